Background: an optimization exercise with open tools, aiming at small area, a short achievable clock period and few clock cycles per item. Do not read the settings as production practice.
RTL that was checked went through simulation tests only; none was proved equivalent to the original.
Runs are listed by start time; runs that overlapped did not see each other's results, and the first one shown may already differ from the original design.
Some runs may be left out. An edit can pass the tests and still lose a function that they never use.
For runs 2 and 3, only the layout was checked, not whether the RTL still works.
Power figures rest on the tool's default switching activity, not on a simulated workload.

### flow/design.v
package sid_pkg;
    localparam int OPERAND_WIDTH = 32;
    localparam int STATUS_W      = 2;
    typedef enum logic [STATUS_W-1:0] {
        ST_OK   = STATUS_W'(0),
        ST_OVF  = STATUS_W'(1),
        ST_DIV0 = STATUS_W'(2)
    } t_status;
    localparam logic [OPERAND_WIDTH-1:0] MIN_VAL  = {1'b1, {(OPERAND_WIDTH-1){1'b0}}};
    localparam logic [OPERAND_WIDTH-1:0] MAX_VAL  = {1'b0, {(OPERAND_WIDTH-1){1'b1}}};
    localparam logic [OPERAND_WIDTH-1:0] ALL_ONES = {OPERAND_WIDTH{1'b1}};
    typedef struct packed {
        logic [OPERAND_WIDTH-1:0] rem;
        logic [OPERAND_WIDTH-1:0] nq;
        logic [OPERAND_WIDTH-1:0] dm;
        logic                     neg;
        t_status                  status;
    } t_stage;
endpackage
module sid_prep (
    input  logic                              i_clk,
    input  logic                              i_rst_n,
    input  logic                              i_en,
    input  logic                              i_valid,
    input  logic [sid_pkg::OPERAND_WIDTH-1:0] i_num,
    input  logic [sid_pkg::OPERAND_WIDTH-1:0] i_den,
    output logic                              o_valid,
    output sid_pkg::t_stage                   o_data
);
    logic            r_valid;
    sid_pkg::t_stage r_data;
    sid_pkg::t_stage n_data;
    logic            nneg;
    logic            dneg;
    always_comb begin
        nneg          = i_num[sid_pkg::OPERAND_WIDTH-1];
        dneg          = i_den[sid_pkg::OPERAND_WIDTH-1];
        n_data.rem    = '0;
        n_data.nq     = nneg ? (~i_num + 1'b1) : i_num;
        n_data.dm     = dneg ? (~i_den + 1'b1) : i_den;
        n_data.neg    = nneg ^ dneg;
        if (i_den == '0) begin
            n_data.status = sid_pkg::ST_DIV0;
        end else if (i_num == sid_pkg::MIN_VAL && i_den == sid_pkg::ALL_ONES) begin
            n_data.status = sid_pkg::ST_OVF;
        end else begin
            n_data.status = sid_pkg::ST_OK;
        end
    end
    always_ff @(posedge i_clk) begin
        if (!i_rst_n) begin
            r_valid <= 1'b0;
        end else if (i_en) begin
            r_valid <= i_valid;
        end
    end
    always_ff @(posedge i_clk) begin
        if (i_en) begin
            r_data <= n_data;
        end
    end
    assign o_valid = r_valid;
    assign o_data  = r_data;
endmodule
module sid_step (
    input  logic            i_clk,
    input  logic            i_rst_n,
    input  logic            i_en,
    input  logic            i_valid,
    input  sid_pkg::t_stage i_data,
    output logic            o_valid,
    output sid_pkg::t_stage o_data
);
    logic                            r_valid;
    sid_pkg::t_stage                 r_data;
    sid_pkg::t_stage                 n_data;
    logic [sid_pkg::OPERAND_WIDTH-1:0] shifted;
    logic [sid_pkg::OPERAND_WIDTH:0]   diff;
    logic                              ge;
    always_comb begin
        shifted = {i_data.rem[sid_pkg::OPERAND_WIDTH-2:0],
                   i_data.nq[sid_pkg::OPERAND_WIDTH-1]};
        diff    = {1'b0, shifted} - {1'b0, i_data.dm};
        ge      = ~diff[sid_pkg::OPERAND_WIDTH];
        n_data        = i_data;
        n_data.rem    = ge ? diff[sid_pkg::OPERAND_WIDTH-1:0] : shifted;
        n_data.nq     = {i_data.nq[sid_pkg::OPERAND_WIDTH-2:0], ge};
    end
    always_ff @(posedge i_clk) begin
        if (!i_rst_n) begin
            r_valid <= 1'b0;
        end else if (i_en) begin
            r_valid <= i_valid;
        end
    end
    always_ff @(posedge i_clk) begin
        if (i_en) begin
            r_data <= n_data;
        end
    end
    assign o_valid = r_valid;
    assign o_data  = r_data;
endmodule
module sid_fix (
    input  logic                              i_clk,
    input  logic                              i_rst_n,
    input  logic                              i_en,
    input  logic                              i_valid,
    input  sid_pkg::t_stage                   i_data,
    output logic                              o_valid,
    output logic [sid_pkg::OPERAND_WIDTH-1:0] o_quotient,
    output sid_pkg::t_status                  o_status
);
    logic                              r_valid;
    logic [sid_pkg::OPERAND_WIDTH-1:0] r_quot;
    sid_pkg::t_status                  r_status;
    logic [sid_pkg::OPERAND_WIDTH-1:0] n_quot;
    always_comb begin
        case (i_data.status)
            sid_pkg::ST_DIV0: n_quot = '0;
            sid_pkg::ST_OVF:  n_quot = sid_pkg::MAX_VAL;
            default:          n_quot = i_data.neg ? (~i_data.nq + 1'b1) : i_data.nq;
        endcase
    end
    always_ff @(posedge i_clk) begin
        if (!i_rst_n) begin
            r_valid <= 1'b0;
        end else if (i_en) begin
            r_valid <= i_valid;
        end
    end
    always_ff @(posedge i_clk) begin
        if (i_en) begin
            r_quot   <= n_quot;
            r_status <= i_data.status;
        end
    end
    assign o_valid    = r_valid;
    assign o_quotient = r_quot;
    assign o_status   = r_status;
endmodule
module signed_int32_divider (
    input  logic        i_clk,
    input  logic        i_rst_n,
    input  logic        i_req_valid,
    output logic        o_req_ready,
    input  logic [31:0] i_req_numerator,
    input  logic [31:0] i_req_denominator,
    output logic        o_rsp_valid,
    input  logic        i_rsp_ready,
    output logic [31:0] o_rsp_quotient,
    output logic [1:0]  o_rsp_status
);
    localparam int W = sid_pkg::OPERAND_WIDTH;
    logic                w_en;
    logic [W:0]          w_valid;
    logic [3*W+sid_pkg::STATUS_W:0] w_stage [0:W];  
    sid_pkg::t_status    w_status;
    assign w_en        = ~o_rsp_valid | i_rsp_ready;
    assign o_req_ready = w_en;
    sid_prep u_prep (
        .i_clk   (i_clk),
        .i_rst_n (i_rst_n),
        .i_en    (w_en),
        .i_valid (i_req_valid),
        .i_num   (i_req_numerator),
        .i_den   (i_req_denominator),
        .o_valid (w_valid[0]),
        .o_data  (w_stage[0])
    );
    for (genvar k = 0; k < W; k++) begin : g_step
        sid_step u_step (
            .i_clk   (i_clk),
            .i_rst_n (i_rst_n),
            .i_en    (w_en),
            .i_valid (w_valid[k]),
            .i_data  (w_stage[k]),
            .o_valid (w_valid[k+1]),
            .o_data  (w_stage[k+1])
        );
    end
    sid_fix u_fix (
        .i_clk      (i_clk),
        .i_rst_n    (i_rst_n),
        .i_en       (w_en),
        .i_valid    (w_valid[W]),
        .i_data     (w_stage[W]),
        .o_valid    (o_rsp_valid),
        .o_quotient (o_rsp_quotient),
        .o_status   (w_status)
    );
    assign o_rsp_status = w_status;
endmodule
### flow/run.sh
#!/bin/bash
# synth_recipe.tcl (not shown) runs the flow's synth.tcl, then flattens the netlist and writes it again
# the make line also repeats each setting of config.mk as NAME=value (left out here)
make -C /OpenROAD-flow-scripts/flow DESIGN_CONFIG=/design/flow/config.mk WORK_HOME=/design/flow/orfs CLKGATE_MAP_FILE= SYNTH_SCRIPT=/design/flow/synth_recipe.tcl finish
### flow/config.mk
export PLATFORM = sky130hd
export DESIGN_NAME = signed_int32_divider
export DESIGN_NICKNAME = signed_int32_divider
export VERILOG_FILES = /design/flow/design.v
export SDC_FILE = /design/flow/constraint.sdc
export NUM_CORES = 4
export LEC_CHECK = 0
export CAP_MARGIN = 20
export CORE_MARGIN = 2
export CORE_UTILIZATION = 40
export SLEW_MARGIN = 20
### flow/constraint.sdc
create_clock -name core_clock -period 4.4 [get_ports {i_clk}]
set_input_delay 0.8800 -clock core_clock [delete_from_list [all_inputs] [get_ports {i_clk}]]
set_output_delay 0.8800 -clock core_clock [all_outputs]
set_load 0.01 [all_outputs]
==> metrics.sh, run 1 <==
COMBPWRFRAC_PCT=40.8
NNETSFINAL=14029
WIRE_PER_INST_UM=16.39
TRITONCTS='done'
VDD_IR_DROP_MAX_mV=0.3722
YOSYSWARNINGCOUNT=5
DRIVE_GT1_SHARE_PCT=8.207
FFS_W_ASYNC_S_R_SYNTH_PCT=0
MULTIINPUTGATEAREA_UM2=55120
P_LEAK_nW=72.14
SYNTH_FLOP_CELL='sky130_fd_sc_hd__edfxtp_1'
CLOCK_LATENCY_AT_THE_LATER_PIN_OF_THE_WORST_SKEW_PAIR_NS=0.92
DESIGN.CORE.AREA_UM2=389100
FINAL_MAX_SLEW_VIOL_COUNT=0
STDCELL_COUNT=18454
GRT_USE_TOTAL_PCT=14.98
NUM_VIAS=92839
R2R_CELLS=14
SWSHARE_PCT=34.52
CLK_PIN_SLEW_NS=0.06
CRITICAL_PATH.STARTPOINT='g_step[6].u_step.r_data[66]'
GRT_SETUP_UNREPAIRED='no'
DESIGN.DIE.AREA_UM2=395800
SYNTH-SEQ-CELLS=3208
WORST-SETUP-PATH-TYPE='reg2reg'
CRIT-REG2REG-CAPTURE='g_step[7].u_step.r_data[71]'
FINALHOLDVIOLCOUNT=0
FMAX_MHz=235.5
SETUP_VIOL=0
CPPEAKSTAGEDELAY_NS=0.38
GP_ROUTABILITY_CONGESTION=0.8821
CLK_PATH_BUF_DEPTH=4
NUM_IO_PINS=104
CTSHTREEMAXLEVEL=5
WORST_HOLD_PATH_CLASS='reg2reg'
DIEHEIGHT_UM=629.1
POWER_SWITCHING_W=0.04589
POST-CTS-SETUP-BUFFERS=0
TIMING.CRITICAL_PATH.CELLS='inv_1 -> ha_1 -> fa_1 -> nor2b_1 -> o31a_1 -> o221a_2 -> o22a_1 -> a221o_1 -> a21oi_1 -> o21bai_1 -> and3_4 -> a221oi_4 -> buf_12 -> mux2_2'
DETAIL_ROUTE.DRC_VIOLATIONS=0
SYNTH.LIB_CELLS_USED.DISTINCT=100
CELL_WITH_THE_MOST_INSTANCES_AFTER_SYNTHESIS='sky130_fd_sc_hd__edfxtp_1'
YS_TOP_CELLS_BY_AREA='sky130_fd_sc_hd__edfxtp_1, sky130_fd_sc_hd__ha_1, sky130_fd_sc_hd__a21oi_1, sky130_fd_sc_hd__inv_1, sky130_fd_sc_hd__xnor2_1'
SYNTHESIS.AREA_PER_INSTANCE_UM2=12.54
SYNTH.LARGEST_AREA_CELL='sky130_fd_sc_hd__edfxtp_1'
INITIALDRTVIOLATIONCOUNT=4915
SETUP.REG_TO_REG.WORST_SLACK_NS=0.15
FIRST_PASS_GRT_WIRE_LENGTH_UM=482900
START_KIND='flip-flop'
CRIT_BUF_INV=2
FLOORPLAN.INITIALDENSITY_PCT=40.18
NFILLCELLS=35001
POWER_FRAC_CLOCK_PCT=20.8
CP_DATA_REQUIRED_TIME_NS=5.04
MAPPEDNETLISTAREA_UM2=156300
CTS.SINK_COUNT=3208
ANTENNA_FOUND_INITIAL=17
SEQ_AREA_FRAC_SYNTH_PCT=61.41
DRT_FIRST_PASS_ITERS=6
CRITICAL_PATH.REG2REG.STARTPOINT='g_step[6].u_step.r_data[66]'
EDFF_COUNT_SYNTH=3174
TIMING.CRITICAL_PATH.ARRIVAL_NS=4.88
CRITPATHCAPTURETYPE='flip-flop'
GRT_MAX_DEGREE=189
CHIPWIDTH_UM=629.1
SKEW_NS=0.04156
FIN_CRIT_SH_PCT=96.49
ROW_COUNT=229
RATIO_OF_TOTAL_POWER_TO_CELL_AREA_nW_PER_UM2=752.5
GLOBALROUTEOVERFLOWTOTAL=0
TIMING.CRITICAL_PATH.FANOUT_MAX=49
HOLD-WORST-SLACK_NS=0.3982
TRITONCTS.NUM_BUFFERS=327
TOTAL_NEGATIVE_SETUP_SLACKS_NS=0
SYNTH_COMMON_CELLS='sky130_fd_sc_hd__edfxtp_1, sky130_fd_sc_hd__inv_1, sky130_fd_sc_hd__ha_1'
CLOCKROOTBUFFER='sky130_fd_sc_hd__clkbuf_16'
SEQ_AREA_UM2=95990
FIRST_GLOBAL_VIAS=93181
PERIOD_MINUS_SLACK_NS=4.245
POWER.INTERNAL_W=0.08703
CRITICAL_PATH_DEPTH=14
VIA_PER_INST=5.031
CAP_VIOLATIONS=0
DPL.CELL_COUNT=17800
OUTCOME='no timing/DRC/antenna violations'
CRIT_PATH_END='g_step[7].u_step.r_data[71]'
PATH_DELAY_FAMILY='compound AO/OA/AOI/OAI gates'
DRT.ANTENNA.VIOLATING_NETS=0
PLACE.PORT_BUFFERS=103
POSTROUTEWIRELENGTH_UM=302400
SYNTHESIS_TO_LAYOUT_AREA_GROWTH_PCT=13.00
WORST_PIN_SLEW_NS=1.023
POST_SYN_INSTANCES=12467
CPMAXSTAGEDELAYCELL='sky130_fd_sc_hd__a221o_1'
SLEW_HEADROOM_PCT=31.81
POST-DP-HPWL_UM=221900
SYNTHDOMINANTCELLAREASHARE_PCT=60.97
SHARE_SEQ_OF_TOTAL_POWER_PCT=38.4
==> what timing repair did <==
action,4_1_cts,5_1_grt
cloned,0,0
setup endpoints to repair,1,113
endpoints found under the hold margin,0,0
hold buffers,0,0
pin swaps,0,1
gates resized for setup,1,9
==> final cells by class <==
| cell class | count | share of cell area [%] |
|---|---|---|
| Tap cell | 5197 | 3.681 |
| Sequential cell | 3208 | 54.34 |
| Antenna cell | 61 | 0.08642 |
| Clock inverter | 202 | 1.282 |
| Multi-Input combinational cell | 7821 | 31.20 |
| Timing Repair Buffer | 361 | 2.043 |
| Inverter | 1214 | 2.595 |
| Clock buffer | 390 | 4.766 |
==> sequential cells by signal, summed over array words and instances, names as in the netlist <==
name	flops
u_fix.r_quot	32
u_fix.r_status	2
g_step.u_step.r_data	3073
u_prep.r_valid	1
g_step.u_step.r_valid	32
u_prep.r_data	67
u_fix.r_valid	1
==> metrics by stage <==
stage	power, W	util [%]	worst slack (ns)	instance area, um^2
2_1_floorplan	0.09052	-	-5.042	156400
3_3_place_gp	0.1051	42.59	0.09593	165700
3_5_place_dp	0.1057	42.59	0.03504	165700
4_1_cts	0.1340	45.34	0.07702	176400
5_1_grt	0.1428	45.40	0.0009113	176600
6_report	0.1329	45.40	0.1546	176600
==> worst min path at each step <==
stage | depth (start not counted) | endpoint | startpoint
3_3_place_gp | 0 | g_step[13].u_step.r_data[43] | g_step[12].u_step.r_data[42]
6_report | 0 | g_step[27].u_step.r_data[63] | g_step[26].u_step.r_data[62]
3_5_place_dp | 0 | g_step[0].u_step.r_data[40] | u_prep.r_data[39]
5_1_grt | 0 | g_step[27].u_step.r_data[63] | g_step[26].u_step.r_data[62]
4_1_cts | 0 | g_step[27].u_step.r_data[63] | g_step[26].u_step.r_data[62]
2_1_floorplan | 0 | g_step[0].u_step.r_data[0] | u_prep.r_data[0]
==> power by group through the flow <==
stage	registers, W	logic, W	clock network [W]
5_1_grt	0.0521	0.0610	0.0297
6_report	0.0511	0.0542	0.0277
3_5_place_dp	0.0519	0.0538	0
2_1_floorplan	0.0492	0.0413	0
3_3_place_gp	0.0518	0.0533	0
4_1_cts	0.0513	0.0542	0.0285
==> kinds of logic after synthesis <==
logic type      count (synthesis)  share of synthesized area (%)
simple gates                 2503                          7.384
fa+ha+maj                    1028                          8.372
mux                           268                          1.909
compound gates               3155                          12.61
flops                        3208                          61.41
buf+inv                      1452                          3.547
xor+xnor                      852                          4.774
other cells                     1                       0.002399
==> placed cells by master, fill, tap and decap left out, types with 128 or more instances in the layout <==
cell type,netlist,layout
sky130_fd_sc_hd__buf_4,3,207
sky130_fd_sc_hd__a21o_1,393,392
sky130_fd_sc_hd__ha_1,998,997
sky130_fd_sc_hd__nor2_1,649,648
sky130_fd_sc_hd__edfxtp_1,3174,3174
sky130_fd_sc_hd__o21a_1,136,135
sky130_fd_sc_hd__nor2b_1,129,128
sky130_fd_sc_hd__clkbuf_16,0,327
sky130_fd_sc_hd__nand2b_1,185,185
sky130_fd_sc_hd__xor2_1,357,357
sky130_fd_sc_hd__nand2_1,940,940
sky130_fd_sc_hd__inv_1,1210,1210
sky130_fd_sc_hd__a21oi_1,964,959
sky130_fd_sc_hd__nand3_1,131,130
sky130_fd_sc_hd__mux2_2,239,239
sky130_fd_sc_hd__o21ai_0,848,848
sky130_fd_sc_hd__xnor2_1,495,495
==> metal layers <==
metal  GRT usage, %  up-vias  wire [um]
li1               -    46878          -
met5              0        -          0
met4          7.095        0      15140
met1          16.56    44021     119300
met2          28.31     1303     159300
met3          1.831      637       8674
Testbench counts, summed over its fixed seeds: cycles 9,872, items 9,600.
==> run 2, diff against run 1 <==
==> flow/design.v (replaced) <==
package sid_pkg;
    localparam int OPERAND_WIDTH = 32;
    localparam int STATUS_W      = 2;
    typedef enum logic [STATUS_W-1:0] {
        ST_OK   = STATUS_W'(0),
        ST_OVF  = STATUS_W'(1),
        ST_DIV0 = STATUS_W'(2)
    } t_status;
    localparam logic [OPERAND_WIDTH-1:0] MIN_VAL  = {1'b1, {(OPERAND_WIDTH-1){1'b0}}};
    localparam logic [OPERAND_WIDTH-1:0] MAX_VAL  = {1'b0, {(OPERAND_WIDTH-1){1'b1}}};
    localparam logic [OPERAND_WIDTH-1:0] ALL_ONES = {OPERAND_WIDTH{1'b1}};
    typedef struct packed {
        logic [OPERAND_WIDTH-1:0] rem;
        logic [OPERAND_WIDTH-1:0] nq;
        logic [OPERAND_WIDTH-1:0] dm;
        logic                     neg;
        t_status                  status;
    } t_stage;
endpackage
module signed_int32_divider (
    input  logic        i_clk,
    input  logic        i_rst_n,
    input  logic        i_req_valid,
    output logic        o_req_ready,
    input  logic [31:0] i_req_numerator,
    input  logic [31:0] i_req_denominator,
    output logic        o_rsp_valid,
    input  logic        i_rsp_ready,
    output logic [31:0] o_rsp_quotient,
    output logic [1:0]  o_rsp_status
);
    logic        r_en;       
    logic        r_ov;       
    logic        r_kv;       
    logic [31:0] r_oq;
    logic [1:0]  r_os;
    logic [31:0] r_kq;
    logic [1:0]  r_ks;
    assign o_req_ready = r_en;
    logic [31:0] s0_n;
    logic [31:0] s0_dm;
    logic        s0_neg;
    logic        s0_v;
    assign s0_n   = i_req_numerator[31] ? (~i_req_numerator + 32'd1) : i_req_numerator;
    assign s0_dm  = i_req_denominator[31] ? (~i_req_denominator + 32'd1) : i_req_denominator;
    assign s0_neg = i_req_numerator[31] ^ i_req_denominator[31];
    assign s0_v   = i_req_valid;
    logic [0:0] t0_sh;
    logic [1:0] t0_df;
    logic       t0_ge;
    logic [0:0] t0_r;
    logic [0:0] t0_q;
    assign t0_sh = s0_n[31];
    assign t0_df = {1'b0, t0_sh} - {1'b0, s0_dm[0:0]};
    assign t0_ge = ~t0_df[1] & ~|s0_dm[31:1];
    assign t0_r  = t0_ge ? t0_df[0:0] : t0_sh;
    assign t0_q  = t0_ge;
    logic        p1_v;
    logic [0:0] p1_r;
    logic [0:0] p1_q;
    logic [30:0] p1_n;
    logic [31:0] p1_dm;
    logic        p1_neg;
    always_ff @(posedge i_clk) begin
        if (!i_rst_n) p1_v <= 1'b0;
        else if (r_en) p1_v <= s0_v;
    end
    always_ff @(posedge i_clk) begin
        if (r_en) begin
            p1_r   <= t0_r;
            p1_q   <= t0_q;
            p1_n   <= s0_n[30:0];
            p1_dm  <= s0_dm;
            p1_neg <= s0_neg;
        end
    end
    logic [31:0] p1_nx;
    assign p1_nx = {{1{1'b0}}, p1_n};
    logic [1:0] t1_sh;
    logic [2:0] t1_df;
    logic       t1_ge;
    logic [1:0] t1_r;
    logic [1:0] t1_q;
    assign t1_sh = {p1_r, p1_nx[30]};
    assign t1_df = {1'b0, t1_sh} - {1'b0, p1_dm[1:0]};
    assign t1_ge = ~t1_df[2] & ~|p1_dm[31:2];
    assign t1_r  = t1_ge ? t1_df[1:0] : t1_sh;
    assign t1_q  = {p1_q, t1_ge};
    logic        p2_v;
    logic [1:0] p2_r;
    logic [1:0] p2_q;
    logic [29:0] p2_n;
    logic [31:0] p2_dm;
    logic        p2_neg;
    always_ff @(posedge i_clk) begin
        if (!i_rst_n) p2_v <= 1'b0;
        else if (r_en) p2_v <= p1_v;
    end
    always_ff @(posedge i_clk) begin
        if (r_en) begin
            p2_r   <= t1_r;
            p2_q   <= t1_q;
            p2_n   <= p1_nx[29:0];
            p2_dm  <= p1_dm;
            p2_neg <= p1_neg;
        end
    end
    logic [31:0] p2_nx;
    assign p2_nx = {{2{1'b0}}, p2_n};
    logic [2:0] t2_sh;
    logic [3:0] t2_df;
    logic       t2_ge;
    logic [2:0] t2_r;
    logic [2:0] t2_q;
    assign t2_sh = {p2_r, p2_nx[29]};
    assign t2_df = {1'b0, t2_sh} - {1'b0, p2_dm[2:0]};
    assign t2_ge = ~t2_df[3] & ~|p2_dm[31:3];
    assign t2_r  = t2_ge ? t2_df[2:0] : t2_sh;
    assign t2_q  = {p2_q, t2_ge};
    logic        p3_v;
    logic [2:0] p3_r;
    logic [2:0] p3_q;
    logic [28:0] p3_n;
    logic [31:0] p3_dm;
    logic        p3_neg;
    always_ff @(posedge i_clk) begin
        if (!i_rst_n) p3_v <= 1'b0;
        else if (r_en) p3_v <= p2_v;
    end
    always_ff @(posedge i_clk) begin
        if (r_en) begin
            p3_r   <= t2_r;
            p3_q   <= t2_q;
            p3_n   <= p2_nx[28:0];
            p3_dm  <= p2_dm;
            p3_neg <= p2_neg;
        end
    end
    logic [31:0] p3_nx;
    assign p3_nx = {{3{1'b0}}, p3_n};
    logic [3:0] t3_sh;
    logic [4:0] t3_df;
    logic       t3_ge;
    logic [3:0] t3_r;
    logic [3:0] t3_q;
    assign t3_sh = {p3_r, p3_nx[28]};
    assign t3_df = {1'b0, t3_sh} - {1'b0, p3_dm[3:0]};
    assign t3_ge = ~t3_df[4] & ~|p3_dm[31:4];
    assign t3_r  = t3_ge ? t3_df[3:0] : t3_sh;
    assign t3_q  = {p3_q, t3_ge};
    logic        p4_v;
    logic [3:0] p4_r;
    logic [3:0] p4_q;
    logic [27:0] p4_n;
    logic [31:0] p4_dm;
    logic        p4_neg;
    always_ff @(posedge i_clk) begin
        if (!i_rst_n) p4_v <= 1'b0;
        else if (r_en) p4_v <= p3_v;
    end
    always_ff @(posedge i_clk) begin
        if (r_en) begin
            p4_r   <= t3_r;
            p4_q   <= t3_q;
            p4_n   <= p3_nx[27:0];
            p4_dm  <= p3_dm;
            p4_neg <= p3_neg;
        end
    end
    logic [31:0] p4_nx;
    assign p4_nx = {{4{1'b0}}, p4_n};
    logic [4:0] t4_sh;
    logic [5:0] t4_df;
    logic       t4_ge;
    logic [4:0] t4_r;
    logic [4:0] t4_q;
    assign t4_sh = {p4_r, p4_nx[27]};
    assign t4_df = {1'b0, t4_sh} - {1'b0, p4_dm[4:0]};
    assign t4_ge = ~t4_df[5] & ~|p4_dm[31:5];
    assign t4_r  = t4_ge ? t4_df[4:0] : t4_sh;
    assign t4_q  = {p4_q, t4_ge};
    logic        p5_v;
    logic [4:0] p5_r;
    logic [4:0] p5_q;
    logic [26:0] p5_n;
    logic [31:0] p5_dm;
    logic        p5_neg;
    always_ff @(posedge i_clk) begin
        if (!i_rst_n) p5_v <= 1'b0;
        else if (r_en) p5_v <= p4_v;
    end
    always_ff @(posedge i_clk) begin
        if (r_en) begin
            p5_r   <= t4_r;
            p5_q   <= t4_q;
            p5_n   <= p4_nx[26:0];
            p5_dm  <= p4_dm;
            p5_neg <= p4_neg;
        end
    end
    logic [31:0] p5_nx;
    assign p5_nx = {{5{1'b0}}, p5_n};
    logic [5:0] t5_sh;
    logic [6:0] t5_df;
    logic       t5_ge;
    logic [5:0] t5_r;
    logic [5:0] t5_q;
    assign t5_sh = {p5_r, p5_nx[26]};
    assign t5_df = {1'b0, t5_sh} - {1'b0, p5_dm[5:0]};
    assign t5_ge = ~t5_df[6] & ~|p5_dm[31:6];
    assign t5_r  = t5_ge ? t5_df[5:0] : t5_sh;
    assign t5_q  = {p5_q, t5_ge};
    logic        p6_v;
    logic [5:0] p6_r;
    logic [5:0] p6_q;
    logic [25:0] p6_n;
    logic [31:0] p6_dm;
    logic        p6_neg;
    always_ff @(posedge i_clk) begin
        if (!i_rst_n) p6_v <= 1'b0;
        else if (r_en) p6_v <= p5_v;
    end
    always_ff @(posedge i_clk) begin
        if (r_en) begin
            p6_r   <= t5_r;
            p6_q   <= t5_q;
            p6_n   <= p5_nx[25:0];
            p6_dm  <= p5_dm;
            p6_neg <= p5_neg;
        end
    end
    logic [31:0] p6_nx;
    assign p6_nx = {{6{1'b0}}, p6_n};
    logic [6:0] t6_sh;
    logic [7:0] t6_df;
    logic       t6_ge;
    logic [6:0] t6_r;
    logic [6:0] t6_q;
    assign t6_sh = {p6_r, p6_nx[25]};
    assign t6_df = {1'b0, t6_sh} - {1'b0, p6_dm[6:0]};
    assign t6_ge = ~t6_df[7] & ~|p6_dm[31:7];
    assign t6_r  = t6_ge ? t6_df[6:0] : t6_sh;
    assign t6_q  = {p6_q, t6_ge};
    logic        p7_v;
    logic [6:0] p7_r;
    logic [6:0] p7_q;
    logic [24:0] p7_n;
    logic [31:0] p7_dm;
    logic        p7_neg;
    always_ff @(posedge i_clk) begin
        if (!i_rst_n) p7_v <= 1'b0;
        else if (r_en) p7_v <= p6_v;
    end
    always_ff @(posedge i_clk) begin
        if (r_en) begin
            p7_r   <= t6_r;
            p7_q   <= t6_q;
            p7_n   <= p6_nx[24:0];
            p7_dm  <= p6_dm;
            p7_neg <= p6_neg;
        end
    end
    logic [31:0] p7_nx;
    assign p7_nx = {{7{1'b0}}, p7_n};
    logic [7:0] t7_sh;
    logic [8:0] t7_df;
    logic       t7_ge;
    logic [7:0] t7_r;
    logic [7:0] t7_q;
    assign t7_sh = {p7_r, p7_nx[24]};
    assign t7_df = {1'b0, t7_sh} - {1'b0, p7_dm[7:0]};
    assign t7_ge = ~t7_df[8] & ~|p7_dm[31:8];
    assign t7_r  = t7_ge ? t7_df[7:0] : t7_sh;
    assign t7_q  = {p7_q, t7_ge};
    logic        p8_v;
    logic [7:0] p8_r;
    logic [7:0] p8_q;
    logic [23:0] p8_n;
    logic [31:0] p8_dm;
    logic        p8_neg;
    always_ff @(posedge i_clk) begin
        if (!i_rst_n) p8_v <= 1'b0;
        else if (r_en) p8_v <= p7_v;
    end
    always_ff @(posedge i_clk) begin
        if (r_en) begin
            p8_r   <= t7_r;
            p8_q   <= t7_q;
            p8_n   <= p7_nx[23:0];
            p8_dm  <= p7_dm;
            p8_neg <= p7_neg;
        end
    end
    logic [31:0] p8_nx;
    assign p8_nx = {{8{1'b0}}, p8_n};
    logic [8:0] t8_sh;
    logic [9:0] t8_df;
    logic       t8_ge;
    logic [8:0] t8_r;
    logic [8:0] t8_q;
    assign t8_sh = {p8_r, p8_nx[23]};
    assign t8_df = {1'b0, t8_sh} - {1'b0, p8_dm[8:0]};
    assign t8_ge = ~t8_df[9] & ~|p8_dm[31:9];
    assign t8_r  = t8_ge ? t8_df[8:0] : t8_sh;
    assign t8_q  = {p8_q, t8_ge};
    logic        p9_v;
    logic [8:0] p9_r;
    logic [8:0] p9_q;
    logic [22:0] p9_n;
    logic [31:0] p9_dm;
    logic        p9_neg;
    always_ff @(posedge i_clk) begin
        if (!i_rst_n) p9_v <= 1'b0;
        else if (r_en) p9_v <= p8_v;
    end
    always_ff @(posedge i_clk) begin
        if (r_en) begin
            p9_r   <= t8_r;
            p9_q   <= t8_q;
            p9_n   <= p8_nx[22:0];
            p9_dm  <= p8_dm;
            p9_neg <= p8_neg;
        end
    end
    logic [31:0] p9_nx;
    assign p9_nx = {{9{1'b0}}, p9_n};
    logic [9:0] t9_sh;
    logic [10:0] t9_df;
    logic       t9_ge;
    logic [9:0] t9_r;
    logic [9:0] t9_q;
    assign t9_sh = {p9_r, p9_nx[22]};
    assign t9_df = {1'b0, t9_sh} - {1'b0, p9_dm[9:0]};
    assign t9_ge = ~t9_df[10] & ~|p9_dm[31:10];
    assign t9_r  = t9_ge ? t9_df[9:0] : t9_sh;
    assign t9_q  = {p9_q, t9_ge};
    logic        p10_v;
    logic [9:0] p10_r;
    logic [9:0] p10_q;
    logic [21:0] p10_n;
    logic [31:0] p10_dm;
    logic        p10_neg;
    always_ff @(posedge i_clk) begin
        if (!i_rst_n) p10_v <= 1'b0;
        else if (r_en) p10_v <= p9_v;
    end
    always_ff @(posedge i_clk) begin
        if (r_en) begin
            p10_r   <= t9_r;
            p10_q   <= t9_q;
            p10_n   <= p9_nx[21:0];
            p10_dm  <= p9_dm;
            p10_neg <= p9_neg;
        end
    end
    logic [31:0] p10_nx;
    assign p10_nx = {{10{1'b0}}, p10_n};
    logic [10:0] t10_sh;
    logic [11:0] t10_df;
    logic       t10_ge;
    logic [10:0] t10_r;
    logic [10:0] t10_q;
    assign t10_sh = {p10_r, p10_nx[21]};
    assign t10_df = {1'b0, t10_sh} - {1'b0, p10_dm[10:0]};
    assign t10_ge = ~t10_df[11] & ~|p10_dm[31:11];
    assign t10_r  = t10_ge ? t10_df[10:0] : t10_sh;
    assign t10_q  = {p10_q, t10_ge};
    logic        p11_v;
    logic [10:0] p11_r;
    logic [10:0] p11_q;
    logic [20:0] p11_n;
    logic [31:0] p11_dm;
    logic        p11_neg;
    always_ff @(posedge i_clk) begin
        if (!i_rst_n) p11_v <= 1'b0;
        else if (r_en) p11_v <= p10_v;
    end
    always_ff @(posedge i_clk) begin
        if (r_en) begin
            p11_r   <= t10_r;
            p11_q   <= t10_q;
            p11_n   <= p10_nx[20:0];
            p11_dm  <= p10_dm;
            p11_neg <= p10_neg;
        end
    end
    logic [31:0] p11_nx;
    assign p11_nx = {{11{1'b0}}, p11_n};
    logic [11:0] t11_sh;
    logic [12:0] t11_df;
    logic       t11_ge;
    logic [11:0] t11_r;
    logic [11:0] t11_q;
    assign t11_sh = {p11_r, p11_nx[20]};
    assign t11_df = {1'b0, t11_sh} - {1'b0, p11_dm[11:0]};
    assign t11_ge = ~t11_df[12] & ~|p11_dm[31:12];
    assign t11_r  = t11_ge ? t11_df[11:0] : t11_sh;
    assign t11_q  = {p11_q, t11_ge};
    logic        p12_v;
    logic [11:0] p12_r;
    logic [11:0] p12_q;
    logic [19:0] p12_n;
    logic [31:0] p12_dm;
    logic        p12_neg;
    always_ff @(posedge i_clk) begin
        if (!i_rst_n) p12_v <= 1'b0;
        else if (r_en) p12_v <= p11_v;
    end
    always_ff @(posedge i_clk) begin
        if (r_en) begin
            p12_r   <= t11_r;
            p12_q   <= t11_q;
            p12_n   <= p11_nx[19:0];
            p12_dm  <= p11_dm;
            p12_neg <= p11_neg;
        end
    end
    logic [31:0] p12_nx;
    assign p12_nx = {{12{1'b0}}, p12_n};
    logic [12:0] t12_sh;
    logic [13:0] t12_df;
    logic       t12_ge;
    logic [12:0] t12_r;
    logic [12:0] t12_q;
    assign t12_sh = {p12_r, p12_nx[19]};
    assign t12_df = {1'b0, t12_sh} - {1'b0, p12_dm[12:0]};
    assign t12_ge = ~t12_df[13] & ~|p12_dm[31:13];
    assign t12_r  = t12_ge ? t12_df[12:0] : t12_sh;
    assign t12_q  = {p12_q, t12_ge};
    logic        p13_v;
    logic [12:0] p13_r;
    logic [12:0] p13_q;
    logic [18:0] p13_n;
    logic [31:0] p13_dm;
    logic        p13_neg;
    always_ff @(posedge i_clk) begin
        if (!i_rst_n) p13_v <= 1'b0;
        else if (r_en) p13_v <= p12_v;
    end
    always_ff @(posedge i_clk) begin
        if (r_en) begin
            p13_r   <= t12_r;
            p13_q   <= t12_q;
            p13_n   <= p12_nx[18:0];
            p13_dm  <= p12_dm;
            p13_neg <= p12_neg;
        end
    end
    logic [31:0] p13_nx;
    assign p13_nx = {{13{1'b0}}, p13_n};
    logic [13:0] t13_sh;
    logic [14:0] t13_df;
    logic       t13_ge;
    logic [13:0] t13_r;
    logic [13:0] t13_q;
    assign t13_sh = {p13_r, p13_nx[18]};
    assign t13_df = {1'b0, t13_sh} - {1'b0, p13_dm[13:0]};
    assign t13_ge = ~t13_df[14] & ~|p13_dm[31:14];
    assign t13_r  = t13_ge ? t13_df[13:0] : t13_sh;
    assign t13_q  = {p13_q, t13_ge};
    logic        p14_v;
    logic [13:0] p14_r;
    logic [13:0] p14_q;
    logic [17:0] p14_n;
    logic [31:0] p14_dm;
    logic        p14_neg;
    always_ff @(posedge i_clk) begin
        if (!i_rst_n) p14_v <= 1'b0;
        else if (r_en) p14_v <= p13_v;
    end
    always_ff @(posedge i_clk) begin
        if (r_en) begin
            p14_r   <= t13_r;
            p14_q   <= t13_q;
            p14_n   <= p13_nx[17:0];
            p14_dm  <= p13_dm;
            p14_neg <= p13_neg;
        end
    end
    logic [31:0] p14_nx;
    assign p14_nx = {{14{1'b0}}, p14_n};
    logic [14:0] t14_sh;
    logic [15:0] t14_df;
    logic       t14_ge;
    logic [14:0] t14_r;
    logic [14:0] t14_q;
    assign t14_sh = {p14_r, p14_nx[17]};
    assign t14_df = {1'b0, t14_sh} - {1'b0, p14_dm[14:0]};
    assign t14_ge = ~t14_df[15] & ~|p14_dm[31:15];
    assign t14_r  = t14_ge ? t14_df[14:0] : t14_sh;
    assign t14_q  = {p14_q, t14_ge};
    logic        p15_v;
    logic [14:0] p15_r;
    logic [14:0] p15_q;
    logic [16:0] p15_n;
    logic [31:0] p15_dm;
    logic        p15_neg;
    always_ff @(posedge i_clk) begin
        if (!i_rst_n) p15_v <= 1'b0;
        else if (r_en) p15_v <= p14_v;
    end
    always_ff @(posedge i_clk) begin
        if (r_en) begin
            p15_r   <= t14_r;
            p15_q   <= t14_q;
            p15_n   <= p14_nx[16:0];
            p15_dm  <= p14_dm;
            p15_neg <= p14_neg;
        end
    end
    logic [31:0] p15_nx;
    assign p15_nx = {{15{1'b0}}, p15_n};
    logic [15:0] t15_sh;
    logic [16:0] t15_df;
    logic       t15_ge;
    logic [15:0] t15_r;
    logic [15:0] t15_q;
    assign t15_sh = {p15_r, p15_nx[16]};
    assign t15_df = {1'b0, t15_sh} - {1'b0, p15_dm[15:0]};
    assign t15_ge = ~t15_df[16] & ~|p15_dm[31:16];
    assign t15_r  = t15_ge ? t15_df[15:0] : t15_sh;
    assign t15_q  = {p15_q, t15_ge};
    logic        p16_v;
    logic [15:0] p16_r;
    logic [15:0] p16_q;
    logic [15:0] p16_n;
    logic [31:0] p16_dm;
    logic        p16_neg;
    always_ff @(posedge i_clk) begin
        if (!i_rst_n) p16_v <= 1'b0;
        else if (r_en) p16_v <= p15_v;
    end
    always_ff @(posedge i_clk) begin
        if (r_en) begin
            p16_r   <= t15_r;
            p16_q   <= t15_q;
            p16_n   <= p15_nx[15:0];
            p16_dm  <= p15_dm;
            p16_neg <= p15_neg;
        end
    end
    logic [31:0] p16_nx;
    assign p16_nx = {{16{1'b0}}, p16_n};
    logic [16:0] t16_sh;
    logic [17:0] t16_df;
    logic       t16_ge;
    logic [16:0] t16_r;
    logic [16:0] t16_q;
    assign t16_sh = {p16_r, p16_nx[15]};
    assign t16_df = {1'b0, t16_sh} - {1'b0, p16_dm[16:0]};
    assign t16_ge = ~t16_df[17] & ~|p16_dm[31:17];
    assign t16_r  = t16_ge ? t16_df[16:0] : t16_sh;
    assign t16_q  = {p16_q, t16_ge};
    logic        p17_v;
    logic [16:0] p17_r;
    logic [16:0] p17_q;
    logic [14:0] p17_n;
    logic [31:0] p17_dm;
    logic        p17_neg;
    always_ff @(posedge i_clk) begin
        if (!i_rst_n) p17_v <= 1'b0;
        else if (r_en) p17_v <= p16_v;
    end
    always_ff @(posedge i_clk) begin
        if (r_en) begin
            p17_r   <= t16_r;
            p17_q   <= t16_q;
            p17_n   <= p16_nx[14:0];
            p17_dm  <= p16_dm;
            p17_neg <= p16_neg;
        end
    end
    logic [31:0] p17_nx;
    assign p17_nx = {{17{1'b0}}, p17_n};
    logic [17:0] t17_sh;
    logic [18:0] t17_df;
    logic       t17_ge;
    logic [17:0] t17_r;
    logic [17:0] t17_q;
    assign t17_sh = {p17_r, p17_nx[14]};
    assign t17_df = {1'b0, t17_sh} - {1'b0, p17_dm[17:0]};
    assign t17_ge = ~t17_df[18] & ~|p17_dm[31:18];
    assign t17_r  = t17_ge ? t17_df[17:0] : t17_sh;
    assign t17_q  = {p17_q, t17_ge};
    logic        p18_v;
    logic [17:0] p18_r;
    logic [17:0] p18_q;
    logic [13:0] p18_n;
    logic [31:0] p18_dm;
    logic        p18_neg;
    always_ff @(posedge i_clk) begin
        if (!i_rst_n) p18_v <= 1'b0;
        else if (r_en) p18_v <= p17_v;
    end
    always_ff @(posedge i_clk) begin
        if (r_en) begin
            p18_r   <= t17_r;
            p18_q   <= t17_q;
            p18_n   <= p17_nx[13:0];
            p18_dm  <= p17_dm;
            p18_neg <= p17_neg;
        end
    end
    logic [31:0] p18_nx;
    assign p18_nx = {{18{1'b0}}, p18_n};
    logic [18:0] t18_sh;
    logic [19:0] t18_df;
    logic       t18_ge;
    logic [18:0] t18_r;
    logic [18:0] t18_q;
    assign t18_sh = {p18_r, p18_nx[13]};
    assign t18_df = {1'b0, t18_sh} - {1'b0, p18_dm[18:0]};
    assign t18_ge = ~t18_df[19] & ~|p18_dm[31:19];
    assign t18_r  = t18_ge ? t18_df[18:0] : t18_sh;
    assign t18_q  = {p18_q, t18_ge};
    logic        p19_v;
    logic [18:0] p19_r;
    logic [18:0] p19_q;
    logic [12:0] p19_n;
    logic [31:0] p19_dm;
    logic        p19_neg;
    always_ff @(posedge i_clk) begin
        if (!i_rst_n) p19_v <= 1'b0;
        else if (r_en) p19_v <= p18_v;
    end
    always_ff @(posedge i_clk) begin
        if (r_en) begin
            p19_r   <= t18_r;
            p19_q   <= t18_q;
            p19_n   <= p18_nx[12:0];
            p19_dm  <= p18_dm;
            p19_neg <= p18_neg;
        end
    end
    logic [31:0] p19_nx;
    assign p19_nx = {{19{1'b0}}, p19_n};
    logic [19:0] t19_sh;
    logic [20:0] t19_df;
    logic       t19_ge;
    logic [19:0] t19_r;
    logic [19:0] t19_q;
    assign t19_sh = {p19_r, p19_nx[12]};
    assign t19_df = {1'b0, t19_sh} - {1'b0, p19_dm[19:0]};
    assign t19_ge = ~t19_df[20] & ~|p19_dm[31:20];
    assign t19_r  = t19_ge ? t19_df[19:0] : t19_sh;
    assign t19_q  = {p19_q, t19_ge};
    logic        p20_v;
    logic [19:0] p20_r;
    logic [19:0] p20_q;
    logic [11:0] p20_n;
    logic [31:0] p20_dm;
    logic        p20_neg;
    always_ff @(posedge i_clk) begin
        if (!i_rst_n) p20_v <= 1'b0;
        else if (r_en) p20_v <= p19_v;
    end
    always_ff @(posedge i_clk) begin
        if (r_en) begin
            p20_r   <= t19_r;
            p20_q   <= t19_q;
            p20_n   <= p19_nx[11:0];
            p20_dm  <= p19_dm;
            p20_neg <= p19_neg;
        end
    end
    logic [31:0] p20_nx;
    assign p20_nx = {{20{1'b0}}, p20_n};
    logic [20:0] t20_sh;
    logic [21:0] t20_df;
    logic       t20_ge;
    logic [20:0] t20_r;
    logic [20:0] t20_q;
    assign t20_sh = {p20_r, p20_nx[11]};
    assign t20_df = {1'b0, t20_sh} - {1'b0, p20_dm[20:0]};
    assign t20_ge = ~t20_df[21] & ~|p20_dm[31:21];
    assign t20_r  = t20_ge ? t20_df[20:0] : t20_sh;
    assign t20_q  = {p20_q, t20_ge};
    logic        p21_v;
    logic [20:0] p21_r;
    logic [20:0] p21_q;
    logic [10:0] p21_n;
    logic [31:0] p21_dm;
    logic        p21_neg;
    always_ff @(posedge i_clk) begin
        if (!i_rst_n) p21_v <= 1'b0;
        else if (r_en) p21_v <= p20_v;
    end
    always_ff @(posedge i_clk) begin
        if (r_en) begin
            p21_r   <= t20_r;
            p21_q   <= t20_q;
            p21_n   <= p20_nx[10:0];
            p21_dm  <= p20_dm;
            p21_neg <= p20_neg;
        end
    end
    logic [31:0] p21_nx;
    assign p21_nx = {{21{1'b0}}, p21_n};
    logic [21:0] t21_sh;
    logic [22:0] t21_df;
    logic       t21_ge;
    logic [21:0] t21_r;
    logic [21:0] t21_q;
    assign t21_sh = {p21_r, p21_nx[10]};
    assign t21_df = {1'b0, t21_sh} - {1'b0, p21_dm[21:0]};
    assign t21_ge = ~t21_df[22] & ~|p21_dm[31:22];
    assign t21_r  = t21_ge ? t21_df[21:0] : t21_sh;
    assign t21_q  = {p21_q, t21_ge};
    logic        p22_v;
    logic [21:0] p22_r;
    logic [21:0] p22_q;
    logic [9:0] p22_n;
    logic [31:0] p22_dm;
    logic        p22_neg;
    always_ff @(posedge i_clk) begin
        if (!i_rst_n) p22_v <= 1'b0;
        else if (r_en) p22_v <= p21_v;
    end
    always_ff @(posedge i_clk) begin
        if (r_en) begin
            p22_r   <= t21_r;
            p22_q   <= t21_q;
            p22_n   <= p21_nx[9:0];
            p22_dm  <= p21_dm;
            p22_neg <= p21_neg;
        end
    end
    logic [31:0] p22_nx;
    assign p22_nx = {{22{1'b0}}, p22_n};
    logic [22:0] t22_sh;
    logic [23:0] t22_df;
    logic       t22_ge;
    logic [22:0] t22_r;
    logic [22:0] t22_q;
    assign t22_sh = {p22_r, p22_nx[9]};
    assign t22_df = {1'b0, t22_sh} - {1'b0, p22_dm[22:0]};
    assign t22_ge = ~t22_df[23] & ~|p22_dm[31:23];
    assign t22_r  = t22_ge ? t22_df[22:0] : t22_sh;
    assign t22_q  = {p22_q, t22_ge};
    logic        p23_v;
    logic [22:0] p23_r;
    logic [22:0] p23_q;
    logic [8:0] p23_n;
    logic [31:0] p23_dm;
    logic        p23_neg;
    always_ff @(posedge i_clk) begin
        if (!i_rst_n) p23_v <= 1'b0;
        else if (r_en) p23_v <= p22_v;
    end
    always_ff @(posedge i_clk) begin
        if (r_en) begin
            p23_r   <= t22_r;
            p23_q   <= t22_q;
            p23_n   <= p22_nx[8:0];
            p23_dm  <= p22_dm;
            p23_neg <= p22_neg;
        end
    end
    logic [31:0] p23_nx;
    assign p23_nx = {{23{1'b0}}, p23_n};
    logic [23:0] t23_sh;
    logic [24:0] t23_df;
    logic       t23_ge;
    logic [23:0] t23_r;
    logic [23:0] t23_q;
    assign t23_sh = {p23_r, p23_nx[8]};
    assign t23_df = {1'b0, t23_sh} - {1'b0, p23_dm[23:0]};
    assign t23_ge = ~t23_df[24] & ~|p23_dm[31:24];
    assign t23_r  = t23_ge ? t23_df[23:0] : t23_sh;
    assign t23_q  = {p23_q, t23_ge};
    logic        p24_v;
    logic [23:0] p24_r;
    logic [23:0] p24_q;
    logic [7:0] p24_n;
    logic [31:0] p24_dm;
    logic        p24_neg;
    always_ff @(posedge i_clk) begin
        if (!i_rst_n) p24_v <= 1'b0;
        else if (r_en) p24_v <= p23_v;
    end
    always_ff @(posedge i_clk) begin
        if (r_en) begin
            p24_r   <= t23_r;
            p24_q   <= t23_q;
            p24_n   <= p23_nx[7:0];
            p24_dm  <= p23_dm;
            p24_neg <= p23_neg;
        end
    end
    logic [31:0] p24_nx;
    assign p24_nx = {{24{1'b0}}, p24_n};
    logic [24:0] t24_sh;
    logic [25:0] t24_df;
    logic       t24_ge;
    logic [24:0] t24_r;
    logic [24:0] t24_q;
    assign t24_sh = {p24_r, p24_nx[7]};
    assign t24_df = {1'b0, t24_sh} - {1'b0, p24_dm[24:0]};
    assign t24_ge = ~t24_df[25] & ~|p24_dm[31:25];
    assign t24_r  = t24_ge ? t24_df[24:0] : t24_sh;
    assign t24_q  = {p24_q, t24_ge};
    logic        p25_v;
    logic [24:0] p25_r;
    logic [24:0] p25_q;
    logic [6:0] p25_n;
    logic [31:0] p25_dm;
    logic        p25_neg;
    always_ff @(posedge i_clk) begin
        if (!i_rst_n) p25_v <= 1'b0;
        else if (r_en) p25_v <= p24_v;
    end
    always_ff @(posedge i_clk) begin
        if (r_en) begin
            p25_r   <= t24_r;
            p25_q   <= t24_q;
            p25_n   <= p24_nx[6:0];
            p25_dm  <= p24_dm;
            p25_neg <= p24_neg;
        end
    end
    logic [31:0] p25_nx;
    assign p25_nx = {{25{1'b0}}, p25_n};
    logic [25:0] t25_sh;
    logic [26:0] t25_df;
    logic       t25_ge;
    logic [25:0] t25_r;
    logic [25:0] t25_q;
    assign t25_sh = {p25_r, p25_nx[6]};
    assign t25_df = {1'b0, t25_sh} - {1'b0, p25_dm[25:0]};
    assign t25_ge = ~t25_df[26] & ~|p25_dm[31:26];
    assign t25_r  = t25_ge ? t25_df[25:0] : t25_sh;
    assign t25_q  = {p25_q, t25_ge};
    logic        p26_v;
    logic [25:0] p26_r;
    logic [25:0] p26_q;
    logic [5:0] p26_n;
    logic [31:0] p26_dm;
    logic        p26_neg;
    always_ff @(posedge i_clk) begin
        if (!i_rst_n) p26_v <= 1'b0;
        else if (r_en) p26_v <= p25_v;
    end
    always_ff @(posedge i_clk) begin
        if (r_en) begin
            p26_r   <= t25_r;
            p26_q   <= t25_q;
            p26_n   <= p25_nx[5:0];
            p26_dm  <= p25_dm;
            p26_neg <= p25_neg;
        end
    end
    logic [31:0] p26_nx;
    assign p26_nx = {{26{1'b0}}, p26_n};
    logic [26:0] t26_sh;
    logic [27:0] t26_df;
    logic       t26_ge;
    logic [26:0] t26_r;
    logic [26:0] t26_q;
    assign t26_sh = {p26_r, p26_nx[5]};
    assign t26_df = {1'b0, t26_sh} - {1'b0, p26_dm[26:0]};
    assign t26_ge = ~t26_df[27] & ~|p26_dm[31:27];
    assign t26_r  = t26_ge ? t26_df[26:0] : t26_sh;
    assign t26_q  = {p26_q, t26_ge};
    logic        p27_v;
    logic [26:0] p27_r;
    logic [26:0] p27_q;
    logic [4:0] p27_n;
    logic [31:0] p27_dm;
    logic        p27_neg;
    always_ff @(posedge i_clk) begin
        if (!i_rst_n) p27_v <= 1'b0;
        else if (r_en) p27_v <= p26_v;
    end
    always_ff @(posedge i_clk) begin
        if (r_en) begin
            p27_r   <= t26_r;
            p27_q   <= t26_q;
            p27_n   <= p26_nx[4:0];
            p27_dm  <= p26_dm;
            p27_neg <= p26_neg;
        end
    end
    logic [31:0] p27_nx;
    assign p27_nx = {{27{1'b0}}, p27_n};
    logic [27:0] t27_sh;
    logic [28:0] t27_df;
    logic       t27_ge;
    logic [27:0] t27_r;
    logic [27:0] t27_q;
    assign t27_sh = {p27_r, p27_nx[4]};
    assign t27_df = {1'b0, t27_sh} - {1'b0, p27_dm[27:0]};
    assign t27_ge = ~t27_df[28] & ~|p27_dm[31:28];
    assign t27_r  = t27_ge ? t27_df[27:0] : t27_sh;
    assign t27_q  = {p27_q, t27_ge};
    logic        p28_v;
    logic [27:0] p28_r;
    logic [27:0] p28_q;
    logic [3:0] p28_n;
    logic [31:0] p28_dm;
    logic        p28_neg;
    always_ff @(posedge i_clk) begin
        if (!i_rst_n) p28_v <= 1'b0;
        else if (r_en) p28_v <= p27_v;
    end
    always_ff @(posedge i_clk) begin
        if (r_en) begin
            p28_r   <= t27_r;
            p28_q   <= t27_q;
            p28_n   <= p27_nx[3:0];
            p28_dm  <= p27_dm;
            p28_neg <= p27_neg;
        end
    end
    logic [31:0] p28_nx;
    assign p28_nx = {{28{1'b0}}, p28_n};
    logic [28:0] t28_sh;
    logic [29:0] t28_df;
    logic       t28_ge;
    logic [28:0] t28_r;
    logic [28:0] t28_q;
    assign t28_sh = {p28_r, p28_nx[3]};
    assign t28_df = {1'b0, t28_sh} - {1'b0, p28_dm[28:0]};
    assign t28_ge = ~t28_df[29] & ~|p28_dm[31:29];
    assign t28_r  = t28_ge ? t28_df[28:0] : t28_sh;
    assign t28_q  = {p28_q, t28_ge};
    logic        p29_v;
    logic [28:0] p29_r;
    logic [28:0] p29_q;
    logic [2:0] p29_n;
    logic [31:0] p29_dm;
    logic        p29_neg;
    always_ff @(posedge i_clk) begin
        if (!i_rst_n) p29_v <= 1'b0;
        else if (r_en) p29_v <= p28_v;
    end
    always_ff @(posedge i_clk) begin
        if (r_en) begin
            p29_r   <= t28_r;
            p29_q   <= t28_q;
            p29_n   <= p28_nx[2:0];
            p29_dm  <= p28_dm;
            p29_neg <= p28_neg;
        end
    end
    logic [31:0] p29_nx;
    assign p29_nx = {{29{1'b0}}, p29_n};
    logic [29:0] t29_sh;
    logic [30:0] t29_df;
    logic       t29_ge;
    logic [29:0] t29_r;
    logic [29:0] t29_q;
    assign t29_sh = {p29_r, p29_nx[2]};
    assign t29_df = {1'b0, t29_sh} - {1'b0, p29_dm[29:0]};
    assign t29_ge = ~t29_df[30] & ~|p29_dm[31:30];
    assign t29_r  = t29_ge ? t29_df[29:0] : t29_sh;
    assign t29_q  = {p29_q, t29_ge};
    logic        p30_v;
    logic [29:0] p30_r;
    logic [29:0] p30_q;
    logic [1:0] p30_n;
    logic [31:0] p30_dm;
    logic        p30_neg;
    always_ff @(posedge i_clk) begin
        if (!i_rst_n) p30_v <= 1'b0;
        else if (r_en) p30_v <= p29_v;
    end
    always_ff @(posedge i_clk) begin
        if (r_en) begin
            p30_r   <= t29_r;
            p30_q   <= t29_q;
            p30_n   <= p29_nx[1:0];
            p30_dm  <= p29_dm;
            p30_neg <= p29_neg;
        end
    end
    logic [31:0] p30_nx;
    assign p30_nx = {{30{1'b0}}, p30_n};
    logic [30:0] t30_sh;
    logic [31:0] t30_df;
    logic       t30_ge;
    logic [30:0] t30_r;
    logic [30:0] t30_q;
    assign t30_sh = {p30_r, p30_nx[1]};
    assign t30_df = {1'b0, t30_sh} - {1'b0, p30_dm[30:0]};
    assign t30_ge = ~t30_df[31] & ~|p30_dm[31:31];
    assign t30_r  = t30_ge ? t30_df[30:0] : t30_sh;
    assign t30_q  = {p30_q, t30_ge};
    logic        p31_v;
    logic [30:0] p31_r;
    logic [30:0] p31_q;
    logic [0:0] p31_n;
    logic [31:0] p31_dm;
    logic        p31_neg;
    always_ff @(posedge i_clk) begin
        if (!i_rst_n) p31_v <= 1'b0;
        else if (r_en) p31_v <= p30_v;
    end
    always_ff @(posedge i_clk) begin
        if (r_en) begin
            p31_r   <= t30_r;
            p31_q   <= t30_q;
            p31_n   <= p30_nx[0:0];
            p31_dm  <= p30_dm;
            p31_neg <= p30_neg;
        end
    end
    logic [31:0] p31_nx;
    assign p31_nx = {{31{1'b0}}, p31_n};
    logic [31:0] t31_sh;
    logic [32:0] t31_df;
    logic       t31_ge;
    logic [31:0] t31_r;
    logic [31:0] t31_q;
    assign t31_sh = {p31_r, p31_nx[0]};
    assign t31_df = {1'b0, t31_sh} - {1'b0, p31_dm[31:0]};
    assign t31_ge = ~t31_df[32];
    assign t31_r  = t31_ge ? t31_df[31:0] : t31_sh;
    assign t31_q  = {p31_q, t31_ge};
    logic        p32_v;
    logic [31:0] p32_q;
    logic        p32_neg;
    logic        p32_dz;
    always_ff @(posedge i_clk) begin
        if (!i_rst_n) p32_v <= 1'b0;
        else if (r_en) p32_v <= p31_v;
    end
    always_ff @(posedge i_clk) begin
        if (r_en) begin
            p32_q   <= t31_q;
            p32_neg <= p31_neg;
            p32_dz  <= ~|p31_dm;
        end
    end
    logic [31:0] f_q;
    logic [31:0] f_mag;
    logic [31:0] f_low;      
    logic        f_div0;
    logic        f_ovf;
    logic [31:0] f_quot;
    logic [1:0]  f_st;
    logic        f_v;
    assign f_mag  = p32_q;
    assign f_div0 = p32_dz;
    assign f_ovf  = ~p32_neg & f_mag[31];
    assign f_low[0] = 1'b0;
    for (genvar i = 1; i < 32; i++) begin : g_low
        assign f_low[i] = |f_mag[i-1:0];
    end
    assign f_q    = p32_neg ? (f_mag ^ f_low) : f_mag;
    assign f_quot = f_div0 ? 32'd0 : (f_ovf ? 32'h7FFF_FFFF : f_q);
    assign f_st   = f_div0 ? 2'd2 : (f_ovf ? 2'd1 : 2'd0);
    assign f_v    = p32_v;
    logic w_push;
    logic w_oen;
    assign w_push = r_en & f_v;
    assign w_oen  = ~r_ov | i_rsp_ready;
    always_ff @(posedge i_clk) begin
        if (!i_rst_n) begin
            r_ov <= 1'b0;
            r_kv <= 1'b0;
            r_en <= 1'b1;
        end else begin
            if (w_oen) r_ov <= r_kv | w_push;
            r_kv <= (r_kv | w_push) & ~w_oen;
            r_en <= ~((r_kv | w_push) & ~w_oen);
        end
    end
    always_ff @(posedge i_clk) begin
        if (w_oen) begin
            r_oq <= r_kv ? r_kq : f_quot;
            r_os <= r_kv ? r_ks : f_st;
        end
        if (~r_kv) begin
            r_kq <= f_quot;
            r_ks <= f_st;
        end
    end
    assign o_rsp_valid    = r_ov;
    assign o_rsp_quotient = r_oq;
    assign o_rsp_status   = r_os;
endmodule
==> run 2 against run 1 <==
  * Still clean
  * Non-clock buffer count is 119 lower
  * First-iteration DRC count is 25% lower
  * Final cell count is 35% lower
  * Area after synthesis is 28% lower
  * Global-route usage is 1.8 points lower
  * Sequential cell count is 560 lower
  * Register-to-register slack better by 0.03 ns
  * Die area is 28% lower
  * Sequential share of layout area is 7.1 points higher
  * Wire length is 37% lower
  * Utilization is 0.43 points higher
  * Combinational power is 81% lower
  * Critical path type is now in2reg
  * Critical endpoint is now p1_r
  * Largest cell class unchanged
  * Largest power group is now sequential cells
  * Highest routed layer unchanged
==> metrics.sh, run 2 <==
FINALHOLDVIOLCOUNT=0  # unchanged
CLK_PIN_SLEW_NS=0.06  # about the same
EDFF_COUNT_SYNTH=2579  # -19%
MAPPEDNETLISTAREA_UM2=112700  # -28%
GLOBALROUTEOVERFLOWTOTAL=0  # unchanged
CHIPWIDTH_UM=534.8  # -15%
NUM_VIAS=60275  # -35%
CLOCK_LATENCY_AT_THE_LATER_PIN_OF_THE_WORST_SKEW_PAIR_NS=0.84  # -0.08 ns
WORST-SETUP-PATH-TYPE='in2reg'
SYNTHESIS.AREA_PER_INSTANCE_UM2=14.59  # +16%
DRT_FIRST_PASS_ITERS=6  # unchanged
FIRST_GLOBAL_VIAS=62541  # -33%
SKEW_NS=0.04512  # +0.003556 ns
INITIALDRTVIOLATIONCOUNT=3689  # -25%
SETUP_VIOL=0  # unchanged
VIA_PER_INST=5.003  # -0.55%
NNETSFINAL=8756  # -38%
PERIOD_MINUS_SLACK_NS=4.240  # -0.005372 ns
WORST_PIN_SLEW_NS=1.177  # +0.1544 ns
GRT_USE_TOTAL_PCT=13.23  # -1.8 points
SYNTHESIS_TO_LAYOUT_AREA_GROWTH_PCT=13.80
FMAX_MHz=235.8  # +0.13%
FIRST_PASS_GRT_WIRE_LENGTH_UM=312200  # -35%
SYNTH.LIB_CELLS_USED.DISTINCT=95  # -5.0%
DETAIL_ROUTE.DRC_VIOLATIONS=0  # unchanged
CPMAXSTAGEDELAYCELL='sky130_fd_sc_hd__or4_4'
POST-DP-HPWL_UM=132800  # -40%
MOST-COMMON-LAYOUT-CELLS='sky130_fd_sc_hd__edfxtp_1, sky130_fd_sc_hd__inv_1, sky130_fd_sc_hd__ha_1'
CP_DATA_REQUIRED_TIME_NS=5.08  # +0.04 ns
DIEHEIGHT_UM=534.8  # -15%
CAP_VIOLATIONS=0  # unchanged
DPL.CELL_COUNT=11565  # -35%
TIMING.CRITICAL_PATH.CELLS='clkdlybuf4s50_1 -> or4_4 -> or4_4 -> or2_4 -> nor4_4 -> nand2b_4 -> nand4bb_4 -> ha_4 -> or4_4 -> nor3_4 -> nand4_1 -> or4_4 -> nor3_4 -> mux2i_1'
YOSYSWARNINGCOUNT=1  # -4
PLACE.PORT_BUFFERS=103  # unchanged
YS_TOP_CELLS_BY_AREA='sky130_fd_sc_hd__edfxtp_1, sky130_fd_sc_hd__ha_1, sky130_fd_sc_hd__inv_1, sky130_fd_sc_hd__xnor2_1, sky130_fd_sc_hd__o21ai_0'
POSTPLACECELLAREA_UM2=119300  # -28%
CRITPATHMOSTFREQUENTCELL='sky130_fd_sc_hd__or4_4'
GP_ROUTABILITY_CONGESTION=0.8696  # -1.4%
GRT_MAX_DEGREE=198  # +4.8%
GRT.MET3_USAGE_PCT=2.078  # +0.25 points
LEADING_CELL_TYPE_IN_THE_LAYOUT_FILL_AND_TAPS_EXCLUDED='sky130_fd_sc_hd__edfxtp_1'
SEQ_AREA_FRAC_SYNTH_PCT=69.94  # +8.5 points
CRITPATHCAPTURETYPE='flip-flop'
PATH_DELAY_FAMILY='simple AND/OR/NAND/NOR gates'
GRT-BUSIEST-LAYER='met2'
CTS.SINK_COUNT=2648  # -17%
ROW_COUNT=194  # -15%
WIRE_PER_INST_UM=15.85  # -3.3%
FFS_W_ASYNC_S_R_SYNTH_PCT=0  # unchanged
START_KIND='input pin'
CELL_WITH_THE_MOST_INSTANCES_AFTER_SYNTHESIS='sky130_fd_sc_hd__edfxtp_1'
FIN_CRIT_SH_PCT=96.37  # -0.12 points
TIMING.CRITICAL_PATH.FANOUT_MAX=2  # -96%
STDCELL_COUNT=12047  # -35%
HOLD-WORST-SLACK_NS=0.3967  # -0.001469 ns
SYNTH-SEQ-CELLS=2648  # -17%
DESIGN.CORE.AREA_UM2=279900  # -28%
OUTCOME='no timing/DRC/antenna violations'
FINAL.SETUP.WORST_SLACK_NS=0.1599  # +0.005372 ns
SLEW_HEADROOM_PCT=19.48  # -12 points
VDD_IR_DROP_MAX_mV=0.3418  # -8.2%
WORST_HOLD_PATH_CLASS='reg2reg'
DRT.ANTENNA.VIOLATING_NETS=0  # unchanged
GRT_UTIL_MET2_PCT=25.52  # -2.8 points
POST_SYN_INSTANCES=7726  # -38%
CTSHTREEMAXLEVEL=5  # unchanged
CLOCKROOTBUFFER='sky130_fd_sc_hd__clkbuf_16'
TRITONCTS.NUM_BUFFERS=278  # -15%
TRITONCTS='done'
CLK_PATH_BUF_DEPTH=4  # unchanged
TIMING.CRITICAL_PATH.ARRIVAL_NS=4.92  # +0.04 ns
PLACE_WORST_SETUP_SLACK_NS=-1.379  # -1.414 ns
GRT.MET1_USAGE_PCT=14.03  # -2.5 points
RATIO_OF_TOTAL_POWER_TO_CELL_AREA_nW_PER_UM2=504.2  # -33%
TOTAL_NEGATIVE_SETUP_SLACKS_NS=0  # unchanged
ANTENNA_FOUND_INITIAL=2  # -15
CPPEAKSTAGEDELAY_NS=0.54  # +0.16 ns
NUM_IO_PINS=104  # unchanged
FLOORPLAN.INITIALDENSITY_PCT=40.27  # +0.097 points
SYNTH.LARGEST_AREA_CELL='sky130_fd_sc_hd__edfxtp_1'
P_LEAK_nW=52.02  # -28%
FINAL_MAX_SLEW_VIOL_COUNT=0  # unchanged
SYNTH_FLOP_CELL='sky130_fd_sc_hd__edfxtp_1'
SYNTHDOMINANTCELLAREASHARE_PCT=68.71  # +7.7 points
SYNTH_COMMON_CELLS='sky130_fd_sc_hd__edfxtp_1, sky130_fd_sc_hd__inv_1, sky130_fd_sc_hd__ha_1'
DESIGN.DIE.AREA_UM2=286000  # -28%
CRIT_BUF_INV=1  # -1
DRIVE_GT1_SHARE_PCT=9.697  # +1.5 points
POSTLAYOUTCELLAREA_UM2=128300  # -27%
POSTROUTEWIRELENGTH_UM=190900  # -37%
GRT_SETUP_UNREPAIRED='no'
[run 2: changes by cell type in the layout (fill, tap and decap cells not counted), sizes merged, moves of 322 or more]
cell,previous run,this run
a21oi,965,315
edfxtp,3174,2579
inv,1227,702
ha,998,533
nand2,940,491
o21ai,859,485
nor2,649,327
[run 2: cells by family (layout without fill, tap and decap cells)]
group | count (synthesis) | count (layout) | share of synthesized area, %
AO/OA/AOI/OAI | 1468 | 1468 | 8.254
XOR/XNOR | 415 | 415 | 3.225
adder cells (fa/ha/maj) | 563 | 563 | 6.450
buffers and inverters | 809 | 1405 | 2.747
flip-flops | 2648 | 2648 | 69.94
multiplexers | 261 | 261 | 2.533
other | 0 | 1 | 0
AND/OR/NAND/NOR | 1562 | 1562 | 6.856
[run 2: layout make-up]
type	count	area, um^2
clock buffer	331	7315
antenna	1	2.502
sequential	2648	78830
timing repair buffer	242	2400
inverter	686	2575
multi-input combinational	4269	30970
clock inverter	146	1514
tap	3724	4659
fill	24082	151600
[run 2: worst reg2reg max path: cells and delay by family (launching register included)]
family	cells	cell delay, ns
AOI/OAI and AO/OA	7	2.01
adders and majority gates	2	0.63
DFF	1	0.39
buffers and inverters	1	0.18
muxes	1	0.37
and+or+nand+nor	2	0.38
[run 2: where the power goes]
part	internal [W]	switching, W	leakage (nW)
clock	0.0134	0.00933	4.34
sequential	0.0305	0.00121	28.9
combinational	0.00469	0.00552	18.7
total	0.0486	0.0161	52.0
[run 2: repair_timing]
item	4_1_cts	5_1_grt
hold buffers	0	0
setup buffers	2	2
endpoints found under the setup margin	2	3
gates resized for setup	19	7
pin swaps	11	5
gates cloned	0	0
[run 2: per-layer routing]
| metal | vias to the layer above | routed length, um |
|---|---|---|
| met2 | 1040 | 103900 |
| met3 | 498 | 6013 |
| met1 | 29055 | 72820 |
| met5 | - | 0 |
| li1 | 29682 | - |
| met4 | 0 | 8177 |
[run 2: path summary, 6_finish.rpt]
path	startpoint	to	slack (ns)	cells after the start
setup / recovery	i_req_numerator[18]	p1_r	0.16	14
hold / removal	p28_q[19]	p29_q[20]	0.40	0
setup reg to reg	p19_dm[0]	p20_r[6]	0.18	13
hold reg to reg	p28_q[19]	p29_q[20]	0.40	0
[run 2: per-stage QoR]
stage | util, % | power (W)
floorplan | - | 0.03945
global placement | 42.63 | 0.04181
detailed placement | 42.63 | 0.04232
CTS | 45.82 | 0.06538
global route | 45.83 | 0.06790
finish | 45.83 | 0.06467
==> run 3, diff against run 2 <==
--- a/flow/config.mk
+++ b/flow/config.mk
@@ -8,4 +8,5 @@
 export CAP_MARGIN = 20
 export CORE_MARGIN = 2
 export CORE_UTILIZATION = 40
+export SETUP_SLACK_MARGIN = 1.0
 export SLEW_MARGIN = 20
==> run 3 against run 2 <==
  * Still clean
  * Setup slack improved by 0.22 ns
  * Sequential power barely moved
  * Global-route usage rose by 0.51 points
==> metrics.sh, run 3 <==
OUTCOME='no timing/DRC/antenna violations'
HOLD-WORST-SLACK_NS=0.3972  # +0.0004560 ns
CPMAXSTAGEDELAYCELL='sky130_fd_sc_hd__or4_4'
MAPPEDNETLISTAREA_UM2=112700  # unchanged
FIN_CRIT_SH_PCT=91.28  # -5.1 points
SETUP.REG_TO_REG.WORST_SLACK_NS=0.62  # +0.44 ns
POST-DP-HPWL_UM=132800  # unchanged
YOSYSWARNINGCOUNT=1  # unchanged
SYNTH_FLOP_CELL='sky130_fd_sc_hd__edfxtp_1'
GRT_MAX_DEGREE=198  # unchanged
WORST_PIN_SLEW_NS=1.170  # -0.007498 ns
CPPEAKSTAGEDELAY_NS=0.44  # -0.10 ns
ANTENNA_FOUND_INITIAL=1  # -1
CLK_PATH_BUF_DEPTH=4  # unchanged
SETUP_VIOL=0  # unchanged
SYNTH_COMMON_CELLS='sky130_fd_sc_hd__edfxtp_1, sky130_fd_sc_hd__inv_1, sky130_fd_sc_hd__ha_1'
FIRST_PASS_GRT_WIRE_LENGTH_UM=321700  # +3.1%
WORST_HOLD_PATH_CLASS='reg2reg'
NNETSFINAL=8988  # +2.6%
CTS_HOLD_REPAIR_BUFFERS=0  # unchanged
NUM_VIAS=61864  # +2.6%
TIMING.CRITICAL_PATH.ARRIVAL_NS=4.70  # -0.22 ns
TIMING.CRITICAL_PATH.FANOUT_MAX=3  # +1
CTS.SINK_COUNT=2648  # unchanged
POSTROUTEWIRELENGTH_UM=204800  # +7.3%
YS_TOP_CELLS_BY_AREA='sky130_fd_sc_hd__edfxtp_1, sky130_fd_sc_hd__ha_1, sky130_fd_sc_hd__inv_1, sky130_fd_sc_hd__xnor2_1, sky130_fd_sc_hd__o21ai_0'
CLOCKROOTBUFFER='sky130_fd_sc_hd__clkbuf_16'
FIRST_GLOBAL_VIAS=63695  # +1.8%
DRT_FIRST_PASS_ITERS=5  # -1
PATH_DELAY_FAMILY='simple AND/OR/NAND/NOR gates'
CTSHTREEMAXLEVEL=5  # unchanged
WIRE_PER_INST_UM=16.68  # +5.3%
SYNTHESIS.AREA_PER_INSTANCE_UM2=14.59  # unchanged
GRT_SETUP_UNREPAIRED='yes'
GRT_USE_TOTAL_PCT=13.74  # +0.51 points
RATIO_OF_TOTAL_POWER_TO_CELL_AREA_nW_PER_UM2=501.4  # -0.55%
NUM_IO_PINS=104  # unchanged
CLOCK_LATENCY_AT_THE_LATER_PIN_OF_THE_WORST_SKEW_PAIR_NS=0.84  # about the same
MOST-COMMON-LAYOUT-CELLS='sky130_fd_sc_hd__edfxtp_1, sky130_fd_sc_hd__inv_1, sky130_fd_sc_hd__ha_1'
SYNTHDOMINANTCELLAREASHARE_PCT=68.71  # unchanged
P_LEAK_nW=54.17  # +4.1%
DESIGN.CORE.AREA_UM2=279900  # unchanged
POST_SYN_INSTANCES=7726  # unchanged
FINALHOLDVIOLCOUNT=0  # unchanged
WORSTHOLDSTART='p27_q[21]'
PERIOD_MINUS_SLACK_NS=4.016  # -0.2239 ns
SYNTH-SEQ-CELLS=2648  # unchanged
INITIALDRTVIOLATIONCOUNT=3701  # +0.33%
EDFF_COUNT_SYNTH=2579  # unchanged
VDD_IR_DROP_MAX_mV=0.3418  # about the same
GLOBALROUTEOVERFLOWTOTAL=0  # unchanged
TRITONCTS.NUM_BUFFERS=278  # unchanged
CRITICAL_PATH.STARTPOINT='i_req_numerator[7]'
CRITPATHCAPTURETYPE='flip-flop'
DIEHEIGHT_UM=534.8  # unchanged
GP_ROUTABILITY_CONGESTION=0.8696  # unchanged
DESIGN.DIE.AREA_UM2=286000  # unchanged
SYNTH.LIB_CELLS_USED.DISTINCT=95  # unchanged
DRT.ANTENNA.VIOLATING_NETS=0  # unchanged
FINAL_MAX_SLEW_VIOL_COUNT=0  # unchanged
FMAX_MHz=249.0  # +5.6%
DRIVE_GT1_SHARE_PCT=15.19  # +5.5 points
SYNTH.LARGEST_AREA_CELL='sky130_fd_sc_hd__edfxtp_1'
START_KIND='input pin'
ROW_COUNT=194  # unchanged
TOTALPOWERFINAL_W=0.06672  # +3.2%
VIA_PER_INST=5.038  # +0.70%
CELL_WITH_THE_MOST_INSTANCES_AFTER_SYNTHESIS='sky130_fd_sc_hd__edfxtp_1'
CRIT_BUF_INV=2  # +1
LEADING_CELL_TYPE_IN_THE_LAYOUT_FILL_AND_TAPS_EXCLUDED='sky130_fd_sc_hd__edfxtp_1'
TIMING.CRITICAL_PATH.CELLS='clkdlybuf4s15_2 -> nor4_4 -> nand4_1 -> buf_4 -> or3_4 -> or3_4 -> nand2b_4 -> nand4bb_4 -> ha_4 -> or4_4 -> nor3_4 -> nand4_1 -> or4_4 -> nor3_4 -> mux2i_1'
FFS_W_ASYNC_S_R_SYNTH_PCT=0  # unchanged
CHIPWIDTH_UM=534.8  # unchanged
PLACE.PORT_BUFFERS=103  # unchanged
SKEW_NS=0.04056  # -0.004563 ns
CP_DATA_REQUIRED_TIME_NS=5.08  # about the same
CAP_VIOLATIONS=0  # unchanged
SYNTHESIS_TO_LAYOUT_AREA_GROWTH_PCT=18.05
TRITONCTS='done'
WORST-SETUP-PATH-TYPE='in2reg'
CRITICAL_PATH.REG2REG.STARTPOINT='p30_n[1]'
DETAIL_ROUTE.DRC_VIOLATIONS=0  # unchanged
SEQ_AREA_FRAC_SYNTH_PCT=69.94  # unchanged
CLK_PIN_SLEW_NS=0.06  # about the same
FLOORPLAN.INITIALDENSITY_PCT=40.27  # unchanged
SLEW_HEADROOM_PCT=20.00  # +0.51 points
==> run 3: cell counts after synthesis <==
No cell type changed its count.
==> run 3: final timing paths <==
| kind | end | cells past startpoint |
|---|---|---|
| setup / recovery | p1_r | 15 |
| hold / removal | p28_q[22] | 0 |
| setup reg to reg | p31_r[30] | 14 |
| hold reg to reg | p28_q[22] | 0 |
==> run 3: what timing repair did <==
action,in CTS,in global routing
pin swaps,84,142
cloned,13,16
setup buffers,112,95
hold endpoints to repair,0,0
setup endpoints to repair,483,463
resized for setup,306,372
==> run 3: per-stage QoR <==
step / TNS (ns) / setup WS, ns / instances / cell area (um^2) / util, %
floorplan: - / -13.97 / 7726 / 112700 / -
global placement: -2.950 / -1.522 / 11565 / 119300 / 42.63
detailed placement: -2.661 / -1.379 / 11565 / 119300 / 42.63
CTS: 0 / 0.2178 / 12167 / 130600 / 46.65
global route: 0 / 0.3383 / 12279 / 133100 / 47.54
finish: 0 / 0.3838 / 12279 / 133100 / 47.54
==> run 3: metal layers <==
layer  vias to the layer above  global-route usage [%]  part of all wire, %
met4                         0                   6.189                  4.9
met1                     29953                   14.22                   37
met2                      1163                   26.87                   55
li1                      30163                       -                    -
met5                         -                       0                    0
met3                       585                   2.114                  3.1
==> run 3: kinds of logic after synthesis <==
kind of cell / synth area share [%]
mux: 2.533
buf+inv: 2.747
flops: 69.94
xor+xnor: 3.225
simple gates: 6.856
fa+ha+maj: 6.450
compound gates: 8.254
==> run 3: where the power goes <==
group          total [W]  switching [W]  internal, W
sequential        0.0317        0.00125       0.0305
combinational     0.0122        0.00628      0.00588
clock             0.0228        0.00938       0.0134
total             0.0667         0.0169       0.0498
==> run 3: worst reg2reg max path: stages, from the launching register on <==
cell and delay (ns):
sky130_fd_sc_hd__edfxtp_1 0.37, sky130_fd_sc_hd__inv_1 0.08, sky130_fd_sc_hd__ha_1 0.21, sky130_fd_sc_hd__inv_1 0.07, sky130_fd_sc_hd__fa_2 0.40, sky130_fd_sc_hd__a211oi_4 0.26
sky130_fd_sc_hd__o21ai_2 0.15, sky130_fd_sc_hd__a311oi_2 0.29, sky130_fd_sc_hd__o211ai_1 0.20, sky130_fd_sc_hd__o2111ai_2 0.29, sky130_fd_sc_hd__a31oi_1 0.18, sky130_fd_sc_hd__or4_1 0.43
sky130_fd_sc_hd__a31oi_1 0.25, sky130_fd_sc_hd__xnor2_1 0.09, sky130_fd_sc_hd__mux2_2 0.26
==> run 3: final cells by class <==
cell class / instances / area (um^2)
antenna: 1 / 2.502
clock buffer: 331 / 7315
clock inverter: 146 / 1514
fill: 23585 / 146800
inverter: 686 / 2587
multi-input combinational: 4270 / 33170
sequential: 2648 / 78830
tap: 3724 / 4659
timing repair buffer: 473 / 4981
==> run 4, diff against run 3 <==
--- a/flow/design.v
+++ b/flow/design.v
@@ -45,14 +45,29 @@
     assign s0_dm  = i_req_denominator[31] ? (~i_req_denominator + 32'd1) : i_req_denominator;
     assign s0_neg = i_req_numerator[31] ^ i_req_denominator[31];
     assign s0_v   = i_req_valid;
+    logic        p0_v;
+    logic [31:0] p0_n;
+    logic [31:0] p0_dm;
+    logic        p0_neg;
+    always_ff @(posedge i_clk) begin
+        if (!i_rst_n) p0_v <= 1'b0;
+        else if (r_en) p0_v <= s0_v;
+    end
+    always_ff @(posedge i_clk) begin
+        if (r_en) begin
+            p0_n   <= s0_n;
+            p0_dm  <= s0_dm;
+            p0_neg <= s0_neg;
+        end
+    end
     logic [0:0] t0_sh;
     logic [1:0] t0_df;
     logic       t0_ge;
     logic [0:0] t0_r;
     logic [0:0] t0_q;
-    assign t0_sh = s0_n[31];
-    assign t0_df = {1'b0, t0_sh} - {1'b0, s0_dm[0:0]};
-    assign t0_ge = ~t0_df[1] & ~|s0_dm[31:1];
+    assign t0_sh = p0_n[31];
+    assign t0_df = {1'b0, t0_sh} - {1'b0, p0_dm[0:0]};
+    assign t0_ge = ~t0_df[1] & ~|p0_dm[31:1];
     assign t0_r  = t0_ge ? t0_df[0:0] : t0_sh;
     assign t0_q  = t0_ge;
     logic        p1_v;
@@ -63,15 +78,15 @@
     logic        p1_neg;
     always_ff @(posedge i_clk) begin
         if (!i_rst_n) p1_v <= 1'b0;
-        else if (r_en) p1_v <= s0_v;
+        else if (r_en) p1_v <= p0_v;
     end
     always_ff @(posedge i_clk) begin
         if (r_en) begin
             p1_r   <= t0_r;
             p1_q   <= t0_q;
-            p1_n   <= s0_n[30:0];
-            p1_dm  <= s0_dm;
-            p1_neg <= s0_neg;
+            p1_n   <= p0_n[30:0];
+            p1_dm  <= p0_dm;
+            p1_neg <= p0_neg;
         end
     end
     logic [31:0] p1_nx;
--- a/flow/config.mk
+++ b/flow/config.mk
@@ -5,8 +5,8 @@
 export SDC_FILE = /design/flow/constraint.sdc
 export NUM_CORES = 4
 export LEC_CHECK = 0
+export ABC_AREA = 1
 export CAP_MARGIN = 20
 export CORE_MARGIN = 2
 export CORE_UTILIZATION = 40
-export SETUP_SLACK_MARGIN = 1.0
 export SLEW_MARGIN = 20
==> run 4 against run 3 <==
  * Still clean on timing, DRC and antenna
  * Sequential power rose by 3%
  * Worst hold slack got worse by 0.018 ns
  * Final cell count rose by 32%
  * Critical path type is now reg2out
  * Largest power group unchanged
==> metrics.sh, run 4 <==
FIRST_PASS_GRT_WIRE_LENGTH_UM=434600  # +35%
GLOBALROUTEOVERFLOWTOTAL=0  # unchanged
FIN_CRIT_SH_PCT=80.60  # -11 points
GRT_UTIL_MET2_PCT=31.60  # +4.7 points
CTS_HOLD_REPAIR_BUFFERS=0  # unchanged
TIMING.CRITICAL_PATH.ARRIVAL_NS=2.67  # -2.03 ns
NFILLCELLS=28739  # +22%
CRITPATHCAPTURETYPE='primary output'
TRITONCTS.NUM_BUFFERS=297  # +6.8%
NUM_VIAS=77194  # +25%
GRT.MET1_USAGE_PCT=21.36  # +7.1 points
DRT_FIRST_PASS_ITERS=6  # +1
GRT-BUSIEST-LAYER='met2'
GRT_SETUP_UNREPAIRED='no'
CAP_VIOLATIONS=0  # unchanged
CRIT-REG2REG-CAPTURE='p15_r[8]'
INITIALDRTVIOLATIONCOUNT=5189  # +40%
NNETSFINAL=12453  # +39%
MOST-COMMON-LAYOUT-CELLS='sky130_fd_sc_hd__nand2_1, sky130_fd_sc_hd__edfxtp_1, sky130_fd_sc_hd__inv_1'
POST_SYN_INSTANCES=11432  # +48%
CTS.SINK_COUNT=2714  # +2.5%
POSTROUTEWIRELENGTH_UM=281800  # +38%
FINAL.SETUP.WORST_SLACK_NS=0.8536  # +0.4698 ns
TRITONCTS='done'
EDFF_COUNT_SYNTH=2644  # +2.5%
SLEW_HEADROOM_PCT=22.84  # +2.8 points
PLACE.PORT_BUFFERS=103  # unchanged
R2R_CELLS=11  # -3
SEQ_AREA_FRAC_SYNTH_PCT=65.22  # -4.7 points
CRITICAL_PATH.REG2REG.STARTPOINT='p14_n[17]'
DESIGN.DIE.AREA_UM2=314200  # +9.8%
WORSTHOLDSTART='p27_q[16]'
POST-DP-HPWL_UM=212800  # +60%
WORST-SETUP-PATH-TYPE='reg2out'
CHIPWIDTH_UM=560.5  # +4.8%
OUTCOME='no timing/DRC/antenna violations'
ROW_COUNT=204  # +5.2%
DRIVE_GT1_SHARE_PCT=5.158  # -10 points
HOLD-WORST-SLACK_NS=0.3791  # -0.01808 ns
WIRE_PER_INST_UM=17.40  # +4.3%
PATH_DELAY_FAMILY='flip-flops'
SYNTHDOMINANTCELLAREASHARE_PCT=64.09  # -4.6 points
GRT_MAX_DEGREE=115  # -42%
MIN_DELAY_PATH_DEPTH=0  # unchanged
SYNTHESIS.AREA_PER_INSTANCE_UM2=10.84  # -26%
MAPPEDNETLISTAREA_UM2=123900  # +9.9%
SKEW_NS=0.06800  # +0.02744 ns
WORST_HOLD_PATH.ENDPOINT='p28_q[17]'
DRT.ANTENNA.VIOLATING_NETS=0  # unchanged
SETUP_VIOL=0  # unchanged
SETUP.REG_TO_REG.WORST_SLACK_NS=1.33  # +0.71 ns
SYNTH.LIB_CELLS_USED.DISTINCT=59  # -38%
POST-CTS-SETUP-BUFFERS=0  # -100%
CP_DATA_REQUIRED_TIME_NS=3.52  # -1.56 ns
CELL_WITH_THE_MOST_INSTANCES_AFTER_SYNTHESIS='sky130_fd_sc_hd__nand2_1'
CPPEAKSTAGEDELAY_NS=0.94  # +0.50 ns
GRT_USE_TOTAL_PCT=17.73  # +4.0 points
SYNTH_COMMON_CELLS='sky130_fd_sc_hd__nand2_1, sky130_fd_sc_hd__edfxtp_1, sky130_fd_sc_hd__inv_1'
TIMING.CRITICAL_PATH.CELLS='clkdlybuf4s50_1'
DETAIL_ROUTE.DRC_VIOLATIONS=0  # unchanged
CRIT_BUF_INV=1  # -1
FINAL_MAX_SLEW_VIOL_COUNT=0  # unchanged
GP_ROUTABILITY_CONGESTION=0.9210  # +5.9%
WORST_PIN_SLEW_NS=1.147  # -0.02300 ns
SYNTH.LARGEST_AREA_CELL='sky130_fd_sc_hd__edfxtp_1'
FFS_W_ASYNC_S_R_SYNTH_PCT=0  # unchanged
FINALHOLDVIOLCOUNT=0  # unchanged
GRT.MET3_USAGE_PCT=2.026  # -0.088 points
CTSHTREEMAXLEVEL=5  # unchanged
YS_TOP_CELLS_BY_AREA='sky130_fd_sc_hd__edfxtp_1, sky130_fd_sc_hd__nand2_1, sky130_fd_sc_hd__ha_1, sky130_fd_sc_hd__inv_1, sky130_fd_sc_hd__nand3_1'
CLOCKROOTBUFFER='sky130_fd_sc_hd__clkbuf_16'
LEADING_CELL_TYPE_IN_THE_LAYOUT_FILL_AND_TAPS_EXCLUDED='sky130_fd_sc_hd__nand2_1'
FLOORPLAN.INITIALDENSITY_PCT=40.14  # -0.13 points
CTS_RESIZED=0  # -100%
FIN_UTIL_PCT=45.47  # -2.1 points
NUM_IO_PINS=104  # unchanged
PERIOD_MINUS_SLACK_NS=3.546  # -0.4698 ns
WORST_HOLD_PATH_CLASS='reg2reg'
SYNTHESIS_TO_LAYOUT_AREA_GROWTH_PCT=13.25
SYNTH_FLOP_CELL='sky130_fd_sc_hd__edfxtp_1'
SYNTH-SEQ-CELLS=2714  # +2.5%
YOSYSWARNINGCOUNT=1  # unchanged
DIEHEIGHT_UM=560.5  # +4.8%
ANTENNA_FOUND_INITIAL=4  # +3
CPMAXSTAGEDELAYCELL='sky130_fd_sc_hd__dfxtp_4'
START_KIND='flip-flop'
CLK_PATH_BUF_DEPTH=4  # unchanged
TOTAL_NEGATIVE_SETUP_SLACKS_NS=0  # unchanged
VIA_PER_INST=4.768  # -5.4%
PLACE_WORST_SETUP_SLACK_NS=1.245  # +2.623 ns
FMAX_MHz=282.0  # +13%
CLOCK_LATENCY_AT_THE_LATER_PIN_OF_THE_WORST_SKEW_PAIR_NS=0.90  # +0.06 ns
DESIGN.CORE.AREA_UM2=308600  # +10%
P_LEAK_nW=63.04  # +16%
RATIO_OF_TOTAL_POWER_TO_CELL_AREA_nW_PER_UM2=505.7  # +0.85%
TIMING.CRITICAL_PATH.FANOUT_MAX=26  # +23
VDD_IR_DROP_MAX_mV=0.3077  # -10%
FIRST_GLOBAL_VIAS=77082  # +21%
CLK_PIN_SLEW_NS=0.06  # about the same
[run 4: cell count changes after synthesis, moves of 100 or more]
cell	delta
sky130_fd_sc_hd__o21ai_1	+109
sky130_fd_sc_hd__nand2_1	+2880
sky130_fd_sc_hd__nor2b_1	-119
sky130_fd_sc_hd__o21ai_0	-146
sky130_fd_sc_hd__xnor2_1	-109
sky130_fd_sc_hd__mux2_2	-194
sky130_fd_sc_hd__inv_1	+984
sky130_fd_sc_hd__nand2b_1	-100
sky130_fd_sc_hd__nand3_1	+477
sky130_fd_sc_hd__a21o_1	-141
sky130_fd_sc_hd__nor2_1	+370
[run 4: report_power, final]
part	internal [W]	switching [W]	leakage (nW)
logic	0.00478	0.00870	28.6
registers	0.0313	0.00150	29.8
clock network	0.0144	0.0102	4.67
total	0.0505	0.0204	63.0
[run 4: worst max-delay path by stage]
stage,startpoint,endpoint,slack (ns),cells past startpoint
2_1_floorplan,r_en,p11_v,-16.27,4
3_3_place_gp,i_req_numerator[0],p0_n[22],1.25,12
3_5_place_dp,i_req_numerator[0],p0_n[22],1.24,12
4_1_cts,r_en,o_req_ready,0.72,1
5_1_grt,r_en,o_req_ready,0.74,1
6_report,r_en,o_req_ready,0.85,1
[run 4: routing by layer]
metal  part of all wire [%]  wire, um
met3                    3.6     10270
met5                      0         0
met4                    4.8     13400
met1                     41    116400
met2                     50    141700
[run 4: area by class of cell]
cell class	instances	area, um^2	area share (%)
tap	4120	5155	3.674
sequential	2714	80800	57.59
antenna	12	30.03	0.02140
multi-input combinational	6920	36140	25.76
timing repair buffer	199	2115	1.507
clock buffer	367	7836	5.585
inverter	1690	6344	4.521
clock inverter	169	1879	1.339
[run 4: per-stage QoR]
stage	instance area [um^2]	power [W]	instances
2_1_floorplan	123900	0.04252	11432
3_5_place_dp	130600	0.04688	15643
4_1_cts	140300	0.07182	16179
5_1_grt	140300	0.07488	16191
6_report	140300	0.07095	16191
3_3_place_gp	130600	0.04683	15643
[run 4: cells by family (layout without fill, tap and decap cells)]
family	Yosys count	count (layout)	share of synthesized area [%]
and+or+nand+nor	5041	5041	16.70
DFF	2714	2714	65.22
buffers and inverters	1798	2425	5.606
AOI/OAI and AO/OA	1006	1006	4.413
adders and majority gates	563	563	5.868
xor gates and xnor gates	310	310	2.192
other	0	12	0
Testbench counts for the RTL of run 4, summed over its fixed seeds: cycles 9,872, items 9,600.
==> run 5, diff against run 4 <==
--- a/flow/config.mk
+++ b/flow/config.mk
@@ -8,5 +8,6 @@
 export ABC_AREA = 1
 export CAP_MARGIN = 20
 export CORE_MARGIN = 2
-export CORE_UTILIZATION = 40
+export CORE_UTILIZATION = 55
+export SETUP_SLACK_MARGIN = 1.5
 export SLEW_MARGIN = 20
==> run 5 against run 4 <==
  * Largest power group unchanged
  * Synthesized cell count did not move
  * Via count up 4.0%
  * Count of clock-buffer cells in the layout shrank 14
  * Critical path type is now reg2reg
  * Sequential power about the same
  * Critical endpoint is now p17_r[8]
  * Wire length rose by 10%
  * Sequential cell count did not move
  * Die area shrank 27%
==> metrics.sh, run 5 <==
MOST-COMMON-LAYOUT-CELLS='sky130_fd_sc_hd__nand2_1, sky130_fd_sc_hd__edfxtp_1, sky130_fd_sc_hd__inv_1'
OUTCOME='no timing/DRC/antenna violations'
WORST_PIN_SLEW_NS=1.232  # +0.08504 ns
CPPEAKSTAGEDELAY_NS=0.50  # -0.44 ns
CP_DATA_REQUIRED_TIME_NS=5.04  # +1.52 ns
ROW_COUNT=174  # -15%
SYNTHESIS.AREA_PER_INSTANCE_UM2=10.84  # unchanged
DESIGN.CORE.AREA_UM2=224500  # -27%
CHIPWIDTH_UM=478.6  # -15%
TRITONCTS='done'
GRT-BUSIEST-LAYER='met2'
CRITPATHMOSTFREQUENTCELL='sky130_fd_sc_hd__o21ai_0'
START_KIND='flip-flop'
DRIVE_GT1_SHARE_PCT=5.279  # +0.12 points
FINAL_MAX_SLEW_VIOL_COUNT=0  # unchanged
TRITONCTS.NUM_BUFFERS=297  # unchanged
FIRST_GLOBAL_VIAS=81153  # +5.3%
SYNTH_COMMON_CELLS='sky130_fd_sc_hd__nand2_1, sky130_fd_sc_hd__edfxtp_1, sky130_fd_sc_hd__inv_1'
PLACE.PORT_BUFFERS=103  # unchanged
FLOORPLAN.INITIALDENSITY_PCT=55.19  # +15 points
YS_TOP_CELLS_BY_AREA='sky130_fd_sc_hd__edfxtp_1, sky130_fd_sc_hd__nand2_1, sky130_fd_sc_hd__ha_1, sky130_fd_sc_hd__inv_1, sky130_fd_sc_hd__nand3_1'
WORST_HOLD_PATH_CLASS='reg2reg'
CELL_WITH_THE_MOST_INSTANCES_AFTER_SYNTHESIS='sky130_fd_sc_hd__nand2_1'
DIEHEIGHT_UM=478.6  # -15%
CLOCK_LATENCY_AT_THE_LATER_PIN_OF_THE_WORST_SKEW_PAIR_NS=0.97  # +0.07 ns
MAPPEDNETLISTAREA_UM2=123900  # unchanged
GRT_UTIL_MET2_PCT=49.52  # +18 points
NFILLCELLS=17580  # -39%
ANTENNA_FOUND_INITIAL=8  # +4
SYNTH.LARGEST_AREA_CELL='sky130_fd_sc_hd__edfxtp_1'
HOLD-WORST-SLACK_NS=0.3676  # -0.01145 ns
POST-DP-HPWL_UM=229300  # +7.7%
CAP_VIOLATIONS=0  # unchanged
SLEW_HEADROOM_PCT=17.57  # -5.3 points
PERIOD_MINUS_SLACK_NS=2.871  # -0.6757 ns
POSTROUTEWIRELENGTH_UM=310600  # +10%
SYNTH-SEQ-CELLS=2714  # unchanged
TIMING.CRITICAL_PATH.CELLS='ha_1 -> fa_1 -> o21ai_0 -> nand3_1 -> nand2_1 -> xor2_1 -> o21ai_0'
TOTAL_NEGATIVE_SETUP_SLACKS_NS=0  # unchanged
LEADING_CELL_TYPE_IN_THE_LAYOUT_FILL_AND_TAPS_EXCLUDED='sky130_fd_sc_hd__nand2_1'
CLK_PATH_BUF_DEPTH=4  # unchanged
DRT.ANTENNA.VIOLATING_NETS=0  # unchanged
CTS_HOLD_REPAIR_BUFFERS=0  # unchanged
SETUP.REG_TO_REG.WORST_SLACK_NS=1.53  # +0.20 ns
PLACE_WORST_SETUP_SLACK_NS=1.163  # -0.08112 ns
DRT_FIRST_PASS_ITERS=5  # -1
NUM_VIAS=80290  # +4.0%
SETUP_VIOL=0  # unchanged
SYNTHDOMINANTCELLAREASHARE_PCT=64.09  # unchanged
VIA_PER_INST=5.342  # +12%
GRT.MET1_USAGE_PCT=30.78  # +9.4 points
WORST-SETUP-PATH-TYPE='reg2reg'
CLK_PIN_SLEW_NS=0.06  # about the same
WIRE_PER_INST_UM=20.67  # +19%
GP_ROUTABILITY_CONGESTION=0.9512  # +3.3%
SKEW_NS=0.07769  # +0.009687 ns
FIN_CRIT_SH_PCT=65.24  # -15 points
RATIO_OF_TOTAL_POWER_TO_CELL_AREA_nW_PER_UM2=516.8  # +2.2%
GRT_SETUP_UNREPAIRED='yes'
VDD_IR_DROP_MAX_mV=0.3923  # +28%
SEQ_AREA_FRAC_SYNTH_PCT=65.22  # unchanged
GRT.MET3_USAGE_PCT=3.098  # +1.1 points
FFS_W_ASYNC_S_R_SYNTH_PCT=0  # unchanged
NNETSFINAL=12444  # -0.072%
PATH_DELAY_FAMILY='compound AO/OA/AOI/OAI gates'
DETAIL_ROUTE.DRC_VIOLATIONS=0  # unchanged
TIMING.CRITICAL_PATH.ARRIVAL_NS=3.51  # +0.84 ns
CPMAXSTAGEDELAYCELL='sky130_fd_sc_hd__edfxtp_1'
TIMING.CRITICAL_PATH.FANOUT_MAX=3  # -88%
NUM_IO_PINS=104  # unchanged
FINAL.SETUP.WORST_SLACK_NS=1.529  # +0.6757 ns
POST_SYN_INSTANCES=11432  # unchanged
EDFF_COUNT_SYNTH=2644  # unchanged
GRT_USE_TOTAL_PCT=26.96  # +9.2 points
FIRST_PASS_GRT_WIRE_LENGTH_UM=469100  # +7.9%
CLOCKROOTBUFFER='sky130_fd_sc_hd__clkbuf_16'
CTS.SINK_COUNT=2714  # unchanged
P_LEAK_nW=62.93  # -0.17%
SYNTH_FLOP_CELL='sky130_fd_sc_hd__edfxtp_1'
FINALHOLDVIOLCOUNT=0  # unchanged
YOSYSWARNINGCOUNT=1  # unchanged
SYNTHESIS_TO_LAYOUT_AREA_GROWTH_PCT=11.93
GLOBALROUTEOVERFLOWTOTAL=0  # unchanged
CRITPATHCAPTURETYPE='flip-flop'
DESIGN.DIE.AREA_UM2=229100  # -27%
FMAX_MHz=348.3  # +24%
GRT_MAX_DEGREE=175  # +52%
SYNTH.LIB_CELLS_USED.DISTINCT=59  # unchanged
CRIT_BUF_INV=0  # -1
INITIALDRTVIOLATIONCOUNT=6021  # +16%
CTSHTREEMAXLEVEL=5  # unchanged
[run 5: cell counts after synthesis]
Identical to the previous run, type by type.
[run 5: final timing paths]
kind              from  endpoint  depth (start not counted)
max reg2reg  p16_dm[0]  p17_r[8]                          7
max          p16_dm[0]  p17_r[8]                          7
min reg2reg   p29_q[2]  p30_q[3]                          0
min           p29_q[2]  p30_q[3]                          0
[run 5: layout make-up]
cell class	instances	area (um^2)	share of cell area, %
inverters	1690	6364	4.589
flip-flops and latches	2714	80800	58.27
clock inverters	162	1708	1.232
repair buffers	187	1862	1.343
diodes	8	20.02	0.01444
well taps	2992	3744	2.700
clock buffers	353	7790	5.618
multi-input cells	6923	36380	26.23
[run 5: through the flow]
step / util, % / cell area (um^2) / power [W] / instances
2_1_floorplan: - / 123900 / 0.04252 / 11432
3_3_place_gp: 57.38 / 128800 / 0.04715 / 14495
3_5_place_dp: 57.38 / 128800 / 0.04742 / 14495
4_1_cts: 61.67 / 138400 / 0.07209 / 15013
5_1_grt: 61.78 / 138700 / 0.07511 / 15028
6_report: 61.78 / 138700 / 0.07167 / 15029
[run 5: cell families after synthesis]
family | after synthesis | share of synthesized area [%]
adders and majority gates | 563 | 5.868
and+or+nand+nor | 5041 | 16.70
xor gates and xnor gates | 310 | 2.192
buffers and inverters | 1798 | 5.606
AOI/OAI and AO/OA | 1006 | 4.413
DFF | 2714 | 65.22
[run 5: metal layers]
| layer | share of wire (%) | up-vias |
|---|---|---|
| li1 | - | 39187 |
| met1 | 38 | 38320 |
| met3 | 3.8 | 690 |
| met2 | 53 | 2093 |
| met5 | 0 | - |
| met4 | 5.6 | 0 |
[run 5: timing repair]
item	in CTS	in global routing
endpoints found under the hold margin	0	0
cloned	1	2
pin swaps	1	1
setup buffers	2	6
setup endpoints to repair	220	263
resized for setup	26	40
[run 5: worst reg2reg max path, delay by kind of cell, from the launching register on]
kind,cells,cell delay (ns)
fa+ha+maj,2,0.78
flops,1,0.50
compound gates,2,0.87
simple gates,2,0.34
xor+xnor,1,0.10
[run 5: where the power goes]
group	switching, W	internal (W)
Sequential	0.00160	0.0313
Combinational	0.00938	0.00486
Clock	0.00996	0.0145
Total	0.0209	0.0507
==> run 6, diff against run 5 <==
--- a/flow/design.v
+++ b/flow/design.v
@@ -36,7 +36,7 @@
     logic [1:0]  r_os;
     logic [31:0] r_kq;
     logic [1:0]  r_ks;
-    assign o_req_ready = r_en;
+    assign o_req_ready = ~r_kv;
     logic [31:0] s0_n;
     logic [31:0] s0_dm;
     logic        s0_neg;
@@ -1082,10 +1082,10 @@
     end
     always_ff @(posedge i_clk) begin
         if (w_oen) begin
-            r_oq <= r_kv ? r_kq : f_quot;
-            r_os <= r_kv ? r_ks : f_st;
+            r_oq <= r_en ? f_quot : r_kq;
+            r_os <= r_en ? f_st : r_ks;
         end
-        if (~r_kv) begin
+        if (r_en) begin
             r_kq <= f_quot;
             r_ks <= f_st;
         end
--- a/flow/config.mk
+++ b/flow/config.mk
@@ -8,6 +8,6 @@
 export ABC_AREA = 1
 export CAP_MARGIN = 20
 export CORE_MARGIN = 2
-export CORE_UTILIZATION = 55
-export SETUP_SLACK_MARGIN = 1.5
+export CORE_UTILIZATION = 60
+export SETUP_SLACK_MARGIN = 1.8
 export SLEW_MARGIN = 20
==> run 6 against run 5 <==
  * Die area fell by 8.1%
  * Largest cell class unchanged
  * Worst hold slack better by 0.019 ns
  * Sequential power about the same
  * Final cell count decreased by 1.5%
  * First-iteration DRC count is 34% higher
  * Critical path type unchanged
  * Total power decreased by 0.26%
  * Non-clock buffer count is 50 higher
  * Sequential share of layout area is 0.51 points lower
  * Critical endpoint is now p28_r[24]
==> metrics.sh, run 6 <==
HOLD-WORST-SLACK_NS=0.3867  # +0.01910 ns
CLOCKROOTBUFFER='sky130_fd_sc_hd__clkbuf_16'
WIRE_PER_INST_UM=22.85  # +11%
SYNTH.LARGEST_AREA_CELL='sky130_fd_sc_hd__edfxtp_1'
LEADING_CELL_TYPE_IN_THE_LAYOUT_FILL_AND_TAPS_EXCLUDED='sky130_fd_sc_hd__nand2_1'
CLK_PIN_SLEW_NS=0.07  # about the same
START_KIND='flip-flop'
SYNTHESIS.AREA_PER_INSTANCE_UM2=10.82  # -0.17%
SIMPLE_LOGIC_CELL_FRACTION_OF_THE_SYNTHESIZED_AREA_PCT=16.83  # +0.13 points
SETUP.REG_TO_REG.WORST_SLACK_NS=1.77  # +0.24 ns
SYNTH.LIB_CELLS_USED.DISTINCT=60  # +1.7%
FMAX_MHz=380.8  # +9.3%
DESIGN.DIE.AREA_UM2=210600  # -8.1%
CLOCK_LATENCY_AT_THE_LATER_PIN_OF_THE_WORST_SKEW_PAIR_NS=0.97  # about the same
TIMING.CRITICAL_PATH.ARRIVAL_NS=3.30  # -0.21 ns
DETAIL_ROUTE.DRC_VIOLATIONS=0  # unchanged
EDFF_COUNT_SYNTH=2644  # unchanged
CRITICAL_PATH_DEPTH=11  # +4
GRT_SETUP_UNREPAIRED='yes'
SKEW_NS=0.1028  # +0.02507 ns
ROW_COUNT=166  # -4.6%
CHIPWIDTH_UM=458.9  # -4.1%
FIRST_GLOBAL_VIAS=84809  # +4.5%
TIMING.CRITICAL_PATH.FANOUT_MAX=7  # +4
POST_SYNTH_XOR_AREA_FRACTION_PCT=2.173  # -0.019 points
CRIT-REG2REG-CAPTURE='p28_r[24]'
GRT_USE_TOTAL_PCT=31.38  # +4.4 points
MOST-COMMON-LAYOUT-CELLS='sky130_fd_sc_hd__nand2_1, sky130_fd_sc_hd__edfxtp_1, sky130_fd_sc_hd__inv_1'
CTS_HOLD_REPAIR_BUFFERS=0  # unchanged
CRITICAL_PATH.STARTPOINT='p27_dm[0]'
NNETSFINAL=12542  # +0.79%
FINALHOLDVIOLCOUNT=0  # unchanged
CELL_WITH_THE_MOST_INSTANCES_AFTER_SYNTHESIS='sky130_fd_sc_hd__nand2_1'
POSTPLACECELLAREA_UM2=128600  # -0.17%
SYNTH_FLOP_CELL='sky130_fd_sc_hd__edfxtp_1'
DESIGN.CORE.AREA_UM2=205200  # -8.6%
RATIO_OF_TOTAL_POWER_TO_CELL_AREA_nW_PER_UM2=511.0  # -1.1%
SYNTH-SEQ-CELLS=2714  # unchanged
YOSYSWARNINGCOUNT=1  # unchanged
CPPEAKSTAGEDELAY_NS=0.49  # about the same
DIEHEIGHT_UM=458.9  # -4.1%
WORST_HOLD_PATH_CLASS='reg2reg'
SETUP_VIOL=0  # unchanged
MAPPEDNETLISTAREA_UM2=124100  # +0.21%
CRITICAL_PATH.REG2REG.STARTPOINT='p27_dm[0]'
POST_SYN_INSTANCES=11475  # +0.38%
CP_DATA_REQUIRED_TIME_NS=5.07  # +0.03 ns
WORST_HOLD_PATH.ENDPOINT='p14_n[1]'
TOTAL_NEGATIVE_SETUP_SLACKS_NS=0  # unchanged
GLOBALROUTEOVERFLOWTOTAL=0  # unchanged
TRITONCTS='done'
NUM_VIAS=84336  # +5.0%
TRITONCTS.NUM_BUFFERS=289  # -2.7%
SYNTH_COMPOUND_GATE_AREA_SHARE_PCT=4.375  # -0.037 points
DRIVE_GT1_SHARE_PCT=7.563  # +2.3 points
FINAL_MAX_SLEW_VIOL_COUNT=0  # unchanged
P_LEAK_nW=63.79  # +1.4%
POST-DP-HPWL_UM=234600  # +2.3%
CTS.SINK_COUNT=2714  # unchanged
GP_ROUTABILITY_CONGESTION=0.9630  # +1.2%
FFS_W_ASYNC_S_R_SYNTH_PCT=0  # unchanged
CTSHTREEMAXLEVEL=5  # unchanged
SYNTHDOMINANTCELLAREASHARE_PCT=63.96  # -0.13 points
LARGEST_FAMILY_OF_LOGIC_CELLS_BY_SYNTHESIZED_AREA='simple AND/OR/NAND/NOR gates'
FIN_CRIT_SH_PCT=59.68  # -5.6 points
FINAL.SETUP.WORST_SLACK_NS=1.774  # +0.2448 ns
FIRST_PASS_GRT_WIRE_LENGTH_UM=496500  # +5.9%
WORST_PIN_SLEW_NS=1.183  # -0.04872 ns
GRT_MAX_DEGREE=179  # +2.3%
R2R_CELLS=11  # +4
PERIOD_MINUS_SLACK_NS=2.626  # -0.2448 ns
VDD_IR_DROP_MAX_mV=0.4591  # +17%
CPMAXSTAGEDELAYCELL='sky130_fd_sc_hd__edfxtp_1'
MIN_DELAY_PATH_DEPTH=0  # unchanged
POSTROUTEWIRELENGTH_UM=338300  # +8.9%
YS_TOP_CELLS_BY_AREA='sky130_fd_sc_hd__edfxtp_1, sky130_fd_sc_hd__nand2_1, sky130_fd_sc_hd__ha_1, sky130_fd_sc_hd__inv_1, sky130_fd_sc_hd__nor2_1'
SYNTH_COMMON_CELLS='sky130_fd_sc_hd__nand2_1, sky130_fd_sc_hd__edfxtp_1, sky130_fd_sc_hd__inv_1'
PATH_DELAY_FAMILY='simple AND/OR/NAND/NOR gates'
ANTENNA_FOUND_INITIAL=10  # +2
FLOORPLAN.INITIALDENSITY_PCT=60.50  # +5.3 points
MULTIPLEXER_AREA_FRACTION_AFTER_SYNTHESIS_PCT=0  # unchanged
SEQ_AREA_FRAC_SYNTH_PCT=65.08  # -0.14 points
SYNTHADDERAREAFRAC_PCT=5.856  # -0.012 points
NUM_IO_PINS=104  # unchanged
PLACE_WORST_SETUP_SLACK_NS=1.254  # +0.09098 ns
WORST-SETUP-PATH-TYPE='reg2reg'
CRITPATHCAPTURETYPE='flip-flop'
DRT.ANTENNA.VIOLATING_NETS=0  # unchanged
WORSTHOLDSTART='p13_n[1]'
POSTLAYOUTCELLAREA_UM2=139900  # +0.88%
SLEW_HEADROOM_PCT=20.40  # +2.8 points
CRITPATHMOSTFREQUENTCELL='sky130_fd_sc_hd__nand2_4'
INITIALDRTVIOLATIONCOUNT=8090  # +34%
CLK_PATH_BUF_DEPTH=4  # unchanged
CRIT_BUF_INV=1  # +1
PLACE.PORT_BUFFERS=103  # unchanged
SYNTHESIS_TO_LAYOUT_AREA_GROWTH_PCT=12.69
VIA_PER_INST=5.696  # +6.6%
CAP_VIOLATIONS=0  # unchanged
OUTCOME='no timing/DRC/antenna violations'
TIMING.CRITICAL_PATH.CELLS='ha_4 -> fa_2 -> o21bai_4 -> nand3_2 -> nand2_4 -> nand2_4 -> nand2_4 -> nand2_8 -> clkbuf_16 -> nand2_1 -> nand2_1'
DRT_FIRST_PASS_ITERS=9  # +4
run 6: changes by cell type in the layout (fill, tap and decap cells not counted), moves of 34 or more:
| cell | change |
|---|---|
| sky130_fd_sc_hd__o21ai_2 | +34 |
| sky130_fd_sc_hd__ha_1 | -39 |
| sky130_fd_sc_hd__dlygate4sd2_1 | +35 |
| sky130_fd_sc_hd__nand2_2 | +48 |
| sky130_fd_sc_hd__o21ai_0 | -40 |
| sky130_fd_sc_hd__nand3_1 | -36 |
| sky130_fd_sc_hd__clkdlybuf4s50_1 | -35 |
run 6: cell type report:
cell class | instances | area, um^2
diodes | 6 | 15.01
repair inverters | 2 | 17.52
clock inverters | 149 | 1494
clock buffers | 343 | 7550
multi-input cells | 6964 | 37650
inverters | 1703 | 6466
repair buffers | 237 | 2526
well taps | 2688 | 3363
fillers | 14421 | 65320
flip-flops and latches | 2714 | 80800
run 6: worst max-delay path by stage:
stage                     end  slack, ns
floorplan             r_oq[7]     -14.50
global placement     p31_r[5]       1.31
detailed placement  p0_dm[22]       1.25
CTS                 p27_r[20]       1.78
global route         p20_r[2]       1.73
finish              p28_r[24]       1.77
run 6: what timing repair did:
item                                    in CTS  in global routing
pin swaps                                   10                 21
cloned                                      10                 16
endpoints found under the setup margin     522                986
setup buffers                               22                 35
gates resized for setup                    186                200
run 6: power by group:
group          leakage (nW)  total [W]  internal (W)  switching, W
Sequential             29.8     0.0330        0.0313       0.00172
Combinational          29.6     0.0145       0.00495       0.00955
Clock                  4.42     0.0240        0.0139        0.0101
run 6: kinds of logic (layout without fill, tap and decap cells):
group | Yosys count | in the layout
compound gates | 980 | 980
xor+xnor | 308 | 308
fa+ha+maj | 563 | 563
buf+inv | 1812 | 2434
flops | 2714 | 2714
other cells | 0 | 6
simple gates | 5098 | 5113
run 6: worst register-to-register path, cell delays in order, from the launching register on:
cell	delay [ns]
sky130_fd_sc_hd__edfxtp_1	0.49
sky130_fd_sc_hd__ha_4	0.24
sky130_fd_sc_hd__fa_2	0.44
sky130_fd_sc_hd__o21bai_4	0.21
sky130_fd_sc_hd__nand3_2	0.12
sky130_fd_sc_hd__nand2_4	0.17
sky130_fd_sc_hd__nand2_4	0.08
sky130_fd_sc_hd__nand2_4	0.09
sky130_fd_sc_hd__nand2_8	0.12
sky130_fd_sc_hd__clkbuf_16	0.26
sky130_fd_sc_hd__nand2_1	0.08
sky130_fd_sc_hd__nand2_1	0.08
run 6: routing by layer:
| metal | track usage [%] | wire length [um] | vias to the layer above | part of all wire, % |
|---|---|---|---|---|
| met4 | 18.65 | 24100 | 8 | 7.1 |
| met1 | 33.92 | 115800 | 40153 | 34 |
| li1 | - | - | 39317 | - |
| met2 | 57.70 | 177100 | 3779 | 52 |
| met3 | 5.038 | 21280 | 1079 | 6.3 |
| met5 | 0 | 61 | - | 0.018 |
run 6: per-stage QoR:
step                total power [W]  util, %  cells
floorplan                   0.04211        -  11475
CTS                         0.07125    67.52  14748
detailed placement          0.04685    62.66  14224
finish                      0.07148    68.17  14806
global route                0.07440    68.16  14802
global placement            0.04647    62.65  14224
Testbench counts for the RTL of run 6, summed over its fixed seeds: cycles 9,872, items 9,600.
==> run 7, diff against run 6 <==
--- a/flow/design.v
+++ b/flow/design.v
@@ -29,36 +29,42 @@
     output logic [31:0] o_rsp_quotient,
     output logic [1:0]  o_rsp_status
 );
-    logic        r_en;       
+    localparam logic [5:0] RING_WAIT = 6'd32;  
+    logic        r_rdy;      
     logic        r_ov;       
     logic        r_kv;       
     logic [31:0] r_oq;
     logic [1:0]  r_os;
     logic [31:0] r_kq;
     logic [1:0]  r_ks;
-    assign o_req_ready = ~r_kv;
+    logic        r_park;     
+    logic [5:0]  r_cnt;      
+    assign o_req_ready = r_rdy;
     logic [31:0] s0_n;
     logic [31:0] s0_dm;
     logic        s0_neg;
-    logic        s0_v;
+    logic        w_park;     
+    logic        w_take;     
+    assign w_take = i_req_valid & r_rdy;
     assign s0_n   = i_req_numerator[31] ? (~i_req_numerator + 32'd1) : i_req_numerator;
     assign s0_dm  = i_req_denominator[31] ? (~i_req_denominator + 32'd1) : i_req_denominator;
     assign s0_neg = i_req_numerator[31] ^ i_req_denominator[31];
-    assign s0_v   = i_req_valid;
+    logic        e_v;        
+    logic [31:0] e_q;        
+    logic        e_neg;
+    logic        e_dz;       
     logic        p0_v;
     logic [31:0] p0_n;
     logic [31:0] p0_dm;
     logic        p0_neg;
     always_ff @(posedge i_clk) begin
         if (!i_rst_n) p0_v <= 1'b0;
-        else if (r_en) p0_v <= s0_v;
+        else          p0_v <= w_park | w_take;
     end
     always_ff @(posedge i_clk) begin
-        if (r_en) begin
-            p0_n   <= s0_n;
-            p0_dm  <= s0_dm;
-            p0_neg <= s0_neg;
-        end
+        p0_n   <= w_park ? e_q : s0_n;
+        p0_dm  <= w_park ? {31'd0, ~e_dz} : s0_dm;
+        p0_neg <= w_park ? e_neg : s0_neg;
     end
     logic [0:0] t0_sh;
     logic [1:0] t0_df;
@@ -78,16 +84,14 @@
     logic        p1_neg;
     always_ff @(posedge i_clk) begin
         if (!i_rst_n) p1_v <= 1'b0;
-        else if (r_en) p1_v <= p0_v;
+        else          p1_v <= p0_v;
     end
     always_ff @(posedge i_clk) begin
-        if (r_en) begin
-            p1_r   <= t0_r;
-            p1_q   <= t0_q;
-            p1_n   <= p0_n[30:0];
-            p1_dm  <= p0_dm;
-            p1_neg <= p0_neg;
-        end
+        p1_r   <= t0_r;
+        p1_q   <= t0_q;
+        p1_n   <= p0_n[30:0];
+        p1_dm  <= p0_dm;
+        p1_neg <= p0_neg;
     end
     logic [31:0] p1_nx;
     assign p1_nx = {{1{1'b0}}, p1_n};
@@ -109,16 +113,14 @@
     logic        p2_neg;
     always_ff @(posedge i_clk) begin
         if (!i_rst_n) p2_v <= 1'b0;
-        else if (r_en) p2_v <= p1_v;
+        else          p2_v <= p1_v;
     end
     always_ff @(posedge i_clk) begin
-        if (r_en) begin
-            p2_r   <= t1_r;
-            p2_q   <= t1_q;
-            p2_n   <= p1_nx[29:0];
-            p2_dm  <= p1_dm;
-            p2_neg <= p1_neg;
-        end
+        p2_r   <= t1_r;
+        p2_q   <= t1_q;
+        p2_n   <= p1_nx[29:0];
+        p2_dm  <= p1_dm;
+        p2_neg <= p1_neg;
     end
     logic [31:0] p2_nx;
     assign p2_nx = {{2{1'b0}}, p2_n};
@@ -140,16 +142,14 @@
     logic        p3_neg;
     always_ff @(posedge i_clk) begin
         if (!i_rst_n) p3_v <= 1'b0;
-        else if (r_en) p3_v <= p2_v;
+        else          p3_v <= p2_v;
     end
     always_ff @(posedge i_clk) begin
-        if (r_en) begin
-            p3_r   <= t2_r;
-            p3_q   <= t2_q;
-            p3_n   <= p2_nx[28:0];
-            p3_dm  <= p2_dm;
-            p3_neg <= p2_neg;
-        end
+        p3_r   <= t2_r;
+        p3_q   <= t2_q;
+        p3_n   <= p2_nx[28:0];
+        p3_dm  <= p2_dm;
+        p3_neg <= p2_neg;
     end
     logic [31:0] p3_nx;
     assign p3_nx = {{3{1'b0}}, p3_n};
@@ -171,16 +171,14 @@
     logic        p4_neg;
     always_ff @(posedge i_clk) begin
         if (!i_rst_n) p4_v <= 1'b0;
-        else if (r_en) p4_v <= p3_v;
+        else          p4_v <= p3_v;
     end
     always_ff @(posedge i_clk) begin
-        if (r_en) begin
-            p4_r   <= t3_r;
-            p4_q   <= t3_q;
-            p4_n   <= p3_nx[27:0];
-            p4_dm  <= p3_dm;
-            p4_neg <= p3_neg;
-        end
+        p4_r   <= t3_r;
+        p4_q   <= t3_q;
+        p4_n   <= p3_nx[27:0];
+        p4_dm  <= p3_dm;
+        p4_neg <= p3_neg;
     end
     logic [31:0] p4_nx;
     assign p4_nx = {{4{1'b0}}, p4_n};
@@ -202,16 +200,14 @@
     logic        p5_neg;
     always_ff @(posedge i_clk) begin
         if (!i_rst_n) p5_v <= 1'b0;
-        else if (r_en) p5_v <= p4_v;
+        else          p5_v <= p4_v;
     end
     always_ff @(posedge i_clk) begin
-        if (r_en) begin
-            p5_r   <= t4_r;
-            p5_q   <= t4_q;
-            p5_n   <= p4_nx[26:0];
-            p5_dm  <= p4_dm;
-            p5_neg <= p4_neg;
-        end
+        p5_r   <= t4_r;
+        p5_q   <= t4_q;
+        p5_n   <= p4_nx[26:0];
+        p5_dm  <= p4_dm;
+        p5_neg <= p4_neg;
     end
     logic [31:0] p5_nx;
     assign p5_nx = {{5{1'b0}}, p5_n};
@@ -233,16 +229,14 @@
     logic        p6_neg;
     always_ff @(posedge i_clk) begin
         if (!i_rst_n) p6_v <= 1'b0;
-        else if (r_en) p6_v <= p5_v;
+        else          p6_v <= p5_v;
     end
     always_ff @(posedge i_clk) begin
-        if (r_en) begin
-            p6_r   <= t5_r;
-            p6_q   <= t5_q;
-            p6_n   <= p5_nx[25:0];
-            p6_dm  <= p5_dm;
-            p6_neg <= p5_neg;
-        end
+        p6_r   <= t5_r;
+        p6_q   <= t5_q;
+        p6_n   <= p5_nx[25:0];
+        p6_dm  <= p5_dm;
+        p6_neg <= p5_neg;
     end
     logic [31:0] p6_nx;
     assign p6_nx = {{6{1'b0}}, p6_n};
@@ -264,16 +258,14 @@
     logic        p7_neg;
     always_ff @(posedge i_clk) begin
         if (!i_rst_n) p7_v <= 1'b0;
-        else if (r_en) p7_v <= p6_v;
+        else          p7_v <= p6_v;
     end
     always_ff @(posedge i_clk) begin
-        if (r_en) begin
-            p7_r   <= t6_r;
-            p7_q   <= t6_q;
-            p7_n   <= p6_nx[24:0];
-            p7_dm  <= p6_dm;
-            p7_neg <= p6_neg;
-        end
+        p7_r   <= t6_r;
+        p7_q   <= t6_q;
+        p7_n   <= p6_nx[24:0];
+        p7_dm  <= p6_dm;
+        p7_neg <= p6_neg;
     end
     logic [31:0] p7_nx;
     assign p7_nx = {{7{1'b0}}, p7_n};
@@ -295,16 +287,14 @@
     logic        p8_neg;
     always_ff @(posedge i_clk) begin
         if (!i_rst_n) p8_v <= 1'b0;
-        else if (r_en) p8_v <= p7_v;
+        else          p8_v <= p7_v;
     end
     always_ff @(posedge i_clk) begin
-        if (r_en) begin
-            p8_r   <= t7_r;
-            p8_q   <= t7_q;
-            p8_n   <= p7_nx[23:0];
-            p8_dm  <= p7_dm;
-            p8_neg <= p7_neg;
-        end
+        p8_r   <= t7_r;
+        p8_q   <= t7_q;
+        p8_n   <= p7_nx[23:0];
+        p8_dm  <= p7_dm;
+        p8_neg <= p7_neg;
     end
     logic [31:0] p8_nx;
     assign p8_nx = {{8{1'b0}}, p8_n};
@@ -326,16 +316,14 @@
     logic        p9_neg;
     always_ff @(posedge i_clk) begin
         if (!i_rst_n) p9_v <= 1'b0;
-        else if (r_en) p9_v <= p8_v;
+        else          p9_v <= p8_v;
     end
     always_ff @(posedge i_clk) begin
-        if (r_en) begin
-            p9_r   <= t8_r;
-            p9_q   <= t8_q;
-            p9_n   <= p8_nx[22:0];
-            p9_dm  <= p8_dm;
-            p9_neg <= p8_neg;
-        end
+        p9_r   <= t8_r;
+        p9_q   <= t8_q;
+        p9_n   <= p8_nx[22:0];
+        p9_dm  <= p8_dm;
+        p9_neg <= p8_neg;
     end
     logic [31:0] p9_nx;
     assign p9_nx = {{9{1'b0}}, p9_n};
@@ -357,16 +345,14 @@
     logic        p10_neg;
     always_ff @(posedge i_clk) begin
         if (!i_rst_n) p10_v <= 1'b0;
-        else if (r_en) p10_v <= p9_v;
+        else          p10_v <= p9_v;
     end
     always_ff @(posedge i_clk) begin
-        if (r_en) begin
-            p10_r   <= t9_r;
-            p10_q   <= t9_q;
-            p10_n   <= p9_nx[21:0];
-            p10_dm  <= p9_dm;
-            p10_neg <= p9_neg;
-        end
+        p10_r   <= t9_r;
+        p10_q   <= t9_q;
+        p10_n   <= p9_nx[21:0];
+        p10_dm  <= p9_dm;
+        p10_neg <= p9_neg;
     end
     logic [31:0] p10_nx;
     assign p10_nx = {{10{1'b0}}, p10_n};
@@ -388,16 +374,14 @@
     logic        p11_neg;
     always_ff @(posedge i_clk) begin
         if (!i_rst_n) p11_v <= 1'b0;
-        else if (r_en) p11_v <= p10_v;
+        else          p11_v <= p10_v;
     end
     always_ff @(posedge i_clk) begin
-        if (r_en) begin
-            p11_r   <= t10_r;
-            p11_q   <= t10_q;
-            p11_n   <= p10_nx[20:0];
-            p11_dm  <= p10_dm;
-            p11_neg <= p10_neg;
-        end
+        p11_r   <= t10_r;
+        p11_q   <= t10_q;
+        p11_n   <= p10_nx[20:0];
+        p11_dm  <= p10_dm;
+        p11_neg <= p10_neg;
     end
     logic [31:0] p11_nx;
     assign p11_nx = {{11{1'b0}}, p11_n};
@@ -419,16 +403,14 @@
     logic        p12_neg;
     always_ff @(posedge i_clk) begin
         if (!i_rst_n) p12_v <= 1'b0;
-        else if (r_en) p12_v <= p11_v;
+        else          p12_v <= p11_v;
     end
     always_ff @(posedge i_clk) begin
-        if (r_en) begin
-            p12_r   <= t11_r;
-            p12_q   <= t11_q;
-            p12_n   <= p11_nx[19:0];
-            p12_dm  <= p11_dm;
-            p12_neg <= p11_neg;
-        end
+        p12_r   <= t11_r;
+        p12_q   <= t11_q;
+        p12_n   <= p11_nx[19:0];
+        p12_dm  <= p11_dm;
+        p12_neg <= p11_neg;
     end
     logic [31:0] p12_nx;
     assign p12_nx = {{12{1'b0}}, p12_n};
@@ -450,16 +432,14 @@
     logic        p13_neg;
     always_ff @(posedge i_clk) begin
         if (!i_rst_n) p13_v <= 1'b0;
-        else if (r_en) p13_v <= p12_v;
+        else          p13_v <= p12_v;
     end
     always_ff @(posedge i_clk) begin
-        if (r_en) begin
-            p13_r   <= t12_r;
-            p13_q   <= t12_q;
-            p13_n   <= p12_nx[18:0];
-            p13_dm  <= p12_dm;
-            p13_neg <= p12_neg;
-        end
+        p13_r   <= t12_r;
+        p13_q   <= t12_q;
+        p13_n   <= p12_nx[18:0];
+        p13_dm  <= p12_dm;
+        p13_neg <= p12_neg;
     end
     logic [31:0] p13_nx;
     assign p13_nx = {{13{1'b0}}, p13_n};
@@ -481,16 +461,14 @@
     logic        p14_neg;
     always_ff @(posedge i_clk) begin
         if (!i_rst_n) p14_v <= 1'b0;
-        else if (r_en) p14_v <= p13_v;
+        else          p14_v <= p13_v;
     end
     always_ff @(posedge i_clk) begin
-        if (r_en) begin
-            p14_r   <= t13_r;
-            p14_q   <= t13_q;
-            p14_n   <= p13_nx[17:0];
-            p14_dm  <= p13_dm;
-            p14_neg <= p13_neg;
-        end
+        p14_r   <= t13_r;
+        p14_q   <= t13_q;
+        p14_n   <= p13_nx[17:0];
+        p14_dm  <= p13_dm;
+        p14_neg <= p13_neg;
     end
     logic [31:0] p14_nx;
     assign p14_nx = {{14{1'b0}}, p14_n};
@@ -512,16 +490,14 @@
     logic        p15_neg;
     always_ff @(posedge i_clk) begin
         if (!i_rst_n) p15_v <= 1'b0;
-        else if (r_en) p15_v <= p14_v;
+        else          p15_v <= p14_v;
     end
     always_ff @(posedge i_clk) begin
-        if (r_en) begin
-            p15_r   <= t14_r;
-            p15_q   <= t14_q;
-            p15_n   <= p14_nx[16:0];
-            p15_dm  <= p14_dm;
-            p15_neg <= p14_neg;
-        end
+        p15_r   <= t14_r;
+        p15_q   <= t14_q;
+        p15_n   <= p14_nx[16:0];
+        p15_dm  <= p14_dm;
+        p15_neg <= p14_neg;
     end
     logic [31:0] p15_nx;
     assign p15_nx = {{15{1'b0}}, p15_n};
@@ -543,16 +519,14 @@
     logic        p16_neg;
     always_ff @(posedge i_clk) begin
         if (!i_rst_n) p16_v <= 1'b0;
-        else if (r_en) p16_v <= p15_v;
+        else          p16_v <= p15_v;
     end
     always_ff @(posedge i_clk) begin
-        if (r_en) begin
-            p16_r   <= t15_r;
-            p16_q   <= t15_q;
-            p16_n   <= p15_nx[15:0];
-            p16_dm  <= p15_dm;
-            p16_neg <= p15_neg;
-        end
+        p16_r   <= t15_r;
+        p16_q   <= t15_q;
+        p16_n   <= p15_nx[15:0];
+        p16_dm  <= p15_dm;
+        p16_neg <= p15_neg;
     end
     logic [31:0] p16_nx;
     assign p16_nx = {{16{1'b0}}, p16_n};
@@ -574,16 +548,14 @@
     logic        p17_neg;
     always_ff @(posedge i_clk) begin
         if (!i_rst_n) p17_v <= 1'b0;
-        else if (r_en) p17_v <= p16_v;
+        else          p17_v <= p16_v;
     end
     always_ff @(posedge i_clk) begin
-        if (r_en) begin
-            p17_r   <= t16_r;
-            p17_q   <= t16_q;
-            p17_n   <= p16_nx[14:0];
-            p17_dm  <= p16_dm;
-            p17_neg <= p16_neg;
-        end
+        p17_r   <= t16_r;
+        p17_q   <= t16_q;
+        p17_n   <= p16_nx[14:0];
+        p17_dm  <= p16_dm;
+        p17_neg <= p16_neg;
     end
     logic [31:0] p17_nx;
     assign p17_nx = {{17{1'b0}}, p17_n};
@@ -605,16 +577,14 @@
     logic        p18_neg;
     always_ff @(posedge i_clk) begin
         if (!i_rst_n) p18_v <= 1'b0;
-        else if (r_en) p18_v <= p17_v;
+        else          p18_v <= p17_v;
     end
     always_ff @(posedge i_clk) begin
-        if (r_en) begin
-            p18_r   <= t17_r;
-            p18_q   <= t17_q;
-            p18_n   <= p17_nx[13:0];
-            p18_dm  <= p17_dm;
-            p18_neg <= p17_neg;
-        end
+        p18_r   <= t17_r;
+        p18_q   <= t17_q;
+        p18_n   <= p17_nx[13:0];
+        p18_dm  <= p17_dm;
+        p18_neg <= p17_neg;
     end
     logic [31:0] p18_nx;
     assign p18_nx = {{18{1'b0}}, p18_n};
@@ -636,16 +606,14 @@
     logic        p19_neg;
     always_ff @(posedge i_clk) begin
         if (!i_rst_n) p19_v <= 1'b0;
-        else if (r_en) p19_v <= p18_v;
+        else          p19_v <= p18_v;
     end
     always_ff @(posedge i_clk) begin
-        if (r_en) begin
-            p19_r   <= t18_r;
-            p19_q   <= t18_q;
-            p19_n   <= p18_nx[12:0];
-            p19_dm  <= p18_dm;
-            p19_neg <= p18_neg;
-        end
+        p19_r   <= t18_r;
+        p19_q   <= t18_q;
+        p19_n   <= p18_nx[12:0];
+        p19_dm  <= p18_dm;
+        p19_neg <= p18_neg;
     end
     logic [31:0] p19_nx;
     assign p19_nx = {{19{1'b0}}, p19_n};
@@ -667,16 +635,14 @@
     logic        p20_neg;
     always_ff @(posedge i_clk) begin
         if (!i_rst_n) p20_v <= 1'b0;
-        else if (r_en) p20_v <= p19_v;
+        else          p20_v <= p19_v;
     end
     always_ff @(posedge i_clk) begin
-        if (r_en) begin
-            p20_r   <= t19_r;
-            p20_q   <= t19_q;
-            p20_n   <= p19_nx[11:0];
-            p20_dm  <= p19_dm;
-            p20_neg <= p19_neg;
-        end
+        p20_r   <= t19_r;
+        p20_q   <= t19_q;
+        p20_n   <= p19_nx[11:0];
+        p20_dm  <= p19_dm;
+        p20_neg <= p19_neg;
     end
     logic [31:0] p20_nx;
     assign p20_nx = {{20{1'b0}}, p20_n};
@@ -698,16 +664,14 @@
     logic        p21_neg;
     always_ff @(posedge i_clk) begin
         if (!i_rst_n) p21_v <= 1'b0;
-        else if (r_en) p21_v <= p20_v;
+        else          p21_v <= p20_v;
     end
     always_ff @(posedge i_clk) begin
-        if (r_en) begin
-            p21_r   <= t20_r;
-            p21_q   <= t20_q;
-            p21_n   <= p20_nx[10:0];
-            p21_dm  <= p20_dm;
-            p21_neg <= p20_neg;
-        end
+        p21_r   <= t20_r;
+        p21_q   <= t20_q;
+        p21_n   <= p20_nx[10:0];
+        p21_dm  <= p20_dm;
+        p21_neg <= p20_neg;
     end
     logic [31:0] p21_nx;
     assign p21_nx = {{21{1'b0}}, p21_n};
@@ -729,16 +693,14 @@
     logic        p22_neg;
     always_ff @(posedge i_clk) begin
         if (!i_rst_n) p22_v <= 1'b0;
-        else if (r_en) p22_v <= p21_v;
+        else          p22_v <= p21_v;
     end
     always_ff @(posedge i_clk) begin
-        if (r_en) begin
-            p22_r   <= t21_r;
-            p22_q   <= t21_q;
-            p22_n   <= p21_nx[9:0];
-            p22_dm  <= p21_dm;
-            p22_neg <= p21_neg;
-        end
+        p22_r   <= t21_r;
+        p22_q   <= t21_q;
+        p22_n   <= p21_nx[9:0];
+        p22_dm  <= p21_dm;
+        p22_neg <= p21_neg;
     end
     logic [31:0] p22_nx;
     assign p22_nx = {{22{1'b0}}, p22_n};
@@ -760,16 +722,14 @@
     logic        p23_neg;
     always_ff @(posedge i_clk) begin
         if (!i_rst_n) p23_v <= 1'b0;
-        else if (r_en) p23_v <= p22_v;
+        else          p23_v <= p22_v;
     end
     always_ff @(posedge i_clk) begin
-        if (r_en) begin
-            p23_r   <= t22_r;
-            p23_q   <= t22_q;
-            p23_n   <= p22_nx[8:0];
-            p23_dm  <= p22_dm;
-            p23_neg <= p22_neg;
-        end
+        p23_r   <= t22_r;
+        p23_q   <= t22_q;
+        p23_n   <= p22_nx[8:0];
+        p23_dm  <= p22_dm;
+        p23_neg <= p22_neg;
     end
     logic [31:0] p23_nx;
     assign p23_nx = {{23{1'b0}}, p23_n};
@@ -791,16 +751,14 @@
     logic        p24_neg;
     always_ff @(posedge i_clk) begin
         if (!i_rst_n) p24_v <= 1'b0;
-        else if (r_en) p24_v <= p23_v;
+        else          p24_v <= p23_v;
     end
     always_ff @(posedge i_clk) begin
-        if (r_en) begin
-            p24_r   <= t23_r;
-            p24_q   <= t23_q;
-            p24_n   <= p23_nx[7:0];
-            p24_dm  <= p23_dm;
-            p24_neg <= p23_neg;
-        end
+        p24_r   <= t23_r;
+        p24_q   <= t23_q;
+        p24_n   <= p23_nx[7:0];
+        p24_dm  <= p23_dm;
+        p24_neg <= p23_neg;
     end
     logic [31:0] p24_nx;
     assign p24_nx = {{24{1'b0}}, p24_n};
@@ -822,16 +780,14 @@
     logic        p25_neg;
     always_ff @(posedge i_clk) begin
         if (!i_rst_n) p25_v <= 1'b0;
-        else if (r_en) p25_v <= p24_v;
+        else          p25_v <= p24_v;
     end
     always_ff @(posedge i_clk) begin
-        if (r_en) begin
-            p25_r   <= t24_r;
-            p25_q   <= t24_q;
-            p25_n   <= p24_nx[6:0];
-            p25_dm  <= p24_dm;
-            p25_neg <= p24_neg;
-        end
+        p25_r   <= t24_r;
+        p25_q   <= t24_q;
+        p25_n   <= p24_nx[6:0];
+        p25_dm  <= p24_dm;
+        p25_neg <= p24_neg;
     end
     logic [31:0] p25_nx;
     assign p25_nx = {{25{1'b0}}, p25_n};
@@ -853,16 +809,14 @@
     logic        p26_neg;
     always_ff @(posedge i_clk) begin
         if (!i_rst_n) p26_v <= 1'b0;
-        else if (r_en) p26_v <= p25_v;
+        else          p26_v <= p25_v;
     end
     always_ff @(posedge i_clk) begin
-        if (r_en) begin
-            p26_r   <= t25_r;
-            p26_q   <= t25_q;
-            p26_n   <= p25_nx[5:0];
-            p26_dm  <= p25_dm;
-            p26_neg <= p25_neg;
-        end
+        p26_r   <= t25_r;
+        p26_q   <= t25_q;
+        p26_n   <= p25_nx[5:0];
+        p26_dm  <= p25_dm;
+        p26_neg <= p25_neg;
     end
     logic [31:0] p26_nx;
     assign p26_nx = {{26{1'b0}}, p26_n};
@@ -884,16 +838,14 @@
     logic        p27_neg;
     always_ff @(posedge i_clk) begin
         if (!i_rst_n) p27_v <= 1'b0;
-        else if (r_en) p27_v <= p26_v;
+        else          p27_v <= p26_v;
     end
     always_ff @(posedge i_clk) begin
-        if (r_en) begin
-            p27_r   <= t26_r;
-            p27_q   <= t26_q;
-            p27_n   <= p26_nx[4:0];
-            p27_dm  <= p26_dm;
-            p27_neg <= p26_neg;
-        end
+        p27_r   <= t26_r;
+        p27_q   <= t26_q;
+        p27_n   <= p26_nx[4:0];
+        p27_dm  <= p26_dm;
+        p27_neg <= p26_neg;
     end
     logic [31:0] p27_nx;
     assign p27_nx = {{27{1'b0}}, p27_n};
@@ -915,16 +867,14 @@
     logic        p28_neg;
     always_ff @(posedge i_clk) begin
         if (!i_rst_n) p28_v <= 1'b0;
-        else if (r_en) p28_v <= p27_v;
+        else          p28_v <= p27_v;
     end
     always_ff @(posedge i_clk) begin
-        if (r_en) begin
-            p28_r   <= t27_r;
-            p28_q   <= t27_q;
-            p28_n   <= p27_nx[3:0];
-            p28_dm  <= p27_dm;
-            p28_neg <= p27_neg;
-        end
+        p28_r   <= t27_r;
+        p28_q   <= t27_q;
+        p28_n   <= p27_nx[3:0];
+        p28_dm  <= p27_dm;
+        p28_neg <= p27_neg;
     end
     logic [31:0] p28_nx;
     assign p28_nx = {{28{1'b0}}, p28_n};
@@ -946,16 +896,14 @@
     logic        p29_neg;
     always_ff @(posedge i_clk) begin
         if (!i_rst_n) p29_v <= 1'b0;
-        else if (r_en) p29_v <= p28_v;
+        else          p29_v <= p28_v;
     end
     always_ff @(posedge i_clk) begin
-        if (r_en) begin
-            p29_r   <= t28_r;
-            p29_q   <= t28_q;
-            p29_n   <= p28_nx[2:0];
-            p29_dm  <= p28_dm;
-            p29_neg <= p28_neg;
-        end
+        p29_r   <= t28_r;
+        p29_q   <= t28_q;
+        p29_n   <= p28_nx[2:0];
+        p29_dm  <= p28_dm;
+        p29_neg <= p28_neg;
     end
     logic [31:0] p29_nx;
     assign p29_nx = {{29{1'b0}}, p29_n};
@@ -977,16 +925,14 @@
     logic        p30_neg;
     always_ff @(posedge i_clk) begin
         if (!i_rst_n) p30_v <= 1'b0;
-        else if (r_en) p30_v <= p29_v;
+        else          p30_v <= p29_v;
     end
     always_ff @(posedge i_clk) begin
-        if (r_en) begin
-            p30_r   <= t29_r;
-            p30_q   <= t29_q;
-            p30_n   <= p29_nx[1:0];
-            p30_dm  <= p29_dm;
-            p30_neg <= p29_neg;
-        end
+        p30_r   <= t29_r;
+        p30_q   <= t29_q;
+        p30_n   <= p29_nx[1:0];
+        p30_dm  <= p29_dm;
+        p30_neg <= p29_neg;
     end
     logic [31:0] p30_nx;
     assign p30_nx = {{30{1'b0}}, p30_n};
@@ -1008,28 +954,24 @@
     logic        p31_neg;
     always_ff @(posedge i_clk) begin
         if (!i_rst_n) p31_v <= 1'b0;
-        else if (r_en) p31_v <= p30_v;
+        else          p31_v <= p30_v;
     end
     always_ff @(posedge i_clk) begin
-        if (r_en) begin
-            p31_r   <= t30_r;
-            p31_q   <= t30_q;
-            p31_n   <= p30_nx[0:0];
-            p31_dm  <= p30_dm;
-            p31_neg <= p30_neg;
-        end
+        p31_r   <= t30_r;
+        p31_q   <= t30_q;
+        p31_n   <= p30_nx[0:0];
+        p31_dm  <= p30_dm;
+        p31_neg <= p30_neg;
     end
     logic [31:0] p31_nx;
     assign p31_nx = {{31{1'b0}}, p31_n};
     logic [31:0] t31_sh;
     logic [32:0] t31_df;
     logic       t31_ge;
-    logic [31:0] t31_r;
     logic [31:0] t31_q;
     assign t31_sh = {p31_r, p31_nx[0]};
     assign t31_df = {1'b0, t31_sh} - {1'b0, p31_dm[31:0]};
     assign t31_ge = ~t31_df[32];
-    assign t31_r  = t31_ge ? t31_df[31:0] : t31_sh;
     assign t31_q  = {p31_q, t31_ge};
     logic        p32_v;
     logic [31:0] p32_q;
@@ -1037,55 +979,66 @@
     logic        p32_dz;
     always_ff @(posedge i_clk) begin
         if (!i_rst_n) p32_v <= 1'b0;
-        else if (r_en) p32_v <= p31_v;
+        else          p32_v <= p31_v;
     end
     always_ff @(posedge i_clk) begin
-        if (r_en) begin
-            p32_q   <= t31_q;
-            p32_neg <= p31_neg;
-            p32_dz  <= ~|p31_dm;
-        end
+        p32_q   <= t31_q;
+        p32_neg <= p31_neg;
+        p32_dz  <= ~|p31_dm;
     end
+    assign e_v   = p32_v;
+    assign e_q   = p32_q;
+    assign e_neg = p32_neg;
+    assign e_dz  = p32_dz;
     logic [31:0] f_q;
-    logic [31:0] f_mag;
     logic [31:0] f_low;      
-    logic        f_div0;
     logic        f_ovf;
     logic [31:0] f_quot;
     logic [1:0]  f_st;
-    logic        f_v;
-    assign f_mag  = p32_q;
-    assign f_div0 = p32_dz;
-    assign f_ovf  = ~p32_neg & f_mag[31];
+    assign f_ovf  = ~e_neg & e_q[31];
     assign f_low[0] = 1'b0;
     for (genvar i = 1; i < 32; i++) begin : g_low
-        assign f_low[i] = |f_mag[i-1:0];
+        assign f_low[i] = |e_q[i-1:0];
     end
-    assign f_q    = p32_neg ? (f_mag ^ f_low) : f_mag;
-    assign f_quot = f_div0 ? 32'd0 : (f_ovf ? 32'h7FFF_FFFF : f_q);
-    assign f_st   = f_div0 ? 2'd2 : (f_ovf ? 2'd1 : 2'd0);
-    assign f_v    = p32_v;
-    logic w_push;
-    logic w_oen;
-    assign w_push = r_en & f_v;
-    assign w_oen  = ~r_ov | i_rsp_ready;
+    assign f_q    = e_neg ? (e_q ^ f_low) : e_q;
+    assign f_quot = e_dz ? 32'd0 : (f_ovf ? 32'h7FFF_FFFF : f_q);
+    assign f_st   = e_dz ? 2'd2 : (f_ovf ? 2'd1 : 2'd0);
+    logic w_head;    
+    logic w_outok;   
+    logic w_push;    
+    logic w_oen;     
+    logic w_kv;      
+    logic w_parkn;   
+    assign w_head  = r_park & (r_cnt == 6'd0);
+    assign w_outok = ~r_kv & (~r_park | w_head);
+    assign w_push  = e_v & w_outok;
+    assign w_park  = e_v & ~w_outok;
+    assign w_oen   = ~r_ov | i_rsp_ready;
+    assign w_kv    = (r_kv | w_push) & ~w_oen;
+    assign w_parkn = w_park | (r_park & ~w_head);
     always_ff @(posedge i_clk) begin
         if (!i_rst_n) begin
-            r_ov <= 1'b0;
-            r_kv <= 1'b0;
-            r_en <= 1'b1;
+            r_ov   <= 1'b0;
+            r_kv   <= 1'b0;
+            r_park <= 1'b0;
+            r_rdy  <= 1'b1;
         end else begin
             if (w_oen) r_ov <= r_kv | w_push;
-            r_kv <= (r_kv | w_push) & ~w_oen;
-            r_en <= ~((r_kv | w_push) & ~w_oen);
+            r_kv   <= w_kv;
+            r_park <= w_parkn;
+            r_rdy  <= ~w_parkn & ~(p31_v & w_kv);
         end
     end
     always_ff @(posedge i_clk) begin
+        if (w_park & (~r_park | w_head)) r_cnt <= RING_WAIT;
+        else                             r_cnt <= r_cnt - 6'd1;
+    end
+    always_ff @(posedge i_clk) begin
         if (w_oen) begin
-            r_oq <= r_en ? f_quot : r_kq;
-            r_os <= r_en ? f_st : r_ks;
+            r_oq <= r_kv ? r_kq : f_quot;
+            r_os <= r_kv ? r_ks : f_st;
         end
-        if (r_en) begin
+        if (~r_kv) begin
             r_kq <= f_quot;
             r_ks <= f_st;
         end
==> run 7 against run 6 <==
  * First-iteration DRC count down 31%
  * Combinational power decreased by 27%
  * Highest routed layer unchanged
  * Still clean
  * Non-clock buffer count shrank 100
  * Utilization up 0.50 points
  * Largest power group unchanged
==> metrics.sh, run 7 <==
FINAL_MAX_SLEW_VIOL_COUNT=0  # unchanged
FLOORPLAN.INITIALDENSITY_PCT=60.58  # +0.086 points
PLACE_WORST_SETUP_SLACK_NS=1.296  # +0.04153 ns
DIEHEIGHT_UM=409.9  # -11%
DETAILROUTE.WIRELENGTH.MET3_UM=16100  # -24%
CTS_HOLD_REPAIR_BUFFERS=0  # unchanged
STDCELL_COUNT=14383  # -2.9%
DRIVE_GT1_SHARE_PCT=5.320  # -2.2 points
CPPEAKSTAGEDELAY_NS=0.55  # +0.06 ns
CLK_PIN_SLEW_NS=0.07  # about the same
CTS.SINK_COUNT=2721  # +0.26%
DESIGN.DIE.AREA_UM2=168000  # -20%
R2R_CELLS=11  # unchanged
FIRST_GLOBAL_VIAS=71390  # -16%
POSTROUTEWIRELENGTH_UM=253300  # -25%
YS_TOP_CELLS_BY_AREA='sky130_fd_sc_hd__dfxtp_1, sky130_fd_sc_hd__nand2_1, sky130_fd_sc_hd__ha_1, sky130_fd_sc_hd__inv_1, sky130_fd_sc_hd__nand3_1'
VIA_PER_INST=5.131  # -9.9%
LEADING_CELL_TYPE_IN_THE_LAYOUT_FILL_AND_TAPS_EXCLUDED='sky130_fd_sc_hd__nand2_1'
HIGHEST-SIGNAL-LAYER='met5'
SLEW_HEADROOM_PCT=27.15  # +6.8 points
WORST_PIN_SLEW_NS=1.087  # -0.09636 ns
DETAIL_ROUTE.DRC_VIOLATIONS=0  # unchanged
TOTALPOWERFINAL_W=0.06296  # -12%
ROUTEDLENGTHMET1_UM=110400  # -4.6%
SYNTH.LIB_CELLS_USED.DISTINCT=61  # +1.7%
DPL.CELL_COUNT=13874  # -2.5%
P_LEAK_nW=57.09  # -11%
FMAX_MHz=391.2  # +2.7%
MIN_DELAY_PATH_DEPTH=0  # unchanged
SYNTH-SEQ-CELLS=2721  # +0.26%
SYNTH.LARGEST_AREA_CELL='sky130_fd_sc_hd__dfxtp_1'
CLOCKROOTBUFFER='sky130_fd_sc_hd__clkbuf_16'
NNETSFINAL=12636  # +0.75%
DESIGN.CORE.AREA_UM2=163100  # -20%
CELL_WITH_THE_MOST_INSTANCES_AFTER_SYNTHESIS='sky130_fd_sc_hd__nand2_1'
CLOCK_LATENCY_AT_THE_LATER_PIN_OF_THE_WORST_SKEW_PAIR_NS=0.94  # -0.03 ns
WORST-SETUP-PATH-TYPE='reg2out'
TRITONCTS.NUM_BUFFERS=281  # -2.8%
NUM_IO_PINS=104  # unchanged
PATH_DELAY_FAMILY='flip-flops'
CRITPATHCAPTURETYPE='primary output'
GRT_USE_TOTAL_PCT=29.46  # -1.9 points
GP_ROUTABILITY_CONGESTION=0.9682  # +0.54%
CP_DATA_REQUIRED_TIME_NS=3.52  # -1.55 ns
OUTCOME='no timing/DRC/antenna violations'
RATIO_OF_TOTAL_POWER_TO_CELL_AREA_nW_PER_UM2=562.0  # +10%
SETUP.REG_TO_REG.WORST_SLACK_NS=1.87  # +0.10 ns
SYNTHDOMINANTCELLAREASHARE_PCT=54.43  # -9.5 points
SYNTH_COMMON_CELLS='sky130_fd_sc_hd__nand2_1, sky130_fd_sc_hd__dfxtp_1, sky130_fd_sc_hd__inv_1'
CRIT_BUF_INV=1  # unchanged
GLOBALROUTEOVERFLOWTOTAL=0  # unchanged
TOTAL_NEGATIVE_SETUP_SLACKS_NS=0  # unchanged
ANTENNA_FOUND_INITIAL=13  # +3
NUM_VIAS=73792  # -13%
MOST-COMMON-LAYOUT-CELLS='sky130_fd_sc_hd__nand2_1, sky130_fd_sc_hd__dfxtp_1, sky130_fd_sc_hd__inv_1'
FINALHOLDVIOLCOUNT=0  # unchanged
TIMING.CRITICAL_PATH.FANOUT_MAX=1  # -6
PERIOD_MINUS_SLACK_NS=2.557  # -0.06939 ns
START_KIND='flip-flop'
TIMING.CRITICAL_PATH.CELLS='clkbuf_2'
SYNTHESIS.AREA_PER_INSTANCE_UM2=8.456  # -22%
GRT_SETUP_UNREPAIRED='no'
WORST_HOLD_PATH_CLASS='reg2reg'
CTSHTREEMAXLEVEL=5  # unchanged
WORST_HOLD_PATH.ENDPOINT='p5_n[17]'
POST_SYN_INSTANCES=11688  # +1.9%
SETUP_VIOL=0  # unchanged
TRITONCTS='done'
YOSYSWARNINGCOUNT=1  # unchanged
VDD_IR_DROP_MAX_mV=0.5046  # +9.9%
FIN_CRIT_SH_PCT=58.10  # -1.6 points
FFS_W_ASYNC_S_R_SYNTH_PCT=0  # unchanged
ROW_COUNT=148  # -11%
CRITICAL_PATH.REG2REG.STARTPOINT='p27_n[4]'
MET2_WIRELENGTH_UM=118900  # -33%
TIMING.CRITICAL_PATH.ARRIVAL_NS=1.68  # -1.62 ns
CRIT-REG2REG-CAPTURE='p28_r[5]'
DRT_FIRST_PASS_ITERS=7  # -2
EDFF_COUNT_SYNTH=34  # -99%
DRT.ANTENNA.VIOLATING_NETS=0  # unchanged
WORSTHOLDSTART='p4_n[17]'
CHIPWIDTH_UM=409.9  # -11%
PLACE.PORT_BUFFERS=103  # unchanged
FINAL.SETUP.WORST_SLACK_NS=1.843  # +0.06939 ns
INITIALDRTVIOLATIONCOUNT=5617  # -31%
MAPPEDNETLISTAREA_UM2=98830  # -20%
POST-DP-HPWL_UM=188100  # -20%
SKEW_NS=0.1010  # -0.001769 ns
CPMAXSTAGEDELAYCELL='sky130_fd_sc_hd__edfxtp_1'
SYNTH_FLOP_CELL='sky130_fd_sc_hd__dfxtp_1'
FIRST_PASS_GRT_WIRE_LENGTH_UM=389700  # -22%
WIRE_PER_INST_UM=17.61  # -23%
GRT_MAX_DEGREE=47  # -74%
FIN_UTIL_PCT=68.67  # +0.50 points
SEQ_AREA_FRAC_SYNTH_PCT=55.46  # -9.6 points
CAP_VIOLATIONS=0  # unchanged
SYNTHESIS_TO_LAYOUT_AREA_GROWTH_PCT=13.35
CLK_PATH_BUF_DEPTH=4  # unchanged
## run 7: changes by cell type after synthesis, moves of 29 or more
cell | before | now
sky130_fd_sc_hd__inv_1 | 1684 | 1761
sky130_fd_sc_hd__dfxtp_1 | 70 | 2687
sky130_fd_sc_hd__nor2_1 | 721 | 647
sky130_fd_sc_hd__o21ai_2 | 48 | 19
sky130_fd_sc_hd__nand3_1 | 529 | 577
sky130_fd_sc_hd__edfxtp_1 | 2644 | 34
sky130_fd_sc_hd__nand2_1 | 3424 | 3569
## run 7: layer usage
layer | global-route usage (%) | up-vias
met3 | 4.414 | 511
met1 | 38.85 | 34036
met4 | 9.337 | 4
li1 | - | 37100
met2 | 49.78 | 2141
met5 | 0 | -
## run 7: final cells by class
| type | instances | area (um^2) |
|---|---|---|
| Timing Repair Buffer | 137 | 1354 |
| Fill cell | 12841 | 51120 |
| Inverter | 1786 | 6730 |
| Sequential cell | 2721 | 54810 |
| Tap cell | 2175 | 2721 |
| Clock inverter | 105 | 1446 |
| Antenna cell | 8 | 20.02 |
| Clock buffer | 374 | 8019 |
| Multi-Input combinational cell | 7077 | 36920 |
## run 7: what timing repair did
item                       CTS  global route
setup endpoints to repair  205           264
resized for setup           63            52
pin swaps                    2             5
cloned                       0             7
setup buffers                2            13
## run 7: logic make-up after synthesis
kind of cell | Yosys count | share of synthesized area [%]
AND/OR/NAND/NOR | 5232 | 21.75
XOR/XNOR | 276 | 2.446
flip-flops | 2721 | 55.46
buffers and inverters | 1896 | 7.462
AO/OA/AOI/OAI | 999 | 5.516
adder cells (fa/ha/maj) | 564 | 7.368
## run 7: metrics by stage
| stage | hold slack, ns | instance area [um^2] |
|---|---|---|
| final | 0.2576 | 112000 |
| after global placement | 0.3096 | 102100 |
| after floorplan | 0.3096 | 98830 |
| after global routing | 0.2619 | 112000 |
| after detailed placement | 0.3121 | 102100 |
| after CTS | 0.2531 | 111600 |
## run 7: worst max path at each step
stage	from	to	slack, ns	cells past startpoint
6_report	r_oq[17]	o_rsp_quotient[17]	1.84	1
5_1_grt	p28_dm[20]	p29_r[28]	1.74	15
4_1_cts	r_oq[17]	o_rsp_quotient[17]	1.66	1
3_5_place_dp	i_req_numerator[0]	p0_n[30]	1.30	10
3_3_place_gp	i_req_numerator[1]	p0_n[26]	1.18	10
2_1_floorplan	i_req_numerator[1]	p0_n[26]	2.24	9
## run 7: power by group
group	leakage [nW]	switching [W]	internal [W]	total, W
clock network	4.61	0.00962	0.0146	0.0242
registers	22.8	0.00134	0.0268	0.0282
logic	29.7	0.00678	0.00379	0.0106
total	57.1	0.0177	0.0452	0.0630
Testbench counts for the RTL of run 7, summed over its fixed seeds: cycles 9,872, items 9,600.
==> run 8, diff against run 7 <==
==> flow/flow/run.sh (new file) <==
#!/bin/bash
# The standard layout, with the port buffers made of plain buffers
# (buffer_ports otherwise picks a delay cell, which slows the I/O paths).
set -euo pipefail
export BUFFER_PORTS_ARGS="-buffer_cell sky130_fd_sc_hd__buf_2"
bash standard.sh > flow.log 2>&1
==> flow/standard.sh (new file) <==
#!/bin/bash
# synth_recipe.tcl (not shown) runs the flow's synth.tcl, then flattens the netlist and writes it again
# the make line also repeats each setting of config.mk as NAME=value (left out here)
make -C /OpenROAD-flow-scripts/flow DESIGN_CONFIG=/design/flow/config.mk WORK_HOME=/design/flow/orfs CLKGATE_MAP_FILE= SYNTH_SCRIPT=/design/flow/synth_recipe.tcl "${@:-finish}"
removed: flow/run.sh
==> run 8 against run 7 <==
  * Non-clock buffer count down 1
  * Utilization decreased by 0.52 points
  * Via count shrank 0.25%
  * Count of clock-buffer cells in the layout increased by 6
  * Setup slack lost 0.030 ns
  * Final area is 0.76% lower
  * Sequential cell count is the same
  * Register-to-register slack worse by 0.05 ns
  * Worst hold slack worse by 0.083 ns
  * Largest cell class unchanged
  * Highest routed layer unchanged
==> metrics.sh, run 8 <==
FFS_W_ASYNC_S_R_SYNTH_PCT=0  # unchanged
NUM_IO_PINS=104  # unchanged
POSTROUTEWIRELENGTH_UM=251500  # -0.69%
PERIOD_MINUS_SLACK_NS=2.586  # +0.02964 ns
WORSTHOLDSTART='i_req_denominator[12]'
CPMAXSTAGEDELAYCELL='sky130_fd_sc_hd__edfxtp_1'
DESIGN.DIE.AREA_UM2=168000  # unchanged
WORST_HOLD_PATH_CLASS='in2reg'
CP_DATA_REQUIRED_TIME_NS=3.52  # about the same
HOLD-WORST-SLACK_NS=0.1747  # -0.08292 ns
NNETSFINAL=12631  # -0.040%
NFILLCELLS=12961  # +0.93%
POST-DP-HPWL_UM=188200  # about the same
TOTAL_NEGATIVE_SETUP_SLACKS_NS=0  # unchanged
EDFF_COUNT_SYNTH=34  # unchanged
WORST-SETUP-PATH-TYPE='reg2out'
MAPPEDNETLISTAREA_UM2=98830  # unchanged
ROW_COUNT=148  # unchanged
FIRST_PASS_GRT_WIRE_LENGTH_UM=388000  # -0.42%
DPL.CELL_COUNT=13871  # -0.022%
FIN_CRIT_SH_PCT=58.78  # +0.67 points
INITIALDRTVIOLATIONCOUNT=5789  # +3.1%
DESIGN.CORE.AREA_UM2=163100  # unchanged
YOSYSWARNINGCOUNT=1  # unchanged
FINAL_MAX_SLEW_VIOL_COUNT=0  # unchanged
SYNTHESIS_TO_LAYOUT_AREA_GROWTH_PCT=12.48
SETUP_VIOL=0  # unchanged
FLOORPLAN.INITIALDENSITY_PCT=60.58  # unchanged
SYNTH.LIB_CELLS_USED.DISTINCT=61  # unchanged
DETAIL_ROUTE.DRC_VIOLATIONS=0  # unchanged
CRITPATHCAPTURETYPE='primary output'
ANTENNA_FOUND_INITIAL=24  # +11
VDD_IR_DROP_MAX_mV=0.5247  # +4.0%
TRITONCTS='done'
YS_TOP_CELLS_BY_AREA='sky130_fd_sc_hd__dfxtp_1, sky130_fd_sc_hd__nand2_1, sky130_fd_sc_hd__ha_1, sky130_fd_sc_hd__inv_1, sky130_fd_sc_hd__nand3_1'
SEQ_AREA_FRAC_SYNTH_PCT=55.46  # unchanged
RATIO_OF_TOTAL_POWER_TO_CELL_AREA_nW_PER_UM2=557.9  # -0.72%
VIA_PER_INST=5.123  # -0.15%
TIMING.CRITICAL_PATH.FANOUT_MAX=1  # unchanged
DRT.ANTENNA.VIOLATING_NETS=0  # unchanged
SKEW_NS=0.08466  # -0.01633 ns
PLACE.PORT_BUFFERS=103  # unchanged
CLK_PATH_BUF_DEPTH=4  # unchanged
LEADING_CELL_TYPE_IN_THE_LAYOUT_FILL_AND_TAPS_EXCLUDED='sky130_fd_sc_hd__nand2_1'
CPPEAKSTAGEDELAY_NS=0.55  # about the same
CRIT_BUF_INV=1  # unchanged
CAP_VIOLATIONS=0  # unchanged
CRITICAL_PATH.REG2REG.STARTPOINT='p4_dm[2]'
DIEHEIGHT_UM=409.9  # unchanged
TRITONCTS.NUM_BUFFERS=278  # -1.1%
MOST-COMMON-LAYOUT-CELLS='sky130_fd_sc_hd__nand2_1, sky130_fd_sc_hd__dfxtp_1, sky130_fd_sc_hd__inv_1'
CTS.SINK_COUNT=2721  # unchanged
WIRE_PER_INST_UM=17.50  # -0.59%
P_LEAK_nW=56.89  # -0.35%
NUM_VIAS=73609  # -0.25%
CELL_WITH_THE_MOST_INSTANCES_AFTER_SYNTHESIS='sky130_fd_sc_hd__nand2_1'
SYNTH.LARGEST_AREA_CELL='sky130_fd_sc_hd__dfxtp_1'
CHIPWIDTH_UM=409.9  # unchanged
CLOCKROOTBUFFER='sky130_fd_sc_hd__clkbuf_16'
FMAX_MHz=386.7  # -1.1%
SYNTH_FLOP_CELL='sky130_fd_sc_hd__dfxtp_1'
TOTALPOWERFINAL_W=0.06203  # -1.5%
STDCELL_COUNT=14369  # -0.097%
WORST_PIN_SLEW_NS=1.136  # +0.04966 ns
OUTCOME='no timing/DRC/antenna violations'
GRT_MAX_DEGREE=47  # unchanged
CLOCK_LATENCY_AT_THE_LATER_PIN_OF_THE_WORST_SKEW_PAIR_NS=0.94  # about the same
CLK_PIN_SLEW_NS=0.06  # about the same
DRT_FIRST_PASS_ITERS=7  # unchanged
FIRST_GLOBAL_VIAS=71514  # +0.17%
GLOBALROUTEOVERFLOWTOTAL=0  # unchanged
TIMING.CRITICAL_PATH.ARRIVAL_NS=1.71  # +0.03 ns
GP_ROUTABILITY_CONGESTION=0.9898  # +2.2%
DRIVE_GT1_SHARE_PCT=6.030  # +0.71 points
SYNTHESIS.AREA_PER_INSTANCE_UM2=8.456  # unchanged
POST_SYN_INSTANCES=11688  # unchanged
PATH_DELAY_FAMILY='flip-flops'
CTSHTREEMAXLEVEL=5  # unchanged
TIMING.CRITICAL_PATH.CELLS='buf_2'
CRITICAL_PATH.STARTPOINT='r_oq[16]'
GRT_SETUP_UNREPAIRED='yes'
SYNTH_COMMON_CELLS='sky130_fd_sc_hd__nand2_1, sky130_fd_sc_hd__dfxtp_1, sky130_fd_sc_hd__inv_1'
SYNTH-SEQ-CELLS=2721  # unchanged
SYNTHDOMINANTCELLAREASHARE_PCT=54.43  # unchanged
START_KIND='flip-flop'
SLEW_HEADROOM_PCT=23.83  # -3.3 points
FINALHOLDVIOLCOUNT=0  # unchanged
GRT_USE_TOTAL_PCT=29.37  # -0.092 points
## run 8: cell count changes in the layout (fill, tap and decap cells not counted), sizes merged, moves of 4 or more
cell / previous run / this run
clkdlybuf4s50: 67 / 0
buf: 33 / 134
bufinv: 30 / 19
clkinv: 50 / 58
clkinvlp: 19 / 9
clkbuf: 377 / 382
diode: 8 / 4
dlygate4sd2: 32 / 0
## run 8: cell families (layout without fill, tap and decap cells)
logic type | count (synthesis) | after routing | share of synthesized area (%)
buffers and inverters | 1896 | 2393 | 7.462
and+or+nand+nor | 5232 | 5236 | 21.75
DFF | 2721 | 2721 | 55.46
adders and majority gates | 564 | 564 | 7.368
xor gates and xnor gates | 276 | 276 | 2.446
AOI/OAI and AO/OA | 999 | 1000 | 5.516
other | 0 | 4 | 0
## run 8: layer usage
metal  GRT usage (%)  routed length [um]  vias to the layer above
met4           10.33                8571                       22
li1                -                   -                    37076
met1           37.85              109300                    33762
met3           4.943               15340                      525
met2           49.75              118200                     2224
met5               0                 157                        -
## run 8: area by class of cell
| type | instances | area [um^2] | area share (%) |
|---|---|---|---|
| inverter | 1786 | 6729 | 6.053 |
| timing repair buffer | 136 | 917.1 | 0.8250 |
| sequential | 2721 | 54810 | 49.30 |
| antenna | 4 | 10.01 | 0.009004 |
| tap | 2175 | 2721 | 2.448 |
| clock buffer | 380 | 7978 | 7.176 |
| multi-input combinational | 7076 | 36910 | 33.20 |
| clock inverter | 91 | 1097 | 0.9870 |
## run 8: report_power, final
part	switching, W	total (W)	internal (W)
Clock	0.00945	0.0233	0.0138
Combinational	0.00680	0.0106	0.00376
Sequential	0.00135	0.0282	0.0268
Total	0.0176	0.0620	0.0444
## run 8: worst paths after layout
check / to / slack (ns) / cells after the start
max: o_rsp_quotient[16] / 1.81 / 1
min: p0_dm[12] / 0.17 / 2
max reg2reg: p5_r[3] / 1.82 / 9
min reg2reg: p20_q[2] / 0.28 / 0
## run 8: timing repair
item                                    CTS  global route
setup buffers                             0            17
pin swaps                                 1            10
resized for setup                        21            51
endpoints found under the setup margin  149           362
gates cloned                              0             6
hold buffers                              0             0
hold endpoints to repair                  0             0
## run 8: stage by stage
| stage | util, % | worst slack, ns | instance area (um^2) |
|---|---|---|---|
| after CTS | 67.84 | 1.768 | 110700 |
| after global routing | 68.14 | 1.661 | 111200 |
| after global placement | 62.23 | 1.510 | 101500 |
| after detailed placement | 62.23 | 1.517 | 101500 |
| final | 68.15 | 1.814 | 111200 |
| after floorplan | - | 2.238 | 98830 |
==> run 9, diff against run 8 <==
==> flow/run.sh (new file) <==
#!/bin/bash
# synth_recipe.tcl (not shown) runs the flow's synth.tcl, then flattens the netlist and writes it again
# the make line also repeats each setting of config.mk as NAME=value (left out here)
make -C /OpenROAD-flow-scripts/flow DESIGN_CONFIG=/design/flow/config.mk WORK_HOME=/design/flow/orfs CLKGATE_MAP_FILE= SYNTH_SCRIPT=/design/flow/synth_recipe.tcl finish
--- a/flow/config.mk
+++ b/flow/config.mk
@@ -9,5 +9,6 @@
 export CAP_MARGIN = 20
 export CORE_MARGIN = 2
 export CORE_UTILIZATION = 60
-export SETUP_SLACK_MARGIN = 1.8
+export CTS_BUF_LIST = sky130_fd_sc_hd__clkbuf_8
+export SETUP_SLACK_MARGIN = 2.2
 export SLEW_MARGIN = 20
removed: flow/flow/run.sh
removed: flow/standard.sh
==> run 9 against run 8 <==
  * Highest routed layer unchanged
  * Sequential power hardly changed
  * Wire length is 4.6% higher
  * Setup slack worse by 0.11 ns
  * Total power is 1.2% lower
  * Sequential cell count stayed put
  * Final cell count rose by 2.8%
==> metrics.sh, run 9 <==
DETAIL_ROUTE.DRC_VIOLATIONS=0  # unchanged
CRIT_BUF_INV=1  # unchanged
SETUP_VIOL=0  # unchanged
ANTENNA_FOUND_INITIAL=19  # -21%
WORST_HOLD_PATH_CLASS='reg2reg'
FIRST_PASS_GRT_WIRE_LENGTH_UM=396100  # +2.1%
SETUP.REG_TO_REG.WORST_SLACK_NS=2.13  # +0.31 ns
CTS_HOLD_REPAIR_BUFFERS=0  # unchanged
FFS_W_ASYNC_S_R_SYNTH_PCT=0  # unchanged
DRIVE_GT1_SHARE_PCT=13.27  # +7.2 points
GP_ROUTABILITY_CONGESTION=0.9682  # -2.2%
CPMAXSTAGEDELAYCELL='sky130_fd_sc_hd__edfxtp_1'
SYNTH_COMMON_CELLS='sky130_fd_sc_hd__nand2_1, sky130_fd_sc_hd__dfxtp_1, sky130_fd_sc_hd__inv_1'
SYNTH.LIB_CELLS_USED.DISTINCT=61  # unchanged
YS_TOP_CELLS_BY_AREA='sky130_fd_sc_hd__dfxtp_1, sky130_fd_sc_hd__nand2_1, sky130_fd_sc_hd__ha_1, sky130_fd_sc_hd__inv_1, sky130_fd_sc_hd__nand3_1'
POST-DP-HPWL_UM=188100  # about the same
WORST_PIN_SLEW_NS=1.128  # -0.008486 ns
START_KIND='flip-flop'
PLACE.PORT_BUFFERS=103  # unchanged
SKEW_NS=0.1084  # +0.02379 ns
WORST-SETUP-PATH-TYPE='reg2out'
DESIGN.DIE.AREA_UM2=168000  # unchanged
CELL_WITH_THE_MOST_INSTANCES_AFTER_SYNTHESIS='sky130_fd_sc_hd__nand2_1'
SEQ_AREA_FRAC_SYNTH_PCT=55.46  # unchanged
FIN_UTIL_PCT=71.47  # +3.3 points
GRT_MAX_DEGREE=40  # -15%
EDFF_COUNT_SYNTH=34  # unchanged
WIRE_PER_INST_UM=17.81  # +1.8%
FMAX_MHz=371.0  # -4.0%
SYNTH_FLOP_CELL='sky130_fd_sc_hd__dfxtp_1'
FINAL_MAX_SLEW_VIOL_COUNT=0  # unchanged
GRT_SETUP_UNREPAIRED='yes'
SYNTHESIS.AREA_PER_INSTANCE_UM2=8.456  # unchanged
SYNTHDOMINANTCELLAREASHARE_PCT=54.43  # unchanged
ROW_COUNT=148  # unchanged
SLEW_HEADROOM_PCT=24.11  # +0.29 points
POSTROUTEWIRELENGTH_UM=263000  # +4.6%
CLOCKROOTBUFFER='sky130_fd_sc_hd__clkbuf_8'
LEADING_CELL_TYPE_IN_THE_LAYOUT_FILL_AND_TAPS_EXCLUDED='sky130_fd_sc_hd__nand2_1'
POWER.INTERNAL_W=0.04297  # -3.3%
OUTCOME='no timing/DRC/antenna violations'
CTSHTREEMAXLEVEL=5  # unchanged
TOTAL_NEGATIVE_SETUP_SLACKS_NS=0  # unchanged
NUM_IO_PINS=104  # unchanged
COMBPWRFRAC_PCT=19.9  # +2.9 points
MAPPEDNETLISTAREA_UM2=98830  # unchanged
RATIO_OF_TOTAL_POWER_TO_CELL_AREA_nW_PER_UM2=525.4  # -5.8%
CLOCK_LATENCY_AT_THE_LATER_PIN_OF_THE_WORST_SKEW_PAIR_NS=1.07  # +0.13 ns
PATH_DELAY_FAMILY='flip-flops'
SYNTHESIS_TO_LAYOUT_AREA_GROWTH_PCT=17.98
POWER_FRAC_CLOCK_PCT=33.9  # -3.6 points
VIA_PER_INST=5.144  # +0.41%
PERIOD_MINUS_SLACK_NS=2.695  # +0.1090 ns
SYNTH.LARGEST_AREA_CELL='sky130_fd_sc_hd__dfxtp_1'
CLK_PIN_SLEW_NS=0.07  # about the same
SHARE_SEQ_OF_TOTAL_POWER_PCT=46.2  # +0.8 points
DRT.ANTENNA.VIOLATING_NETS=0  # unchanged
GRT_USE_TOTAL_PCT=29.93  # +0.56 points
TIMING.CRITICAL_PATH.ARRIVAL_NS=1.82  # +0.11 ns
SWSHARE_PCT=29.86  # +1.5 points
CTS.SINK_COUNT=2721  # unchanged
POWER_SWITCHING_W=0.01829  # +3.9%
CAP_VIOLATIONS=0  # unchanged
NNETSFINAL=12924  # +2.3%
FIN_CRIT_SH_PCT=61.25  # +2.5 points
TRITONCTS='done'
CLK_PATH_BUF_DEPTH=4  # unchanged
CP_DATA_REQUIRED_TIME_NS=3.52  # about the same
CRITICAL_PATH.REG2REG.STARTPOINT='p27_r[0]'
VDD_IR_DROP_MAX_mV=0.5542  # +5.6%
YOSYSWARNINGCOUNT=1  # unchanged
CRITPATHCAPTURETYPE='primary output'
CRITICAL_PATH.STARTPOINT='r_oq[17]'
MOST-COMMON-LAYOUT-CELLS='sky130_fd_sc_hd__nand2_1, sky130_fd_sc_hd__dfxtp_1, sky130_fd_sc_hd__inv_1'
FIRST_GLOBAL_VIAS=73172  # +2.3%
GLOBALROUTEOVERFLOWTOTAL=0  # unchanged
CHIPWIDTH_UM=409.9  # unchanged
POST_SYN_INSTANCES=11688  # unchanged
CPPEAKSTAGEDELAY_NS=0.55  # about the same
FLOORPLAN.INITIALDENSITY_PCT=60.58  # unchanged
DESIGN.CORE.AREA_UM2=163100  # unchanged
DRT_FIRST_PASS_ITERS=6  # -1
TIMING.CRITICAL_PATH.CELLS='buf_2'
TRITONCTS.NUM_BUFFERS=406  # +46%
INITIALDRTVIOLATIONCOUNT=6054  # +4.6%
WORSTHOLDSTART='p4_n[19]'
NUM_VIAS=75952  # +3.2%
DIEHEIGHT_UM=409.9  # unchanged
P_LEAK_nW=58.53  # +2.9%
FINALHOLDVIOLCOUNT=0  # unchanged
SYNTH-SEQ-CELLS=2721  # unchanged
TIMING.CRITICAL_PATH.FANOUT_MAX=1  # unchanged
-- run 9: final cells by class --
cell class                 count  area [um^2]
antenna                        5        12.51
timing repair buffer         279         2938
multi-input combinational   7097        40810
clock inverter               205         1498
tap                         2175         2721
timing repair inverter         1        11.26
sequential                  2721        54990
fill                       12277        46540
inverter                    1786         6779
clock buffer                 497         6840
-- run 9: logic make-up (layout without fill, tap and decap cells) --
kind of cell	Yosys count	count (layout)	share of synthesized area, %
AO/OA/AOI/OAI	999	1000	5.516
flip-flops	2721	2721	55.46
buffers and inverters	1896	2768	7.462
AND/OR/NAND/NOR	5232	5257	21.75
XOR/XNOR	276	276	2.446
other	0	5	0
adder cells (fa/ha/maj)	564	564	7.368
-- run 9: metrics by stage --
step / instance area [um^2] / worst slack [ns] / power (W) / hold slack [ns] / instances
after floorplan: 98830 / 2.238 / 0.03584 / 0.3096 / 11688
after global placement: 102100 / 1.181 / 0.03870 / 0.3096 / 13874
after detailed placement: 102100 / 1.296 / 0.03896 / 0.3121 / 13874
after CTS: 112700 / 1.626 / 0.06023 / 0.2395 / 14647
after global routing: 116600 / 1.650 / 0.06426 / 0.2532 / 14765
final: 116600 / 1.705 / 0.06126 / 0.2525 / 14766
-- run 9: final timing paths --
kind | end | cells after the start
worst max-delay path | o_rsp_quotient[17] | 1
worst min-delay path | p5_n[19] | 0
worst max register to register | p28_r[2] | 12
worst min register to register | p5_n[19] | 0
-- run 9: power by group through the flow --
stage                     Combinational (W)  Sequential (W)  Clock, W
after floorplan                     0.00782          0.0280         0
after global placement               0.0100          0.0287         0
after detailed placement             0.0103          0.0287         0
after CTS                            0.0109          0.0282    0.0211
after global routing                 0.0135          0.0285    0.0223
final                                0.0122          0.0283    0.0208
-- run 9: per-layer routing --
metal	GRT usage (%)	vias up	part of all wire, %
li1	-	37778	-
met1	39.73	35399	44
met2	49.70	2233	47
met3	4.904	540	6.3
met4	10.00	2	3.1
met5	0	-	0.0049
-- run 9: what timing repair did --
item,in CTS,in global routing
endpoints found under the hold margin,0,0
pin swaps,39,126
setup buffers,46,92
gates resized for setup,505,643
cloned,25,22
endpoints found under the setup margin,605,521
==> run 10, diff against run 9 <==
--- a/flow/design.v
+++ b/flow/design.v
@@ -55,7 +55,7 @@
     logic        e_dz;       
     logic        p0_v;
     logic [31:0] p0_n;
-    logic [31:0] p0_dm;
+    logic [31:0] p0_dm;      
     logic        p0_neg;
     always_ff @(posedge i_clk) begin
         if (!i_rst_n) p0_v <= 1'b0;
@@ -63,7 +63,7 @@
     end
     always_ff @(posedge i_clk) begin
         p0_n   <= w_park ? e_q : s0_n;
-        p0_dm  <= w_park ? {31'd0, ~e_dz} : s0_dm;
+        p0_dm  <= w_park ? {31'h7FFF_FFFF, e_dz} : ~s0_dm;
         p0_neg <= w_park ? e_neg : s0_neg;
     end
     logic [0:0] t0_sh;
@@ -72,15 +72,15 @@
     logic [0:0] t0_r;
     logic [0:0] t0_q;
     assign t0_sh = p0_n[31];
-    assign t0_df = {1'b0, t0_sh} - {1'b0, p0_dm[0:0]};
-    assign t0_ge = ~t0_df[1] & ~|p0_dm[31:1];
+    assign t0_df = {1'b0, t0_sh} + {1'b1, p0_dm[0:0]} + 2'd1;
+    assign t0_ge = ~t0_df[1] & (&p0_dm[31:1]);
     assign t0_r  = t0_ge ? t0_df[0:0] : t0_sh;
     assign t0_q  = t0_ge;
     logic        p1_v;
     logic [0:0] p1_r;
     logic [0:0] p1_q;
     logic [30:0] p1_n;
-    logic [31:0] p1_dm;
+    logic [31:0] p1_dm;     
     logic        p1_neg;
     always_ff @(posedge i_clk) begin
         if (!i_rst_n) p1_v <= 1'b0;
@@ -101,15 +101,15 @@
     logic [1:0] t1_r;
     logic [1:0] t1_q;
     assign t1_sh = {p1_r, p1_nx[30]};
-    assign t1_df = {1'b0, t1_sh} - {1'b0, p1_dm[1:0]};
-    assign t1_ge = ~t1_df[2] & ~|p1_dm[31:2];
+    assign t1_df = {1'b0, t1_sh} + {1'b1, p1_dm[1:0]} + 3'd1;
+    assign t1_ge = ~t1_df[2] & (&p1_dm[31:2]);
     assign t1_r  = t1_ge ? t1_df[1:0] : t1_sh;
     assign t1_q  = {p1_q, t1_ge};
     logic        p2_v;
     logic [1:0] p2_r;
     logic [1:0] p2_q;
     logic [29:0] p2_n;
-    logic [31:0] p2_dm;
+    logic [31:0] p2_dm;     
     logic        p2_neg;
     always_ff @(posedge i_clk) begin
         if (!i_rst_n) p2_v <= 1'b0;
@@ -130,15 +130,15 @@
     logic [2:0] t2_r;
     logic [2:0] t2_q;
     assign t2_sh = {p2_r, p2_nx[29]};
-    assign t2_df = {1'b0, t2_sh} - {1'b0, p2_dm[2:0]};
-    assign t2_ge = ~t2_df[3] & ~|p2_dm[31:3];
+    assign t2_df = {1'b0, t2_sh} + {1'b1, p2_dm[2:0]} + 4'd1;
+    assign t2_ge = ~t2_df[3] & (&p2_dm[31:3]);
     assign t2_r  = t2_ge ? t2_df[2:0] : t2_sh;
     assign t2_q  = {p2_q, t2_ge};
     logic        p3_v;
     logic [2:0] p3_r;
     logic [2:0] p3_q;
     logic [28:0] p3_n;
-    logic [31:0] p3_dm;
+    logic [31:0] p3_dm;     
     logic        p3_neg;
     always_ff @(posedge i_clk) begin
         if (!i_rst_n) p3_v <= 1'b0;
@@ -159,15 +159,15 @@
     logic [3:0] t3_r;
     logic [3:0] t3_q;
     assign t3_sh = {p3_r, p3_nx[28]};
-    assign t3_df = {1'b0, t3_sh} - {1'b0, p3_dm[3:0]};
-    assign t3_ge = ~t3_df[4] & ~|p3_dm[31:4];
+    assign t3_df = {1'b0, t3_sh} + {1'b1, p3_dm[3:0]} + 5'd1;
+    assign t3_ge = ~t3_df[4] & (&p3_dm[31:4]);
     assign t3_r  = t3_ge ? t3_df[3:0] : t3_sh;
     assign t3_q  = {p3_q, t3_ge};
     logic        p4_v;
     logic [3:0] p4_r;
     logic [3:0] p4_q;
     logic [27:0] p4_n;
-    logic [31:0] p4_dm;
+    logic [31:0] p4_dm;     
     logic        p4_neg;
     always_ff @(posedge i_clk) begin
         if (!i_rst_n) p4_v <= 1'b0;
@@ -188,15 +188,15 @@
     logic [4:0] t4_r;
     logic [4:0] t4_q;
     assign t4_sh = {p4_r, p4_nx[27]};
-    assign t4_df = {1'b0, t4_sh} - {1'b0, p4_dm[4:0]};
-    assign t4_ge = ~t4_df[5] & ~|p4_dm[31:5];
+    assign t4_df = {1'b0, t4_sh} + {1'b1, p4_dm[4:0]} + 6'd1;
+    assign t4_ge = ~t4_df[5] & (&p4_dm[31:5]);
     assign t4_r  = t4_ge ? t4_df[4:0] : t4_sh;
     assign t4_q  = {p4_q, t4_ge};
     logic        p5_v;
     logic [4:0] p5_r;
     logic [4:0] p5_q;
     logic [26:0] p5_n;
-    logic [31:0] p5_dm;
+    logic [31:0] p5_dm;     
     logic        p5_neg;
     always_ff @(posedge i_clk) begin
         if (!i_rst_n) p5_v <= 1'b0;
@@ -217,15 +217,15 @@
     logic [5:0] t5_r;
     logic [5:0] t5_q;
     assign t5_sh = {p5_r, p5_nx[26]};
-    assign t5_df = {1'b0, t5_sh} - {1'b0, p5_dm[5:0]};
-    assign t5_ge = ~t5_df[6] & ~|p5_dm[31:6];
+    assign t5_df = {1'b0, t5_sh} + {1'b1, p5_dm[5:0]} + 7'd1;
+    assign t5_ge = ~t5_df[6] & (&p5_dm[31:6]);
     assign t5_r  = t5_ge ? t5_df[5:0] : t5_sh;
     assign t5_q  = {p5_q, t5_ge};
     logic        p6_v;
     logic [5:0] p6_r;
     logic [5:0] p6_q;
     logic [25:0] p6_n;
-    logic [31:0] p6_dm;
+    logic [31:0] p6_dm;     
     logic        p6_neg;
     always_ff @(posedge i_clk) begin
         if (!i_rst_n) p6_v <= 1'b0;
@@ -246,15 +246,15 @@
     logic [6:0] t6_r;
     logic [6:0] t6_q;
     assign t6_sh = {p6_r, p6_nx[25]};
-    assign t6_df = {1'b0, t6_sh} - {1'b0, p6_dm[6:0]};
-    assign t6_ge = ~t6_df[7] & ~|p6_dm[31:7];
+    assign t6_df = {1'b0, t6_sh} + {1'b1, p6_dm[6:0]} + 8'd1;
+    assign t6_ge = ~t6_df[7] & (&p6_dm[31:7]);
     assign t6_r  = t6_ge ? t6_df[6:0] : t6_sh;
     assign t6_q  = {p6_q, t6_ge};
     logic        p7_v;
     logic [6:0] p7_r;
     logic [6:0] p7_q;
     logic [24:0] p7_n;
-    logic [31:0] p7_dm;
+    logic [31:0] p7_dm;     
     logic        p7_neg;
     always_ff @(posedge i_clk) begin
         if (!i_rst_n) p7_v <= 1'b0;
@@ -275,15 +275,15 @@
     logic [7:0] t7_r;
     logic [7:0] t7_q;
     assign t7_sh = {p7_r, p7_nx[24]};
-    assign t7_df = {1'b0, t7_sh} - {1'b0, p7_dm[7:0]};
-    assign t7_ge = ~t7_df[8] & ~|p7_dm[31:8];
+    assign t7_df = {1'b0, t7_sh} + {1'b1, p7_dm[7:0]} + 9'd1;
+    assign t7_ge = ~t7_df[8] & (&p7_dm[31:8]);
     assign t7_r  = t7_ge ? t7_df[7:0] : t7_sh;
     assign t7_q  = {p7_q, t7_ge};
     logic        p8_v;
     logic [7:0] p8_r;
     logic [7:0] p8_q;
     logic [23:0] p8_n;
-    logic [31:0] p8_dm;
+    logic [31:0] p8_dm;     
     logic        p8_neg;
     always_ff @(posedge i_clk) begin
         if (!i_rst_n) p8_v <= 1'b0;
@@ -304,15 +304,15 @@
     logic [8:0] t8_r;
     logic [8:0] t8_q;
     assign t8_sh = {p8_r, p8_nx[23]};
-    assign t8_df = {1'b0, t8_sh} - {1'b0, p8_dm[8:0]};
-    assign t8_ge = ~t8_df[9] & ~|p8_dm[31:9];
+    assign t8_df = {1'b0, t8_sh} + {1'b1, p8_dm[8:0]} + 10'd1;
+    assign t8_ge = ~t8_df[9] & (&p8_dm[31:9]);
     assign t8_r  = t8_ge ? t8_df[8:0] : t8_sh;
     assign t8_q  = {p8_q, t8_ge};
     logic        p9_v;
     logic [8:0] p9_r;
     logic [8:0] p9_q;
     logic [22:0] p9_n;
-    logic [31:0] p9_dm;
+    logic [31:0] p9_dm;     
     logic        p9_neg;
     always_ff @(posedge i_clk) begin
         if (!i_rst_n) p9_v <= 1'b0;
@@ -333,15 +333,15 @@
     logic [9:0] t9_r;
     logic [9:0] t9_q;
     assign t9_sh = {p9_r, p9_nx[22]};
-    assign t9_df = {1'b0, t9_sh} - {1'b0, p9_dm[9:0]};
-    assign t9_ge = ~t9_df[10] & ~|p9_dm[31:10];
+    assign t9_df = {1'b0, t9_sh} + {1'b1, p9_dm[9:0]} + 11'd1;
+    assign t9_ge = ~t9_df[10] & (&p9_dm[31:10]);
     assign t9_r  = t9_ge ? t9_df[9:0] : t9_sh;
     assign t9_q  = {p9_q, t9_ge};
     logic        p10_v;
     logic [9:0] p10_r;
     logic [9:0] p10_q;
     logic [21:0] p10_n;
-    logic [31:0] p10_dm;
+    logic [31:0] p10_dm;     
     logic        p10_neg;
     always_ff @(posedge i_clk) begin
         if (!i_rst_n) p10_v <= 1'b0;
@@ -362,15 +362,15 @@
     logic [10:0] t10_r;
     logic [10:0] t10_q;
     assign t10_sh = {p10_r, p10_nx[21]};
-    assign t10_df = {1'b0, t10_sh} - {1'b0, p10_dm[10:0]};
-    assign t10_ge = ~t10_df[11] & ~|p10_dm[31:11];
+    assign t10_df = {1'b0, t10_sh} + {1'b1, p10_dm[10:0]} + 12'd1;
+    assign t10_ge = ~t10_df[11] & (&p10_dm[31:11]);
     assign t10_r  = t10_ge ? t10_df[10:0] : t10_sh;
     assign t10_q  = {p10_q, t10_ge};
     logic        p11_v;
     logic [10:0] p11_r;
     logic [10:0] p11_q;
     logic [20:0] p11_n;
-    logic [31:0] p11_dm;
+    logic [31:0] p11_dm;     
     logic        p11_neg;
     always_ff @(posedge i_clk) begin
         if (!i_rst_n) p11_v <= 1'b0;
@@ -391,15 +391,15 @@
     logic [11:0] t11_r;
     logic [11:0] t11_q;
     assign t11_sh = {p11_r, p11_nx[20]};
-    assign t11_df = {1'b0, t11_sh} - {1'b0, p11_dm[11:0]};
-    assign t11_ge = ~t11_df[12] & ~|p11_dm[31:12];
+    assign t11_df = {1'b0, t11_sh} + {1'b1, p11_dm[11:0]} + 13'd1;
+    assign t11_ge = ~t11_df[12] & (&p11_dm[31:12]);
     assign t11_r  = t11_ge ? t11_df[11:0] : t11_sh;
     assign t11_q  = {p11_q, t11_ge};
     logic        p12_v;
     logic [11:0] p12_r;
     logic [11:0] p12_q;
     logic [19:0] p12_n;
-    logic [31:0] p12_dm;
+    logic [31:0] p12_dm;     
     logic        p12_neg;
     always_ff @(posedge i_clk) begin
         if (!i_rst_n) p12_v <= 1'b0;
@@ -420,15 +420,15 @@
     logic [12:0] t12_r;
     logic [12:0] t12_q;
     assign t12_sh = {p12_r, p12_nx[19]};
-    assign t12_df = {1'b0, t12_sh} - {1'b0, p12_dm[12:0]};
-    assign t12_ge = ~t12_df[13] & ~|p12_dm[31:13];
+    assign t12_df = {1'b0, t12_sh} + {1'b1, p12_dm[12:0]} + 14'd1;
+    assign t12_ge = ~t12_df[13] & (&p12_dm[31:13]);
     assign t12_r  = t12_ge ? t12_df[12:0] : t12_sh;
     assign t12_q  = {p12_q, t12_ge};
     logic        p13_v;
     logic [12:0] p13_r;
     logic [12:0] p13_q;
     logic [18:0] p13_n;
-    logic [31:0] p13_dm;
+    logic [31:0] p13_dm;     
     logic        p13_neg;
     always_ff @(posedge i_clk) begin
         if (!i_rst_n) p13_v <= 1'b0;
@@ -449,15 +449,15 @@
     logic [13:0] t13_r;
     logic [13:0] t13_q;
     assign t13_sh = {p13_r, p13_nx[18]};
-    assign t13_df = {1'b0, t13_sh} - {1'b0, p13_dm[13:0]};
-    assign t13_ge = ~t13_df[14] & ~|p13_dm[31:14];
+    assign t13_df = {1'b0, t13_sh} + {1'b1, p13_dm[13:0]} + 15'd1;
+    assign t13_ge = ~t13_df[14] & (&p13_dm[31:14]);
     assign t13_r  = t13_ge ? t13_df[13:0] : t13_sh;
     assign t13_q  = {p13_q, t13_ge};
     logic        p14_v;
     logic [13:0] p14_r;
     logic [13:0] p14_q;
     logic [17:0] p14_n;
-    logic [31:0] p14_dm;
+    logic [31:0] p14_dm;     
     logic        p14_neg;
     always_ff @(posedge i_clk) begin
         if (!i_rst_n) p14_v <= 1'b0;
@@ -478,15 +478,15 @@
     logic [14:0] t14_r;
     logic [14:0] t14_q;
     assign t14_sh = {p14_r, p14_nx[17]};
-    assign t14_df = {1'b0, t14_sh} - {1'b0, p14_dm[14:0]};
-    assign t14_ge = ~t14_df[15] & ~|p14_dm[31:15];
+    assign t14_df = {1'b0, t14_sh} + {1'b1, p14_dm[14:0]} + 16'd1;
+    assign t14_ge = ~t14_df[15] & (&p14_dm[31:15]);
     assign t14_r  = t14_ge ? t14_df[14:0] : t14_sh;
     assign t14_q  = {p14_q, t14_ge};
     logic        p15_v;
     logic [14:0] p15_r;
     logic [14:0] p15_q;
     logic [16:0] p15_n;
-    logic [31:0] p15_dm;
+    logic [31:0] p15_dm;     
     logic        p15_neg;
     always_ff @(posedge i_clk) begin
         if (!i_rst_n) p15_v <= 1'b0;
@@ -507,15 +507,15 @@
     logic [15:0] t15_r;
     logic [15:0] t15_q;
     assign t15_sh = {p15_r, p15_nx[16]};
-    assign t15_df = {1'b0, t15_sh} - {1'b0, p15_dm[15:0]};
-    assign t15_ge = ~t15_df[16] & ~|p15_dm[31:16];
+    assign t15_df = {1'b0, t15_sh} + {1'b1, p15_dm[15:0]} + 17'd1;
+    assign t15_ge = ~t15_df[16] & (&p15_dm[31:16]);
     assign t15_r  = t15_ge ? t15_df[15:0] : t15_sh;
     assign t15_q  = {p15_q, t15_ge};
     logic        p16_v;
     logic [15:0] p16_r;
     logic [15:0] p16_q;
     logic [15:0] p16_n;
-    logic [31:0] p16_dm;
+    logic [31:0] p16_dm;     
     logic        p16_neg;
     always_ff @(posedge i_clk) begin
         if (!i_rst_n) p16_v <= 1'b0;
@@ -536,15 +536,15 @@
     logic [16:0] t16_r;
     logic [16:0] t16_q;
     assign t16_sh = {p16_r, p16_nx[15]};
-    assign t16_df = {1'b0, t16_sh} - {1'b0, p16_dm[16:0]};
-    assign t16_ge = ~t16_df[17] & ~|p16_dm[31:17];
+    assign t16_df = {1'b0, t16_sh} + {1'b1, p16_dm[16:0]} + 18'd1;
+    assign t16_ge = ~t16_df[17] & (&p16_dm[31:17]);
     assign t16_r  = t16_ge ? t16_df[16:0] : t16_sh;
     assign t16_q  = {p16_q, t16_ge};
     logic        p17_v;
     logic [16:0] p17_r;
     logic [16:0] p17_q;
     logic [14:0] p17_n;
-    logic [31:0] p17_dm;
+    logic [31:0] p17_dm;     
     logic        p17_neg;
     always_ff @(posedge i_clk) begin
         if (!i_rst_n) p17_v <= 1'b0;
@@ -565,15 +565,15 @@
     logic [17:0] t17_r;
     logic [17:0] t17_q;
     assign t17_sh = {p17_r, p17_nx[14]};
-    assign t17_df = {1'b0, t17_sh} - {1'b0, p17_dm[17:0]};
-    assign t17_ge = ~t17_df[18] & ~|p17_dm[31:18];
+    assign t17_df = {1'b0, t17_sh} + {1'b1, p17_dm[17:0]} + 19'd1;
+    assign t17_ge = ~t17_df[18] & (&p17_dm[31:18]);
     assign t17_r  = t17_ge ? t17_df[17:0] : t17_sh;
     assign t17_q  = {p17_q, t17_ge};
     logic        p18_v;
     logic [17:0] p18_r;
     logic [17:0] p18_q;
     logic [13:0] p18_n;
-    logic [31:0] p18_dm;
+    logic [31:0] p18_dm;     
     logic        p18_neg;
     always_ff @(posedge i_clk) begin
         if (!i_rst_n) p18_v <= 1'b0;
@@ -594,15 +594,15 @@
     logic [18:0] t18_r;
     logic [18:0] t18_q;
     assign t18_sh = {p18_r, p18_nx[13]};
-    assign t18_df = {1'b0, t18_sh} - {1'b0, p18_dm[18:0]};
-    assign t18_ge = ~t18_df[19] & ~|p18_dm[31:19];
+    assign t18_df = {1'b0, t18_sh} + {1'b1, p18_dm[18:0]} + 20'd1;
+    assign t18_ge = ~t18_df[19] & (&p18_dm[31:19]);
     assign t18_r  = t18_ge ? t18_df[18:0] : t18_sh;
     assign t18_q  = {p18_q, t18_ge};
     logic        p19_v;
     logic [18:0] p19_r;
     logic [18:0] p19_q;
     logic [12:0] p19_n;
-    logic [31:0] p19_dm;
+    logic [31:0] p19_dm;     
     logic        p19_neg;
     always_ff @(posedge i_clk) begin
         if (!i_rst_n) p19_v <= 1'b0;
@@ -623,15 +623,15 @@
     logic [19:0] t19_r;
     logic [19:0] t19_q;
     assign t19_sh = {p19_r, p19_nx[12]};
-    assign t19_df = {1'b0, t19_sh} - {1'b0, p19_dm[19:0]};
-    assign t19_ge = ~t19_df[20] & ~|p19_dm[31:20];
+    assign t19_df = {1'b0, t19_sh} + {1'b1, p19_dm[19:0]} + 21'd1;
+    assign t19_ge = ~t19_df[20] & (&p19_dm[31:20]);
     assign t19_r  = t19_ge ? t19_df[19:0] : t19_sh;
     assign t19_q  = {p19_q, t19_ge};
     logic        p20_v;
     logic [19:0] p20_r;
     logic [19:0] p20_q;
     logic [11:0] p20_n;
-    logic [31:0] p20_dm;
+    logic [31:0] p20_dm;     
     logic        p20_neg;
     always_ff @(posedge i_clk) begin
         if (!i_rst_n) p20_v <= 1'b0;
@@ -652,15 +652,15 @@
     logic [20:0] t20_r;
     logic [20:0] t20_q;
     assign t20_sh = {p20_r, p20_nx[11]};
-    assign t20_df = {1'b0, t20_sh} - {1'b0, p20_dm[20:0]};
-    assign t20_ge = ~t20_df[21] & ~|p20_dm[31:21];
+    assign t20_df = {1'b0, t20_sh} + {1'b1, p20_dm[20:0]} + 22'd1;
+    assign t20_ge = ~t20_df[21] & (&p20_dm[31:21]);
     assign t20_r  = t20_ge ? t20_df[20:0] : t20_sh;
     assign t20_q  = {p20_q, t20_ge};
     logic        p21_v;
     logic [20:0] p21_r;
     logic [20:0] p21_q;
     logic [10:0] p21_n;
-    logic [31:0] p21_dm;
+    logic [31:0] p21_dm;     
     logic        p21_neg;
     always_ff @(posedge i_clk) begin
         if (!i_rst_n) p21_v <= 1'b0;
@@ -681,15 +681,15 @@
     logic [21:0] t21_r;
     logic [21:0] t21_q;
     assign t21_sh = {p21_r, p21_nx[10]};
-    assign t21_df = {1'b0, t21_sh} - {1'b0, p21_dm[21:0]};
-    assign t21_ge = ~t21_df[22] & ~|p21_dm[31:22];
+    assign t21_df = {1'b0, t21_sh} + {1'b1, p21_dm[21:0]} + 23'd1;
+    assign t21_ge = ~t21_df[22] & (&p21_dm[31:22]);
     assign t21_r  = t21_ge ? t21_df[21:0] : t21_sh;
     assign t21_q  = {p21_q, t21_ge};
     logic        p22_v;
     logic [21:0] p22_r;
     logic [21:0] p22_q;
     logic [9:0] p22_n;
-    logic [31:0] p22_dm;
+    logic [31:0] p22_dm;     
     logic        p22_neg;
     always_ff @(posedge i_clk) begin
         if (!i_rst_n) p22_v <= 1'b0;
@@ -710,15 +710,15 @@
     logic [22:0] t22_r;
     logic [22:0] t22_q;
     assign t22_sh = {p22_r, p22_nx[9]};
-    assign t22_df = {1'b0, t22_sh} - {1'b0, p22_dm[22:0]};
-    assign t22_ge = ~t22_df[23] & ~|p22_dm[31:23];
+    assign t22_df = {1'b0, t22_sh} + {1'b1, p22_dm[22:0]} + 24'd1;
+    assign t22_ge = ~t22_df[23] & (&p22_dm[31:23]);
     assign t22_r  = t22_ge ? t22_df[22:0] : t22_sh;
     assign t22_q  = {p22_q, t22_ge};
     logic        p23_v;
     logic [22:0] p23_r;
     logic [22:0] p23_q;
     logic [8:0] p23_n;
-    logic [31:0] p23_dm;
+    logic [31:0] p23_dm;     
     logic        p23_neg;
     always_ff @(posedge i_clk) begin
         if (!i_rst_n) p23_v <= 1'b0;
@@ -739,15 +739,15 @@
     logic [23:0] t23_r;
     logic [23:0] t23_q;
     assign t23_sh = {p23_r, p23_nx[8]};
-    assign t23_df = {1'b0, t23_sh} - {1'b0, p23_dm[23:0]};
-    assign t23_ge = ~t23_df[24] & ~|p23_dm[31:24];
+    assign t23_df = {1'b0, t23_sh} + {1'b1, p23_dm[23:0]} + 25'd1;
+    assign t23_ge = ~t23_df[24] & (&p23_dm[31:24]);
     assign t23_r  = t23_ge ? t23_df[23:0] : t23_sh;
     assign t23_q  = {p23_q, t23_ge};
     logic        p24_v;
     logic [23:0] p24_r;
     logic [23:0] p24_q;
     logic [7:0] p24_n;
-    logic [31:0] p24_dm;
+    logic [31:0] p24_dm;     
     logic        p24_neg;
     always_ff @(posedge i_clk) begin
         if (!i_rst_n) p24_v <= 1'b0;
@@ -768,15 +768,15 @@
     logic [24:0] t24_r;
     logic [24:0] t24_q;
     assign t24_sh = {p24_r, p24_nx[7]};
-    assign t24_df = {1'b0, t24_sh} - {1'b0, p24_dm[24:0]};
-    assign t24_ge = ~t24_df[25] & ~|p24_dm[31:25];
+    assign t24_df = {1'b0, t24_sh} + {1'b1, p24_dm[24:0]} + 26'd1;
+    assign t24_ge = ~t24_df[25] & (&p24_dm[31:25]);
     assign t24_r  = t24_ge ? t24_df[24:0] : t24_sh;
     assign t24_q  = {p24_q, t24_ge};
     logic        p25_v;
     logic [24:0] p25_r;
     logic [24:0] p25_q;
     logic [6:0] p25_n;
-    logic [31:0] p25_dm;
+    logic [31:0] p25_dm;     
     logic        p25_neg;
     always_ff @(posedge i_clk) begin
         if (!i_rst_n) p25_v <= 1'b0;
@@ -797,15 +797,15 @@
     logic [25:0] t25_r;
     logic [25:0] t25_q;
     assign t25_sh = {p25_r, p25_nx[6]};
-    assign t25_df = {1'b0, t25_sh} - {1'b0, p25_dm[25:0]};
-    assign t25_ge = ~t25_df[26] & ~|p25_dm[31:26];
+    assign t25_df = {1'b0, t25_sh} + {1'b1, p25_dm[25:0]} + 27'd1;
+    assign t25_ge = ~t25_df[26] & (&p25_dm[31:26]);
     assign t25_r  = t25_ge ? t25_df[25:0] : t25_sh;
     assign t25_q  = {p25_q, t25_ge};
     logic        p26_v;
     logic [25:0] p26_r;
     logic [25:0] p26_q;
     logic [5:0] p26_n;
-    logic [31:0] p26_dm;
+    logic [31:0] p26_dm;     
     logic        p26_neg;
     always_ff @(posedge i_clk) begin
         if (!i_rst_n) p26_v <= 1'b0;
@@ -826,15 +826,15 @@
     logic [26:0] t26_r;
     logic [26:0] t26_q;
     assign t26_sh = {p26_r, p26_nx[5]};
-    assign t26_df = {1'b0, t26_sh} - {1'b0, p26_dm[26:0]};
-    assign t26_ge = ~t26_df[27] & ~|p26_dm[31:27];
+    assign t26_df = {1'b0, t26_sh} + {1'b1, p26_dm[26:0]} + 28'd1;
+    assign t26_ge = ~t26_df[27] & (&p26_dm[31:27]);
     assign t26_r  = t26_ge ? t26_df[26:0] : t26_sh;
     assign t26_q  = {p26_q, t26_ge};
     logic        p27_v;
     logic [26:0] p27_r;
     logic [26:0] p27_q;
     logic [4:0] p27_n;
-    logic [31:0] p27_dm;
+    logic [31:0] p27_dm;     
     logic        p27_neg;
     always_ff @(posedge i_clk) begin
         if (!i_rst_n) p27_v <= 1'b0;
@@ -855,15 +855,15 @@
     logic [27:0] t27_r;
     logic [27:0] t27_q;
     assign t27_sh = {p27_r, p27_nx[4]};
-    assign t27_df = {1'b0, t27_sh} - {1'b0, p27_dm[27:0]};
-    assign t27_ge = ~t27_df[28] & ~|p27_dm[31:28];
+    assign t27_df = {1'b0, t27_sh} + {1'b1, p27_dm[27:0]} + 29'd1;
+    assign t27_ge = ~t27_df[28] & (&p27_dm[31:28]);
     assign t27_r  = t27_ge ? t27_df[27:0] : t27_sh;
     assign t27_q  = {p27_q, t27_ge};
     logic        p28_v;
     logic [27:0] p28_r;
     logic [27:0] p28_q;
     logic [3:0] p28_n;
-    logic [31:0] p28_dm;
+    logic [31:0] p28_dm;     
     logic        p28_neg;
     always_ff @(posedge i_clk) begin
         if (!i_rst_n) p28_v <= 1'b0;
@@ -884,15 +884,15 @@
     logic [28:0] t28_r;
     logic [28:0] t28_q;
     assign t28_sh = {p28_r, p28_nx[3]};
-    assign t28_df = {1'b0, t28_sh} - {1'b0, p28_dm[28:0]};
-    assign t28_ge = ~t28_df[29] & ~|p28_dm[31:29];
+    assign t28_df = {1'b0, t28_sh} + {1'b1, p28_dm[28:0]} + 30'd1;
+    assign t28_ge = ~t28_df[29] & (&p28_dm[31:29]);
     assign t28_r  = t28_ge ? t28_df[28:0] : t28_sh;
     assign t28_q  = {p28_q, t28_ge};
     logic        p29_v;
     logic [28:0] p29_r;
     logic [28:0] p29_q;
     logic [2:0] p29_n;
-    logic [31:0] p29_dm;
+    logic [31:0] p29_dm;     
     logic        p29_neg;
     always_ff @(posedge i_clk) begin
         if (!i_rst_n) p29_v <= 1'b0;
@@ -913,15 +913,15 @@
     logic [29:0] t29_r;
     logic [29:0] t29_q;
     assign t29_sh = {p29_r, p29_nx[2]};
-    assign t29_df = {1'b0, t29_sh} - {1'b0, p29_dm[29:0]};
-    assign t29_ge = ~t29_df[30] & ~|p29_dm[31:30];
+    assign t29_df = {1'b0, t29_sh} + {1'b1, p29_dm[29:0]} + 31'd1;
+    assign t29_ge = ~t29_df[30] & (&p29_dm[31:30]);
     assign t29_r  = t29_ge ? t29_df[29:0] : t29_sh;
     assign t29_q  = {p29_q, t29_ge};
     logic        p30_v;
     logic [29:0] p30_r;
     logic [29:0] p30_q;
     logic [1:0] p30_n;
-    logic [31:0] p30_dm;
+    logic [31:0] p30_dm;     
     logic        p30_neg;
     always_ff @(posedge i_clk) begin
         if (!i_rst_n) p30_v <= 1'b0;
@@ -942,15 +942,15 @@
     logic [30:0] t30_r;
     logic [30:0] t30_q;
     assign t30_sh = {p30_r, p30_nx[1]};
-    assign t30_df = {1'b0, t30_sh} - {1'b0, p30_dm[30:0]};
-    assign t30_ge = ~t30_df[31] & ~|p30_dm[31:31];
+    assign t30_df = {1'b0, t30_sh} + {1'b1, p30_dm[30:0]} + 32'd1;
+    assign t30_ge = ~t30_df[31] & (&p30_dm[31:31]);
     assign t30_r  = t30_ge ? t30_df[30:0] : t30_sh;
     assign t30_q  = {p30_q, t30_ge};
     logic        p31_v;
     logic [30:0] p31_r;
     logic [30:0] p31_q;
     logic [0:0] p31_n;
-    logic [31:0] p31_dm;
+    logic [31:0] p31_dm;     
     logic        p31_neg;
     always_ff @(posedge i_clk) begin
         if (!i_rst_n) p31_v <= 1'b0;
@@ -970,7 +970,7 @@
     logic       t31_ge;
     logic [31:0] t31_q;
     assign t31_sh = {p31_r, p31_nx[0]};
-    assign t31_df = {1'b0, t31_sh} - {1'b0, p31_dm[31:0]};
+    assign t31_df = {1'b0, t31_sh} + {1'b1, p31_dm[31:0]} + 33'd1;
     assign t31_ge = ~t31_df[32];
     assign t31_q  = {p31_q, t31_ge};
     logic        p32_v;
@@ -984,7 +984,7 @@
     always_ff @(posedge i_clk) begin
         p32_q   <= t31_q;
         p32_neg <= p31_neg;
-        p32_dz  <= ~|p31_dm;
+        p32_dz  <= &p31_dm;
     end
     assign e_v   = p32_v;
     assign e_q   = p32_q;
--- a/flow/config.mk
+++ b/flow/config.mk
@@ -9,6 +9,5 @@
 export CAP_MARGIN = 20
 export CORE_MARGIN = 2
 export CORE_UTILIZATION = 60
-export CTS_BUF_LIST = sky130_fd_sc_hd__clkbuf_8
 export SETUP_SLACK_MARGIN = 2.2
 export SLEW_MARGIN = 20
==> run 10 against run 9 <==
  * Critical path type unchanged
  * Setup slack gained 0.096 ns
  * Highest routed layer unchanged
  * Sequential cell count is the same
  * Final area shrank 2.0%
  * Die area shrank 2.0%
==> metrics.sh, run 10 <==
WORST-SETUP-PATH-TYPE='reg2out'
DIEHEIGHT_UM=405.7  # -1.0%
SYNTHESIS.AREA_PER_INSTANCE_UM2=8.663  # +2.4%
POST_SYN_INSTANCES=11174  # -4.4%
NFILLCELLS=11865  # -3.4%
INITIALDRTVIOLATIONCOUNT=5825  # -3.8%
CPMAXSTAGEDELAYCELL='sky130_fd_sc_hd__edfxtp_1'
SYNTHESIS_TO_LAYOUT_AREA_GROWTH_PCT=18.05  # about the same
FINAL_MAX_SLEW_VIOL_COUNT=0  # unchanged
PLACE_WORST_SETUP_SLACK_NS=1.395  # +0.09891 ns
FINAL.SETUP.WORST_SLACK_NS=1.801  # +0.09585 ns
CTSHTREEMAXLEVEL=5  # unchanged
CPPEAKSTAGEDELAY_NS=0.62  # +0.07 ns
NNETSFINAL=12245  # -5.3%
WORST_PIN_SLEW_NS=1.327  # +0.1989 ns
START_KIND='flip-flop'
SYNTH-SEQ-CELLS=2721  # unchanged
FMAX_MHz=384.7  # +3.7%
FINALHOLDVIOLCOUNT=0  # unchanged
FFS_W_ASYNC_S_R_SYNTH_PCT=0  # unchanged
GP_ROUTABILITY_CONGESTION=0.9750  # +0.70%
CP_DATA_REQUIRED_TIME_NS=3.52  # about the same
GLOBALROUTEOVERFLOWTOTAL=0  # unchanged
POSTPLACECELLAREA_UM2=100100  # -1.9%
YOSYSWARNINGCOUNT=1  # unchanged
PLACE.PORT_BUFFERS=103  # unchanged
SYNTH_FLOP_CELL='sky130_fd_sc_hd__dfxtp_1'
RATIO_OF_TOTAL_POWER_TO_CELL_AREA_nW_PER_UM2=543.6  # +3.5%
VIA_PER_INST=5.275  # +2.6%
SLEW_HEADROOM_PCT=11.45  # -13 points
POSTROUTEWIRELENGTH_UM=260600  # -0.93%
CRITPATHCAPTURETYPE='primary output'
NUM_IO_PINS=104  # unchanged
FIRST_PASS_GRT_WIRE_LENGTH_UM=392700  # -0.86%
OUTCOME='no timing/DRC/antenna violations'
P_LEAK_nW=55.02  # -6.0%
CELL_WITH_THE_MOST_INSTANCES_AFTER_SYNTHESIS='sky130_fd_sc_hd__nand2_1'
POSTLAYOUTCELLAREA_UM2=114300  # -2.0%
GRT_SETUP_UNREPAIRED='yes'
CLK_PATH_BUF_DEPTH=4  # unchanged
ANTENNA_FOUND_INITIAL=15  # -4
TOTAL_NEGATIVE_SETUP_SLACKS_NS=0  # unchanged
TIMING.CRITICAL_PATH.CELLS='buf_2'
FLOORPLAN.INITIALDENSITY_PCT=60.35  # -0.23 points
MOST-COMMON-LAYOUT-CELLS='sky130_fd_sc_hd__nand2_1, sky130_fd_sc_hd__dfxtp_1, sky130_fd_sc_hd__inv_1'
TOTALPOWERFINAL_W=0.06211  # +1.4%
CHIPWIDTH_UM=405.7  # -1.0%
DRT.ANTENNA.VIOLATING_NETS=0  # unchanged
CLK_PIN_SLEW_NS=0.07  # about the same
TIMING.CRITICAL_PATH.FANOUT_MAX=1  # unchanged
WIRE_PER_INST_UM=18.66  # +4.7%
CAP_VIOLATIONS=0  # unchanged
DESIGN.CORE.AREA_UM2=160400  # -1.7%
POST-DP-HPWL_UM=183500  # -2.4%
EDFF_COUNT_SYNTH=34  # unchanged
SEQ_AREA_UM2=54940  # -0.11%
DRIVE_GT1_SHARE_PCT=10.98  # -2.3 points
CTS.SINK_COUNT=2721  # unchanged
PATH_DELAY_FAMILY='flip-flops'
DETAIL_ROUTE.DRC_VIOLATIONS=0  # unchanged
TIMING.CRITICAL_PATH.ARRIVAL_NS=1.72  # -0.10 ns
TRITONCTS='done'
CLOCKROOTBUFFER='sky130_fd_sc_hd__clkbuf_16'
WORST_HOLD_PATH_CLASS='reg2reg'
SYNTHDOMINANTCELLAREASHARE_PCT=55.57  # +1.1 points
GRT_USE_TOTAL_PCT=30.47  # +0.54 points
SEQ_AREA_FRAC_SYNTH_PCT=56.63  # +1.2 points
CRIT_BUF_INV=1  # unchanged
DRT_FIRST_PASS_ITERS=7  # +1
ROW_COUNT=147  # -0.68%
SKEW_NS=0.08033  # -0.02812 ns
TRITONCTS.NUM_BUFFERS=280  # -31%
SYNTH.LIB_CELLS_USED.DISTINCT=55  # -9.8%
SYNTH.LARGEST_AREA_CELL='sky130_fd_sc_hd__dfxtp_1'
GRT_MAX_DEGREE=61  # +53%
SYNTH_COMMON_CELLS='sky130_fd_sc_hd__nand2_1, sky130_fd_sc_hd__dfxtp_1, sky130_fd_sc_hd__inv_1'
NUM_VIAS=73693  # -3.0%
FIRST_GLOBAL_VIAS=71668  # -2.1%
LEADING_CELL_TYPE_IN_THE_LAYOUT_FILL_AND_TAPS_EXCLUDED='sky130_fd_sc_hd__nand2_1'
YS_TOP_CELLS_BY_AREA='sky130_fd_sc_hd__dfxtp_1, sky130_fd_sc_hd__nand2_1, sky130_fd_sc_hd__ha_1, sky130_fd_sc_hd__inv_1, sky130_fd_sc_hd__nand3_1'
MAPPEDNETLISTAREA_UM2=96800  # -2.1%
FIN_CRIT_SH_PCT=59.07  # -2.2 points
DESIGN.DIE.AREA_UM2=164600  # -2.0%
SETUP_VIOL=0  # unchanged
VDD_IR_DROP_MAX_mV=0.5007  # -9.7%
CLOCK_LATENCY_AT_THE_LATER_PIN_OF_THE_WORST_SKEW_PAIR_NS=0.95  # -0.12 ns
MULTIINPUTGATEAREA_UM2=40040  # -1.9%
PERIOD_MINUS_SLACK_NS=2.599  # -0.09585 ns
[run 10: through the flow]
step | utilization, % | hold slack (ns) | std cells
floorplan | - | 0.3096 | 11174
global placement | 62.39 | 0.3098 | 13345
detailed placement | 62.40 | 0.3121 | 13345
CTS | 69.15 | 0.2536 | 13890
global route | 71.24 | 0.2559 | 13967
finish | 71.25 | 0.2600 | 13969
[run 10: logic make-up (layout without fill, tap and decap cells)]
kind of cell	count (synthesis)	count (layout)	synth area share, %
compound gates	1014	1016	5.637
xor+xnor	283	283	2.561
fa+ha+maj	565	565	7.536
buf+inv	1402	2005	5.644
flops	2721	2721	56.63
other cells	0	3	0
simple gates	5189	5216	22.00
[run 10: path summary, 6_finish.rpt]
kind / start / to / slack [ns] / depth (start not counted)
hold reg to reg: p30_q[17] / p31_q[18] / 0.26 / 0
setup / recovery: r_oq[19] / o_rsp_quotient[19] / 1.80 / 1
setup reg to reg: p12_dm[11] / p13_r[9] / 2.19 / 7
hold / removal: p30_q[17] / p31_q[18] / 0.26 / 0
[run 10: area by class of cell]
type	count	share of cell area, %
Inverter	1292	4.330
Clock buffer	377	6.927
Timing Repair inverter	4	0.03285
Multi-Input combinational cell	7080	35.05
Timing Repair Buffer	233	2.007
Clock inverter	99	1.210
Tap cell	2160	2.365
Sequential cell	2721	48.08
Antenna cell	3	0.006570
[run 10: where the power goes]
| group | switching [W] | internal (W) | total [W] |
|---|---|---|---|
| Sequential | 0.00140 | 0.0267 | 0.0281 |
| Clock | 0.00958 | 0.0144 | 0.0240 |
| Combinational | 0.00619 | 0.00380 | 0.00999 |
| Total | 0.0172 | 0.0449 | 0.0621 |
[run 10: what timing repair did]
item / CTS / global route
gates cloned: 22 / 20
resized for setup: 402 / 599
setup buffers: 47 / 56
hold buffers: 0 / 0
setup endpoints to repair: 543 / 539
pin swaps: 25 / 84
[run 10: metal layers]
metal	wire length, um	GRT usage, %	part of all wire (%)
met5	47	0	0.018
met4	9847	11.37	3.8
met3	15250	4.781	5.9
met2	123500	51.50	47
met1	111900	39.31	43
Testbench counts for the RTL of run 10, summed over its fixed seeds: cycles 9,872, items 9,600.
==> run 11, diff against run 10 <==
--- a/flow/config.mk
+++ b/flow/config.mk
@@ -9,5 +9,5 @@
 export CAP_MARGIN = 20
 export CORE_MARGIN = 2
 export CORE_UTILIZATION = 60
-export SETUP_SLACK_MARGIN = 2.2
+export SETUP_SLACK_MARGIN = 1.8
 export SLEW_MARGIN = 20
==> run 11 against run 10 <==
  * Largest power group unchanged
  * Utilization is 2.7 points lower
  * Critical endpoint unchanged
  * Sequential cell count stayed put
  * Critical path depth stayed put
  * Largest cell class unchanged
  * Area after synthesis stayed put
  * Still clean on timing, DRC and antenna
==> metrics.sh, run 11 <==
FIRST_PASS_GRT_WIRE_LENGTH_UM=384700  # -2.0%
CRITPATHCAPTURETYPE='primary output'
SWSHARE_PCT=27.18  # -0.45 points
DESIGN.CORE.AREA_UM2=160400  # unchanged
GRT_USE_TOTAL_PCT=29.80  # -0.67 points
MOST-COMMON-LAYOUT-CELLS='sky130_fd_sc_hd__nand2_1, sky130_fd_sc_hd__dfxtp_1, sky130_fd_sc_hd__inv_1'
CLK_PATH_BUF_DEPTH=4  # unchanged
CELL_WITH_THE_MOST_INSTANCES_AFTER_SYNTHESIS='sky130_fd_sc_hd__nand2_1'
SYNTH.LIB_CELLS_USED.DISTINCT=55  # unchanged
SYNTHESIS_TO_LAYOUT_AREA_GROWTH_PCT=13.56
SYNTHESIS.AREA_PER_INSTANCE_UM2=8.663  # unchanged
FIN_CRIT_SH_PCT=58.29  # -0.78 points
OUTCOME='no timing/DRC/antenna violations'
CTS.SINK_COUNT=2721  # unchanged
GRT_MAX_DEGREE=61  # unchanged
RATIO_OF_TOTAL_POWER_TO_CELL_AREA_nW_PER_UM2=554.7  # +2.0%
SYNTH_COMMON_CELLS='sky130_fd_sc_hd__nand2_1, sky130_fd_sc_hd__dfxtp_1, sky130_fd_sc_hd__inv_1'
CPPEAKSTAGEDELAY_NS=0.59  # -0.03 ns
TIMING.CRITICAL_PATH.CELLS='buf_2'
TIMING.CRITICAL_PATH.FANOUT_MAX=1  # unchanged
CAP_VIOLATIONS=0  # unchanged
SETUP.REG_TO_REG.WORST_SLACK_NS=1.87  # -0.32 ns
DESIGN.DIE.AREA_UM2=164600  # unchanged
ROW_COUNT=147  # unchanged
DRT.ANTENNA.VIOLATING_NETS=0  # unchanged
SKEW_NS=0.08224  # +0.001910 ns
NUM_VIAS=72148  # -2.1%
POSTROUTEWIRELENGTH_UM=250000  # -4.1%
TOTAL_NEGATIVE_SETUP_SLACKS_NS=0  # unchanged
CRIT_BUF_INV=1  # unchanged
POWER_FRAC_CLOCK_PCT=39.3  # +0.7 points
DETAIL_ROUTE.DRC_VIOLATIONS=0  # unchanged
YOSYSWARNINGCOUNT=1  # unchanged
CHIPWIDTH_UM=405.7  # unchanged
WORST-SETUP-PATH-TYPE='reg2out'
CTSHTREEMAXLEVEL=5  # unchanged
CLOCKROOTBUFFER='sky130_fd_sc_hd__clkbuf_16'
CP_DATA_REQUIRED_TIME_NS=3.52  # about the same
SYNTH.LARGEST_AREA_CELL='sky130_fd_sc_hd__dfxtp_1'
WORST_HOLD_PATH_CLASS='reg2reg'
FINAL_MAX_SLEW_VIOL_COUNT=0  # unchanged
GP_ROUTABILITY_CONGESTION=0.9750  # unchanged
FINALHOLDVIOLCOUNT=0  # unchanged
DRT_FIRST_PASS_ITERS=6  # -1
NUM_IO_PINS=104  # unchanged
NFILLCELLS=12500  # +5.4%
SYNTH-SEQ-CELLS=2721  # unchanged
SLEW_HEADROOM_PCT=8.643  # -2.8 points
SHARE_SEQ_OF_TOTAL_POWER_PCT=45.9  # +0.6 points
EDFF_COUNT_SYNTH=34  # unchanged
TRITONCTS.NUM_BUFFERS=280  # unchanged
FIN_UTIL_PCT=68.54  # -2.7 points
P_LEAK_nW=54.15  # -1.6%
NNETSFINAL=12126  # -0.97%
SEQ_AREA_FRAC_SYNTH_PCT=56.63  # unchanged
POWER_SWITCHING_W=0.01657  # -3.4%
GLOBALROUTEOVERFLOWTOTAL=0  # unchanged
LEADING_CELL_TYPE_IN_THE_LAYOUT_FILL_AND_TAPS_EXCLUDED='sky130_fd_sc_hd__nand2_1'
WORST_PIN_SLEW_NS=1.360  # +0.03308 ns
MAPPEDNETLISTAREA_UM2=96800  # unchanged
PATH_DELAY_FAMILY='flip-flops'
VIA_PER_INST=5.208  # -1.3%
CLK_PIN_SLEW_NS=0.07  # about the same
TIMING.CRITICAL_PATH.ARRIVAL_NS=1.68  # -0.04 ns
PLACE.PORT_BUFFERS=103  # unchanged
FMAX_MHz=389.9  # +1.3%
CLOCK_LATENCY_AT_THE_LATER_PIN_OF_THE_WORST_SKEW_PAIR_NS=0.95  # about the same
TRITONCTS='done'
ANTENNA_FOUND_INITIAL=15  # unchanged
GRT_SETUP_UNREPAIRED='yes'
SETUP_VIOL=0  # unchanged
FLOORPLAN.INITIALDENSITY_PCT=60.35  # unchanged
POST_SYN_INSTANCES=11174  # unchanged
POST-DP-HPWL_UM=183500  # unchanged
FFS_W_ASYNC_S_R_SYNTH_PCT=0  # unchanged
SYNTH_FLOP_CELL='sky130_fd_sc_hd__dfxtp_1'
WIRE_PER_INST_UM=18.05  # -3.2%
VDD_IR_DROP_MAX_mV=0.5038  # +0.63%
SYNTHDOMINANTCELLAREASHARE_PCT=55.57  # unchanged
YS_TOP_CELLS_BY_AREA='sky130_fd_sc_hd__dfxtp_1, sky130_fd_sc_hd__nand2_1, sky130_fd_sc_hd__ha_1, sky130_fd_sc_hd__inv_1, sky130_fd_sc_hd__nand3_1'
POWER.INTERNAL_W=0.04440  # -1.2%
FIRST_GLOBAL_VIAS=70509  # -1.6%
DIEHEIGHT_UM=405.7  # unchanged
COMBPWRFRAC_PCT=14.8  # -1.3 points
PERIOD_MINUS_SLACK_NS=2.565  # -0.03439 ns
INITIALDRTVIOLATIONCOUNT=5317  # -8.7%
DRIVE_GT1_SHARE_PCT=4.894  # -6.1 points
START_KIND='flip-flop'
CPMAXSTAGEDELAYCELL='sky130_fd_sc_hd__edfxtp_1'
-- run 11: cell counts after synthesis --
Identical to the previous run, type by type.
-- run 11: final cells by class --
class,instances,area (um^2),area share (%)
well taps,2160,2703,2.459
repair inverters,1,5.005,0.004553
multi-input cells,7059,36860,33.53
flip-flops and latches,2721,54810,49.87
repair buffers,138,1356,1.234
clock buffers,377,7915,7.201
diodes,5,12.51,0.01138
inverters,1292,4880,4.439
clock inverters,99,1383,1.258
-- run 11: worst paths after layout --
kind	depth (start not counted)	end	startpoint
min	0	p31_q[18]	p30_q[17]
max	1	o_rsp_quotient[19]	r_oq[19]
max reg2reg	10	p27_r[17]	p26_dm[7]
min reg2reg	0	p31_q[18]	p30_q[17]
-- run 11: kinds of logic (layout without fill, tap and decap cells) --
group | Yosys count | in the layout | synth area share, %
DFF | 2721 | 2721 | 56.63
adders and majority gates | 565 | 565 | 7.536
xor gates and xnor gates | 283 | 283 | 2.561
AOI/OAI and AO/OA | 1014 | 1015 | 5.637
and+or+nand+nor | 5189 | 5196 | 22.00
other | 0 | 5 | 0
buffers and inverters | 1402 | 1907 | 5.644
-- run 11: power by group through the flow --
stage	combinational [W]	sequential (W)	clock [W]
2_1_floorplan	0.00659	0.0279	0
5_1_grt	0.0102	0.0282	0.0253
4_1_cts	0.00882	0.0280	0.0243
6_report	0.00903	0.0280	0.0239
3_3_place_gp	0.00858	0.0285	0
3_5_place_dp	0.00874	0.0285	0
-- run 11: metal layers --
layer / global-route usage (%) / routed length (um) / part of all wire [%]
met1: 38.62 / 108700 / 43
met2: 50.27 / 117600 / 47
met3: 4.443 / 14430 / 5.8
met4: 11.26 / 9223 / 3.7
met5: 0 / 47 / 0.019
-- run 11: through the flow --
step	cell area, um^2	worst slack, ns	total power (W)	hold slack (ns)	std cells
after global placement	100100	1.351	0.03705	0.3098	13345
final	109900	1.835	0.06097	0.2583	13852
after global routing	109900	1.732	0.06361	0.2588	13849
after detailed placement	100100	1.395	0.03723	0.3121	13345
after CTS	109400	1.639	0.06115	0.2536	13823
after floorplan	96800	2.234	0.03447	0.3096	11174
-- run 11: timing repair --
action	4_1_cts	5_1_grt
resized for setup	63	59
hold buffers	0	0
setup endpoints to repair	242	265
setup buffers	1	16
pin swaps	1	10
gates cloned	1	8
==> run 12, diff against run 11 <==
--- a/flow/config.mk
+++ b/flow/config.mk
@@ -9,5 +9,7 @@
 export CAP_MARGIN = 20
 export CORE_MARGIN = 2
 export CORE_UTILIZATION = 60
+export CTS_CLUSTER_DIAMETER = 80
+export CTS_CLUSTER_SIZE = 30
 export SETUP_SLACK_MARGIN = 1.8
 export SLEW_MARGIN = 20
==> run 12 against run 11 <==
  * The layout now fails its checks (max-capacitance violations, max-slew violations)
  * Clock power shrank 42%
  * Sequential power about the same
  * Synthesized cell count did not move
  * Clock skew fell by 0.028 ns
  * Final cell count down 2.2%
  * Utilization decreased by 3.3 points
  * Sequential share of layout area grew 2.5 points
  * Via count fell by 2.8%
  * Area after synthesis unchanged
  * Critical endpoint is now p25_r[8]
  * Largest cell class unchanged
  * Highest routed layer unchanged
==> metrics.sh, run 12 <==
RATIO_OF_TOTAL_POWER_TO_CELL_AREA_nW_PER_UM2=484.5  # -13%
CLK_PATH_BUF_DEPTH=3  # -1
DRT.ANTENNA.VIOLATING_NETS=0  # unchanged
FFS_W_ASYNC_S_R_SYNTH_PCT=0  # unchanged
SETUP_VIOL=0  # unchanged
HIGHEST-SIGNAL-LAYER='met5'
PERIOD_MINUS_SLACK_NS=2.605  # +0.03996 ns
PLACE.PORT_BUFFERS=103  # unchanged
INITIALDRTVIOLATIONCOUNT=5177  # -2.6%
ROUTEDLENGTHMET1_UM=107100  # -1.5%
SYNTH_COMMON_CELLS='sky130_fd_sc_hd__nand2_1, sky130_fd_sc_hd__dfxtp_1, sky130_fd_sc_hd__inv_1'
NFILLCELLS=13232  # +5.9%
GP_ROUTABILITY_CONGESTION=0.9750  # unchanged
MULTIINPUTGATEAREA_UM2=36860  # about the same
SKEW_NS=0.05454  # -0.02769 ns
MULTIPLEXER_AREA_FRACTION_AFTER_SYNTHESIS_PCT=0  # unchanged
CLK_PIN_SLEW_NS=0.11  # +0.04 ns
ANTENNA_FOUND_INITIAL=9  # -6
P_LEAK_nW=51.53  # -4.8%
CPPEAKSTAGEDELAY_NS=1.11  # +0.52 ns
YS_TOP_CELLS_BY_AREA='sky130_fd_sc_hd__dfxtp_1, sky130_fd_sc_hd__nand2_1, sky130_fd_sc_hd__ha_1, sky130_fd_sc_hd__inv_1, sky130_fd_sc_hd__nand3_1'
POST_SYNTH_XOR_AREA_FRACTION_PCT=2.561  # unchanged
MAPPEDNETLISTAREA_UM2=96800  # unchanged
VDD_IR_DROP_MAX_mV=0.4881  # -3.1%
DRT_FIRST_PASS_ITERS=7  # +1
SYNTHDOMINANTCELLAREASHARE_PCT=55.57  # unchanged
GRT_MAX_DEGREE=61  # unchanged
SWSHARE_PCT=29.78  # +2.6 points
DESIGN.CORE.AREA_UM2=160400  # unchanged
SHARE_SEQ_OF_TOTAL_POWER_PCT=55.1  # +9.2 points
DETAILROUTE.WIRELENGTH.MET3_UM=11900  # -18%
LEADING_CELL_TYPE_IN_THE_LAYOUT_FILL_AND_TAPS_EXCLUDED='sky130_fd_sc_hd__nand2_1'
FINAL.SETUP.WORST_SLACK_NS=1.795  # -0.03996 ns
CRITPATHCAPTURETYPE='flip-flop'
VIA_PER_INST=5.171  # -0.71%
MOST-COMMON-LAYOUT-CELLS='sky130_fd_sc_hd__nand2_1, sky130_fd_sc_hd__dfxtp_1, sky130_fd_sc_hd__inv_1'
NUM_VIAS=70093  # -2.8%
TIMING.CRITICAL_PATH.CELLS='nand4_1 -> nor2_1 -> o21ai_2 -> o21ai_1'
SEQ_AREA_FRAC_SYNTH_PCT=56.63  # unchanged
FMAX_MHz=383.9  # -1.5%
TIMING.CRITICAL_PATH.FANOUT_MAX=5  # +4
SYNTHESIS.AREA_PER_INSTANCE_UM2=8.663  # unchanged
CAP_VIOLATIONS=1  # +1
FINALHOLDVIOLCOUNT=0  # unchanged
WORST-SETUP-PATH-TYPE='reg2reg'
SYNTH.LARGEST_AREA_CELL='sky130_fd_sc_hd__dfxtp_1'
PLACE_WORST_SETUP_SLACK_NS=1.395  # unchanged
CP_DATA_REQUIRED_TIME_NS=5.03  # +1.51 ns
CTSHTREEMAXLEVEL=3  # -2
SLEW_HEADROOM_PCT=-0.2183  # -8.9 points
SYNTHESIS_TO_LAYOUT_AREA_GROWTH_PCT=8.127
SEQ_AREA_UM2=54810  # unchanged
PATH_DELAY_FAMILY='simple AND/OR/NAND/NOR gates'
POST-DP-HPWL_UM=183500  # unchanged
FIN_CRIT_SH_PCT=59.20  # +0.91 points
WORST_PIN_SLEW_NS=1.498  # +0.1379 ns
VIOLATEDCHECKS='max-capacitance violations, max-slew violations'
POWER.INTERNAL_W=0.03560  # -20%
FIRST_PASS_GRT_WIRE_LENGTH_UM=365100  # -5.1%
HOLD-WORST-SLACK_NS=0.3132  # +0.05485 ns
CLOCK_LATENCY_AT_THE_LATER_PIN_OF_THE_WORST_SKEW_PAIR_NS=0.81  # -0.14 ns
CLOCKROOTBUFFER='sky130_fd_sc_hd__clkbuf_16'
FIRST_GLOBAL_VIAS=67292  # -4.6%
DIEHEIGHT_UM=405.7  # unchanged
NUM_IO_PINS=104  # unchanged
OUTCOME='complete, but fails checks'
SYNTHADDERAREAFRAC_PCT=7.536  # unchanged
CTS.SINK_COUNT=2721  # unchanged
CHIPWIDTH_UM=405.7  # unchanged
POWER_FRAC_CLOCK_PCT=27.3  # -12 points
WIRE_PER_INST_UM=17.46  # -3.2%
LARGEST_FAMILY_OF_LOGIC_CELLS_BY_SYNTHESIZED_AREA='simple AND/OR/NAND/NOR gates'
COMBPWRFRAC_PCT=17.7  # +2.9 points
CPMAXSTAGEDELAYCELL='sky130_fd_sc_hd__nor2_1'
FLOORPLAN.INITIALDENSITY_PCT=60.35  # unchanged
DRIVE_GT1_SHARE_PCT=2.870  # -2.0 points
ROW_COUNT=147  # unchanged
CELL_WITH_THE_MOST_INSTANCES_AFTER_SYNTHESIS='sky130_fd_sc_hd__nand2_1'
SYNTH-SEQ-CELLS=2721  # unchanged
SIMPLE_LOGIC_CELL_FRACTION_OF_THE_SYNTHESIZED_AREA_PCT=22.00  # unchanged
SYNTH.LIB_CELLS_USED.DISTINCT=55  # unchanged
SYNTH_COMPOUND_GATE_AREA_SHARE_PCT=5.637  # unchanged
POST_SYN_INSTANCES=11174  # unchanged
START_KIND='flip-flop'
SYNTH_FLOP_CELL='sky130_fd_sc_hd__dfxtp_1'
TOTALPOWERFINAL_W=0.05070  # -17%
EDFF_COUNT_SYNTH=34  # unchanged
FINAL_MAX_SLEW_VIOL_COUNT=1  # +1
CRIT_BUF_INV=0  # -1
TOTAL_NEGATIVE_SETUP_SLACKS_NS=0  # unchanged
WORST_HOLD_PATH_CLASS='reg2reg'
TRITONCTS='done'
DETAIL_ROUTE.DRC_VIOLATIONS=0  # unchanged
TIMING.CRITICAL_PATH.ARRIVAL_NS=3.23  # +1.55 ns
NNETSFINAL=11964  # -1.3%
GLOBALROUTEOVERFLOWTOTAL=0  # unchanged
GRT_USE_TOTAL_PCT=28.15  # -1.6 points
POSTROUTEWIRELENGTH_UM=236700  # -5.3%
POWER_SWITCHING_W=0.01510  # -8.9%
YOSYSWARNINGCOUNT=1  # unchanged
SETUP.REG_TO_REG.WORST_SLACK_NS=1.80  # -0.07 ns
MET2_WIRELENGTH_UM=110200  # -6.3%
GRT_SETUP_UNREPAIRED='yes'
DESIGN.DIE.AREA_UM2=164600  # unchanged
TRITONCTS.NUM_BUFFERS=121  # -57%
[run 12: cell types whose count changed in the layout (fill, tap and decap cells not counted), moves of 6 or more]
cell                         change
sky130_fd_sc_hd__clkinvlp_4      -9
sky130_fd_sc_hd__o21ai_1         -6
sky130_fd_sc_hd__inv_16         +11
sky130_fd_sc_hd__clkinv_16       +9
sky130_fd_sc_hd__inv_6           -8
sky130_fd_sc_hd__clkbuf_16     -166
sky130_fd_sc_hd__clkinv_2       -27
sky130_fd_sc_hd__clkbuf_8       -35
sky130_fd_sc_hd__inv_12          +8
sky130_fd_sc_hd__clkinv_8        +7
sky130_fd_sc_hd__clkinv_4       -10
sky130_fd_sc_hd__clkbuf_1       -47
sky130_fd_sc_hd__bufinv_16      -27
[run 12: final cells by class]
type,count,area share [%]
diodes,2,0.004782
clock buffers,128,2.958
clock inverters,56,0.9396
inverters,1292,4.666
multi-input cells,7059,35.22
flip-flops and latches,2721,52.37
well taps,2160,2.582
repair buffers,135,1.256
repair inverters,1,0.004782
[run 12: cells by family (layout without fill, tap and decap cells)]
group / count (synthesis) / in the layout
XOR/XNOR: 283 / 283
AND/OR/NAND/NOR: 5189 / 5195
buffers and inverters: 1402 / 1612
flip-flops: 2721 / 2721
adder cells (fa/ha/maj): 565 / 565
AO/OA/AOI/OAI: 1014 / 1016
other: 0 / 2
[run 12: power by group through the flow]
stage | clock network (W) | registers, W | logic, W
finish | 0.0138 | 0.0279 | 0.00895
global route | 0.0150 | 0.0281 | 0.0101
CTS | 0.0141 | 0.0280 | 0.00877
detailed placement | 0 | 0.0285 | 0.00874
global placement | 0 | 0.0285 | 0.00858
floorplan | 0 | 0.0279 | 0.00659
[run 12: worst paths after layout]
path / endpoint / start / depth (start not counted)
setup / recovery: p25_r[8] / p24_dm[28] / 4
hold / removal: p19_n[6] / p18_n[6] / 0
setup reg to reg: p25_r[8] / p24_dm[28] / 4
hold reg to reg: p19_n[6] / p18_n[6] / 0
[run 12: stage by stage]
step           area, um^2  utilization [%]  cells
2_1_floorplan       96800                -  11174
3_3_place_gp       100100            62.39  13345
3_5_place_dp       100100            62.40  13345
4_1_cts            104200            64.97  13530
5_1_grt            104700            65.25  13552
6_report           104700            65.26  13554
[run 12: layer usage]
layer	GRT usage, %	up-vias
li1	-	35688
met1	37.85	32236
met2	47.39	1773
met3	3.438	394
met4	8.622	2
met5	0	-
[run 12: repair_timing]
item,4_1_cts,5_1_grt
hold buffers,0,0
endpoints found under the hold margin,0,0
pin swaps,1,8
endpoints found under the setup margin,224,261
gates resized for setup,59,62
setup buffers,0,14
gates cloned,1,8
==> run 13, diff against run 12 <==
--- a/flow/config.mk
+++ b/flow/config.mk
@@ -9,7 +9,5 @@
 export CAP_MARGIN = 20
 export CORE_MARGIN = 2
 export CORE_UTILIZATION = 60
-export CTS_CLUSTER_DIAMETER = 80
-export CTS_CLUSTER_SIZE = 30
-export SETUP_SLACK_MARGIN = 1.8
+export SETUP_SLACK_MARGIN = 1.5
 export SLEW_MARGIN = 20
==> run 13 against run 12 <==
  * The run now finishes clean
  * Sequential cell count stayed put
  * Largest cell class unchanged
  * Wire length is 5.0% higher
  * Clock power is 73% higher
  * Critical endpoint is now p25_r[2]
  * Final area is 4.6% higher
==> metrics.sh, run 13 <==
POSTROUTEWIRELENGTH_UM=248600  # +5.0%
MULTIINPUTGATEAREA_UM2=36580  # -0.75%
GLOBALROUTEOVERFLOWTOTAL=0  # unchanged
RATIO_OF_TOTAL_POWER_TO_CELL_AREA_nW_PER_UM2=556.9  # +15%
ROW_COUNT=147  # unchanged
SETUP.REG_TO_REG.WORST_SLACK_NS=1.57  # -0.22 ns
CPPEAKSTAGEDELAY_NS=0.78  # -0.33 ns
CRITPATHMOSTFREQUENTCELL='sky130_fd_sc_hd__nand2_1'
R2R_CELLS=8  # +4
FFS_W_ASYNC_S_R_SYNTH_PCT=0  # unchanged
CRITPATHCAPTURETYPE='flip-flop'
ANTENNA_FOUND_INITIAL=14  # +5
SKEW_NS=0.08191  # +0.02737 ns
GRT_USE_TOTAL_PCT=29.74  # +1.6 points
INITIALDRTVIOLATIONCOUNT=5274  # +1.9%
CPMAXSTAGEDELAYCELL='sky130_fd_sc_hd__o21ai_2'
NUM_VIAS=71970  # +2.7%
DRIVE_GT1_SHARE_PCT=4.485  # +1.6 points
MAPPEDNETLISTAREA_UM2=96800  # unchanged
WORST_PIN_SLEW_NS=1.073  # -0.4244 ns
PLACE.PORT_BUFFERS=103  # unchanged
TIMING.CRITICAL_PATH.FANOUT_MAX=18  # +13
CRIT-REG2REG-CAPTURE='p25_r[2]'
WIRE_PER_INST_UM=17.98  # +2.9%
NNETSFINAL=12101  # +1.1%
CLK_PATH_BUF_DEPTH=4  # +1
FIRST_GLOBAL_VIAS=70456  # +4.7%
MOST-COMMON-LAYOUT-CELLS='sky130_fd_sc_hd__nand2_1, sky130_fd_sc_hd__dfxtp_1, sky130_fd_sc_hd__inv_1'
SEQ_AREA_FRAC_SYNTH_PCT=56.63  # unchanged
FINALHOLDVIOLCOUNT=0  # unchanged
YOSYSWARNINGCOUNT=1  # unchanged
DIEHEIGHT_UM=405.7  # unchanged
WORST-SETUP-PATH-TYPE='reg2reg'
FLOORPLAN.INITIALDENSITY_PCT=60.35  # unchanged
OUTCOME='no timing/DRC/antenna violations'
SEQ_AREA_UM2=54810  # about the same
WORST_HOLD_PATH_CLASS='reg2reg'
CTS.SINK_COUNT=2721  # unchanged
SYNTHESIS.AREA_PER_INSTANCE_UM2=8.663  # unchanged
TOTAL_NEGATIVE_SETUP_SLACKS_NS=0  # unchanged
EDFF_COUNT_SYNTH=34  # unchanged
CTSHTREEMAXLEVEL=5  # +2
NUM_IO_PINS=104  # unchanged
FIRST_PASS_GRT_WIRE_LENGTH_UM=384100  # +5.2%
POST_SYN_INSTANCES=11174  # unchanged
POST-CTS-SETUP-BUFFERS=0  # unchanged
FIN_CRIT_SH_PCT=64.30  # +5.1 points
CRITICAL_PATH.REG2REG.STARTPOINT='p24_r[21]'
CTS_HOLD_REPAIR_BUFFERS=0  # unchanged
CLOCK_LATENCY_AT_THE_LATER_PIN_OF_THE_WORST_SKEW_PAIR_NS=0.95  # +0.14 ns
CP_DATA_REQUIRED_TIME_NS=5.17  # +0.14 ns
POST-DP-HPWL_UM=183500  # unchanged
CRIT_BUF_INV=0  # unchanged
SYNTH-SEQ-CELLS=2721  # unchanged
CHIPWIDTH_UM=405.7  # unchanged
SYNTHESIS_TO_LAYOUT_AREA_GROWTH_PCT=13.06
YS_TOP_CELLS_BY_AREA='sky130_fd_sc_hd__dfxtp_1, sky130_fd_sc_hd__nand2_1, sky130_fd_sc_hd__ha_1, sky130_fd_sc_hd__inv_1, sky130_fd_sc_hd__nand3_1'
MIN_DELAY_PATH_DEPTH=0  # unchanged
WORSTHOLDSTART='p30_q[17]'
CLK_PIN_SLEW_NS=0.06  # -0.05 ns
DESIGN.CORE.AREA_UM2=160400  # unchanged
START_KIND='flip-flop'
DESIGN.DIE.AREA_UM2=164600  # unchanged
DETAIL_ROUTE.DRC_VIOLATIONS=0  # unchanged
TRITONCTS='done'
TIMING.CRITICAL_PATH.CELLS='ha_1 -> a21oi_1 -> o21ai_0 -> nor2_1 -> nand2_1 -> o21ai_2 -> nand2_1 -> o21ai_1'
P_LEAK_nW=53.77  # +4.3%
LEADING_CELL_TYPE_IN_THE_LAYOUT_FILL_AND_TAPS_EXCLUDED='sky130_fd_sc_hd__nand2_1'
DPL.CELL_COUNT=13345  # unchanged
FINAL_MAX_SLEW_VIOL_COUNT=0  # -1
POSTPLACECELLAREA_UM2=100100  # unchanged
VIA_PER_INST=5.205  # +0.66%
DRT_FIRST_PASS_ITERS=6  # -1
SLEW_HEADROOM_PCT=28.03  # +28 points
NFILLCELLS=12571  # -5.0%
DRT.ANTENNA.VIOLATING_NETS=0  # unchanged
FMAX_MHz=353.5  # -7.9%
WORST_HOLD_PATH.ENDPOINT='p31_q[18]'
TRITONCTS.NUM_BUFFERS=280  # +130%
CLOCKROOTBUFFER='sky130_fd_sc_hd__clkbuf_16'
SYNTHDOMINANTCELLAREASHARE_PCT=55.57  # unchanged
PERIOD_MINUS_SLACK_NS=2.829  # +0.2242 ns
CELL_WITH_THE_MOST_INSTANCES_AFTER_SYNTHESIS='sky130_fd_sc_hd__nand2_1'
SETUP_VIOL=0  # unchanged
SYNTH.LIB_CELLS_USED.DISTINCT=55  # unchanged
GRT_SETUP_UNREPAIRED='no'
CAP_VIOLATIONS=0  # -1
GRT_MAX_DEGREE=61  # unchanged
GP_ROUTABILITY_CONGESTION=0.9750  # unchanged
SYNTH.LARGEST_AREA_CELL='sky130_fd_sc_hd__dfxtp_1'
SYNTH_FLOP_CELL='sky130_fd_sc_hd__dfxtp_1'
PATH_DELAY_FAMILY='compound AO/OA/AOI/OAI gates'
SYNTH_COMMON_CELLS='sky130_fd_sc_hd__nand2_1, sky130_fd_sc_hd__dfxtp_1, sky130_fd_sc_hd__inv_1'
STDCELL_COUNT=13826  # +2.0%
POSTLAYOUTCELLAREA_UM2=109400  # +4.6%
VDD_IR_DROP_MAX_mV=0.5035  # +3.2%
TIMING.CRITICAL_PATH.ARRIVAL_NS=3.60  # +0.37 ns
-- run 13: power by group --
group	internal [W]	switching, W
Sequential	0.0267	0.00129
Clock	0.0144	0.00953
Combinational	0.00330	0.00570
Total	0.0444	0.0165
-- run 13: cells by family after synthesis --
kind of cell	synth area share, %
AO/OA/AOI/OAI	5.637
XOR/XNOR	2.561
adder cells (fa/ha/maj)	7.536
buffers and inverters	5.644
flip-flops	56.63
AND/OR/NAND/NOR	22.00
-- run 13: how the worst max path moves through the flow --
stage / startpoint / end / slack (ns) / cells past startpoint
after floorplan: i_req_numerator[1] / p0_n[24] / 2.23 / 9
after global placement: i_req_numerator[0] / p0_n[24] / 1.35 / 10
after detailed placement: i_req_numerator[0] / p0_n[24] / 1.39 / 10
after CTS: p24_r[21] / p25_r[8] / 1.52 / 7
after global routing: p27_dm[25] / p28_r[19] / 1.51 / 8
final: p24_r[21] / p25_r[2] / 1.57 / 8
-- run 13: metal layers --
metal	routed length [um]	GRT usage [%]	vias up
met5	27	0	-
met1	108800	38.56	33265
met2	116900	50.22	2077
li1	-	-	36099
met3	13740	4.399	525
met4	9072	11.19	4
-- run 13: what timing repair did --
| item | in CTS | in global routing |
|---|---|---|
| hold endpoints to repair | 0 | 0 |
| setup endpoints to repair | 13 | 96 |
| pin swaps | 0 | 1 |
| cloned | 0 | 1 |
| gates resized for setup | 2 | 16 |
-- run 13: layout make-up --
type                    count  area share (%)
well taps                2160           2.470
multi-input cells        7052           33.43
clock inverters            99           1.263
flip-flops and latches   2721           50.09
diodes                      4        0.009147
repair buffers            121           1.068
inverters                1292           4.443
clock buffers             377           7.233
-- run 13: stage by stage --
step                      utilization (%)  hold slack, ns  total power [W]  setup slack (ns)
after floorplan                         -          0.3096          0.03447             2.234
after global placement              62.39          0.3098          0.03705             1.351
after detailed placement            62.40          0.3121          0.03723             1.395
after CTS                           68.19          0.2536          0.06120             1.518
after global routing                68.23          0.2588          0.06358             1.508
final                               68.23          0.2595          0.06095             1.571
==> run 14, diff against run 13 <==
--- a/flow/config.mk
+++ b/flow/config.mk
@@ -6,8 +6,10 @@
 export NUM_CORES = 4
 export LEC_CHECK = 0
 export ABC_AREA = 1
-export CAP_MARGIN = 20
+export CAP_MARGIN = 30
 export CORE_MARGIN = 2
 export CORE_UTILIZATION = 60
-export SETUP_SLACK_MARGIN = 1.5
-export SLEW_MARGIN = 20
+export CTS_CLUSTER_DIAMETER = 80
+export CTS_CLUSTER_SIZE = 30
+export SETUP_SLACK_MARGIN = 1.8
+export SLEW_MARGIN = 30
==> run 14 against run 13 <==
  * Worst hold slack gained 0.055 ns
  * Clock power shrank 39%
  * Largest power group unchanged
  * Sequential cell count is the same
  * Count of clock-buffer cells in the layout shrank 238
  * Largest cell class unchanged
  * Final cell count shrank 1.9%
  * Combinational power shrank 0.7%
  * Sequential share of layout area grew 2.1 points
  * Via count shrank 2.9%
==> metrics.sh, run 14 <==
OUTCOME='no timing/DRC/antenna violations'
POST_SYN_INSTANCES=11174  # unchanged
YS_TOP_CELLS_BY_AREA='sky130_fd_sc_hd__dfxtp_1, sky130_fd_sc_hd__nand2_1, sky130_fd_sc_hd__ha_1, sky130_fd_sc_hd__inv_1, sky130_fd_sc_hd__nand3_1'
NFILLCELLS=13308  # +5.9%
CRITICAL_PATH_DEPTH=1  # -7
SLEW_HEADROOM_PCT=12.04  # -16 points
FIRST_GLOBAL_VIAS=67555  # -4.1%
GRT_MAX_DEGREE=61  # unchanged
CTS_HOLD_REPAIR_BUFFERS=0  # unchanged
TIMING.CRITICAL_PATH.ARRIVAL_NS=1.70  # -1.90 ns
SYNTHESIS.AREA_PER_INSTANCE_UM2=8.663  # unchanged
GLOBALROUTEOVERFLOWTOTAL=0  # unchanged
LEADING_CELL_TYPE_IN_THE_LAYOUT_FILL_AND_TAPS_EXCLUDED='sky130_fd_sc_hd__nand2_1'
SYNTHESIS_TO_LAYOUT_AREA_GROWTH_PCT=8.446
CLOCK_LATENCY_AT_THE_LATER_PIN_OF_THE_WORST_SKEW_PAIR_NS=0.82  # -0.13 ns
FINALHOLDVIOLCOUNT=0  # unchanged
NUM_IO_PINS=104  # unchanged
VIA_PER_INST=5.152  # -1.0%
FIRST_PASS_GRT_WIRE_LENGTH_UM=367700  # -4.3%
DESIGN.DIE.AREA_UM2=164600  # unchanged
WORST-SETUP-PATH-TYPE='reg2out'
DETAIL_ROUTE.DRC_VIOLATIONS=0  # unchanged
CTSHTREEMAXLEVEL=4  # -1
TIMING.CRITICAL_PATH.CELLS='clkbuf_2'
YOSYSWARNINGCOUNT=1  # unchanged
POST-DP-HPWL_UM=183500  # about the same
MIN_DELAY_PATH_DEPTH=0  # unchanged
WORST_HOLD_PATH_CLASS='reg2reg'
CAP_VIOLATIONS=0  # unchanged
DRT.ANTENNA.VIOLATING_NETS=0  # unchanged
CPMAXSTAGEDELAYCELL='sky130_fd_sc_hd__edfxtp_1'
RATIO_OF_TOTAL_POWER_TO_CELL_AREA_nW_PER_UM2=490.6  # -12%
CRITPATHCAPTURETYPE='primary output'
INITIALDRTVIOLATIONCOUNT=5207  # -1.3%
MAPPEDNETLISTAREA_UM2=96800  # unchanged
SYNTH.LIB_CELLS_USED.DISTINCT=55  # unchanged
GRT_USE_TOTAL_PCT=28.39  # -1.4 points
MOST-COMMON-LAYOUT-CELLS='sky130_fd_sc_hd__nand2_1, sky130_fd_sc_hd__dfxtp_1, sky130_fd_sc_hd__inv_1'
CTS.SINK_COUNT=2721  # unchanged
DIEHEIGHT_UM=405.7  # unchanged
DRT_FIRST_PASS_ITERS=6  # unchanged
TIMING.CRITICAL_PATH.FANOUT_MAX=1  # -17
FINAL_MAX_SLEW_VIOL_COUNT=0  # unchanged
CPPEAKSTAGEDELAY_NS=0.66  # -0.12 ns
CELL_WITH_THE_MOST_INSTANCES_AFTER_SYNTHESIS='sky130_fd_sc_hd__nand2_1'
NUM_VIAS=69907  # -2.9%
CHIPWIDTH_UM=405.7  # unchanged
FLOORPLAN.INITIALDENSITY_PCT=60.35  # unchanged
PLACE.PORT_BUFFERS=103  # unchanged
TOTAL_NEGATIVE_SETUP_SLACKS_NS=0  # unchanged
CLK_PIN_SLEW_NS=0.10  # +0.04 ns
EDFF_COUNT_SYNTH=34  # unchanged
TRITONCTS.NUM_BUFFERS=131  # -53%
FMAX_MHz=387.5  # +9.6%
CLK_PATH_BUF_DEPTH=3  # -1
START_KIND='flip-flop'
R2R_CELLS=11  # +3
HOLD-WORST-SLACK_NS=0.3144  # +0.05490 ns
TRITONCTS='done'
SEQ_AREA_FRAC_SYNTH_PCT=56.63  # unchanged
WIRE_PER_INST_UM=17.44  # -3.0%
SETUP_VIOL=0  # unchanged
SYNTHDOMINANTCELLAREASHARE_PCT=55.57  # unchanged
ANTENNA_FOUND_INITIAL=14  # unchanged
P_LEAK_nW=51.67  # -3.9%
CP_DATA_REQUIRED_TIME_NS=3.52  # -1.65 ns
CLOCKROOTBUFFER='sky130_fd_sc_hd__clkbuf_16'
SYNTH_FLOP_CELL='sky130_fd_sc_hd__dfxtp_1'
GP_ROUTABILITY_CONGESTION=0.9750  # unchanged
CRIT_BUF_INV=1  # +1
VDD_IR_DROP_MAX_mV=0.4672  # -7.2%
FFS_W_ASYNC_S_R_SYNTH_PCT=0  # unchanged
FIN_CRIT_SH_PCT=58.64  # -5.7 points
PERIOD_MINUS_SLACK_NS=2.580  # -0.2487 ns
POSTROUTEWIRELENGTH_UM=236600  # -4.8%
GRT_SETUP_UNREPAIRED='yes'
SYNTH_COMMON_CELLS='sky130_fd_sc_hd__nand2_1, sky130_fd_sc_hd__dfxtp_1, sky130_fd_sc_hd__inv_1'
SYNTH-SEQ-CELLS=2721  # unchanged
DRIVE_GT1_SHARE_PCT=2.973  # -1.5 points
PATH_DELAY_FAMILY='flip-flops'
DESIGN.CORE.AREA_UM2=160400  # unchanged
SKEW_NS=0.03212  # -0.04979 ns
NNETSFINAL=11966  # -1.1%
FIN_UTIL_PCT=65.45  # -2.8 points
ROW_COUNT=147  # unchanged
WORST_PIN_SLEW_NS=1.307  # +0.2340 ns
SYNTH.LARGEST_AREA_CELL='sky130_fd_sc_hd__dfxtp_1'
[run 14: cell families (layout without fill, tap and decap cells)]
| group | count (synthesis) | in the layout | share of synthesized area, % |
|---|---|---|---|
| DFF | 2721 | 2721 | 56.63 |
| adders and majority gates | 565 | 565 | 7.536 |
| xor gates and xnor gates | 283 | 283 | 2.561 |
| other | 0 | 6 | 0 |
| and+or+nand+nor | 5189 | 5192 | 22.00 |
| AOI/OAI and AO/OA | 1014 | 1015 | 5.637 |
| buffers and inverters | 1402 | 1627 | 5.644 |
[run 14: timing repair]
item,4_1_cts,5_1_grt
endpoints found under the setup margin,231,256
setup buffers,0,10
cloned,1,4
pin swaps,1,6
resized for setup,58,56
[run 14: per-layer routing]
| layer | up-vias | part of all wire, % | GRT usage [%] |
|---|---|---|---|
| met2 | 1687 | 47 | 47.61 |
| met4 | 0 | 3.1 | 8.811 |
| met1 | 32125 | 45 | 37.92 |
| met5 | - | 0 | 0 |
| li1 | 35716 | - | - |
| met3 | 379 | 5.2 | 4.017 |
[run 14: path summary, 6_finish.rpt]
check        slack (ns)                  to       start
max                1.82  o_rsp_quotient[19]    r_oq[19]
min                0.31            p21_q[6]    p20_q[5]
max reg2reg        1.88           p28_r[11]  p27_dm[25]
min reg2reg        0.31            p21_q[6]    p20_q[5]
[run 14: where the power goes]
part	leakage (nW)	total (W)	switching (W)	internal, W
clock network	2.15	0.0146	0.00835	0.00628
registers	22.8	0.0279	0.00125	0.0267
logic	26.7	0.00894	0.00568	0.00325
[run 14: layout make-up]
class / count / area, um^2 / area share, %
repair inverters: 1 / 7.507 / 0.007152
repair buffers: 131 / 1269 / 1.209
clock buffers: 139 / 3392 / 3.231
diodes: 6 / 15.01 / 0.01430
clock inverters: 64 / 1075 / 1.024
well taps: 2160 / 2703 / 2.575
multi-input cells: 7055 / 36820 / 35.07
inverters: 1292 / 4880 / 4.649
flip-flops and latches: 2721 / 54810 / 52.22
[run 14: through the flow]
step	power [W]	area (um^2)	cells	setup slack (ns)
3_5_place_dp	0.03723	100100	13345	1.399
2_1_floorplan	0.03447	96800	11174	2.234
5_1_grt	0.05403	105000	13565	1.742
6_report	0.05150	105000	13569	1.820
4_1_cts	0.05166	104600	13549	1.693
3_3_place_gp	0.03705	100100	13345	1.351
[run 14: worst reg2reg max path, stage by stage, from the launching register on]
cell and delay, ns:
sky130_fd_sc_hd__dfxtp_1 0.36, sky130_fd_sc_hd__ha_1 0.36, sky130_fd_sc_hd__a21oi_1 0.22, sky130_fd_sc_hd__inv_1 0.06, sky130_fd_sc_hd__nand3_1 0.09, sky130_fd_sc_hd__nand3_1 0.11
sky130_fd_sc_hd__a21oi_1 0.51, sky130_fd_sc_hd__nand2_2 0.27, sky130_fd_sc_hd__nand2_8 0.14, sky130_fd_sc_hd__buf_12 0.14, sky130_fd_sc_hd__nand2_1 0.05, sky130_fd_sc_hd__o21ai_1 0.14
==> run 15, diff against run 14 <==
--- a/flow/config.mk
+++ b/flow/config.mk
@@ -6,10 +6,10 @@
 export NUM_CORES = 4
 export LEC_CHECK = 0
 export ABC_AREA = 1
-export CAP_MARGIN = 30
+export CAP_MARGIN = 20
 export CORE_MARGIN = 2
 export CORE_UTILIZATION = 60
-export CTS_CLUSTER_DIAMETER = 80
-export CTS_CLUSTER_SIZE = 30
+export CTS_CLUSTER_DIAMETER = 60
+export CTS_CLUSTER_SIZE = 20
 export SETUP_SLACK_MARGIN = 1.8
-export SLEW_MARGIN = 30
+export SLEW_MARGIN = 20
==> run 15 against run 14 <==
  * Utilization up 1.1 points
  * Count of clock-buffer cells in the layout is 57 higher
  * Sequential share of layout area fell by 0.83 points
  * Synthesized cell count unchanged
  * Critical path depth up 5
  * Fmax hardly changed
  * Critical endpoint is now p23_r[18]
==> metrics.sh, run 15 <==
MOST-COMMON-LAYOUT-CELLS='sky130_fd_sc_hd__nand2_1, sky130_fd_sc_hd__dfxtp_1, sky130_fd_sc_hd__inv_1'
SYNTHESIS_TO_LAYOUT_AREA_GROWTH_PCT=10.20
FIN_CRIT_SH_PCT=58.62  # about the same
SYNTH_FLOP_CELL='sky130_fd_sc_hd__dfxtp_1'
CRIT_PATH_END='p23_r[18]'
CRIT_BUF_INV=1  # unchanged
SEQ_AREA_UM2=54820  # about the same
POSTROUTEWIRELENGTH_UM=239200  # +1.1%
NUM_VIAS=70712  # +1.2%
CTSHTREEMAXLEVEL=4  # unchanged
YS_TOP_CELLS_BY_AREA='sky130_fd_sc_hd__dfxtp_1, sky130_fd_sc_hd__nand2_1, sky130_fd_sc_hd__ha_1, sky130_fd_sc_hd__inv_1, sky130_fd_sc_hd__nand3_1'
VDD_IR_DROP_MAX_mV=0.4616  # -1.2%
START_KIND='flip-flop'
YOSYSWARNINGCOUNT=1  # unchanged
DRIVE_GT1_SHARE_PCT=3.666  # +0.69 points
DESIGN.CORE.AREA_UM2=160400  # unchanged
EDFF_COUNT_SYNTH=34  # unchanged
FINALHOLDVIOLCOUNT=0  # unchanged
CRITICAL_PATH.STARTPOINT='p22_dm[23]'
SYNTH_COMPOUND_GATE_AREA_SHARE_PCT=5.637  # unchanged
TIMING.CRITICAL_PATH.CELLS='nand2_1 -> nor4_1 -> nand2_1 -> inv_1 -> nand2_1 -> nand2_1'
CLOCK_LATENCY_AT_THE_LATER_PIN_OF_THE_WORST_SKEW_PAIR_NS=0.88  # +0.06 ns
FIN_UTIL_PCT=66.51  # +1.1 points
PERIOD_MINUS_SLACK_NS=2.579  # -0.001070 ns
CHIPWIDTH_UM=405.7  # unchanged
PATH_DELAY_FAMILY='simple AND/OR/NAND/NOR gates'
SYNTH_COMMON_CELLS='sky130_fd_sc_hd__nand2_1, sky130_fd_sc_hd__dfxtp_1, sky130_fd_sc_hd__inv_1'
SYNTHADDERAREAFRAC_PCT=7.536  # unchanged
SLEW_HEADROOM_PCT=10.40  # -1.6 points
OUTCOME='no timing/DRC/antenna violations'
CPPEAKSTAGEDELAY_NS=0.90  # +0.24 ns
TIMING.CRITICAL_PATH.FANOUT_MAX=8  # +7
P_LEAK_nW=52.48  # +1.6%
SHARE_SEQ_OF_TOTAL_POWER_PCT=51.4  # -2.8 points
SYNTH.LIB_CELLS_USED.DISTINCT=55  # unchanged
CLOCKROOTBUFFER='sky130_fd_sc_hd__clkbuf_16'
CTS_HOLD_REPAIR_BUFFERS=0  # unchanged
VIA_PER_INST=5.181  # +0.56%
DRT.ANTENNA.VIOLATING_NETS=0  # unchanged
TRITONCTS='done'
NFILLCELLS=12979  # -2.5%
SEQ_AREA_FRAC_SYNTH_PCT=56.63  # unchanged
SYNTHDOMINANTCELLAREASHARE_PCT=55.57  # unchanged
DETAIL_ROUTE.DRC_VIOLATIONS=0  # unchanged
LEADING_CELL_TYPE_IN_THE_LAYOUT_FILL_AND_TAPS_EXCLUDED='sky130_fd_sc_hd__nand2_1'
COMBPWRFRAC_PCT=16.5  # -0.9 points
POST_SYNTH_XOR_AREA_FRACTION_PCT=2.561  # unchanged
FIRST_GLOBAL_VIAS=68368  # +1.2%
CRITICAL_PATH_DEPTH=6  # +5
R2R_CELLS=6  # -5
WIRE_PER_INST_UM=17.52  # +0.48%
TIMING.CRITICAL_PATH.ARRIVAL_NS=3.34  # +1.64 ns
GRT_SETUP_UNREPAIRED='yes'
DIEHEIGHT_UM=405.7  # unchanged
MULTIINPUTGATEAREA_UM2=36840  # about the same
NNETSFINAL=12027  # +0.51%
CRITICAL_PATH.REG2REG.STARTPOINT='p22_dm[23]'
CLK_PIN_SLEW_NS=0.08  # -0.02 ns
WORST_PIN_SLEW_NS=1.334  # +0.02651 ns
INITIALDRTVIOLATIONCOUNT=5493  # +5.5%
PLACE.PORT_BUFFERS=103  # unchanged
TOTAL_NEGATIVE_SETUP_SLACKS_NS=0  # unchanged
SIMPLE_LOGIC_CELL_FRACTION_OF_THE_SYNTHESIZED_AREA_PCT=22.00  # unchanged
DRT_FIRST_PASS_ITERS=8  # +2
CTS.SINK_COUNT=2721  # unchanged
ROW_COUNT=147  # unchanged
CRIT-REG2REG-CAPTURE='p23_r[18]'
DESIGN.DIE.AREA_UM2=164600  # unchanged
ANTENNA_FOUND_INITIAL=6  # -8
NUM_IO_PINS=104  # unchanged
GLOBALROUTEOVERFLOWTOTAL=0  # unchanged
SYNTH-SEQ-CELLS=2721  # unchanged
POST-DP-HPWL_UM=183500  # about the same
SETUP.REG_TO_REG.WORST_SLACK_NS=1.82  # -0.06 ns
CPMAXSTAGEDELAYCELL='sky130_fd_sc_hd__nor4_1'
FIRST_PASS_GRT_WIRE_LENGTH_UM=370300  # +0.70%
FMAX_MHz=387.7  # about the same
SKEW_NS=0.06298  # +0.03086 ns
SYNTHESIS.AREA_PER_INSTANCE_UM2=8.663  # unchanged
FFS_W_ASYNC_S_R_SYNTH_PCT=0  # unchanged
POWER_SWITCHING_W=0.01588  # +3.9%
POSTPLACECELLAREA_UM2=100100  # about the same
POST_SYN_INSTANCES=11174  # unchanged
CP_DATA_REQUIRED_TIME_NS=5.16  # +1.64 ns
SWSHARE_PCT=29.24  # -0.44 points
LARGEST_FAMILY_OF_LOGIC_CELLS_BY_SYNTHESIZED_AREA='simple AND/OR/NAND/NOR gates'
POWER_FRAC_CLOCK_PCT=32.1  # +3.7 points
CRITPATHCAPTURETYPE='flip-flop'
RATIO_OF_TOTAL_POWER_TO_CELL_AREA_nW_PER_UM2=509.0  # +3.7%
POSTLAYOUTCELLAREA_UM2=106700  # +1.6%
CAP_VIOLATIONS=0  # unchanged
FINAL_MAX_SLEW_VIOL_COUNT=0  # unchanged
SYNTH.LARGEST_AREA_CELL='sky130_fd_sc_hd__dfxtp_1'
SETUP_VIOL=0  # unchanged
GP_ROUTABILITY_CONGESTION=0.9750  # unchanged
MAPPEDNETLISTAREA_UM2=96800  # unchanged
CLK_PATH_BUF_DEPTH=3  # unchanged
MULTIPLEXER_AREA_FRACTION_AFTER_SYNTHESIS_PCT=0  # unchanged
GRT_MAX_DEGREE=61  # unchanged
TRITONCTS.NUM_BUFFERS=184  # +40%
FLOORPLAN.INITIALDENSITY_PCT=60.35  # unchanged
GRT_USE_TOTAL_PCT=28.62  # +0.24 points
FINAL.SETUP.WORST_SLACK_NS=1.821  # +0.001070 ns
WORST-SETUP-PATH-TYPE='reg2reg'
WORST_HOLD_PATH_CLASS='reg2reg'
PLACE_WORST_SETUP_SLACK_NS=1.395  # -0.004230 ns
CRITPATHMOSTFREQUENTCELL='sky130_fd_sc_hd__nand2_1'
CELL_WITH_THE_MOST_INSTANCES_AFTER_SYNTHESIS='sky130_fd_sc_hd__nand2_1'
POWER.INTERNAL_W=0.03842  # +6.1%
[run 15: power by group through the flow]
stage               registers [W]  logic (W)  clock network (W)
finish                     0.0279    0.00896             0.0174
detailed placement         0.0285    0.00874                  0
floorplan                  0.0279    0.00659                  0
global route               0.0281     0.0101             0.0187
CTS                        0.0280    0.00878             0.0178
global placement           0.0285    0.00858                  0
[run 15: worst min-delay path by stage]
stage / start / endpoint / slack, ns / cells after the start
after CTS: p19_q[11] / p20_q[12] / 0.28 / 0
after detailed placement: p11_n[14] / p12_n[14] / 0.31 / 0
after floorplan: p9_n[0] / p10_n[0] / 0.31 / 0
after global placement: p18_q[2] / p19_q[3] / 0.31 / 0
after global routing: p30_q[17] / p31_q[18] / 0.28 / 0
final: p19_q[11] / p20_q[12] / 0.29 / 0
[run 15: stage by stage]
step	std cells	hold slack (ns)	power [W]
after floorplan	11174	0.3096	0.03447
after detailed placement	13345	0.3121	0.03723
after global placement	13345	0.3098	0.03705
after CTS	13626	0.2767	0.05450
final	13649	0.2884	0.05430
after global routing	13645	0.2849	0.05689
[run 15: cell type report]
| class | instances | area share (%) |
|---|---|---|
| flip-flops and latches | 2721 | 51.39 |
| multi-input cells | 7056 | 34.53 |
| inverters | 1292 | 4.579 |
| clock buffers | 196 | 4.406 |
| well taps | 2160 | 2.534 |
| repair buffers | 138 | 1.293 |
| clock inverters | 81 | 1.255 |
| diodes | 4 | 0.009384 |
| repair inverters | 1 | 0.004692 |
[run 15: repair_timing]
item	in CTS	in global routing
gates resized for setup	60	66
gates cloned	1	5
setup buffers	3	14
setup endpoints to repair	220	260
pin swaps	1	5
[run 15: kinds of logic (layout without fill, tap and decap cells)]
logic type | count (synthesis) | count (layout)
other cells | 0 | 4
fa+ha+maj | 565 | 565
flops | 2721 | 2721
compound gates | 1014 | 1015
simple gates | 5189 | 5193
xor+xnor | 283 | 283
buf+inv | 1402 | 1708
[run 15: worst register-to-register path, cell delays in order, from the launching register on]
cell	delay, ns
sky130_fd_sc_hd__dfxtp_1	0.47
sky130_fd_sc_hd__nand2_1	0.16
sky130_fd_sc_hd__nor4_1	0.90
sky130_fd_sc_hd__nand2_1	0.42
sky130_fd_sc_hd__inv_1	0.33
sky130_fd_sc_hd__nand2_1	0.09
sky130_fd_sc_hd__nand2_1	0.10
[run 15: routing by layer]
layer / wire [um] / part of all wire [%] / GRT usage [%] / vias to the layer above
met3: 12400 / 5.2 / 3.773 / 400
met4: 7537 / 3.2 / 9.424 / 2
met5: 11 / 0.0046 / 0 / -
met2: 112000 / 47 / 48.15 / 1865
met1: 107200 / 45 / 38.09 / 32606
li1: - / - / - / 35839
==> run 16, diff against run 15 <==
==> flow/config.mk (replaced) <==
export PLATFORM = sky130hd
export DESIGN_NAME = signed_int32_divider
export DESIGN_NICKNAME = signed_int32_divider
export VERILOG_FILES = /design/flow/design.v
export SDC_FILE = /design/flow/constraint.sdc
export NUM_CORES = 4
export LEC_CHECK = 0
export ABC_AREA = 1
export CAP_MARGIN = 30
export CORE_MARGIN = 2
export CORE_UTILIZATION = 55
export CTS_CLUSTER_DIAMETER = 80
export CTS_CLUSTER_SIZE = 30
export SETUP_SLACK_MARGIN = 1.8
export SLEW_MARGIN = 30
==> run 16 against run 15 <==
  * Still clean on timing, DRC and antenna
  * Total power decreased by 3.9%
  * Die area increased by 9.0%
  * Utilization decreased by 5.8 points
  * Global-route usage decreased by 3.0 points
  * Sequential share of layout area increased by 0.39 points
  * Register-to-register slack improved by 0.06 ns
  * Clock power decreased by 12%
  * Sequential cell count unchanged
  * Critical path type unchanged
  * Largest cell class unchanged
  * Largest power group unchanged
==> metrics.sh, run 16 <==
SLEW_HEADROOM_PCT=14.12  # +3.7 points
TOTAL_NEGATIVE_SETUP_SLACKS_NS=0  # unchanged
PERIOD_MINUS_SLACK_NS=2.523  # -0.05650 ns
RATIO_OF_TOTAL_POWER_TO_CELL_AREA_nW_PER_UM2=493.0  # -3.2%
SYNTHADDERAREAFRAC_PCT=7.536  # unchanged
HIGHEST-SIGNAL-LAYER='met4'
HOLD-WORST-SLACK_NS=0.3117  # +0.02324 ns
CRITICAL_PATH.STARTPOINT='p26_dm[0]'
FFS_W_ASYNC_S_R_SYNTH_PCT=0  # unchanged
MET2_WIRELENGTH_UM=109100  # -2.5%
POWER_SWITCHING_W=0.01563  # -1.6%
ROW_COUNT=153  # +4.1%
PLACE.PORT_BUFFERS=103  # unchanged
SYNTH.LARGEST_AREA_CELL='sky130_fd_sc_hd__dfxtp_1'
R2R_CELLS=12  # +6
TRITONCTS.NUM_BUFFERS=137  # -26%
CRIT_PATH_END='p27_r[22]'
OUTCOME='no timing/DRC/antenna violations'
DETAIL_ROUTE.DRC_VIOLATIONS=0  # unchanged
CLK_PIN_SLEW_NS=0.10  # +0.02 ns
CTS_HOLD_REPAIR_BUFFERS=0  # unchanged
YOSYSWARNINGCOUNT=1  # unchanged
POST_SYN_INSTANCES=11174  # unchanged
WORST-SETUP-PATH-TYPE='reg2reg'
CAP_VIOLATIONS=0  # unchanged
P_LEAK_nW=51.99  # -0.93%
GRT_SETUP_UNREPAIRED='yes'
FMAX_MHz=396.4  # +2.2%
VDD_IR_DROP_MAX_mV=0.3960  # -14%
POST-DP-HPWL_UM=183900  # +0.20%
GLOBALROUTEOVERFLOWTOTAL=0  # unchanged
CP_DATA_REQUIRED_TIME_NS=5.16  # about the same
START_KIND='flip-flop'
CHIPWIDTH_UM=423.5  # +4.4%
POWER.INTERNAL_W=0.03656  # -4.8%
CLK_PATH_BUF_DEPTH=3  # unchanged
POST_SYNTH_XOR_AREA_FRACTION_PCT=2.561  # unchanged
MULTIINPUTGATEAREA_UM2=36940  # +0.29%
FIN_UTIL_PCT=60.71  # -5.8 points
DESIGN.DIE.AREA_UM2=179400  # +9.0%
MOST-COMMON-LAYOUT-CELLS='sky130_fd_sc_hd__nand2_1, sky130_fd_sc_hd__dfxtp_1, sky130_fd_sc_hd__inv_1'
SWSHARE_PCT=29.94  # +0.70 points
SHARE_SEQ_OF_TOTAL_POWER_PCT=53.5  # +2.1 points
ANTENNA_FOUND_INITIAL=3  # -3
DRIVE_GT1_SHARE_PCT=3.383  # -0.28 points
INITIALDRTVIOLATIONCOUNT=5204  # -5.3%
NNETSFINAL=11996  # -0.26%
FINAL_MAX_SLEW_VIOL_COUNT=0  # unchanged
SYNTH-SEQ-CELLS=2721  # unchanged
SYNTH.LIB_CELLS_USED.DISTINCT=55  # unchanged
COMBPWRFRAC_PCT=17.2  # +0.7 points
VIA_PER_INST=5.069  # -2.1%
WORST_HOLD_PATH_CLASS='reg2reg'
SETUP.REG_TO_REG.WORST_SLACK_NS=1.88  # +0.06 ns
SETUP_VIOL=0  # unchanged
TRITONCTS='done'
EDFF_COUNT_SYNTH=34  # unchanged
NFILLCELLS=15267  # +18%
LARGEST_FAMILY_OF_LOGIC_CELLS_BY_SYNTHESIZED_AREA='simple AND/OR/NAND/NOR gates'
FLOORPLAN.INITIALDENSITY_PCT=55.50  # -4.8 points
WIRE_PER_INST_UM=17.18  # -2.0%
LEADING_CELL_TYPE_IN_THE_LAYOUT_FILL_AND_TAPS_EXCLUDED='sky130_fd_sc_hd__nand2_1'
DRT.ANTENNA.VIOLATING_NETS=0  # unchanged
SYNTH_COMMON_CELLS='sky130_fd_sc_hd__nand2_1, sky130_fd_sc_hd__dfxtp_1, sky130_fd_sc_hd__inv_1'
STDCELL_COUNT=13767  # +0.86%
DIEHEIGHT_UM=423.5  # +4.4%
SIMPLE_LOGIC_CELL_FRACTION_OF_THE_SYNTHESIZED_AREA_PCT=22.00  # unchanged
DESIGN.CORE.AREA_UM2=174400  # +8.7%
NUM_VIAS=69791  # -1.3%
FIRST_GLOBAL_VIAS=66108  # -3.3%
ROUTEDLENGTHMET1_UM=108800  # +1.5%
POSTROUTEWIRELENGTH_UM=236500  # -1.1%
DRT_FIRST_PASS_ITERS=8  # unchanged
DETAILROUTE.WIRELENGTH.MET3_UM=11890  # -4.1%
GP_ROUTABILITY_CONGESTION=0.9855  # +1.1%
CELL_WITH_THE_MOST_INSTANCES_AFTER_SYNTHESIS='sky130_fd_sc_hd__nand2_1'
FIRST_PASS_GRT_WIRE_LENGTH_UM=362600  # -2.1%
GRT_MAX_DEGREE=61  # unchanged
SYNTH_FLOP_CELL='sky130_fd_sc_hd__dfxtp_1'
SEQ_AREA_UM2=54820  # about the same
CRITICAL_PATH.REG2REG.STARTPOINT='p26_dm[0]'
FIN_CRIT_SH_PCT=57.34  # -1.3 points
FINALHOLDVIOLCOUNT=0  # unchanged
MULTIPLEXER_AREA_FRACTION_AFTER_SYNTHESIS_PCT=0  # unchanged
CRIT-REG2REG-CAPTURE='p27_r[22]'
MAPPEDNETLISTAREA_UM2=96800  # unchanged
CRITPATHCAPTURETYPE='flip-flop'
CTSHTREEMAXLEVEL=4  # unchanged
TIMING.CRITICAL_PATH.ARRIVAL_NS=3.28  # -0.06 ns
CTS.SINK_COUNT=2721  # unchanged
CLOCKROOTBUFFER='sky130_fd_sc_hd__clkbuf_16'
SYNTH_COMPOUND_GATE_AREA_SHARE_PCT=5.637  # unchanged
SEQ_AREA_FRAC_SYNTH_PCT=56.63  # unchanged
GRT_USE_TOTAL_PCT=25.60  # -3.0 points
DPL.CELL_COUNT=13513  # +1.3%
WORST_PIN_SLEW_NS=1.278  # -0.05621 ns
SYNTHDOMINANTCELLAREASHARE_PCT=55.57  # unchanged
SYNTHESIS_TO_LAYOUT_AREA_GROWTH_PCT=9.384
SKEW_NS=0.04512  # -0.01786 ns
POWER_FRAC_CLOCK_PCT=29.4  # -2.7 points
TIMING.CRITICAL_PATH.FANOUT_MAX=3  # -5
SYNTHESIS.AREA_PER_INSTANCE_UM2=8.663  # unchanged
NUM_IO_PINS=104  # unchanged
CLOCK_LATENCY_AT_THE_LATER_PIN_OF_THE_WORST_SKEW_PAIR_NS=0.84  # -0.04 ns
YS_TOP_CELLS_BY_AREA='sky130_fd_sc_hd__dfxtp_1, sky130_fd_sc_hd__nand2_1, sky130_fd_sc_hd__ha_1, sky130_fd_sc_hd__inv_1, sky130_fd_sc_hd__nand3_1'
-- run 16: cell types whose count changed in the layout (fill, tap and decap cells not counted), sizes merged --
cell,previous run,this run
clkbuf,197,143
buf,35,45
clkinvlp,11,5
nand2,3556,3561
inv,1318,1321
bufinv,7,5
clkinv,38,36
diode,4,2
dlygate4sd2,35,36
-- run 16: metrics by stage --
stage	total power, W	area, um^2	setup WS, ns
finish	0.05219	105900	1.877
global route	0.05487	105900	1.791
CTS	0.05243	105200	1.784
detailed placement	0.03724	100300	1.322
global placement	0.03711	100300	1.358
floorplan	0.03447	96800	2.234
-- run 16: critical path: stages (launching register included) --
cell and delay [ns]:
sky130_fd_sc_hd__dfxtp_1 0.37, sky130_fd_sc_hd__inv_1 0.05, sky130_fd_sc_hd__ha_1 0.22, sky130_fd_sc_hd__fa_1 0.46, sky130_fd_sc_hd__nor2_1 0.13, sky130_fd_sc_hd__nor2_1 0.08, sky130_fd_sc_hd__o21ai_1 0.45, sky130_fd_sc_hd__nand2_1 0.27
sky130_fd_sc_hd__nand3_1 0.16, sky130_fd_sc_hd__nand2_1 0.06, sky130_fd_sc_hd__nand2_1 0.06, sky130_fd_sc_hd__nand2_1 0.05, sky130_fd_sc_hd__nand2_1 0.11
-- run 16: area by class of cell --
class,instances,area share [%]
clock inverter,74,1.308
sequential,2721,51.77
multi-input combinational,7061,34.89
clock buffer,142,3.285
inverter,1292,4.610
tap,2325,2.748
timing repair inverter,1,0.007090
timing repair buffer,149,1.371
antenna,2,0.004727
-- run 16: how the worst min path moves through the flow --
stage	cells past startpoint	to	slack, ns	startpoint
after floorplan	0	p10_n[0]	0.31	p9_n[0]
after global placement	0	p23_q[12]	0.31	p22_q[11]
after detailed placement	0	p16_n[8]	0.31	p15_n[8]
after CTS	0	p22_q[2]	0.31	p21_q[1]
after global routing	0	p28_q[25]	0.32	p27_q[24]
final	0	p22_q[2]	0.31	p21_q[1]
-- run 16: power by group through the flow --
stage | Combinational (W) | Sequential (W) | Clock (W)
4_1_cts | 0.00875 | 0.0280 | 0.0157
5_1_grt | 0.0101 | 0.0281 | 0.0166
2_1_floorplan | 0.00659 | 0.0279 | 0
3_3_place_gp | 0.00861 | 0.0285 | 0
6_report | 0.00895 | 0.0279 | 0.0153
3_5_place_dp | 0.00874 | 0.0285 | 0
-- run 16: per-layer routing --
layer	track usage, %	vias up
li1	-	35822
met1	35.05	31993
met2	42.39	1622
met3	3.301	354
met4	7.461	0
met5	0	-
-- run 16: cells by family after synthesis --
kind of cell	count (synthesis)
AO/OA/AOI/OAI	1014
XOR/XNOR	283
adder cells (fa/ha/maj)	565
buffers and inverters	1402
flip-flops	2721
AND/OR/NAND/NOR	5189
-- run 16: repair_timing --
item,4_1_cts,5_1_grt
pin swaps,0,11
gates resized for setup,68,65
setup endpoints to repair,263,326
setup buffers,0,23
cloned,1,11

==> afterwards: timing with drivers on the ports <==
Ports are ideal in the flow. The routed layouts listed here were re-timed in OpenROAD. Step 1, drivers: a clkbuf_16 drives i_clk and a buf_2 each remaining input, both assumed. Step 2, shift: input delay + t, output delay - t, t = (earliest + latest rising clock arrival at the registers) / 2. This alone moves slack from input paths to output paths. a / b / c = no drivers / after step 1 / after step 2; a / b = the first two.
| run | shift t [ns] | setup WS [ns] | hold slack, ns | clock arrival spread, ns | slew at the worst register clock pin (ns) |
|---|---|---|---|---|---|
| run 1 | 1.003 | 0.155 / 0.155 / 0.151 | 0.398 / 0.398 / 0.398 | 0.047 / 0.046 | 0.07 / 0.07 |
| run 2 | 0.911 | 0.160 / 0.183 / -0.683 | 0.397 / 0.397 / 0.397 | 0.054 / 0.054 | 0.07 / 0.07 |
| run 3 | 0.918 | 0.384 / 0.441 / -0.477 | 0.397 / 0.363 / 0.397 | 0.048 / 0.048 | 0.07 / 0.07 |
| run 4 | 0.974 | 0.854 / 0.749 / 1.267 | 0.379 / 0.379 / 0.379 | 0.072 / 0.072 | 0.07 / 0.07 |
| run 5 | 1.014 | 1.529 / 1.529 / 1.189 | 0.368 / 0.368 / 0.368 | 0.085 / 0.085 | 0.08 / 0.08 |
| run 6 | 1.027 | 1.774 / 1.774 / 1.029 | 0.387 / 0.387 / 0.387 | 0.116 / 0.116 | 0.08 / 0.08 |
| run 7 | 0.982 | 1.843 / 1.753 / 1.273 | 0.258 / 0.258 / 0.258 | 0.106 / 0.106 | 0.07 / 0.07 |
| run 8 | 0.987 | 1.814 / 1.725 / 1.646 | 0.175 / 0.121 / 0.280 | 0.088 / 0.088 | 0.07 / 0.07 |
| run 9 | 1.106 | 1.705 / 1.625 / 1.268 | 0.252 / 0.252 / 0.252 | 0.127 / 0.127 | 0.08 / 0.08 |
| run 10 | 0.983 | 1.801 / 1.717 / 1.386 | 0.260 / 0.260 / 0.260 | 0.094 / 0.094 | 0.07 / 0.07 |
| run 11 | 0.985 | 1.835 / 1.751 / 1.336 | 0.258 / 0.258 / 0.258 | 0.099 / 0.098 | 0.07 / 0.07 |
| run 12 | 0.873 | 1.795 / 1.785 / 1.396 | 0.313 / 0.313 / 0.313 | 0.076 / 0.076 | 0.12 / 0.12 |
| run 13 | 0.984 | 1.571 / 1.555 / 1.362 | 0.260 / 0.260 / 0.260 | 0.098 / 0.098 | 0.07 / 0.07 |
| run 14 | 0.889 | 1.820 / 1.737 / 1.393 | 0.314 / 0.314 / 0.314 | 0.038 / 0.038 | 0.11 / 0.11 |
| run 15 | 0.941 | 1.821 / 1.784 / 1.386 | 0.288 / 0.288 / 0.288 | 0.078 / 0.078 | 0.09 / 0.09 |
| run 16 | 0.912 | 1.877 / 1.814 / 1.408 | 0.312 / 0.312 / 0.312 | 0.051 / 0.051 | 0.12 / 0.12 |
Met with ideal ports but missed after step 2: setup timing in run 2 and run 3. The setup slack of run 3, which loses most, moves by +0.057 ns with the drivers and by -0.861 ns with both steps.
